This is an optimization exercise on Yosys and OpenROAD, whose aim is small area, a short achievable clock period and few clock cycles per item, not a production implementation. In this exercise RTL edits were held to simulation tests only and were not proved equivalent to the original. Runs are listed by start time; runs that overlapped did not see each other's results, and the first one shown may already differ from the original design. Not every run is shown, and edits may drop behaviour that the tests do not exercise. No activity file was given, so power comes from the tool's default toggle rates.

==> flow/design.v <==
`timescale 1ns / 1ps
package fkect_pkg;
    localparam int KEY_W  = 31;
    localparam int SLOT_W = 4;
    typedef enum logic [2:0] {
        ST_IDLE,
        ST_SCAN,
        ST_DRAIN,
        ST_DIST,
        ST_DECIDE,
        ST_COMMIT
    } t_state;
    typedef struct packed {
        logic start;    
        logic issue;    
        logic gap;      
        logic decide;   
        logic commit;   
    } t_dp_cmd;
    typedef struct packed {
        logic empty;        
        logic last_issue;   
        logic out_free;     
    } t_dp_sts;
endpackage
`timescale 1ns / 1ps
module fkect_ram #(
    parameter int WIDTH = 31,
    parameter int DEPTH = 16
) (
    input  logic                     i_clk,
    input  logic                     i_we,
    input  logic [$clog2(DEPTH)-1:0] i_waddr,
    input  logic [WIDTH-1:0]         i_wdata,
    input  logic [$clog2(DEPTH)-1:0] i_raddr,
    output logic [WIDTH-1:0]         o_rdata
);
    logic [WIDTH-1:0] r_mem [DEPTH];
    logic [WIDTH-1:0] r_rdata;
    always_ff @(posedge i_clk) begin
        if (i_we) begin
            r_mem[i_waddr] <= i_wdata;
        end
        r_rdata <= r_mem[i_raddr];
    end
    assign o_rdata = r_rdata;
endmodule
`timescale 1ns / 1ps
module fkect_ctrl (
    input  logic               i_clk,
    input  logic               i_rst_n,
    input  logic               i_req_valid,
    output logic               o_req_ready,
    input  fkect_pkg::t_dp_sts i_sts,
    output fkect_pkg::t_dp_cmd o_cmd
);
    fkect_pkg::t_state r_state;
    fkect_pkg::t_state n_state;
    always_ff @(posedge i_clk) begin
        if (!i_rst_n) begin
            r_state <= fkect_pkg::ST_IDLE;
        end else begin
            r_state <= n_state;
        end
    end
    always_comb begin
        n_state = r_state;
        case (r_state)
            fkect_pkg::ST_IDLE: begin
                if (i_req_valid) begin
                    n_state = i_sts.empty ? fkect_pkg::ST_DIST : fkect_pkg::ST_SCAN;
                end
            end
            fkect_pkg::ST_SCAN: begin
                if (i_sts.last_issue) begin
                    n_state = fkect_pkg::ST_DRAIN;
                end
            end
            fkect_pkg::ST_DRAIN:  n_state = fkect_pkg::ST_DIST;
            fkect_pkg::ST_DIST:   n_state = fkect_pkg::ST_DECIDE;
            fkect_pkg::ST_DECIDE: n_state = fkect_pkg::ST_COMMIT;
            fkect_pkg::ST_COMMIT: begin
                if (i_sts.out_free) begin
                    n_state = fkect_pkg::ST_IDLE;
                end
            end
            default:   n_state = fkect_pkg::ST_IDLE;
        endcase
    end
    always_comb begin
        o_cmd       = '0;
        o_req_ready = 1'b0;
        case (r_state)
            fkect_pkg::ST_IDLE: begin
                o_req_ready = 1'b1;
                o_cmd.start = i_req_valid;
            end
            fkect_pkg::ST_SCAN:   o_cmd.issue  = 1'b1;
            fkect_pkg::ST_DIST:   o_cmd.gap    = 1'b1;
            fkect_pkg::ST_DECIDE: o_cmd.decide = 1'b1;
            fkect_pkg::ST_COMMIT: o_cmd.commit = i_sts.out_free;
            default: begin
                o_cmd       = '0;
                o_req_ready = 1'b0;
            end
        endcase
    end
endmodule
`timescale 1ns / 1ps
module fkect_dp #(
    parameter int CAPACITY = 16
) (
    input  logic                          i_clk,
    input  logic                          i_rst_n,
    input  fkect_pkg::t_dp_cmd            i_cmd,
    output fkect_pkg::t_dp_sts            o_sts,
    input  logic [fkect_pkg::KEY_W-1:0]   i_line_number,
    input  logic                          i_rsp_ready,
    output logic                          o_rsp_valid,
    output logic                          o_hit,
    output logic [fkect_pkg::SLOT_W-1:0]  o_slot,
    output logic                          o_evicted,
    output logic [fkect_pkg::KEY_W-1:0]   o_evicted_line
);
    localparam int IDX_W = $clog2(CAPACITY);
    localparam int CNT_W = $clog2(CAPACITY + 1);
    logic [fkect_pkg::KEY_W-1:0] r_key;
    logic [CNT_W-1:0] r_count;
    logic             full;
    logic [IDX_W-1:0] r_rd_idx;
    logic             r_dv;
    logic             r_dv_first;
    logic [IDX_W-1:0] r_dv_idx;
    logic [fkect_pkg::KEY_W-1:0] rd_key;
    logic             r_found;
    logic [IDX_W-1:0] r_hit_slot;
    logic [fkect_pkg::KEY_W-1:0] r_hi_key;
    logic [IDX_W-1:0] r_hi_slot;
    logic             r_have_lo;
    logic [fkect_pkg::KEY_W-1:0] r_lo_key;
    logic [IDX_W-1:0] r_lo_slot;
    logic [fkect_pkg::KEY_W-1:0] r_dist_lo;
    logic [fkect_pkg::KEY_W-1:0] r_dist_hi;
    logic [IDX_W-1:0] r_sel_slot;
    logic             r_ev;
    logic [fkect_pkg::KEY_W-1:0] r_ev_line;
    logic              r_o_valid;
    logic              r_o_hit;
    logic [fkect_pkg::SLOT_W-1:0] r_o_slot;
    logic              r_o_ev;
    logic [fkect_pkg::KEY_W-1:0]  r_o_ev_line;
    logic [IDX_W+fkect_pkg::SLOT_W-1:0] slot_ext;
    assign full = (r_count == CNT_W'(CAPACITY));
    fkect_ram #(
        .WIDTH (fkect_pkg::KEY_W),
        .DEPTH (CAPACITY)
    ) u_tag_ram (
        .i_clk   (i_clk),
        .i_we    (i_cmd.commit && !r_found),
        .i_waddr (r_sel_slot),
        .i_wdata (r_key),
        .i_raddr (r_rd_idx),
        .o_rdata (rd_key)
    );
    assign o_sts.empty      = (r_count == '0);
    assign o_sts.last_issue = (CNT_W'(r_rd_idx) == r_count - CNT_W'(1));
    assign o_sts.out_free   = !r_o_valid || i_rsp_ready;
    always_ff @(posedge i_clk) begin
        if (!i_rst_n) begin
            r_dv <= 1'b0;
        end else begin
            r_dv <= i_cmd.issue;
        end
        if (i_cmd.start) begin
            r_key    <= i_line_number;
            r_rd_idx <= '0;
        end else if (i_cmd.issue) begin
            r_rd_idx <= r_rd_idx + IDX_W'(1);
        end
        r_dv_first <= (r_rd_idx == '0);
        r_dv_idx   <= r_rd_idx;
    end
    always_ff @(posedge i_clk) begin
        if (i_cmd.start) begin
            r_found   <= 1'b0;
            r_have_lo <= 1'b0;
        end else if (r_dv) begin
            if (!r_found && rd_key == r_key) begin
                r_found    <= 1'b1;
                r_hit_slot <= r_dv_idx;
            end
            if (r_dv_first || rd_key > r_hi_key) begin
                r_hi_key  <= rd_key;
                r_hi_slot <= r_dv_idx;
            end
            if (rd_key != '0 && (!r_have_lo || rd_key < r_lo_key)) begin
                r_have_lo <= 1'b1;
                r_lo_key  <= rd_key;
                r_lo_slot <= r_dv_idx;
            end
        end
    end
    always_ff @(posedge i_clk) begin
        if (i_cmd.gap) begin
            r_dist_lo <= (r_key >= r_lo_key) ? r_key - r_lo_key : r_lo_key - r_key;
            r_dist_hi <= (r_hi_key >= r_key) ? r_hi_key - r_key : r_key - r_hi_key;
        end
    end
    always_ff @(posedge i_clk) begin
        if (i_cmd.decide) begin
            if (r_found) begin
                r_sel_slot <= r_hit_slot;
                r_ev       <= 1'b0;
                r_ev_line  <= '0;
            end else if (!full) begin
                r_sel_slot <= r_count[IDX_W-1:0];
                r_ev       <= 1'b0;
                r_ev_line  <= '0;
            end else if (r_have_lo && r_dist_lo >= r_dist_hi) begin
                r_sel_slot <= r_lo_slot;
                r_ev       <= 1'b1;
                r_ev_line  <= r_lo_key;
            end else begin
                r_sel_slot <= r_hi_slot;
                r_ev       <= 1'b1;
                r_ev_line  <= r_hi_key;
            end
        end
    end
    always_ff @(posedge i_clk) begin
        if (!i_rst_n) begin
            r_count <= '0;
        end else if (i_cmd.commit && !r_found && !full) begin
            r_count <= r_count + CNT_W'(1);
        end
    end
    assign slot_ext = {{fkect_pkg::SLOT_W{1'b0}}, r_sel_slot};
    always_ff @(posedge i_clk) begin
        if (!i_rst_n) begin
            r_o_valid <= 1'b0;
        end else if (i_cmd.commit) begin
            r_o_valid <= 1'b1;
        end else if (i_rsp_ready) begin
            r_o_valid <= 1'b0;
        end
        if (i_cmd.commit) begin
            r_o_hit     <= r_found;
            r_o_slot    <= slot_ext[fkect_pkg::SLOT_W-1:0];
            r_o_ev      <= r_ev;
            r_o_ev_line <= r_ev_line;
        end
    end
    assign o_rsp_valid    = r_o_valid;
    assign o_hit          = r_o_hit;
    assign o_slot         = r_o_slot;
    assign o_evicted      = r_o_ev;
    assign o_evicted_line = r_o_ev_line;
endmodule
`timescale 1ns / 1ps
module farthest_key_eviction_cache_tags_top (
    input  logic        i_clk,
    input  logic        i_rst_n,
    input  logic        i_req_valid,
    output logic        o_req_ready,
    input  logic [30:0] i_req_line_number,
    output logic        o_rsp_valid,
    input  logic        i_rsp_ready,
    output logic        o_rsp_hit,
    output logic [3:0]  o_rsp_slot,
    output logic        o_rsp_evicted,
    output logic [30:0] o_rsp_evicted_line
);
    localparam int CAPACITY = 16;
    fkect_pkg::t_dp_cmd cmd;
    fkect_pkg::t_dp_sts sts;
    fkect_ctrl u_ctrl (
        .i_clk       (i_clk),
        .i_rst_n     (i_rst_n),
        .i_req_valid (i_req_valid),
        .o_req_ready (o_req_ready),
        .i_sts       (sts),
        .o_cmd       (cmd)
    );
    fkect_dp #(
        .CAPACITY (CAPACITY)
    ) u_dp (
        .i_clk          (i_clk),
        .i_rst_n        (i_rst_n),
        .i_cmd          (cmd),
        .o_sts          (sts),
        .i_line_number  (i_req_line_number),
        .i_rsp_ready    (i_rsp_ready),
        .o_rsp_valid    (o_rsp_valid),
        .o_hit          (o_rsp_hit),
        .o_slot         (o_rsp_slot),
        .o_evicted      (o_rsp_evicted),
        .o_evicted_line (o_rsp_evicted_line)
    );
endmodule
==> flow/run.sh <==
#!/bin/bash
# synth_recipe.tcl (not shown) runs the flow's synth.tcl, then flattens the netlist and writes it again
# the make line also repeats each setting of config.mk as NAME=value (left out here)
make -C /OpenROAD-flow-scripts/flow DESIGN_CONFIG=/design/flow/config.mk WORK_HOME=/design/flow/orfs CLKGATE_MAP_FILE= SYNTH_SCRIPT=/design/flow/synth_recipe.tcl finish
==> flow/config.mk <==
export PLATFORM = sky130hd
export DESIGN_NAME = farthest_key_eviction_cache_tags_top
export DESIGN_NICKNAME = farthest_key_eviction_cache_tags_top
export VERILOG_FILES = /design/flow/design.v
export SDC_FILE = /design/flow/constraint.sdc
export NUM_CORES = 4
export LEC_CHECK = 0
export CAP_MARGIN = 20
export CORE_MARGIN = 2
export CORE_UTILIZATION = 40
export SLEW_MARGIN = 20
==> flow/constraint.sdc <==
create_clock -name core_clock -period 4.5 [get_ports {i_clk}]
set_input_delay 0.9000 -clock core_clock [delete_from_list [all_inputs] [get_ports {i_clk}]]
set_output_delay 0.9000 -clock core_clock [all_outputs]
set_load 0.01 [all_outputs]
==> flow_metrics.py, run 1 <==
metrics = {
    "status": {
        "status": "finished clean",
    },
    "placed_design": {
        "numPortBuffers": 73,
        "routabilityCongestion": 0.996,
        "dp_hpwl_um": 79600,
    },
    "clock_tree": {
        "cts_buffer_depth": 3,
        "clock_latency_ps": 650,
        "post_cts_resized": 0,
        "clock-root-buffer": "clkbuf_16",
        "cts_sinks": 788,
        "postCtsHoldBufs": 0,
        "cts_buffers": 84,
        "cts_tree": "built",
        "path_clk_slew_ps": 60,
        "cts_htree_levels": 3,
        "post_cts_buffers": 0,
    },
    "route": {
        "wirelength_um": 110000,
        "remaining_drc_errors": 0,
        "via_per_inst": 5.67,
        "drtAntennaViolNets": 0,
        "wl_met3_um": 5750,
        "drt_iter0_markers": 2156,
        "dr.max_layer_used": "met4",
        "m1WireLength_um": 47400,
        "vias": 23000,
        "dr.pass1.iters": 6,
        "routed-wl-met2_um": 50900,
        "wl_per_cell_um": 27.1,
    },
    "power_and_ir_drop": {
        "intPower_uw": 15700,
        "switching_power_uw": 7730,
        "p_sw_frac": 0.329,
        "peakVddDrop_mv": 0.334,
        "pwr-share-comb": 0.296,
        "p_clk_frac": 0.296,
        "leakagePower_uw": 0.0153,
        "p_seq_frac": 0.408,
        "p_per_area_nw_per_um2": 546,
    },
    "sta": {
        "setup_tns_ps": 0,
        "finalMaxSlewViolations": 0,
        "hold_violations": 0,
        "setup_viol": 0,
        "hold_ws_ps": 420,
        "finalCritPeriodShare": 0.904,
        "fmax_ghz": 0.246,
        "grt_setup_unrepaired": "no",
        "relSlewSlack": 0.275,
        "max_slew.worst_pin.slew_ps": 1090,
        "period_needed_ps": 4070,
        "finClkSkew_ps": 36.8,
    },
    "die": {
        "dieArea_um2": 95800,
        "ios": 74,
        "rows": 112,
        "die_w_um": 310,
        "core_area_um2": 92900,
        "die-height_um": 310,
        "initial_utilization": 0.402,
    },
    "yosys": {
        "synth_warnings": 3,
        "yosys_most_used_dff": "edfxtp_1",
        "yosys.cell_types.count": 79,
        "synthArstFlopShare": 0,
        "synth_nets": 2836,
        "netlist_area_um2": 37300,
        "synth_seq_cells": 788,
        "synthCells": 2579,
        "seq_area_frac_synth": 0.620,
        "synth_edf_count": 736,
        "syn_area_per_cell_um2": 14.5,
    },
    "layout": {
        "drive_above_1_share": 0.158,
        "nets": 2992,
        "fillerInstances": 8015,
        "multi_input_area_um2": 13200,
        "regArea_um2": 23200,
        "syn_to_final_growth_pct": 15.3,
    },
    "min_path": {
        "min-delay-path-class": "reg -> reg",
    },
    "global_route": {
        "antenna_found_initial": 2,
        "grt-ovfl-total": 0,
        "grt_pass1_wl_um": 159000,
        "grt_pass1_vias": 23200,
        "grtUsageTotal": 0.230,
        "grt_max_degree": 81,
    },
    "setup_path": {
        "crit_arrival_ps": 4460,
        "critPathCaptureType": "flip-flop",
        "required_ps": 4890,
        "critical_path_class": "reg -> reg",
        "critPathMaxFanout": 17,
        "start_kind": "flip-flop",
    },
    "job": {
        "maxCapViolCount": 0,
    },
}
[cell type report]
type                       count  area share
tap                         1254      0.0365
sequential                   788       0.538
antenna                        1   0.0000581
inverter                     168      0.0147
clock inverter                46      0.0125
clock buffer                 107      0.0522
multi-input combinational   1511       0.308
timing repair buffer         182      0.0382
[critical path, cell delays in order (launching register included)]
cell and delay [ps]:
edfxtp_1 600, buf_4 260, ha_1 350, buf_4 200
nand2_1 90, o21ai_0 220, a221o_1 470, o21ai_4 260
nand2_2 130, buf_4 220, a2111oi_0 630, a21oi_1 170
xor2_1 180
[sequential cells by signal, summed over array words and instances, names as in the netlist, 3 cells and up]
name and flops:
u_dp.r_hit_slot 4, u_dp.r_sel_slot 4, u_dp.r_o_ev_line 31, u_dp.r_hi_slot 4, u_dp.r_count 5, u_dp.r_dist_hi 31
u_dp.r_lo_key 31, u_dp.r_key 31, u_dp.u_tag_ram.r_mem 496, u_ctrl.r_state 3, u_dp.r_ev_line 31, u_dp.r_o_slot 4
u_dp.r_hi_key 31, u_dp.r_dist_lo 31, u_dp.r_dv_idx 4, u_dp.u_tag_ram.r_rdata 31, u_dp.r_rd_idx 4, u_dp.r_lo_slot 4
[layer usage]
metal  global-route usage  up-vias
li1                     -    10200
met3               0.0264      201
met2                0.367      812
met5                    0        -
met4                0.109        0
met1                0.315    11800
[cell usage in the layout (no fill, tap or decap), drive strengths merged, types with 24 or more instances in the layout]
cell	instances
nand3	26
xnor2	39
o21bai	24
nand2	98
mux4	155
o21ai	98
clkinv	35
a21oi	195
a21o	66
inv	169
ha	218
nor3	39
nand4	49
clkdlybuf4s50	73
clkbuf	107
nor4	25
xor2	59
edfxtp	736
buf	109
nor2	176
nor2b	24
dfxtp	52
[path summary, 6_finish.rpt]
kind,depth (start not counted),slack (ps),to,from
setup / recovery,12,430,u_dp.r_dist_lo[27]$_DFFE_PN_,u_dp.r_key[17]$_DFFE_PP_
hold / removal,0,420,u_dp.r_o_ev_line[0]$_DFFE_PP_,u_dp.r_ev_line[0]$_SDFFCE_PP0N_
setup reg to reg,12,430,u_dp.r_dist_lo[27]$_DFFE_PN_,u_dp.r_key[17]$_DFFE_PP_
hold reg to reg,0,420,u_dp.r_o_ev_line[0]$_DFFE_PP_,u_dp.r_ev_line[0]$_SDFFCE_PP0N_
[logic make-up after synthesis]
family          Yosys count  share of synthesized area
fa+ha+maj               222                     0.0752
flops                   788                      0.620
xor+xnor                 98                     0.0230
simple gates            489                     0.0627
compound gates          521                     0.0888
mux                     181                      0.101
buf+inv                 280                     0.0298
[synthesized netlist by cell type (all sizes together) (25+ instances only)]
cell type,count,share of area
nand4,49,0.0082
clkbuf,64,0.0065
dfxtp,52,0.028
o21ai,98,0.014
buf,48,0.0065
a21o,66,0.013
mux4,155,0.094
nor2,176,0.018
nor3,39,0.0054
inv,167,0.017
xor2,59,0.014
xnor2,39,0.0091
a21oi,195,0.026
nor4,25,0.0044
ha,218,0.073
edfxtp,736,0.59
nand2,98,0.010
nand3,26,0.0035
[power groups by stage]
stage / sequential [uW] / clock, uW / combinational, uW
floorplan: 9330 / 0 / 4600
global placement: 9700 / 0 / 6890
CTS: 9570 / 7080 / 6940
detailed placement: 9730 / 0 / 6910
global route: 9630 / 7360 / 7480
finish: 9580 / 6950 / 6950
[through the flow]
stage	utilization	cells	total power, uW	worst slack, ps	cell area (um^2)
2_1_floorplan	-	2579	13900	226	37300
3_3_place_gp	0.433	3901	16600	454	40200
3_5_place_dp	0.433	3901	16600	486	40200
4_1_cts	0.463	4054	23600	453	43000
5_1_grt	0.463	4056	24500	299	43000
6_report	0.463	4057	23500	434	43000
Testbench counts, summed over its fixed seeds: cycles 334,376, items 16,000.
==> run 2: changes to the inputs <==
==> flow/design.v (replaced) <==
`timescale 1ns / 1ps
package fkect_pkg;
    localparam int KEY_W  = 31;
    localparam int SLOT_W = 4;
    localparam int CAP    = 16;
endpackage
`timescale 1ns / 1ps
module fkect_ram (
    input  logic                            i_clk,
    input  logic                            i_rst_n,
    input  logic [fkect_pkg::KEY_W-1:0]     i_key_e,
    input  logic [fkect_pkg::CAP-1:0]       i_lt_e,     
    input  logic [fkect_pkg::CAP-1:0]       i_eq_e,     
    input  logic                            i_go,       
    input  logic                            i_down,     
    input  logic                            i_zero_e,   
    input  logic [fkect_pkg::SLOT_W-1:0]    i_slot,     
    input  logic [fkect_pkg::KEY_W-1:0]     i_key_c,
    output logic [fkect_pkg::CAP-1:0]       o_lt_c,     
    output logic [fkect_pkg::CAP-1:0]       o_eq_c,     
    output logic                            o_hit_c,    
    output logic [fkect_pkg::KEY_W-1:0]     o_lo_next,  
    output logic [fkect_pkg::KEY_W-1:0]     o_hi_next,  
    output logic                            o_full,
    output logic                            o_zero,     
    output logic [fkect_pkg::KEY_W-1:0]     o_lo,
    output logic [fkect_pkg::KEY_W-1:0]     o_hi,
    output logic [fkect_pkg::SLOT_W-1:0]    o_lo_slot,
    output logic [fkect_pkg::SLOT_W-1:0]    o_hi_slot,
    output logic [fkect_pkg::SLOT_W-1:0]    o_hit_slot
);
    localparam int N = fkect_pkg::CAP;
    localparam int W = fkect_pkg::KEY_W;
    localparam int S = fkect_pkg::SLOT_W;
    logic [W-1:0] r_nkey [N];    
    logic [W-1:0] r_key  [N];
    logic [S-1:0] r_slot [N];
    logic [N-1:0] r_v;
    logic         r_zero;
    logic [W-1:0] n_key  [N];    
    logic         zero_next;
    for (genvar i = 0; i < N; i++) begin : g_inv
        assign r_key[i] = ~r_nkey[i];
    end
    assign o_full    = r_v[N-1];
    assign o_zero    = r_zero;
    assign o_lo      = r_zero ? r_key[1] : r_key[0];
    assign o_hi      = r_key[N-1];
    assign o_lo_slot = r_zero ? r_slot[1] : r_slot[0];
    assign o_hi_slot = r_slot[N-1];
    always_comb begin
        o_hit_slot = '0;
        for (int i = 0; i < N; i++) begin
            o_hit_slot = o_hit_slot | (i_eq_e[i] ? r_slot[i] : '0);
        end
    end
    assign zero_next = r_zero || (i_go && i_zero_e);
    always_ff @(posedge i_clk) begin
        if (!i_rst_n) begin
            r_zero <= 1'b0;
            r_v    <= '0;
        end else if (i_go) begin
            r_zero <= zero_next;
            r_v    <= {r_v[N-2:0], 1'b1};
        end
    end
    assign o_lo_next = r_zero ? n_key[1] : (i_zero_e ? r_key[0] : n_key[0]);
    assign o_hi_next = n_key[N-1];
    logic [N-1:0] c_lt, c_eq;
    logic         k_lt, k_eq;
    for (genvar i = 0; i < N; i++) begin : g_cmp
        logic lt, eq;
        fkect_cmp #(.W(W)) u_cmp (.i_a(r_key[i]), .i_b(i_key_c), .o_lt(lt), .o_eq(eq));
        assign c_lt[i] = r_v[i] && lt;
        assign c_eq[i] = r_v[i] && eq;
    end
    fkect_cmp #(.W(W)) u_cmp_k (.i_a(i_key_e), .i_b(i_key_c), .o_lt(k_lt), .o_eq(k_eq));
    logic [N+1:0] lt_x;    
    assign lt_x = {1'b0, i_lt_e, 1'b1};
    assign o_hit_c = |o_eq_c;
    for (genvar i = 0; i < N; i++) begin : g_ent
        logic [W-1:0] prev_key, next_key;
        logic [S-1:0] prev_slot, next_slot;
        logic         prev_lt, next_lt, prev_eq, next_eq;
        logic         take_k, take_prev, take_next;
        logic         s_k, s_p, s_n, s_h;
        if (i == 0) begin : g_lo
            assign prev_key  = '0;
            assign prev_slot = '0;
            assign prev_lt   = 1'b0;
            assign prev_eq   = 1'b0;
        end else begin : g_mid
            assign prev_key  = r_key[i-1];
            assign prev_slot = r_slot[i-1];
            assign prev_lt   = c_lt[i-1];
            assign prev_eq   = c_eq[i-1];
        end
        if (i == N - 1) begin : g_hi
            assign next_key  = '0;
            assign next_slot = '0;
            assign next_lt   = 1'b0;
            assign next_eq   = 1'b0;
        end else begin : g_mid2
            assign next_key  = r_key[i+1];
            assign next_slot = r_slot[i+1];
            assign next_lt   = c_lt[i+1];
            assign next_eq   = c_eq[i+1];
        end
        always_comb begin
            take_k    = 1'b0;
            take_prev = 1'b0;
            take_next = 1'b0;
            if (!i_down) begin
                take_k    = !lt_x[i+1] && lt_x[i];
                take_prev = !lt_x[i];
            end else if (!(i == 0 && r_zero)) begin
                take_next = lt_x[i+2];
                take_k    = lt_x[i+1] && !lt_x[i+2];
            end
        end
        assign s_k = i_go && take_k;
        assign s_p = i_go && take_prev;
        assign s_n = i_go && take_next;
        assign s_h = !(s_k || s_p || s_n);
        assign n_key[i] = ({W{s_k}} & i_key_e)  | ({W{s_p}} & prev_key) |
                          ({W{s_n}} & next_key) | ({W{s_h}} & r_key[i]);
        always_ff @(posedge i_clk) begin
            r_nkey[i] <= ~n_key[i];
            r_slot[i] <= ({S{s_k}} & i_slot)    | ({S{s_p}} & prev_slot) |
                         ({S{s_n}} & next_slot) | ({S{s_h}} & r_slot[i]);
        end
        assign o_lt_c[i] = (s_k && k_lt) || (s_p && prev_lt) || (s_n && next_lt) || (s_h && c_lt[i]);
        assign o_eq_c[i] = (s_k && k_eq) || (s_p && prev_eq) || (s_n && next_eq) || (s_h && c_eq[i]);
    end
endmodule
module fkect_cmp #(
    parameter int W = 31
) (
    input  logic [W-1:0] i_a,
    input  logic [W-1:0] i_b,
    output logic         o_lt,
    output logic         o_eq
);
    if (W == 1) begin : g_bit
        assign o_lt = !i_a[0] && i_b[0];
        assign o_eq = !(i_a[0] ^ i_b[0]);
    end else begin : g_split
        localparam int WL = W / 2;
        localparam int WH = W - WL;
        logic lt_h, eq_h, lt_l, eq_l;
        fkect_cmp #(.W(WH)) u_h (.i_a(i_a[W-1:WL]), .i_b(i_b[W-1:WL]), .o_lt(lt_h), .o_eq(eq_h));
        fkect_cmp #(.W(WL)) u_l (.i_a(i_a[WL-1:0]), .i_b(i_b[WL-1:0]), .o_lt(lt_l), .o_eq(eq_l));
        assign o_lt = lt_h || (eq_h && lt_l);
        assign o_eq = eq_h && eq_l;
    end
endmodule
`timescale 1ns / 1ps
module fkect_ctrl (
    input  logic i_clk,
    input  logic i_rst_n,
    input  logic i_req_valid,
    output logic o_req_ready,
    input  logic i_rsp_ready,
    output logic o_rsp_valid,
    output logic o_load_c,     
    output logic o_move,       
    output logic o_exec,       
    output logic o_head_load,  
    output logic o_head_from_tail,
    output logic o_tail_load
);
    logic r_rdy;
    logic r_vc, r_ve, r_vh, r_vt;
    logic n_vc, n_ve, n_vh, n_vt;
    logic pop, head_free;
    assign o_req_ready = r_rdy;
    assign o_rsp_valid = r_vh;
    assign o_load_c    = r_rdy;
    assign o_exec      = r_ve && !(r_vh && r_vt);
    assign o_move      = r_vc && (!r_ve || o_exec);
    assign pop         = r_vh && i_rsp_ready;
    assign head_free   = !r_vh || pop;
    assign o_head_load      = head_free && (r_vt || o_exec);
    assign o_head_from_tail = r_vt;
    assign o_tail_load      = o_exec && !(head_free && !r_vt);
    always_comb begin
        n_vc = (r_rdy && i_req_valid) || (r_vc && !o_move);
        n_ve = o_move || (r_ve && !o_exec);
        if (head_free) begin
            n_vh = r_vt || o_exec;
            n_vt = r_vt && o_exec;
        end else begin
            n_vh = 1'b1;
            n_vt = r_vt || o_exec;
        end
    end
    always_ff @(posedge i_clk) begin
        if (!i_rst_n) begin
            r_rdy <= 1'b1;
            r_vc  <= 1'b0;
            r_ve  <= 1'b0;
            r_vh  <= 1'b0;
            r_vt  <= 1'b0;
        end else begin
            r_rdy <= !n_vc || !n_ve || !(n_vh && n_vt);
            r_vc  <= n_vc;
            r_ve  <= n_ve;
            r_vh  <= n_vh;
            r_vt  <= n_vt;
        end
    end
endmodule
`timescale 1ns / 1ps
module fkect_dp (
    input  logic                          i_clk,
    input  logic                          i_rst_n,
    input  logic                          i_load_c,
    input  logic                          i_move,
    input  logic                          i_exec,
    input  logic                          i_head_load,
    input  logic                          i_head_from_tail,
    input  logic                          i_tail_load,
    input  logic [fkect_pkg::KEY_W-1:0]   i_line_number,
    output logic                          o_hit,
    output logic [fkect_pkg::SLOT_W-1:0]  o_slot,
    output logic                          o_evicted,
    output logic [fkect_pkg::KEY_W-1:0]   o_evicted_line
);
    localparam int N = fkect_pkg::CAP;
    localparam int W = fkect_pkg::KEY_W;
    localparam int S = fkect_pkg::SLOT_W;
    localparam int RW = 1 + S + 1 + W;
    logic [W-1:0] r_key_c;
    logic [W-1:0] r_key_e;
    logic [N-1:0] r_lt_e, r_eq_e;
    logic         r_ev_e;       
    logic [S-1:0] r_count;
    logic [N-1:0] lt_c, eq_c;
    logic [W-1:0] lo_next, hi_next, lo_key, hi_key;
    logic [S-1:0] lo_slot, hi_slot, hit_slot, new_slot;
    logic         full, zero, hit, go;
    logic         ev_c, hit_c;
    logic         r_hit_e;
    fkect_ram u_tags (
        .i_clk     (i_clk),
        .i_rst_n   (i_rst_n),
        .i_key_e   (r_key_e),
        .i_lt_e    (r_lt_e),
        .i_eq_e    (r_eq_e),
        .i_go      (go),
        .i_down    (full && r_ev_e),
        .i_zero_e  (r_key_e == '0),
        .i_slot    (new_slot),
        .i_key_c   (r_key_c),
        .o_lt_c    (lt_c),
        .o_eq_c    (eq_c),
        .o_hit_c   (hit_c),
        .o_lo_next (lo_next),
        .o_hi_next (hi_next),
        .o_full    (full),
        .o_zero    (zero),
        .o_lo      (lo_key),
        .o_hi      (hi_key),
        .o_lo_slot (lo_slot),
        .o_hi_slot (hi_slot),
        .o_hit_slot(hit_slot)
    );
    assign hit      = r_hit_e;
    assign go       = i_exec && !hit;
    assign new_slot = !full ? r_count : (r_ev_e ? lo_slot : hi_slot);
    logic [31:0] csa_a, csa_b, csa_c, csa_s, csa_cy, csa_ns, csa_cc;
    logic        ev_lt;
    assign csa_a  = {r_key_c, 1'b0};
    assign csa_b  = ~{1'b0, lo_next};
    assign csa_c  = ~{1'b0, hi_next};
    assign csa_s  = csa_a ^ csa_b ^ csa_c;
    assign csa_cy = (csa_a & csa_b) | (csa_a & csa_c) | (csa_b & csa_c);
    assign csa_ns = ~csa_s;
    assign csa_cc = {csa_cy[30:0], 1'b1};
    fkect_cmp #(.W(32)) u_ev (.i_a(csa_cc), .i_b(csa_ns), .o_lt(ev_lt), .o_eq());
    assign ev_c   = !ev_lt;
    always_ff @(posedge i_clk) begin
        if (i_load_c) begin
            r_key_c <= i_line_number;
        end
        if (i_move) begin
            r_key_e <= r_key_c;
            r_lt_e  <= lt_c;
            r_eq_e  <= eq_c;
            r_hit_e <= hit_c;
            r_ev_e  <= ev_c;
        end
    end
    always_ff @(posedge i_clk) begin
        if (!i_rst_n) begin
            r_count <= '0;
        end else if (go && !full) begin
            r_count <= r_count + S'(1);
        end
    end
    logic [RW-1:0] rsp_new, r_head, r_tail;
    assign rsp_new = {hit,
                      hit ? hit_slot : new_slot,
                      !hit && full,
                      (!hit && full) ? (r_ev_e ? lo_key : hi_key) : W'(0)};
    always_ff @(posedge i_clk) begin
        if (i_head_load) begin
            r_head <= i_head_from_tail ? r_tail : rsp_new;
        end
        if (i_tail_load) begin
            r_tail <= rsp_new;
        end
    end
    assign {o_hit, o_slot, o_evicted, o_evicted_line} = r_head;
endmodule
`timescale 1ns / 1ps
module farthest_key_eviction_cache_tags_top (
    input  logic        i_clk,
    input  logic        i_rst_n,
    input  logic        i_req_valid,
    output logic        o_req_ready,
    input  logic [30:0] i_req_line_number,
    output logic        o_rsp_valid,
    input  logic        i_rsp_ready,
    output logic        o_rsp_hit,
    output logic [3:0]  o_rsp_slot,
    output logic        o_rsp_evicted,
    output logic [30:0] o_rsp_evicted_line
);
    logic load_c, move, exec, head_load, head_from_tail, tail_load;
    fkect_ctrl u_ctrl (
        .i_clk            (i_clk),
        .i_rst_n          (i_rst_n),
        .i_req_valid      (i_req_valid),
        .o_req_ready      (o_req_ready),
        .i_rsp_ready      (i_rsp_ready),
        .o_rsp_valid      (o_rsp_valid),
        .o_load_c         (load_c),
        .o_move           (move),
        .o_exec           (exec),
        .o_head_load      (head_load),
        .o_head_from_tail (head_from_tail),
        .o_tail_load      (tail_load)
    );
    fkect_dp u_dp (
        .i_clk            (i_clk),
        .i_rst_n          (i_rst_n),
        .i_load_c         (load_c),
        .i_move           (move),
        .i_exec           (exec),
        .i_head_load      (head_load),
        .i_head_from_tail (head_from_tail),
        .i_tail_load      (tail_load),
        .i_line_number    (i_req_line_number),
        .o_hit            (o_rsp_hit),
        .o_slot           (o_rsp_slot),
        .o_evicted        (o_rsp_evicted),
        .o_evicted_line   (o_rsp_evicted_line)
    );
endmodule
--- a/flow/config.mk
+++ b/flow/config.mk
@@ -8,4 +8,5 @@
 export CAP_MARGIN = 20
 export CORE_MARGIN = 2
 export CORE_UTILIZATION = 40
+export SETUP_SLACK_MARGIN = 1.2
 export SLEW_MARGIN = 20
==> run 2 against run 1 <==
Compared with the run above:
- utilization increased by 0.90 points
- sequential power increased by 9%
- global-route usage increased by 8.7 points
- largest cell class is now multi-input gates
- critical path type unchanged
- clock skew decreased by 11 ps
==> flow_metrics.py, run 2 <==
metrics = {
    "clock_tree": {
        "postCtsHoldBufs": 0,
        "cts_sinks": 756,
        "clock_latency_ps": 690,
        "cts_tree": "built",
        "path_clk_slew_ps": 60,
        "cts_buffer_depth": 3,
        "clock-root-buffer": "clkbuf_16",
        "cts_buffers": 91,
        "cts_htree_levels": 3,
    },
    "layout": {
        "regArea_um2": 16800,
        "final_cell_mix": "nor2_1 (722), dfxtp_1 (580), ha_1 (557)",
        "nets": 5861,
        "drive_above_1_share": 0.139,
        "reg.largest.list": "u_dp.u_tags.r_nkey (496), u_dp.u_tags.r_slot (64)",
        "registers.top_by_ff_count": "u_dp.u_tags.r_nkey",
        "syn_to_final_growth_pct": 17.2,
        "largest_register_ffs": 496,
        "layoutNonFillerInstCount": 6825,
        "fillerInstances": 10900,
        "multi_input_area_um2": 27700,
        "final_common_cell": "nor2_1",
        "antenna_cells": 0,
    },
    "setup_path": {
        "start_kind": "flip-flop",
        "slowest_delay_ps": 510,
        "required_ps": 4990,
        "path_cells": "and2_4, or4_4, o31ai_4, buf_12, buf_12, a221oi_1, mux2i_1, nor2_1, a21oi_1, fa_1, ha_1, or3_1, o21ai_0, a21oi_1, a31oi_1, buf_4, nand3_1, o211ai_1",
        "critical_path_class": "reg -> reg",
        "critPathMaxFanout": 7,
        "critPathCaptureType": "flip-flop",
        "crit_arrival_ps": 4700,
        "crit_slowest_cell": "edfxtp_1",
    },
    "yosys": {
        "synth_most_common_cell": "nor2_1",
        "synthCells": 5107,
        "synth.area.top_cells": "dfxtp_1 (25%), ha_1 (15%), edfxtp_1 (11%)",
        "synthTopCellsByCount": "nor2_1 (729), dfxtp_1 (586), ha_1 (558)",
        "yosys_most_used_dff": "dfxtp_1",
        "synthArstFlopShare": 0,
        "yosys.cell_types.count": 84,
        "synth_seq_cells": 756,
        "synth_top_area_frac": 0.255,
        "syn_area_per_cell_um2": 9.02,
        "synth_nets": 5730,
        "synth_edf_count": 170,
        "netlist_area_um2": 46100,
        "synth_warnings": 11,
        "synth_top_area_cell": "dfxtp_1",
        "seq_area_frac_synth": 0.365,
    },
    "die": {
        "die_w_um": 343,
        "initial_utilization": 0.403,
        "core_area_um2": 114000,
        "dieArea_um2": 118000,
        "rows": 124,
        "die-height_um": 343,
        "ios": 74,
    },
    "global_route": {
        "grt_max_degree": 94,
        "grt_pass1_vias": 41400,
        "grtUsageTotal": 0.317,
        "antenna_found_initial": 0,
        "grt_pass1_wl_um": 281000,
        "grt-ovfl-total": 0,
    },
    "job": {
        "maxCapViolCount": 0,
    },
    "route": {
        "drt_iter0_markers": 6342,
        "remaining_drc_errors": 0,
        "drtAntennaViolNets": 0,
        "wl_per_cell_um": 28.1,
        "dr.pass1.iters": 8,
        "wirelength_um": 191000,
        "via_per_inst": 6.49,
        "vias": 44300,
    },
    "placed_design": {
        "numPortBuffers": 73,
        "routabilityCongestion": 0.972,
        "dp_hpwl_um": 140000,
        "dpl_worst_slack_ps": 149,
        "dp.cells": 6553,
    },
    "power_and_ir_drop": {
        "peakVddDrop_mv": 0.297,
        "leakagePower_uw": 0.0217,
        "p_per_area_nw_per_um2": 441,
        "fin_total_pwr_uw": 23800,
    },
    "sta": {
        "fin_ws_ps": 292,
        "hold_violations": 0,
        "max_slew.worst_pin.slew_ps": 1040,
        "setup_tns_ps": 0,
        "grt_setup_unrepaired": "yes",
        "fmax_ghz": 0.238,
        "period_needed_ps": 4210,
        "relSlewSlack": 0.295,
        "setup_viol": 0,
        "finalMaxSlewViolations": 0,
        "finalCritPeriodShare": 0.935,
        "finClkSkew_ps": 25.4,
    },
    "status": {
        "status": "finished clean",
    },
    "min_path": {
        "min-delay-path-class": "reg -> reg",
    },
}
## run 2: kinds of logic after synthesis
group / after synthesis / synth area share
XOR/XNOR: 3 / 0.000570
AO/OA/AOI/OAI: 1732 / 0.273
multiplexers: 73 / 0.0160
buffers and inverters: 508 / 0.0425
flip-flops: 756 / 0.365
adder cells (fa/ha/maj): 589 / 0.165
AND/OR/NAND/NOR: 1446 / 0.138
## run 2: metal layers
metal  vias up  GRT usage  wire [um]
li1      19800          -          -
met1     21500      0.469      85400
met2      2564      0.447      76800
met3       411     0.0576      20200
met4         0      0.139       9160
met5         -          0          0
## run 2: layout make-up
class                      count  share of cell area
inverter                     164              0.0115
multi-input combinational   3843               0.514
tap                         1512              0.0350
clock inverter                27             0.00491
clock buffer                 141              0.0510
sequential                   756               0.312
timing repair buffer         382              0.0719
## run 2: stage by stage
| step | hold slack, ps | instance area [um^2] | utilization |
|---|---|---|---|
| CTS | 502 | 53600 | 0.469 |
| floorplan | 444 | 46200 | - |
| global route | 527 | 54000 | 0.472 |
| global placement | 488 | 49200 | 0.430 |
| finish | 503 | 54000 | 0.472 |
| detailed placement | 493 | 49200 | 0.431 |
## run 2: worst paths after layout
| kind | from | to | slack, ps | cells past startpoint |
|---|---|---|---|---|
| setup reg to reg | u_dp.r_ev_e$_DFFE_PP_ | u_dp.r_ev_e$_DFFE_PP_ | 290 | 18 |
| hold / removal | u_dp.u_tags.r_v[8]$_SDFFE_PN0N_ | u_dp.u_tags.r_v[9]$_SDFFE_PN0N_ | 500 | 2 |
| setup / recovery | u_dp.r_ev_e$_DFFE_PP_ | u_dp.r_ev_e$_DFFE_PP_ | 290 | 18 |
| hold reg to reg | u_dp.u_tags.r_v[8]$_SDFFE_PN0N_ | u_dp.u_tags.r_v[9]$_SDFFE_PN0N_ | 500 | 2 |
## run 2: power by group
group          internal (uW)  switching (uW)
Sequential              8180            2230
Combinational           2810            2990
Clock                   4480            3140
## run 2: timing repair
item                       in CTS  in global routing
gates resized for setup        52                 52
setup endpoints to repair      28                 14
pin swaps                      21                 17
cloned                          2                  1
setup buffers                  81                 19
## run 2: worst max-delay path, delay by kind of cell (launching register included)
kind            cells  cell delay (ps)
fa+ha+maj           2              640
flops               1              510
mux                 1              180
compound gates      7             1060
buf+inv             3              480
simple gates        5             1150
==> run 3: changes to the inputs <==
--- a/flow/design.v
+++ b/flow/design.v
@@ -19,8 +19,12 @@
     output logic [fkect_pkg::CAP-1:0]       o_lt_c,     
     output logic [fkect_pkg::CAP-1:0]       o_eq_c,     
     output logic                            o_hit_c,    
-    output logic [fkect_pkg::KEY_W-1:0]     o_lo_next,  
-    output logic [fkect_pkg::KEY_W-1:0]     o_hi_next,  
+    output logic [fkect_pkg::KEY_W-1:0]     o_lo_up,    
+    output logic [fkect_pkg::KEY_W-1:0]     o_hi_dn,    
+    output logic                            o_lo_k,     
+    output logic                            o_lo_n,     
+    output logic                            o_hi_k,     
+    output logic                            o_hi_p,     
     output logic                            o_full,
     output logic                            o_zero,     
     output logic [fkect_pkg::KEY_W-1:0]     o_lo,
@@ -64,8 +68,13 @@
             r_v    <= {r_v[N-2:0], 1'b1};
         end
     end
-    assign o_lo_next = r_zero ? n_key[1] : (i_zero_e ? r_key[0] : n_key[0]);
-    assign o_hi_next = n_key[N-1];
+    logic [N-1:0] sel_k, sel_n, sel_p;
+    assign o_lo_up = r_zero ? r_key[2] : r_key[1];
+    assign o_hi_dn = r_key[N-2];
+    assign o_lo_k  = r_zero ? sel_k[1] : (sel_k[0] && !i_zero_e);
+    assign o_lo_n  = r_zero ? sel_n[1] : (sel_n[0] && !i_zero_e);
+    assign o_hi_k  = sel_k[N-1];
+    assign o_hi_p  = sel_p[N-1];
     logic [N-1:0] c_lt, c_eq;
     logic         k_lt, k_eq;
     for (genvar i = 0; i < N; i++) begin : g_cmp
@@ -122,6 +131,9 @@
         assign s_p = i_go && take_prev;
         assign s_n = i_go && take_next;
         assign s_h = !(s_k || s_p || s_n);
+        assign sel_k[i] = s_k;
+        assign sel_n[i] = s_n;
+        assign sel_p[i] = s_p;
         assign n_key[i] = ({W{s_k}} & i_key_e)  | ({W{s_p}} & prev_key) |
                           ({W{s_n}} & next_key) | ({W{s_h}} & r_key[i]);
         always_ff @(posedge i_clk) begin
@@ -236,7 +248,8 @@
     logic         r_ev_e;       
     logic [S-1:0] r_count;
     logic [N-1:0] lt_c, eq_c;
-    logic [W-1:0] lo_next, hi_next, lo_key, hi_key;
+    logic [W-1:0] lo_up, hi_dn, lo_key, hi_key;
+    logic         lo_k, lo_n, hi_k, hi_p;
     logic [S-1:0] lo_slot, hi_slot, hit_slot, new_slot;
     logic         full, zero, hit, go;
     logic         ev_c, hit_c;
@@ -255,8 +268,12 @@
         .o_lt_c    (lt_c),
         .o_eq_c    (eq_c),
         .o_hit_c   (hit_c),
-        .o_lo_next (lo_next),
-        .o_hi_next (hi_next),
+        .o_lo_up   (lo_up),
+        .o_hi_dn   (hi_dn),
+        .o_lo_k    (lo_k),
+        .o_lo_n    (lo_n),
+        .o_hi_k    (hi_k),
+        .o_hi_p    (hi_p),
         .o_full    (full),
         .o_zero    (zero),
         .o_lo      (lo_key),
@@ -268,17 +285,25 @@
     assign hit      = r_hit_e;
     assign go       = i_exec && !hit;
     assign new_slot = !full ? r_count : (r_ev_e ? lo_slot : hi_slot);
-    logic [31:0] csa_a, csa_b, csa_c, csa_s, csa_cy, csa_ns, csa_cc;
-    logic        ev_lt;
-    assign csa_a  = {r_key_c, 1'b0};
-    assign csa_b  = ~{1'b0, lo_next};
-    assign csa_c  = ~{1'b0, hi_next};
-    assign csa_s  = csa_a ^ csa_b ^ csa_c;
-    assign csa_cy = (csa_a & csa_b) | (csa_a & csa_c) | (csa_b & csa_c);
-    assign csa_ns = ~csa_s;
-    assign csa_cc = {csa_cy[30:0], 1'b1};
-    fkect_cmp #(.W(32)) u_ev (.i_a(csa_cc), .i_b(csa_ns), .o_lt(ev_lt), .o_eq());
-    assign ev_c   = !ev_lt;
+    logic [6:0] ev_pair, ev_sel;
+    fkect_ev u_ev0 (.i_k(r_key_c), .i_lo(lo_key), .i_hi(hi_key),  .o_ev(ev_pair[0]));
+    fkect_ev u_ev1 (.i_k(r_key_c), .i_lo(lo_key), .i_hi(hi_dn),   .o_ev(ev_pair[1]));
+    fkect_ev u_ev2 (.i_k(r_key_c), .i_lo(lo_key), .i_hi(r_key_e), .o_ev(ev_pair[2]));
+    fkect_ev u_ev3 (.i_k(r_key_c), .i_lo(lo_up),  .i_hi(hi_key),  .o_ev(ev_pair[3]));
+    fkect_ev u_ev4 (.i_k(r_key_c), .i_lo(lo_up),  .i_hi(r_key_e), .o_ev(ev_pair[4]));
+    fkect_ev u_ev5 (.i_k(r_key_c), .i_lo(r_key_e), .i_hi(hi_dn),  .o_ev(ev_pair[5]));
+    fkect_ev u_ev6 (.i_k(r_key_c), .i_lo(r_key_e), .i_hi(hi_key), .o_ev(ev_pair[6]));
+    logic lo_h, hi_h;
+    assign lo_h      = !lo_k && !lo_n;
+    assign hi_h      = !hi_k && !hi_p;
+    assign ev_sel[0] = lo_h && hi_h;
+    assign ev_sel[1] = lo_h && hi_p;
+    assign ev_sel[2] = lo_h && hi_k;
+    assign ev_sel[3] = lo_n && !hi_k;
+    assign ev_sel[4] = lo_n && hi_k;
+    assign ev_sel[5] = lo_k && hi_p;
+    assign ev_sel[6] = lo_k && !hi_p;
+    assign ev_c      = |(ev_sel & ev_pair);
     always_ff @(posedge i_clk) begin
         if (i_load_c) begin
             r_key_c <= i_line_number;
@@ -313,6 +338,24 @@
     end
     assign {o_hit, o_slot, o_evicted, o_evicted_line} = r_head;
 endmodule
+module fkect_ev (
+    input  logic [fkect_pkg::KEY_W-1:0] i_k,
+    input  logic [fkect_pkg::KEY_W-1:0] i_lo,
+    input  logic [fkect_pkg::KEY_W-1:0] i_hi,
+    output logic                        o_ev
+);
+    logic [31:0] a, b, c, s, cy, ns, cc;
+    logic        lt;
+    assign a  = {i_k, 1'b0};
+    assign b  = ~{1'b0, i_lo};
+    assign c  = ~{1'b0, i_hi};
+    assign s  = a ^ b ^ c;
+    assign cy = (a & b) | (a & c) | (b & c);
+    assign ns = ~s;
+    assign cc = {cy[30:0], 1'b1};
+    fkect_cmp #(.W(32)) u_cmp (.i_a(cc), .i_b(ns), .o_lt(lt), .o_eq());
+    assign o_ev = !lt;
+endmodule
 `timescale 1ns / 1ps
 module farthest_key_eviction_cache_tags_top (
     input  logic        i_clk,
--- a/flow/config.mk
+++ b/flow/config.mk
@@ -8,5 +8,4 @@
 export CAP_MARGIN = 20
 export CORE_MARGIN = 2
 export CORE_UTILIZATION = 40
-export SETUP_SLACK_MARGIN = 1.2
 export SLEW_MARGIN = 20
==> run 3 against run 2 <==
Compared with the run above:
- routed wire length increased by 19%
- combinational power is 52% higher
- first-iteration DRC count grew 5.3%
- die area up 17%
- critical path type unchanged
- hold slack hardly changed
- sequential power is essentially flat
- largest power group unchanged
- via count increased by 14%
- maximum frequency shrank 2.0%
- design area up 12%
- setup slack worse by 86 ps
- still clean on timing, DRC and antenna
- critical endpoint unchanged
- synthesized cell count rose by 18%
- global-route usage increased by 1.1 points
==> flow_metrics.py, run 3 <==
metrics = {
    "layout": {
        "syn_to_final_growth_pct": 12.7,
        "final_util": 0.455,
        "final_common_cell": "nor2_1",
        "final_cell_mix": "nor2_1 (837), ha_1 (738), dfxtp_1 (583)",
        "reg.largest.list": "u_dp.u_tags.r_nkey (496), u_dp.u_tags.r_slot (64)",
        "largest_register_ffs": 496,
        "registers.top_by_ff_count": "u_dp.u_tags.r_nkey",
        "drive_above_1_share": 0.0861,
        "nets": 7122,
    },
    "sta": {
        "finClkSkew_ps": 28.9,
        "grt_setup_unrepaired": "no",
        "relSlewSlack": 0.137,
        "finalCritPeriodShare": 0.954,
        "max_slew.worst_pin.slew_ps": 1290,
        "setup_viol": 0,
        "finalMaxSlewViolations": 0,
        "period_needed_ps": 4290,
        "hold_violations": 0,
        "fmax_ghz": 0.233,
    },
    "die": {
        "dieArea_um2": 138000,
        "initial_utilization": 0.403,
        "rows": 134,
        "core_area_um2": 133000,
        "die_w_um": 371,
        "ios": 74,
        "die-height_um": 371,
    },
    "setup_path": {
        "slowest_delay_ps": 630,
        "start_kind": "flip-flop",
        "critical_path_class": "reg -> reg",
        "path_cells": "buf_12, mux2i_1, fa_1, ha_1, nand2_1, nor2_1, and2_0, a211oi_1, nor4b_1, o41ai_1, a31o_1, a2111o_1",
        "critPathMaxFanout": 31,
        "crit_slowest_cell": "dfxtp_4",
        "crit_arrival_ps": 4760,
        "required_ps": 4960,
        "critPathCaptureType": "flip-flop",
    },
    "yosys": {
        "synthArstFlopShare": 0,
        "yosys_most_used_dff": "dfxtp_1",
        "synth_warnings": 11,
        "synth_seq_cells": 756,
        "synth_edf_count": 170,
        "syn_area_per_cell_um2": 8.90,
        "seq_area_frac_synth": 0.313,
        "synth_most_common_cell": "nor2_1",
        "synth.area.top_cells": "dfxtp_1 (22%), ha_1 (17%), edfxtp_1 (9.5%)",
        "synthCells": 6046,
        "synth_top_area_frac": 0.218,
        "yosys.cell_types.count": 85,
        "synth_nets": 7029,
        "synth_top_area_cell": "dfxtp_1",
        "netlist_area_um2": 53800,
        "synthTopCellsByCount": "nor2_1 (839), ha_1 (738), dfxtp_1 (586)",
    },
    "route": {
        "dr.pass1.iters": 10,
        "remaining_drc_errors": 0,
        "drtAntennaViolNets": 0,
        "wirelength_um": 228000,
        "via_per_inst": 6.30,
        "wl_per_cell_um": 28.5,
        "drt_iter0_markers": 6680,
        "vias": 50300,
    },
    "global_route": {
        "grt_pass1_wl_um": 335000,
        "grt-ovfl-total": 0,
        "antenna_found_initial": 3,
        "grtUsageTotal": 0.328,
        "grt_pass1_vias": 48000,
        "grt_max_degree": 75,
    },
    "clock_tree": {
        "clock-root-buffer": "clkbuf_16",
        "cts_sinks": 756,
        "cts_htree_levels": 3,
        "cts_buffer_depth": 3,
        "cts_buffers": 91,
        "clock_latency_ps": 720,
        "post_cts_buffers": 0,
        "path_clk_slew_ps": 60,
        "cts_tree": "built",
    },
    "power_and_ir_drop": {
        "fin_total_pwr_uw": 27200,
        "leakagePower_uw": 0.0251,
        "p_per_area_nw_per_um2": 448,
        "peakVddDrop_mv": 0.317,
    },
    "status": {
        "status": "finished clean",
    },
    "job": {
        "maxCapViolCount": 0,
    },
    "placed_design": {
        "routabilityCongestion": 1.04,
        "dp_hpwl_um": 179000,
        "numPortBuffers": 73,
    },
    "min_path": {
        "min-delay-path-class": "reg -> reg",
    },
}
-- run 3: path summary, 6_finish.rpt --
check | from | to | slack, ps | cells past startpoint
worst min register to register | u_dp.u_tags.r_v[7]$_SDFFE_PN0P_ | u_dp.u_tags.r_v[7]$_SDFFE_PN0P_ | 500 | 2
worst max-delay path | u_dp.u_tags.r_zero$_SDFFE_PN0P_ | u_dp.r_ev_e$_DFFE_PP_ | 210 | 12
worst min-delay path | u_dp.u_tags.r_v[7]$_SDFFE_PN0P_ | u_dp.u_tags.r_v[7]$_SDFFE_PN0P_ | 500 | 2
worst max register to register | u_dp.u_tags.r_zero$_SDFFE_PN0P_ | u_dp.r_ev_e$_DFFE_PP_ | 210 | 12
-- run 3: where the power goes --
group | internal, uW | switching, uW | leakage (uW)
Combinational | 3780 | 5050 | 0.0171
Sequential | 8230 | 2370 | 0.00650
Clock | 4460 | 3270 | 0.00149
Total | 16500 | 10700 | 0.0251
-- run 3: cell families after synthesis --
logic type	after synthesis	share of synthesized area
AOI/OAI and AO/OA	1713	0.225
xor gates and xnor gates	3	0.000488
adders and majority gates	949	0.250
buffers and inverters	775	0.0545
DFF	756	0.313
muxes	75	0.0140
and+or+nand+nor	1775	0.143
-- run 3: final cells by class --
| type | instances | area (um^2) |
|---|---|---|
| fill | 13000 | 72800 |
| timing repair buffer | 349 | 2850 |
| antenna | 5 | 12.5 |
| tap | 1768 | 2210 |
| clock buffer | 120 | 2560 |
| inverter | 426 | 1600 |
| multi-input combinational | 4515 | 34200 |
| clock inverter | 48 | 448 |
| sequential | 756 | 16800 |
-- run 3: repair_timing --
action	4_1_cts	5_1_grt
resized for setup	1	0
endpoints found under the setup margin	1	0
hold buffers	0	0
-- run 3: worst max-delay path, delay by kind of cell (launching register included) --
kind,cells,cell delay [ps]
compound gates,4,760
fa+ha+maj,2,840
buf+inv,1,290
simple gates,4,950
flops,1,630
mux,1,530
-- run 3: metrics by stage --
stage	hold WS [ps]	cell area [um^2]	cells	setup TNS [ps]	setup WS, ps
2_1_floorplan	444	53800	6046	0	77.2
3_3_place_gp	487	57700	7814	0	1.98
3_5_place_dp	490	57700	7814	-64.3	-64.3
4_1_cts	499	60700	7982	0	195
5_1_grt	530	60700	7982	0	33.4
6_report	502	60700	7987	0	206
-- run 3: per-layer routing --
metal,share of wire,vias up,global-route usage
met1,0.44,24500,0.472
met5,0.00010,-,0
li1,-,22700,-
met4,0.050,4,0.148
met3,0.11,389,0.0641
met2,0.41,2773,0.472
Testbench counts for the RTL of run 3, summed over its fixed seeds: cycles 16,024, items 16,000.
==> run 4: changes to the inputs <==
--- a/flow/design.v
+++ b/flow/design.v
@@ -48,7 +48,7 @@
     end
     assign o_full    = r_v[N-1];
     assign o_zero    = r_zero;
-    assign o_lo      = r_zero ? r_key[1] : r_key[0];
+    assign o_lo      = r_lo;
     assign o_hi      = r_key[N-1];
     assign o_lo_slot = r_zero ? r_slot[1] : r_slot[0];
     assign o_hi_slot = r_slot[N-1];
@@ -69,12 +69,31 @@
         end
     end
     logic [N-1:0] sel_k, sel_n, sel_p;
-    assign o_lo_up = r_zero ? r_key[2] : r_key[1];
+    assign o_lo_up = r_lon;
     assign o_hi_dn = r_key[N-2];
     assign o_lo_k  = r_zero ? sel_k[1] : (sel_k[0] && !i_zero_e);
     assign o_lo_n  = r_zero ? sel_n[1] : (sel_n[0] && !i_zero_e);
     assign o_hi_k  = sel_k[N-1];
     assign o_hi_p  = sel_p[N-1];
+    logic [W-1:0] r_lo, r_lon;
+    logic         lon_k, lon_p, lon_n;
+    assign lon_k = r_zero ? sel_k[2] : (sel_k[1] && !i_zero_e);
+    assign lon_p = r_zero ? sel_p[2] : (sel_p[1] && !i_zero_e);
+    assign lon_n = r_zero ? sel_n[2] : sel_n[1];
+    always_ff @(posedge i_clk) begin
+        if (o_lo_k) begin
+            r_lo <= i_key_e;
+        end else if (o_lo_n) begin
+            r_lo <= r_lon;
+        end
+        if (lon_k) begin
+            r_lon <= i_key_e;
+        end else if (lon_p) begin
+            r_lon <= r_lo;
+        end else if (lon_n) begin
+            r_lon <= r_zero ? r_key[3] : r_key[2];
+        end
+    end
     logic [N-1:0] c_lt, c_eq;
     logic         k_lt, k_eq;
     for (genvar i = 0; i < N; i++) begin : g_cmp
--- a/flow/config.mk
+++ b/flow/config.mk
@@ -8,4 +8,5 @@
 export CAP_MARGIN = 20
 export CORE_MARGIN = 2
 export CORE_UTILIZATION = 40
+export SETUP_SLACK_MARGIN = 1.0
 export SLEW_MARGIN = 20
==> run 4 against run 3 <==
Compared with the run above:
- still clean on timing, DRC and antenna
- design area increased by 6.4%
- cell count increased by 5.9%
- non-clock buffer count increased by 57
- register-to-register slack improved by 760 ps
- setup slack improved by 760 ps
- count of clock-buffer cells in the layout increased by 26
- sequential share of layout area increased by 1.2 points
- sequential cell count increased by 62
- critical endpoint is now u_dp.r_hit_e$_DFFE_PP_
==> flow_metrics.py, run 4 <==
metrics = {
    "die": {
        "die_w_um": 379,
        "core_area_um2": 140000,
        "initial_utilization": 0.403,
        "die-height_um": 379,
        "dieArea_um2": 144000,
        "ios": 74,
        "rows": 137,
    },
    "setup_path": {
        "critPathMaxFanout": 5,
        "critPathCaptureType": "flip-flop",
        "crit_arrival_ps": 4130,
        "required_ps": 5090,
        "start_kind": "flip-flop",
        "rr_endpoint": "u_dp.r_hit_e$_DFFE_PP_",
        "critical_path_class": "reg -> reg",
        "rrSetupSlack_ps": 960,
        "reg2reg_depth": 11,
        "reg2reg_from": "u_dp.r_key_c[14]$_DFFE_PP_",
    },
    "sta": {
        "fmax_ghz": 0.283,
        "max_slew.worst_pin.slew_ps": 985,
        "period_needed_ps": 3540,
        "setup_viol": 0,
        "relSlewSlack": 0.335,
        "setup_tns_ps": 0,
        "finalCritPeriodShare": 0.786,
        "hold_violations": 0,
        "finClkSkew_ps": 36.2,
        "fin_ws_ps": 962,
        "grt_setup_unrepaired": "yes",
        "finalMaxSlewViolations": 0,
    },
    "route": {
        "drtAntennaViolNets": 0,
        "drt_iter0_markers": 6173,
        "wirelength_um": 226000,
        "dr.pass1.iters": 10,
        "wl_per_cell_um": 26.7,
        "via_per_inst": 6.17,
        "remaining_drc_errors": 0,
        "vias": 52200,
    },
    "yosys": {
        "synth_most_common_cell": "nor2_1",
        "seq_area_frac_synth": 0.333,
        "synth_top_area_cell": "dfxtp_1",
        "synthTopCellsByCount": "nor2_1 (995), ha_1 (738), dfxtp_1 (586)",
        "synth_seq_cells": 818,
        "syn_area_per_cell_um2": 8.91,
        "netlist_area_um2": 56200,
        "yosys.cell_types.count": 83,
        "synth.area.top_cells": "dfxtp_1 (21%), ha_1 (16%), edfxtp_1 (12%)",
        "synth_edf_count": 232,
        "synth_top_area_frac": 0.209,
        "synth_nets": 7291,
        "yosys_most_used_dff": "dfxtp_1",
        "synth_warnings": 11,
        "synthArstFlopShare": 0,
        "synthCells": 6308,
    },
    "job": {
        "maxCapViolCount": 0,
    },
    "layout": {
        "final_cell_mix": "nor2_1 (993), ha_1 (738), dfxtp_1 (582)",
        "drive_above_1_share": 0.0924,
        "nets": 7474,
        "largest_register_ffs": 496,
        "final_common_cell": "nor2_1",
        "reg.largest.list": "u_dp.u_tags.r_nkey (496), u_dp.u_tags.r_slot (64)",
        "registers.top_by_ff_count": "u_dp.u_tags.r_nkey",
        "syn_to_final_growth_pct": 14.8,
        "fillerInstances": 13400,
        "fin_area_um2": 64500,
    },
    "min_path": {
        "hold_end": "u_dp.u_tags.r_slot[6][0]$_DFF_P_",
        "whs_path_depth": 2,
        "worst_hold_startpoint": "u_dp.u_tags.r_slot[6][0]$_DFF_P_",
        "min-delay-path-class": "reg -> reg",
    },
    "placed_design": {
        "dp_hpwl_um": 173000,
        "dpl_worst_slack_ps": 412,
        "placed_area_um2": 60000,
        "routabilityCongestion": 1.00,
        "numPortBuffers": 73,
    },
    "clock_tree": {
        "postCtsHoldBufs": 0,
        "cts_buffer_depth": 3,
        "path_clk_slew_ps": 60,
        "cts_sinks": 818,
        "clock-root-buffer": "clkbuf_16",
        "cts_buffers": 101,
        "cts_tree": "built",
        "clock_latency_ps": 750,
        "cts_htree_levels": 3,
    },
    "power_and_ir_drop": {
        "peakVddDrop_mv": 0.293,
        "p_per_area_nw_per_um2": 422,
        "pwr-share-comb": 0.269,
        "leakagePower_uw": 0.0266,
        "intPower_uw": 17200,
        "p_clk_frac": 0.321,
        "p_sw_frac": 0.368,
        "p_seq_frac": 0.410,
        "switching_power_uw": 10000,
    },
    "global_route": {
        "grtUsageTotal": 0.311,
        "antenna_found_initial": 7,
        "grt_pass1_vias": 49700,
        "grt_max_degree": 75,
        "grt-ovfl-total": 0,
        "grt_pass1_wl_um": 333000,
    },
    "status": {
        "status": "finished clean",
    },
}
-- run 4: critical path: stages, from the launching register on --
cell and delay [ps]:
edfxtp_1 570, buf_4 270, buf_4 170, ha_1 300, nand4_1 100, nor2_1 390, nand2_1 280, or4_1 690
o221ai_1 330, nor4_2 100, nand4_1 90, or4_1 110
-- run 4: layer usage --
metal / global-route usage / vias to the layer above / part of all wire
met5: 0 / - / 0.00016
met4: 0.143 / 6 / 0.048
met3: 0.0710 / 392 / 0.11
met2: 0.446 / 2745 / 0.41
met1: 0.441 / 25400 / 0.44
li1: - / 23700 / -
-- run 4: through the flow --
step                 util  hold WS [ps]  total power (uW)  cells
floorplan               -           447             15100   6308
global placement    0.430           483             18000   8169
detailed placement  0.430           488             18200   8170
CTS                 0.460           504             27000   8423
global route        0.463           522             28700   8457
finish              0.463           500             27200   8460
-- run 4: logic make-up (layout without fill, tap and decap cells) --
kind of cell / count (synthesis) / count (layout) / share of synthesized area
AO/OA/AOI/OAI: 1748 / 1748 / 0.213
XOR/XNOR: 3 / 3 / 0.000468
adder cells (fa/ha/maj): 949 / 949 / 0.239
buffers and inverters: 739 / 1010 / 0.0499
flip-flops: 818 / 818 / 0.333
multiplexers: 75 / 75 / 0.0135
other: 0 / 5 / 0
AND/OR/NAND/NOR: 1976 / 1976 / 0.151
-- run 4: area by class of cell --
class / instances / area (um^2) / area share
multi-input cells: 4751 / 35000 / 0.542
flip-flops and latches: 818 / 18700 / 0.290
repair buffers: 406 / 3440 / 0.0532
clock buffers: 146 / 2960 / 0.0459
well taps: 1876 / 2350 / 0.0364
inverters: 413 / 1570 / 0.0244
clock inverters: 45 / 541 / 0.00837
diodes: 5 / 12.5 / 0.000194
-- run 4: worst max-delay path by stage --
| stage | from | endpoint |
|---|---|---|
| 4_1_cts | u_dp.r_key_e[2]$_DFFE_PP_ | u_dp.r_ev_e$_DFFE_PP_ |
| 5_1_grt | u_dp.r_key_c[23]$_DFFE_PP_ | u_dp.r_ev_e$_DFFE_PP_ |
| 6_report | u_dp.r_key_c[14]$_DFFE_PP_ | u_dp.r_hit_e$_DFFE_PP_ |
| 2_1_floorplan | u_dp.r_key_c[29]$_DFFE_PP_ | u_dp.r_ev_e$_DFFE_PP_ |
| 3_3_place_gp | u_dp.r_key_c[15]$_DFFE_PP_ | u_dp.r_ev_e$_DFFE_PP_ |
| 3_5_place_dp | u_dp.r_key_c[23]$_DFFE_PP_ | u_dp.r_ev_e$_DFFE_PP_ |
-- run 4: timing repair --
action / in CTS / in global routing
hold endpoints to repair: 0 / 0
pin swaps: 2 / 9
setup endpoints to repair: 16 / 43
setup buffers: 62 / 32
resized for setup: 26 / 34
-- run 4: power by group through the flow --
stage	clock, uW	combinational, uW	sequential (uW)
after floorplan	0	4960	10200
after global placement	0	6810	11100
after detailed placement	0	7030	11200
after CTS	8830	7200	11000
after global routing	9110	8370	11200
final	8730	7330	11200
Testbench counts for the RTL of run 4, summed over its fixed seeds: cycles 16,024, items 16,000.
==> run 5: changes to the inputs <==
--- a/flow/config.mk
+++ b/flow/config.mk
@@ -8,5 +8,5 @@
 export CAP_MARGIN = 20
 export CORE_MARGIN = 2
 export CORE_UTILIZATION = 40
-export SETUP_SLACK_MARGIN = 1.0
+export SETUP_SLACK_MARGIN = 1.6
 export SLEW_MARGIN = 20
==> run 5 against run 4 <==
Compared with the run above:
- still clean on timing, DRC and antenna
- register-to-register slack gained 90 ps
- sequential power barely moved
- critical path depth grew 2
- highest routed layer is now met4
- cell count grew 1.0%
==> flow_metrics.py, run 5 <==
metrics = {
    "status": {
        "status": "finished clean",
    },
    "die": {
        "dieArea_um2": 144000,
        "die-height_um": 379,
        "rows": 137,
        "core_area_um2": 140000,
        "initial_utilization": 0.403,
        "die_w_um": 379,
        "ios": 74,
    },
    "sta": {
        "fmax_ghz": 0.290,
        "fin_ws_ps": 1050,
        "hold_violations": 0,
        "max_slew.worst_pin.slew_ps": 1030,
        "period_needed_ps": 3450,
        "setup_tns_ps": 0,
        "hold_ws_ps": 502,
        "finalMaxSlewViolations": 0,
        "finClkSkew_ps": 37.8,
        "relSlewSlack": 0.314,
        "grt_setup_unrepaired": "yes",
        "setup_viol": 0,
        "finalCritPeriodShare": 0.767,
    },
    "setup_path": {
        "crit_path_start": "u_dp.r_key_c[26]$_DFFE_PP_",
        "crit_top_cell": "nand4_1",
        "slowest_delay_ps": 410,
        "critPathMaxFanout": 8,
        "crit_slowest_cell": "edfxtp_1",
        "rrSetupSlack_ps": 1050,
        "reg2reg_from": "u_dp.r_key_c[26]$_DFFE_PP_",
        "crit_arrival_ps": 3920,
        "reg2reg_depth": 13,
        "start_kind": "flip-flop",
        "crit_path_end": "u_dp.r_hit_e$_DFFE_PP_",
        "path_cells": "buf_12, buf_4, ha_1, nand4_1, nor3_2, nand4_1, buf_4, buf_2, o22a_1, o221ai_4, nor4_4, nand4_1, or4_1",
        "rr_endpoint": "u_dp.r_hit_e$_DFFE_PP_",
        "required_ps": 4970,
        "critical_path_class": "reg -> reg",
        "critPathCaptureType": "flip-flop",
    },
    "clock_tree": {
        "cts_tree": "built",
        "cts_buffers": 101,
        "path_clk_slew_ps": 70,
        "clock-root-buffer": "clkbuf_16",
        "clock_latency_ps": 750,
        "cts_buffer_depth": 3,
        "cts_htree_levels": 3,
        "cts_sinks": 818,
    },
    "yosys": {
        "synth_edf_count": 232,
        "yosys.cell_types.count": 83,
        "netlist_area_um2": 56200,
        "seq_area_frac_synth": 0.333,
        "synth_nets": 7291,
        "synth_most_common_cell": "nor2_1",
        "synth_warnings": 11,
        "synth_seq_cells": 818,
        "yosys_most_used_dff": "dfxtp_1",
        "synthCells": 6308,
        "synthTopCellsByCount": "nor2_1 (995), ha_1 (738), dfxtp_1 (586)",
        "synth_top_area_frac": 0.209,
        "synth.area.top_cells": "dfxtp_1 (21%), ha_1 (16%), edfxtp_1 (12%)",
        "synthArstFlopShare": 0,
        "synth_top_area_cell": "dfxtp_1",
        "syn_area_per_cell_um2": 8.91,
    },
    "power_and_ir_drop": {
        "p_per_area_nw_per_um2": 416,
        "intPower_uw": 17500,
        "switching_power_uw": 10300,
        "p_seq_frac": 0.400,
        "p_clk_frac": 0.319,
        "p_sw_frac": 0.371,
        "peakVddDrop_mv": 0.287,
        "pwr-share-comb": 0.280,
        "leakagePower_uw": 0.0274,
    },
    "route": {
        "drtAntennaViolNets": 0,
        "vias": 53200,
        "dr.pass1.iters": 9,
        "via_per_inst": 6.23,
        "wl_per_cell_um": 27.1,
        "wirelength_um": 232000,
        "remaining_drc_errors": 0,
        "drt_iter0_markers": 6853,
    },
    "layout": {
        "multi_input_area_um2": 36200,
        "regArea_um2": 18700,
        "registers.top_by_ff_count": "u_dp.u_tags.r_nkey",
        "final_common_cell": "nor2_1",
        "nets": 7559,
        "syn_to_final_growth_pct": 19.1,
        "drive_above_1_share": 0.132,
        "fillerInstances": 13200,
        "reg.largest.list": "u_dp.u_tags.r_nkey (496), u_dp.u_tags.r_slot (64)",
        "final_cell_mix": "nor2_1 (983), ha_1 (717), dfxtp_1 (582)",
        "layoutNonFillerInstCount": 8545,
        "fin_area_um2": 67000,
        "largest_register_ffs": 496,
    },
    "global_route": {
        "grtUsageTotal": 0.314,
        "antenna_found_initial": 5,
        "grt_pass1_vias": 49700,
        "grt_max_degree": 75,
        "grt-ovfl-total": 0,
        "grt_pass1_wl_um": 336000,
    },
    "placed_design": {
        "dp_hpwl_um": 173000,
        "routabilityCongestion": 0.991,
        "numPortBuffers": 73,
        "placed_area_um2": 60000,
        "dpl_worst_slack_ps": 528,
        "dp.cells": 8165,
    },
    "job": {
        "maxCapViolCount": 0,
    },
    "min_path": {
        "min-delay-path-class": "reg -> reg",
    },
}
-- run 5: cell counts after synthesis --
No cell type changed its count.
-- run 5: how the worst min path moves through the flow --
| stage | start | to | slack, ps | cells after the start |
|---|---|---|---|---|
| floorplan | u_dp.u_tags.r_slot[12][1]$_DFF_P_ | u_dp.u_tags.r_slot[12][1]$_DFF_P_ | 450 | 2 |
| global placement | u_dp.u_tags.r_nkey[0][27]$_DFF_P_ | u_dp.u_tags.r_nkey[0][27]$_DFF_P_ | 480 | 2 |
| detailed placement | u_dp.u_tags.r_slot[6][1]$_DFF_P_ | u_dp.u_tags.r_slot[6][1]$_DFF_P_ | 490 | 2 |
| CTS | u_dp.u_tags.r_slot[6][1]$_DFF_P_ | u_dp.u_tags.r_slot[6][1]$_DFF_P_ | 500 | 2 |
| global route | u_dp.u_tags.r_nkey[0][8]$_DFF_P_ | u_dp.u_tags.r_nkey[0][8]$_DFF_P_ | 520 | 2 |
| finish | u_dp.u_tags.r_slot[6][1]$_DFF_P_ | u_dp.u_tags.r_slot[6][1]$_DFF_P_ | 500 | 2 |
-- run 5: layout make-up --
type	instances	share of cell area
inverters	413	0.0240
diodes	5	0.000187
flip-flops and latches	818	0.279
repair buffers	489	0.0668
well taps	1876	0.0351
multi-input cells	4753	0.541
clock buffers	141	0.0448
clock inverters	50	0.00846
-- run 5: what timing repair did --
item | in CTS | in global routing
hold buffers | 0 | 0
resized for setup | 198 | 135
setup endpoints to repair | 485 | 190
cloned | 4 | 4
pin swaps | 56 | 84
setup buffers | 126 | 50
-- run 5: kinds of logic (layout without fill, tap and decap cells) --
kind of cell,after synthesis,count (layout),synth area share
XOR/XNOR,3,3,0.000468
AND/OR/NAND/NOR,1976,1978,0.151
AO/OA/AOI/OAI,1748,1748,0.213
flip-flops,818,818,0.333
other,0,5,0
multiplexers,75,75,0.0135
buffers and inverters,739,1093,0.0499
adder cells (fa/ha/maj),949,949,0.239
-- run 5: power by group through the flow --
stage                     clock network [uW]  registers, uW  logic [uW]
after floorplan                            0          10200        4970
after global placement                     0          11100        6790
after detailed placement                   0          11200        7030
after CTS                               8970          10900        7510
after global routing                    9250          11200        8820
final                                   8910          11200        7810
-- run 5: through the flow --
stage	total power, uW	util
after floorplan	15200	-
after global placement	17900	0.430
after detailed placement	18200	0.430
after CTS	27400	0.472
after global routing	29300	0.480
final	27900	0.480
-- run 5: metal layers --
metal / global-route usage / up-vias / part of all wire
met5: 0 / - / 0
met4: 0.129 / 0 / 0.045
met3: 0.0591 / 364 / 0.11
met2: 0.449 / 2912 / 0.41
met1: 0.459 / 26000 / 0.44
li1: - / 23900 / -
-- run 5: critical path: cells and delay by family, from the launching register on --
family                     cells  cell delay [ps]
DFF                            1              410
adders and majority gates      1              330
and+or+nand+nor                6             1240
AOI/OAI and AO/OA              2              350
buffers and inverters          4              820
==> run 6: changes to the inputs <==
--- a/flow/design.v
+++ b/flow/design.v
@@ -10,14 +10,13 @@
     input  logic                            i_rst_n,
     input  logic [fkect_pkg::KEY_W-1:0]     i_key_e,
     input  logic [fkect_pkg::CAP-1:0]       i_lt_e,     
-    input  logic [fkect_pkg::CAP-1:0]       i_eq_e,     
     input  logic                            i_go,       
     input  logic                            i_down,     
     input  logic                            i_zero_e,   
     input  logic [fkect_pkg::SLOT_W-1:0]    i_slot,     
     input  logic [fkect_pkg::KEY_W-1:0]     i_key_c,
     output logic [fkect_pkg::CAP-1:0]       o_lt_c,     
-    output logic [fkect_pkg::CAP-1:0]       o_eq_c,     
+    output logic [fkect_pkg::SLOT_W-1:0]    o_hit_slot_c,  
     output logic                            o_hit_c,    
     output logic [fkect_pkg::KEY_W-1:0]     o_lo_up,    
     output logic [fkect_pkg::KEY_W-1:0]     o_hi_dn,    
@@ -30,8 +29,7 @@
     output logic [fkect_pkg::KEY_W-1:0]     o_lo,
     output logic [fkect_pkg::KEY_W-1:0]     o_hi,
     output logic [fkect_pkg::SLOT_W-1:0]    o_lo_slot,
-    output logic [fkect_pkg::SLOT_W-1:0]    o_hi_slot,
-    output logic [fkect_pkg::SLOT_W-1:0]    o_hit_slot
+    output logic [fkect_pkg::SLOT_W-1:0]    o_hi_slot
 );
     localparam int N = fkect_pkg::CAP;
     localparam int W = fkect_pkg::KEY_W;
@@ -52,12 +50,14 @@
     assign o_hi      = r_key[N-1];
     assign o_lo_slot = r_zero ? r_slot[1] : r_slot[0];
     assign o_hi_slot = r_slot[N-1];
+    logic [S-1:0] c_slot;
     always_comb begin
-        o_hit_slot = '0;
+        c_slot = '0;
         for (int i = 0; i < N; i++) begin
-            o_hit_slot = o_hit_slot | (i_eq_e[i] ? r_slot[i] : '0);
+            c_slot = c_slot | (c_eq[i] ? r_slot[i] : '0);
         end
     end
+    assign o_hit_slot_c = (i_go && k_eq) ? i_slot : c_slot;
     assign zero_next = r_zero || (i_go && i_zero_e);
     always_ff @(posedge i_clk) begin
         if (!i_rst_n) begin
@@ -105,34 +105,42 @@
     fkect_cmp #(.W(W)) u_cmp_k (.i_a(i_key_e), .i_b(i_key_c), .o_lt(k_lt), .o_eq(k_eq));
     logic [N+1:0] lt_x;    
     assign lt_x = {1'b0, i_lt_e, 1'b1};
-    assign o_hit_c = |o_eq_c;
+    logic [N-1:0] victim;
+    for (genvar i = 0; i < N; i++) begin : g_vic
+        if (i == 0) begin : g_v0
+            assign victim[i] = i_go && o_full && i_down && !r_zero;
+        end else if (i == 1) begin : g_v1
+            assign victim[i] = i_go && o_full && i_down && r_zero;
+        end else if (i == N - 1) begin : g_v15
+            assign victim[i] = i_go && o_full && !i_down;
+        end else begin : g_vn
+            assign victim[i] = 1'b0;
+        end
+    end
+    assign o_hit_c = (i_go && k_eq) || |(c_eq & ~victim);
     for (genvar i = 0; i < N; i++) begin : g_ent
         logic [W-1:0] prev_key, next_key;
         logic [S-1:0] prev_slot, next_slot;
-        logic         prev_lt, next_lt, prev_eq, next_eq;
+        logic         prev_lt, next_lt;
         logic         take_k, take_prev, take_next;
         logic         s_k, s_p, s_n, s_h;
         if (i == 0) begin : g_lo
             assign prev_key  = '0;
             assign prev_slot = '0;
             assign prev_lt   = 1'b0;
-            assign prev_eq   = 1'b0;
         end else begin : g_mid
             assign prev_key  = r_key[i-1];
             assign prev_slot = r_slot[i-1];
             assign prev_lt   = c_lt[i-1];
-            assign prev_eq   = c_eq[i-1];
         end
         if (i == N - 1) begin : g_hi
             assign next_key  = '0;
             assign next_slot = '0;
             assign next_lt   = 1'b0;
-            assign next_eq   = 1'b0;
         end else begin : g_mid2
             assign next_key  = r_key[i+1];
             assign next_slot = r_slot[i+1];
             assign next_lt   = c_lt[i+1];
-            assign next_eq   = c_eq[i+1];
         end
         always_comb begin
             take_k    = 1'b0;
@@ -161,7 +169,6 @@
                          ({S{s_n}} & next_slot) | ({S{s_h}} & r_slot[i]);
         end
         assign o_lt_c[i] = (s_k && k_lt) || (s_p && prev_lt) || (s_n && next_lt) || (s_h && c_lt[i]);
-        assign o_eq_c[i] = (s_k && k_eq) || (s_p && prev_eq) || (s_n && next_eq) || (s_h && c_eq[i]);
     end
 endmodule
 module fkect_cmp #(
@@ -263,10 +270,12 @@
     localparam int RW = 1 + S + 1 + W;
     logic [W-1:0] r_key_c;
     logic [W-1:0] r_key_e;
-    logic [N-1:0] r_lt_e, r_eq_e;
+    logic [N-1:0] r_lt_e;
+    logic [S-1:0] r_hit_slot_e;
     logic         r_ev_e;       
     logic [S-1:0] r_count;
-    logic [N-1:0] lt_c, eq_c;
+    logic [N-1:0] lt_c;
+    logic [S-1:0] hit_slot_c;
     logic [W-1:0] lo_up, hi_dn, lo_key, hi_key;
     logic         lo_k, lo_n, hi_k, hi_p;
     logic [S-1:0] lo_slot, hi_slot, hit_slot, new_slot;
@@ -278,14 +287,13 @@
         .i_rst_n   (i_rst_n),
         .i_key_e   (r_key_e),
         .i_lt_e    (r_lt_e),
-        .i_eq_e    (r_eq_e),
         .i_go      (go),
         .i_down    (full && r_ev_e),
         .i_zero_e  (r_key_e == '0),
         .i_slot    (new_slot),
         .i_key_c   (r_key_c),
         .o_lt_c    (lt_c),
-        .o_eq_c    (eq_c),
+        .o_hit_slot_c (hit_slot_c),
         .o_hit_c   (hit_c),
         .o_lo_up   (lo_up),
         .o_hi_dn   (hi_dn),
@@ -298,8 +306,7 @@
         .o_lo      (lo_key),
         .o_hi      (hi_key),
         .o_lo_slot (lo_slot),
-        .o_hi_slot (hi_slot),
-        .o_hit_slot(hit_slot)
+        .o_hi_slot (hi_slot)
     );
     assign hit      = r_hit_e;
     assign go       = i_exec && !hit;
@@ -330,7 +337,7 @@
         if (i_move) begin
             r_key_e <= r_key_c;
             r_lt_e  <= lt_c;
-            r_eq_e  <= eq_c;
+            r_hit_slot_e <= hit_slot_c;
             r_hit_e <= hit_c;
             r_ev_e  <= ev_c;
         end
@@ -344,7 +351,7 @@
     end
     logic [RW-1:0] rsp_new, r_head, r_tail;
     assign rsp_new = {hit,
-                      hit ? hit_slot : new_slot,
+                      hit ? r_hit_slot_e : new_slot,
                       !hit && full,
                       (!hit && full) ? (r_ev_e ? lo_key : hi_key) : W'(0)};
     always_ff @(posedge i_clk) begin
--- a/flow/config.mk
+++ b/flow/config.mk
@@ -7,6 +7,8 @@
 export LEC_CHECK = 0
 export CAP_MARGIN = 20
 export CORE_MARGIN = 2
-export CORE_UTILIZATION = 40
-export SETUP_SLACK_MARGIN = 1.6
+export CORE_UTILIZATION = 55
+export CTS_BUF_LIST = sky130_fd_sc_hd__clkbuf_8
+export CTS_CLUSTER_SIZE = 30
+export SETUP_SLACK_MARGIN = 1.0
 export SLEW_MARGIN = 20
==> run 6 against run 5 <==
Compared with the run above:
- still clean
- clock skew decreased by 1.3 ps
- utilization increased by 14 points
- largest power group unchanged
- maximum frequency fell by 0.42%
- largest cell class unchanged
- setup slack lost 15 ps
- global-route usage grew 9.5 points
- non-clock buffer count decreased by 171
- sequential power barely moved
- critical path depth fell by 1
- die area down 27%
- cell count down 11%
==> flow_metrics.py, run 6 <==
metrics = {
    "yosys": {
        "synth_nets": 6959,
        "synth_seq_cells": 806,
        "synthArstFlopShare": 0,
        "yosys_most_used_dff": "dfxtp_1",
        "synthCells": 5976,
        "seq_area_frac_synth": 0.326,
        "synth_warnings": 11,
        "netlist_area_um2": 56300,
        "synth.area.top_cells": "dfxtp_1 (21%), ha_1 (16%), edfxtp_1 (12%)",
        "synth_top_area_frac": 0.208,
        "yosys.cell_types.count": 80,
        "synthTopCellsByCount": "ha_1 (738), a21oi_1 (677), nor2_1 (640)",
        "syn_area_per_cell_um2": 9.42,
        "synth_edf_count": 220,
        "synth_top_area_cell": "dfxtp_1",
        "synth_most_common_cell": "ha_1",
    },
    "clock_tree": {
        "cts_sinks": 806,
        "cts_buffers": 148,
        "cts_buffer_depth": 3,
        "cts_htree_levels": 4,
        "postCtsHoldBufs": 0,
        "clock_latency_ps": 870,
        "path_clk_slew_ps": 60,
        "cts_tree": "built",
        "clock-root-buffer": "clkbuf_8",
    },
    "global_route": {
        "grt-ovfl-total": 0,
        "grtUsageTotal": 0.409,
        "antenna_found_initial": 6,
        "grt_pass1_wl_um": 318000,
        "grt_max_degree": 74,
        "grt_pass1_vias": 48000,
    },
    "layout": {
        "nets": 7062,
        "final_common_cell": "ha_1",
        "layoutNonFillerInstCount": 7567,
        "syn_to_final_growth_pct": 11.0,
        "registers.top_by_ff_count": "u_dp.u_tags.r_nkey",
        "regArea_um2": 18300,
        "reg.largest.list": "u_dp.u_tags.r_nkey (496), u_dp.u_tags.r_slot (64)",
        "final_cell_mix": "ha_1 (737), a21oi_1 (667), nor2_1 (633)",
        "final_util": 0.615,
        "multi_input_area_um2": 35000,
        "largest_register_ffs": 496,
        "fillerInstances": 8830,
        "drive_above_1_share": 0.132,
    },
    "route": {
        "drtAntennaViolNets": 0,
        "via_per_inst": 6.70,
        "wl_per_cell_um": 28.8,
        "wirelength_um": 218000,
        "vias": 50700,
        "remaining_drc_errors": 0,
        "dr.pass1.iters": 7,
        "drt_iter0_markers": 6420,
    },
    "sta": {
        "setup_tns_ps": 0,
        "finClkSkew_ps": 36.5,
        "hold_violations": 0,
        "hold_ws_ps": 499,
        "finalCritPeriodShare": 0.770,
        "max_slew.worst_pin.slew_ps": 1090,
        "period_needed_ps": 3470,
        "finalMaxSlewViolations": 0,
        "relSlewSlack": 0.274,
        "fmax_ghz": 0.288,
        "setup_viol": 0,
        "grt_setup_unrepaired": "yes",
    },
    "placed_design": {
        "numPortBuffers": 73,
        "dp.cells": 7263,
        "dp_hpwl_um": 165000,
        "routabilityCongestion": 0.987,
    },
    "die": {
        "ios": 74,
        "die_w_um": 324,
        "die-height_um": 324,
        "dieArea_um2": 105000,
        "core_area_um2": 102000,
        "rows": 117,
        "initial_utilization": 0.554,
    },
    "job": {
        "maxCapViolCount": 0,
    },
    "min_path": {
        "min-delay-path-class": "reg -> reg",
    },
    "setup_path": {
        "critPathMaxFanout": 19,
        "critical_path_class": "reg -> reg",
        "start_kind": "flip-flop",
        "required_ps": 5100,
        "critPathCaptureType": "flip-flop",
        "crit_arrival_ps": 4060,
    },
    "power_and_ir_drop": {
        "leakagePower_uw": 0.0268,
        "p_per_area_nw_per_um2": 420,
        "fin_total_pwr_uw": 26200,
        "peakVddDrop_mv": 0.276,
    },
    "status": {
        "status": "finished clean",
    },
}
==> run 6: cell types whose count changed in the layout (fill, tap and decap cells not counted), sizes merged, moves of 103 or more <==
| cell | before | now |
|---|---|---|
| o221ai | 233 | 6 |
| nand2 | 514 | 325 |
| o22ai | 328 | 74 |
| inv | 407 | 510 |
| buf | 412 | 245 |
| nor2 | 995 | 640 |
| a21oi | 300 | 677 |
| o21ai | 287 | 162 |
| o221a | 31 | 432 |
==> run 6: repair_timing <==
action	in CTS	in global routing
resized for setup	13	22
endpoints found under the hold margin	0	0
setup buffers	21	13
pin swaps	0	1
setup endpoints to repair	55	41
==> run 6: area by class of cell <==
| class | count | area share |
|---|---|---|
| multi-input cells | 4354 | 0.560 |
| flip-flops and latches | 806 | 0.294 |
| repair buffers | 318 | 0.0433 |
| clock buffers | 178 | 0.0392 |
| well taps | 1368 | 0.0274 |
| inverters | 451 | 0.0271 |
| clock inverters | 87 | 0.00883 |
| diodes | 5 | 0.000200 |
==> run 6: final timing paths <==
check | startpoint | end | slack [ps] | depth (start not counted)
max reg2reg | u_dp.r_key_c[13]$_DFFE_PP_ | u_dp.r_ev_e$_DFFE_PP_ | 1030 | 12
min | u_dp.u_tags.r_slot[7][0]$_DFF_P_ | u_dp.u_tags.r_slot[7][0]$_DFF_P_ | 500 | 2
max | u_dp.r_key_c[13]$_DFFE_PP_ | u_dp.r_ev_e$_DFFE_PP_ | 1030 | 12
min reg2reg | u_dp.u_tags.r_slot[7][0]$_DFF_P_ | u_dp.u_tags.r_slot[7][0]$_DFF_P_ | 500 | 2
==> run 6: per-layer routing <==
layer / up-vias / global-route usage / wire length [um]
met4: 4 / 0.179 / 10200
li1: 22600 / - / -
met1: 24600 / 0.582 / 93400
met3: 488 / 0.0892 / 23600
met2: 2976 / 0.595 / 90300
met5: - / 0 / 27
==> run 6: cells by family (layout without fill, tap and decap cells) <==
group | count (synthesis) | in the layout | synth area share
AOI/OAI and AO/OA | 1917 | 1917 | 0.251
xor gates and xnor gates | 3 | 3 | 0.000467
adders and majority gates | 949 | 949 | 0.239
buffers and inverters | 816 | 1034 | 0.0575
DFF | 806 | 806 | 0.326
muxes | 78 | 78 | 0.0141
other | 0 | 5 | 0
and+or+nand+nor | 1407 | 1407 | 0.113
==> run 6: worst max-delay path: stages (launching register included) <==
cell and delay, ps:
edfxtp_1 500, buf_12 220, inv_1 240, fa_1 480, ha_1 310, nand4_1 160
nor2_1 180, a21oi_1 90, o211ai_1 90, a31oi_1 130, o31ai_2 410, a41o_1 330
nand3_1 90
==> run 6: power breakdown <==
group / switching [uW] / internal, uW
Combinational: 3950 / 3600
Sequential: 2530 / 8840
Clock: 3390 / 3930
Total: 9870 / 16400
==> run 6: stage by stage <==
step	instance area, um^2	setup slack (ps)
after floorplan	56300	1000
after global placement	59000	727
after detailed placement	59000	681
after CTS	62300	937
after global routing	62500	910
final	62500	1030
Testbench counts for the RTL of run 6, summed over its fixed seeds: cycles 16,024, items 16,000.
==> run 7: changes to the inputs <==
==> flow/design.v: back to that of run 4 <==
==> run 7 against run 6 <==
Compared with the run above:
- via count rose by 4.5%
- synthesized cell count rose by 5.6%
- hold slack improved by 12 ps
- non-clock buffer count rose by 49
- clock power fell by 2.9%
- global-route usage rose by 0.18 points
- critical endpoint is now u_dp.r_hit_e$_DFFE_PP_
- largest cell class unchanged
- largest power group unchanged
==> flow_metrics.py, run 7 <==
metrics = {
    "status": {
        "status": "finished clean",
    },
    "sta": {
        "setup_tns_ps": 0,
        "finalMaxSlewViolations": 0,
        "fmax_ghz": 0.280,
        "finClkSkew_ps": 33.8,
        "period_needed_ps": 3570,
        "grt_setup_unrepaired": "yes",
        "finalCritPeriodShare": 0.794,
        "max_slew.worst_pin.slew_ps": 1010,
        "hold_violations": 0,
        "relSlewSlack": 0.329,
        "setup_viol": 0,
    },
    "clock_tree": {
        "path_clk_slew_ps": 60,
        "cts_tree": "built",
        "clock_latency_ps": 850,
        "cts_sinks": 818,
        "cts_buffers": 150,
        "clock-root-buffer": "clkbuf_8",
        "cts_buffer_depth": 3,
        "cts_htree_levels": 4,
    },
    "die": {
        "die-height_um": 324,
        "ios": 74,
        "rows": 117,
        "core_area_um2": 102000,
        "initial_utilization": 0.553,
        "dieArea_um2": 105000,
        "die_w_um": 324,
    },
    "layout": {
        "largest_register_ffs": 496,
        "final_cell_mix": "nor2_1 (991), ha_1 (738), dfxtp_1 (581)",
        "syn_to_final_growth_pct": 12.2,
        "layoutNonFillerInstCount": 7996,
        "drive_above_1_share": 0.0929,
        "fin_area_um2": 63100,
        "reg.largest.list": "u_dp.u_tags.r_nkey (496), u_dp.u_tags.r_slot (64)",
        "final_common_cell": "nor2_1",
        "nets": 7484,
        "registers.top_by_ff_count": "u_dp.u_tags.r_nkey",
    },
    "placed_design": {
        "routabilityCongestion": 0.980,
        "placed_area_um2": 59100,
        "numPortBuffers": 73,
        "dp.cells": 7635,
        "dp_hpwl_um": 168000,
    },
    "route": {
        "drt_iter0_markers": 6937,
        "via_per_inst": 6.63,
        "vias": 53000,
        "drtAntennaViolNets": 0,
        "dr.pass1.iters": 9,
        "remaining_drc_errors": 0,
        "wirelength_um": 218000,
        "wl_per_cell_um": 27.3,
    },
    "power_and_ir_drop": {
        "p_per_area_nw_per_um2": 405,
        "peakVddDrop_mv": 0.268,
        "leakagePower_uw": 0.0264,
    },
    "yosys": {
        "synthTopCellsByCount": "nor2_1 (995), ha_1 (738), dfxtp_1 (586)",
        "synth_nets": 7291,
        "netlist_area_um2": 56200,
        "seq_area_frac_synth": 0.333,
        "synth_top_area_cell": "dfxtp_1",
        "synth_warnings": 11,
        "synthArstFlopShare": 0,
        "synth_top_area_frac": 0.209,
        "synth_edf_count": 232,
        "synth_seq_cells": 818,
        "yosys_most_used_dff": "dfxtp_1",
        "yosys.cell_types.count": 83,
        "synth_most_common_cell": "nor2_1",
        "synth.area.top_cells": "dfxtp_1 (21%), ha_1 (16%), edfxtp_1 (12%)",
        "syn_area_per_cell_um2": 8.91,
        "synthCells": 6308,
    },
    "setup_path": {
        "critPathMaxFanout": 14,
        "critPathCaptureType": "flip-flop",
        "path_cells": "buf_4, ha_1, nand4_1, nor4_1, nand4_1, o21ai_0, or4_1",
        "crit_arrival_ps": 4280,
        "rrSetupSlack_ps": 930,
        "crit_top_cell": "nand4_1",
        "slowest_delay_ps": 670,
        "crit_slowest_cell": "nor4_1",
        "crit_buf_inv": 1,
        "required_ps": 5210,
        "start_kind": "flip-flop",
        "cp_top_family": "simple AND/OR/NAND/NOR gates",
        "critical_path_class": "reg -> reg",
    },
    "min_path": {
        "min-delay-path-class": "reg -> reg",
    },
    "global_route": {
        "antenna_found_initial": 11,
        "grtUsageTotal": 0.411,
        "grt_pass1_vias": 49300,
        "grt_max_degree": 75,
        "grt-ovfl-total": 0,
        "grt_pass1_wl_um": 322000,
    },
    "job": {
        "maxCapViolCount": 0,
    },
}
## run 7: changes by cell type after synthesis, moves of 186 or more
cell | previous run | this run
o221ai_1 | 6 | 233
o22ai_1 | 74 | 328
nor2_1 | 640 | 995
nand2_1 | 325 | 511
a21oi_1 | 677 | 300
o221a_2 | 280 | 31
## run 7: kinds of logic after synthesis
family | Yosys count | synth area share
adders and majority gates | 949 | 0.239
xor gates and xnor gates | 3 | 0.000468
buffers and inverters | 739 | 0.0499
and+or+nand+nor | 1976 | 0.151
AOI/OAI and AO/OA | 1748 | 0.213
muxes | 75 | 0.0135
DFF | 818 | 0.333
## run 7: path summary, 6_finish.rpt
path,from,to,depth (start not counted)
worst max-delay path,u_dp.r_key_c[24]$_DFFE_PP_,u_dp.r_hit_e$_DFFE_PP_,7
worst min-delay path,u_dp.u_tags.r_slot[6][1]$_DFF_P_,u_dp.u_tags.r_slot[6][1]$_DFF_P_,2
worst max register to register,u_dp.r_key_c[24]$_DFFE_PP_,u_dp.r_hit_e$_DFFE_PP_,7
worst min register to register,u_dp.u_tags.r_slot[6][1]$_DFF_P_,u_dp.u_tags.r_slot[6][1]$_DFF_P_,2
## run 7: repair_timing
action | in CTS | in global routing
gates resized for setup | 19 | 41
setup buffers | 52 | 29
hold endpoints to repair | 0 | 0
setup endpoints to repair | 14 | 16
pin swaps | 2 | 5
hold buffers | 0 | 0
## run 7: area by class of cell
class / instances / area (um^2)
Tap cell: 1368 / 1710
Sequential cell: 818 / 18700
Clock inverter: 96 / 474
Multi-Input combinational cell: 4751 / 35000
Fill cell: 8851 / 38500
Timing Repair Buffer: 367 / 3200
Clock buffer: 178 / 2450
Antenna cell: 5 / 12.5
Inverter: 413 / 1570
## run 7: per-stage QoR
step	hold WS, ps	util	power, uW	setup slack [ps]
floorplan	447	-	15100	1240
detailed placement	496	0.582	18100	503
CTS	505	0.616	25200	928
global route	525	0.621	27000	887
finish	511	0.621	25500	925
global placement	493	0.582	17900	556
## run 7: per-layer routing
layer | share of wire | wire length, um | vias up | global-route usage
li1 | - | - | 23800 | -
met1 | 0.43 | 93300 | 25600 | 0.592
met2 | 0.40 | 88100 | 3206 | 0.579
met3 | 0.12 | 27000 | 431 | 0.102
met4 | 0.045 | 9930 | 8 | 0.181
met5 | 0.00021 | 46 | - | 0
## run 7: worst reg2reg max path, cell delays in order (launching register included)
cell and delay [ps]:
edfxtp_1 570, buf_4 330, ha_1 360, nand4_1 230
nor4_1 670, nand4_1 570, o21ai_0 550, or4_1 190
## run 7: power breakdown
| part | total, uW | internal (uW) | leakage, uW | switching (uW) |
|---|---|---|---|---|
| clock | 7110 | 3700 | 0.00172 | 3400 |
| sequential | 11100 | 8830 | 0.00706 | 2310 |
| combinational | 7290 | 3250 | 0.0177 | 4040 |
| total | 25500 | 15800 | 0.0264 | 9750 |
Testbench counts for the RTL of run 7, summed over its fixed seeds: cycles 16,024, items 16,000.
==> run 8: changes to the inputs <==
--- a/flow/design.v
+++ b/flow/design.v
@@ -10,14 +10,13 @@
     input  logic                            i_rst_n,
     input  logic [fkect_pkg::KEY_W-1:0]     i_key_e,
     input  logic [fkect_pkg::CAP-1:0]       i_lt_e,     
-    input  logic [fkect_pkg::CAP-1:0]       i_eq_e,     
     input  logic                            i_go,       
     input  logic                            i_down,     
     input  logic                            i_zero_e,   
     input  logic [fkect_pkg::SLOT_W-1:0]    i_slot,     
     input  logic [fkect_pkg::KEY_W-1:0]     i_key_c,
     output logic [fkect_pkg::CAP-1:0]       o_lt_c,     
-    output logic [fkect_pkg::CAP-1:0]       o_eq_c,     
+    output logic [fkect_pkg::SLOT_W-1:0]    o_hit_slot_c,  
     output logic                            o_hit_c,    
     output logic [fkect_pkg::KEY_W-1:0]     o_lo_up,    
     output logic [fkect_pkg::KEY_W-1:0]     o_hi_dn,    
@@ -30,8 +29,7 @@
     output logic [fkect_pkg::KEY_W-1:0]     o_lo,
     output logic [fkect_pkg::KEY_W-1:0]     o_hi,
     output logic [fkect_pkg::SLOT_W-1:0]    o_lo_slot,
-    output logic [fkect_pkg::SLOT_W-1:0]    o_hi_slot,
-    output logic [fkect_pkg::SLOT_W-1:0]    o_hit_slot
+    output logic [fkect_pkg::SLOT_W-1:0]    o_hi_slot
 );
     localparam int N = fkect_pkg::CAP;
     localparam int W = fkect_pkg::KEY_W;
@@ -52,12 +50,14 @@
     assign o_hi      = r_key[N-1];
     assign o_lo_slot = r_zero ? r_slot[1] : r_slot[0];
     assign o_hi_slot = r_slot[N-1];
+    logic [S-1:0] c_slot;
     always_comb begin
-        o_hit_slot = '0;
+        c_slot = '0;
         for (int i = 0; i < N; i++) begin
-            o_hit_slot = o_hit_slot | (i_eq_e[i] ? r_slot[i] : '0);
+            c_slot = c_slot | (c_eq[i] ? r_slot[i] : '0);
         end
     end
+    assign o_hit_slot_c = (i_go && k_eq) ? i_slot : c_slot;
     assign zero_next = r_zero || (i_go && i_zero_e);
     always_ff @(posedge i_clk) begin
         if (!i_rst_n) begin
@@ -105,34 +105,42 @@
     fkect_cmp #(.W(W)) u_cmp_k (.i_a(i_key_e), .i_b(i_key_c), .o_lt(k_lt), .o_eq(k_eq));
     logic [N+1:0] lt_x;    
     assign lt_x = {1'b0, i_lt_e, 1'b1};
-    assign o_hit_c = |o_eq_c;
+    logic [N-1:0] victim;
+    for (genvar i = 0; i < N; i++) begin : g_vic
+        if (i == 0) begin : g_v0
+            assign victim[i] = i_go && o_full && i_down && !r_zero;
+        end else if (i == 1) begin : g_v1
+            assign victim[i] = i_go && o_full && i_down && r_zero;
+        end else if (i == N - 1) begin : g_v15
+            assign victim[i] = i_go && o_full && !i_down;
+        end else begin : g_vn
+            assign victim[i] = 1'b0;
+        end
+    end
+    assign o_hit_c = (i_go && k_eq) || |(c_eq & ~victim);
     for (genvar i = 0; i < N; i++) begin : g_ent
         logic [W-1:0] prev_key, next_key;
         logic [S-1:0] prev_slot, next_slot;
-        logic         prev_lt, next_lt, prev_eq, next_eq;
+        logic         prev_lt, next_lt;
         logic         take_k, take_prev, take_next;
         logic         s_k, s_p, s_n, s_h;
         if (i == 0) begin : g_lo
             assign prev_key  = '0;
             assign prev_slot = '0;
             assign prev_lt   = 1'b0;
-            assign prev_eq   = 1'b0;
         end else begin : g_mid
             assign prev_key  = r_key[i-1];
             assign prev_slot = r_slot[i-1];
             assign prev_lt   = c_lt[i-1];
-            assign prev_eq   = c_eq[i-1];
         end
         if (i == N - 1) begin : g_hi
             assign next_key  = '0;
             assign next_slot = '0;
             assign next_lt   = 1'b0;
-            assign next_eq   = 1'b0;
         end else begin : g_mid2
             assign next_key  = r_key[i+1];
             assign next_slot = r_slot[i+1];
             assign next_lt   = c_lt[i+1];
-            assign next_eq   = c_eq[i+1];
         end
         always_comb begin
             take_k    = 1'b0;
@@ -161,7 +169,6 @@
                          ({S{s_n}} & next_slot) | ({S{s_h}} & r_slot[i]);
         end
         assign o_lt_c[i] = (s_k && k_lt) || (s_p && prev_lt) || (s_n && next_lt) || (s_h && c_lt[i]);
-        assign o_eq_c[i] = (s_k && k_eq) || (s_p && prev_eq) || (s_n && next_eq) || (s_h && c_eq[i]);
     end
 endmodule
 module fkect_cmp #(
@@ -193,51 +200,21 @@
     output logic o_req_ready,
     input  logic i_rsp_ready,
     output logic o_rsp_valid,
-    output logic o_load_c,     
     output logic o_move,       
-    output logic o_exec,       
-    output logic o_head_load,  
-    output logic o_head_from_tail,
-    output logic o_tail_load
+    output logic o_exec        
 );
-    logic r_rdy;
-    logic r_vc, r_ve, r_vh, r_vt;
-    logic n_vc, n_ve, n_vh, n_vt;
-    logic pop, head_free;
-    assign o_req_ready = r_rdy;
+    logic r_ve, r_vh;
+    assign o_exec      = r_ve && (!r_vh || i_rsp_ready);
+    assign o_req_ready = !r_ve || o_exec;
+    assign o_move      = i_req_valid && o_req_ready;
     assign o_rsp_valid = r_vh;
-    assign o_load_c    = r_rdy;
-    assign o_exec      = r_ve && !(r_vh && r_vt);
-    assign o_move      = r_vc && (!r_ve || o_exec);
-    assign pop         = r_vh && i_rsp_ready;
-    assign head_free   = !r_vh || pop;
-    assign o_head_load      = head_free && (r_vt || o_exec);
-    assign o_head_from_tail = r_vt;
-    assign o_tail_load      = o_exec && !(head_free && !r_vt);
-    always_comb begin
-        n_vc = (r_rdy && i_req_valid) || (r_vc && !o_move);
-        n_ve = o_move || (r_ve && !o_exec);
-        if (head_free) begin
-            n_vh = r_vt || o_exec;
-            n_vt = r_vt && o_exec;
-        end else begin
-            n_vh = 1'b1;
-            n_vt = r_vt || o_exec;
-        end
-    end
     always_ff @(posedge i_clk) begin
         if (!i_rst_n) begin
-            r_rdy <= 1'b1;
-            r_vc  <= 1'b0;
-            r_ve  <= 1'b0;
-            r_vh  <= 1'b0;
-            r_vt  <= 1'b0;
+            r_ve <= 1'b0;
+            r_vh <= 1'b0;
         end else begin
-            r_rdy <= !n_vc || !n_ve || !(n_vh && n_vt);
-            r_vc  <= n_vc;
-            r_ve  <= n_ve;
-            r_vh  <= n_vh;
-            r_vt  <= n_vt;
+            r_ve <= o_move || (r_ve && !o_exec);
+            r_vh <= o_exec || (r_vh && !i_rsp_ready);
         end
     end
 endmodule
@@ -245,12 +222,8 @@
 module fkect_dp (
     input  logic                          i_clk,
     input  logic                          i_rst_n,
-    input  logic                          i_load_c,
     input  logic                          i_move,
     input  logic                          i_exec,
-    input  logic                          i_head_load,
-    input  logic                          i_head_from_tail,
-    input  logic                          i_tail_load,
     input  logic [fkect_pkg::KEY_W-1:0]   i_line_number,
     output logic                          o_hit,
     output logic [fkect_pkg::SLOT_W-1:0]  o_slot,
@@ -261,12 +234,15 @@
     localparam int W = fkect_pkg::KEY_W;
     localparam int S = fkect_pkg::SLOT_W;
     localparam int RW = 1 + S + 1 + W;
-    logic [W-1:0] r_key_c;
+    assign key_c = i_line_number;
+    logic [W-1:0] key_c;
     logic [W-1:0] r_key_e;
-    logic [N-1:0] r_lt_e, r_eq_e;
+    logic [N-1:0] r_lt_e;
+    logic [S-1:0] r_hit_slot_e;
     logic         r_ev_e;       
     logic [S-1:0] r_count;
-    logic [N-1:0] lt_c, eq_c;
+    logic [N-1:0] lt_c;
+    logic [S-1:0] hit_slot_c;
     logic [W-1:0] lo_up, hi_dn, lo_key, hi_key;
     logic         lo_k, lo_n, hi_k, hi_p;
     logic [S-1:0] lo_slot, hi_slot, hit_slot, new_slot;
@@ -278,14 +254,13 @@
         .i_rst_n   (i_rst_n),
         .i_key_e   (r_key_e),
         .i_lt_e    (r_lt_e),
-        .i_eq_e    (r_eq_e),
         .i_go      (go),
         .i_down    (full && r_ev_e),
         .i_zero_e  (r_key_e == '0),
         .i_slot    (new_slot),
-        .i_key_c   (r_key_c),
+        .i_key_c   (key_c),
         .o_lt_c    (lt_c),
-        .o_eq_c    (eq_c),
+        .o_hit_slot_c (hit_slot_c),
         .o_hit_c   (hit_c),
         .o_lo_up   (lo_up),
         .o_hi_dn   (hi_dn),
@@ -298,20 +273,19 @@
         .o_lo      (lo_key),
         .o_hi      (hi_key),
         .o_lo_slot (lo_slot),
-        .o_hi_slot (hi_slot),
-        .o_hit_slot(hit_slot)
+        .o_hi_slot (hi_slot)
     );
     assign hit      = r_hit_e;
     assign go       = i_exec && !hit;
     assign new_slot = !full ? r_count : (r_ev_e ? lo_slot : hi_slot);
     logic [6:0] ev_pair, ev_sel;
-    fkect_ev u_ev0 (.i_k(r_key_c), .i_lo(lo_key), .i_hi(hi_key),  .o_ev(ev_pair[0]));
-    fkect_ev u_ev1 (.i_k(r_key_c), .i_lo(lo_key), .i_hi(hi_dn),   .o_ev(ev_pair[1]));
-    fkect_ev u_ev2 (.i_k(r_key_c), .i_lo(lo_key), .i_hi(r_key_e), .o_ev(ev_pair[2]));
-    fkect_ev u_ev3 (.i_k(r_key_c), .i_lo(lo_up),  .i_hi(hi_key),  .o_ev(ev_pair[3]));
-    fkect_ev u_ev4 (.i_k(r_key_c), .i_lo(lo_up),  .i_hi(r_key_e), .o_ev(ev_pair[4]));
-    fkect_ev u_ev5 (.i_k(r_key_c), .i_lo(r_key_e), .i_hi(hi_dn),  .o_ev(ev_pair[5]));
-    fkect_ev u_ev6 (.i_k(r_key_c), .i_lo(r_key_e), .i_hi(hi_key), .o_ev(ev_pair[6]));
+    fkect_ev u_ev0 (.i_k(key_c), .i_lo(lo_key), .i_hi(hi_key),  .o_ev(ev_pair[0]));
+    fkect_ev u_ev1 (.i_k(key_c), .i_lo(lo_key), .i_hi(hi_dn),   .o_ev(ev_pair[1]));
+    fkect_ev u_ev2 (.i_k(key_c), .i_lo(lo_key), .i_hi(r_key_e), .o_ev(ev_pair[2]));
+    fkect_ev u_ev3 (.i_k(key_c), .i_lo(lo_up),  .i_hi(hi_key),  .o_ev(ev_pair[3]));
+    fkect_ev u_ev4 (.i_k(key_c), .i_lo(lo_up),  .i_hi(r_key_e), .o_ev(ev_pair[4]));
+    fkect_ev u_ev5 (.i_k(key_c), .i_lo(r_key_e), .i_hi(hi_dn),  .o_ev(ev_pair[5]));
+    fkect_ev u_ev6 (.i_k(key_c), .i_lo(r_key_e), .i_hi(hi_key), .o_ev(ev_pair[6]));
     logic lo_h, hi_h;
     assign lo_h      = !lo_k && !lo_n;
     assign hi_h      = !hi_k && !hi_p;
@@ -324,13 +298,10 @@
     assign ev_sel[6] = lo_k && !hi_p;
     assign ev_c      = |(ev_sel & ev_pair);
     always_ff @(posedge i_clk) begin
-        if (i_load_c) begin
-            r_key_c <= i_line_number;
-        end
         if (i_move) begin
-            r_key_e <= r_key_c;
+            r_key_e <= key_c;
             r_lt_e  <= lt_c;
-            r_eq_e  <= eq_c;
+            r_hit_slot_e <= hit_slot_c;
             r_hit_e <= hit_c;
             r_ev_e  <= ev_c;
         end
@@ -342,17 +313,14 @@
             r_count <= r_count + S'(1);
         end
     end
-    logic [RW-1:0] rsp_new, r_head, r_tail;
+    logic [RW-1:0] rsp_new, r_head;
     assign rsp_new = {hit,
-                      hit ? hit_slot : new_slot,
+                      hit ? r_hit_slot_e : new_slot,
                       !hit && full,
                       (!hit && full) ? (r_ev_e ? lo_key : hi_key) : W'(0)};
     always_ff @(posedge i_clk) begin
-        if (i_head_load) begin
-            r_head <= i_head_from_tail ? r_tail : rsp_new;
-        end
-        if (i_tail_load) begin
-            r_tail <= rsp_new;
+        if (i_exec) begin
+            r_head <= rsp_new;
         end
     end
     assign {o_hit, o_slot, o_evicted, o_evicted_line} = r_head;
@@ -389,7 +357,7 @@
     output logic        o_rsp_evicted,
     output logic [30:0] o_rsp_evicted_line
 );
-    logic load_c, move, exec, head_load, head_from_tail, tail_load;
+    logic move, exec;
     fkect_ctrl u_ctrl (
         .i_clk            (i_clk),
         .i_rst_n          (i_rst_n),
@@ -397,22 +365,14 @@
         .o_req_ready      (o_req_ready),
         .i_rsp_ready      (i_rsp_ready),
         .o_rsp_valid      (o_rsp_valid),
-        .o_load_c         (load_c),
         .o_move           (move),
-        .o_exec           (exec),
-        .o_head_load      (head_load),
-        .o_head_from_tail (head_from_tail),
-        .o_tail_load      (tail_load)
+        .o_exec           (exec)
     );
     fkect_dp u_dp (
         .i_clk            (i_clk),
         .i_rst_n          (i_rst_n),
-        .i_load_c         (load_c),
         .i_move           (move),
         .i_exec           (exec),
-        .i_head_load      (head_load),
-        .i_head_from_tail (head_from_tail),
-        .i_tail_load      (tail_load),
         .i_line_number    (i_req_line_number),
         .o_hit            (o_rsp_hit),
         .o_slot           (o_rsp_slot),
==> run 8 against run 7 <==
Compared with the run above:
- still clean
- hold slack worse by 37 ps
- clock power is 4.2% lower
- non-clock buffer count is 4 lower
- sequential share of layout area is 2.1 points lower
- count of clock-buffer cells in the layout is 9 lower
- critical endpoint is now u_dp.r_ev_e$_DFFE_PP_
- largest power group unchanged
- highest routed layer unchanged
==> flow_metrics.py, run 8 <==
metrics = {
    "setup_path": {
        "path_cells": "clkdlybuf4s50_1, inv_1, fa_1, ha_1, a311oi_1, o31ai_1, o221ai_2, a211oi_2, o21ai_0, o2111ai_1, nand4_1",
        "critical_path_class": "in -> reg",
        "critPathMaxFanout": 5,
        "slowest_delay_ps": 650,
        "crit_arrival_ps": 4060,
        "cp_top_family": "compound AO/OA/AOI/OAI gates",
        "required_ps": 5080,
        "crit_buf_inv": 2,
        "crit_slowest_cell": "clkdlybuf4s50_1",
        "start_kind": "primary input",
        "critPathCaptureType": "flip-flop",
    },
    "power_and_ir_drop": {
        "peakVddDrop_mv": 0.381,
        "p_per_area_nw_per_um2": 459,
        "leakagePower_uw": 0.0255,
    },
    "die": {
        "die-height_um": 313,
        "rows": 113,
        "die_w_um": 313,
        "dieArea_um2": 98300,
        "core_area_um2": 95000,
        "initial_utilization": 0.554,
        "ios": 74,
    },
    "yosys": {
        "synthArstFlopShare": 0,
        "synth_top_area_frac": 0.222,
        "syn_area_per_cell_um2": 8.97,
        "synthCells": 5870,
        "synth_top_area_cell": "dfxtp_1",
        "yosys_most_used_dff": "dfxtp_1",
        "netlist_area_um2": 52700,
        "synth.area.top_cells": "dfxtp_1 (22%), ha_1 (18%), edfxtp_1 (8.7%)",
        "yosys.cell_types.count": 81,
        "seq_area_frac_synth": 0.308,
        "synthTopCellsByCount": "ha_1 (738), nor2_1 (668), dfxtp_1 (583)",
        "synth_most_common_cell": "ha_1",
        "synth_nets": 6853,
        "synth_seq_cells": 735,
        "synth_edf_count": 152,
        "synth_warnings": 11,
    },
    "sta": {
        "period_needed_ps": 3490,
        "fmax_ghz": 0.287,
        "finClkSkew_ps": 39.8,
        "hold_ws_ps": 474,
        "finalCritPeriodShare": 0.775,
        "hold_violations": 0,
        "setup_tns_ps": 0,
        "relSlewSlack": 0.300,
        "finalMaxSlewViolations": 0,
        "max_slew.worst_pin.slew_ps": 1050,
        "grt_setup_unrepaired": "yes",
        "setup_viol": 0,
    },
    "min_path": {
        "min-delay-path-class": "in -> reg",
    },
    "layout": {
        "largest_register_ffs": 496,
        "registers.top_by_ff_count": "u_dp.u_tags.r_nkey",
        "nets": 6999,
        "reg.largest.list": "u_dp.u_tags.r_nkey (496), u_dp.u_tags.r_slot (64), u_dp.r_head (37)",
        "drive_above_1_share": 0.104,
        "syn_to_final_growth_pct": 12.0,
        "final_util": 0.621,
        "final_cell_mix": "ha_1 (738), nor2_1 (662), dfxtp_1 (582)",
        "final_common_cell": "ha_1",
    },
    "clock_tree": {
        "cts_buffer_depth": 3,
        "clock_latency_ps": 840,
        "cts_tree": "built",
        "cts_buffers": 139,
        "clock-root-buffer": "clkbuf_8",
        "cts_sinks": 735,
        "postCtsHoldBufs": 0,
        "cts_htree_levels": 4,
        "path_clk_slew_ps": 70,
    },
    "global_route": {
        "grt_pass1_wl_um": 330000,
        "grt_pass1_vias": 48000,
        "grt-ovfl-total": 0,
        "grtUsageTotal": 0.456,
        "grt_max_degree": 63,
        "antenna_found_initial": 9,
    },
    "route": {
        "drtAntennaViolNets": 0,
        "remaining_drc_errors": 0,
        "drt_iter0_markers": 7067,
        "wl_per_cell_um": 30.9,
        "wirelength_um": 228000,
        "vias": 50700,
        "dr.pass1.iters": 9,
        "via_per_inst": 6.86,
    },
    "placed_design": {
        "dp_hpwl_um": 166000,
        "numPortBuffers": 73,
        "routabilityCongestion": 1.02,
    },
    "status": {
        "status": "finished clean",
    },
    "job": {
        "maxCapViolCount": 0,
    },
}
[run 8: changes by cell type in the layout (fill, tap and decap cells not counted), sizes merged, moves of 63 or more]
cell / previous run / this run
a211oi: 141 / 501
o22ai: 328 / 470
o21ai: 287 / 189
edfxtp: 232 / 152
nand2: 514 / 298
mux2i: 70 / 7
nor2: 995 / 670
o221ai: 233 / 7
[run 8: cells by family after synthesis]
logic type                 after synthesis  share of synthesized area
AOI/OAI and AO/OA                     1938                      0.248
muxes                                   20                    0.00411
xor gates and xnor gates                 3                   0.000499
and+or+nand+nor                       1421                      0.124
DFF                                    735                      0.308
buffers and inverters                  805                     0.0600
adders and majority gates              948                      0.255
[run 8: final cells by class]
class	instances	area, um^2
clock inverter	71	428
tap	1265	1580
inverter	447	1690
fill	8260	36000
timing repair buffer	363	3150
multi-input combinational	4330	33500
clock buffer	169	2330
sequential	735	16200
antenna	6	15.0
[run 8: worst paths after layout]
path | start | end | slack [ps] | cells past startpoint
max | i_req_line_number[0] | u_dp.r_ev_e$_DFFE_PP_ | 1010 | 11
min | i_req_line_number[14] | u_dp.r_key_e[14]$_DFFE_PP_ | 470 | 1
max reg2reg | u_dp.r_key_e[14]$_DFFE_PP_ | u_dp.r_ev_e$_DFFE_PP_ | 1030 | 11
min reg2reg | u_dp.u_tags.r_slot[8][0]$_DFF_P_ | u_dp.u_tags.r_slot[8][0]$_DFF_P_ | 500 | 2
[run 8: routing by layer]
metal  part of all wire  global-route usage  up-vias
met5            0.00025             0.00967        -
met4              0.073               0.287        8
met3               0.12               0.128      751
met2               0.42               0.678     3247
met1               0.39               0.584    24400
li1                   -                   -    22300
[run 8: timing repair]
action / in CTS / in global routing
setup buffers: 4 / 15
gates resized for setup: 4 / 42
cloned: 0 / 1
endpoints found under the setup margin: 80 / 266
pin swaps: 2 / 5
[run 8: worst reg2reg max path, delay by kind of cell, from the launching register on]
family	cells	cell delay, ps
flip-flops	1	510
buffers and inverters	3	570
AND/OR/NAND/NOR	5	1900
AO/OA/AOI/OAI	3	360
[run 8: through the flow]
stage	total power (uW)	cells	worst slack [ps]	instance area, um^2
after floorplan	15800	5870	1030	52700
after global routing	28500	7384	943	59000
final	27100	7386	1010	59000
after CTS	26600	7364	914	58700
after global placement	19600	7120	66.9	55800
after detailed placement	19800	7120	10.9	55800
[run 8: power breakdown]
part	switching, uW	total [uW]	internal (uW)
clock network	3190	6810	3620
registers	2810	11100	8290
logic	5170	9150	3980
Testbench counts for the RTL of run 8, summed over its fixed seeds: cycles 16,016, items 16,000.
==> run 9: changes to the inputs <==
--- a/flow/config.mk
+++ b/flow/config.mk
@@ -8,7 +8,5 @@
 export CAP_MARGIN = 20
 export CORE_MARGIN = 2
 export CORE_UTILIZATION = 55
-export CTS_BUF_LIST = sky130_fd_sc_hd__clkbuf_8
-export CTS_CLUSTER_SIZE = 30
-export SETUP_SLACK_MARGIN = 1.0
+export SETUP_SLACK_MARGIN = 0.4
 export SLEW_MARGIN = 20
==> run 9 against run 8 <==
Compared with the run above:
- clock power rose by 13%
- count of clock-buffer cells in the layout fell by 36
- register-to-register slack got worse by 680 ps
- maximum frequency fell by 16%
- via count shrank 0.56%
- die area unchanged
- routed wire length shrank 1.1%
- sequential power about the same
- hold slack gained 28 ps
- synthesized cell count unchanged
- critical endpoint unchanged
- largest power group unchanged
==> flow_metrics.py, run 9 <==
metrics = {
    "status": {
        "status": "finished clean",
    },
    "layout": {
        "syn_to_final_growth_pct": 11.8,
        "fillerInstances": 8236,
        "final_cell_mix": "ha_1 (738), nor2_1 (662), dfxtp_1 (582)",
        "reg.largest.list": "u_dp.u_tags.r_nkey (496), u_dp.u_tags.r_slot (64), u_dp.r_head (37)",
        "largest_register_ffs": 496,
        "drive_above_1_share": 0.0876,
        "registers.top_by_ff_count": "u_dp.u_tags.r_nkey",
        "nets": 6924,
        "final_common_cell": "ha_1",
    },
    "yosys": {
        "synth_nets": 6853,
        "synthTopCellsByCount": "ha_1 (738), nor2_1 (668), dfxtp_1 (583)",
        "netlist_area_um2": 52700,
        "synthArstFlopShare": 0,
        "synth_top_area_frac": 0.222,
        "synth_top_area_cell": "dfxtp_1",
        "yosys.cell_types.count": 81,
        "synthCells": 5870,
        "syn_area_per_cell_um2": 8.97,
        "synth_warnings": 11,
        "synth_edf_count": 152,
        "seq_area_frac_synth": 0.308,
        "synth_most_common_cell": "ha_1",
        "yosys_most_used_dff": "dfxtp_1",
        "synth.area.top_cells": "dfxtp_1 (22%), ha_1 (18%), edfxtp_1 (8.7%)",
        "synth_seq_cells": 735,
    },
    "route": {
        "drt_iter0_markers": 6875,
        "remaining_drc_errors": 0,
        "wl_per_cell_um": 30.9,
        "drtAntennaViolNets": 0,
        "wirelength_um": 225000,
        "via_per_inst": 6.92,
        "vias": 50400,
        "dr.pass1.iters": 9,
    },
    "setup_path": {
        "critical_path_class": "reg -> reg",
        "critPathCaptureType": "flip-flop",
        "path_cells": "nor3_1, nand4_1, nor2_2, o2bb2ai_1, or2_2, a2111oi_0, o21ai_0, nand4_1",
        "crit_arrival_ps": 4690,
        "start_kind": "flip-flop",
        "critPathMaxFanout": 8,
        "crit_slowest_cell": "nor3_1",
        "required_ps": 5040,
        "crit_top_cell": "nand4_1",
        "slowest_delay_ps": 680,
    },
    "clock_tree": {
        "postCtsHoldBufs": 0,
        "cts_buffer_depth": 3,
        "clock_latency_ps": 690,
        "cts_tree": "built",
        "clock-root-buffer": "clkbuf_16",
        "cts_buffers": 88,
        "cts_sinks": 735,
        "path_clk_slew_ps": 60,
        "cts_htree_levels": 3,
    },
    "power_and_ir_drop": {
        "peakVddDrop_mv": 0.376,
        "switching_power_uw": 11000,
        "leakagePower_uw": 0.0252,
        "p_seq_frac": 0.398,
        "fin_total_pwr_uw": 27800,
        "p_per_area_nw_per_um2": 471,
        "pwr-share-comb": 0.325,
        "p_clk_frac": 0.276,
        "p_sw_frac": 0.397,
        "intPower_uw": 16700,
    },
    "sta": {
        "finalMaxSlewViolations": 0,
        "hold_ws_ps": 502,
        "max_slew.worst_pin.slew_ps": 1170,
        "finalCritPeriodShare": 0.922,
        "finClkSkew_ps": 27.3,
        "hold_violations": 0,
        "grt_setup_unrepaired": "no",
        "period_needed_ps": 4150,
        "setup_viol": 0,
        "fmax_ghz": 0.241,
        "relSlewSlack": 0.208,
    },
    "global_route": {
        "grt_max_degree": 63,
        "grt-ovfl-total": 0,
        "grtUsageTotal": 0.448,
        "grt_pass1_vias": 46900,
        "grt_pass1_wl_um": 325000,
        "antenna_found_initial": 9,
    },
    "min_path": {
        "min-delay-path-class": "reg -> reg",
    },
    "die": {
        "die_w_um": 313,
        "die-height_um": 313,
        "rows": 113,
        "core_area_um2": 95000,
        "ios": 74,
        "initial_utilization": 0.554,
        "dieArea_um2": 98300,
    },
    "placed_design": {
        "dp_hpwl_um": 165000,
        "numPortBuffers": 73,
        "routabilityCongestion": 1.02,
    },
    "job": {
        "maxCapViolCount": 0,
    },
}
## run 9: kinds of logic (layout without fill, tap and decap cells)
family                     count (synthesis)  after routing  share of synthesized area
DFF                                      735            735                      0.308
adders and majority gates                948            948                      0.255
muxes                                     20             20                    0.00411
other                                      0              4                          0
AOI/OAI and AO/OA                       1938           1938                      0.248
xor gates and xnor gates                   3              3                   0.000499
and+or+nand+nor                         1421           1421                      0.124
buffers and inverters                    805            948                     0.0600
## run 9: path summary, 6_finish.rpt
kind | cells past startpoint | end | startpoint | slack [ps]
max reg2reg | 8 | u_dp.r_ev_e$_DFFE_PP_ | u_dp.r_key_e[16]$_DFFE_PP_ | 350
min | 2 | u_dp.u_tags.r_slot[10][2]$_DFF_P_ | u_dp.u_tags.r_slot[10][2]$_DFF_P_ | 500
max | 8 | u_dp.r_ev_e$_DFFE_PP_ | u_dp.r_key_e[16]$_DFFE_PP_ | 350
min reg2reg | 2 | u_dp.u_tags.r_slot[10][2]$_DFF_P_ | u_dp.u_tags.r_slot[10][2]$_DFF_P_ | 500
## run 9: power by group through the flow
stage	Clock, uW	Sequential, uW	Combinational (uW)
finish	7670	11100	9030
global route	7880	11100	10200
CTS	7660	10900	8850
detailed placement	0	11000	8770
global placement	0	11000	8510
floorplan	0	9760	6090
## run 9: metal layers
metal,vias to the layer above,routed length [um],global-route usage
li1,22100,-,-
met1,24400,87300,0.580
met2,3207,95300,0.671
met3,717,26000,0.119
met4,4,16700,0.273
met5,-,27,0
## run 9: what timing repair did
| action | in CTS | in global routing |
|---|---|---|
| endpoints found under the setup margin | 0 | 1 |
| setup buffers | 0 | 0 |
| gates resized for setup | 0 | 1 |
## run 9: layout make-up
cell class              count  area (um^2)  share of cell area
diodes                      4         10.0            0.000170
clock buffers             133         2760              0.0468
clock inverters            29          305             0.00519
inverters                 447         1680              0.0285
multi-input cells        4330        33400               0.568
flip-flops and latches    735        16200               0.276
well taps                1265         1580              0.0269
repair buffers            339         2880              0.0489
## run 9: critical path: cells and delay by family (launching register included)
family,cells,cell delay (ps)
flip-flops,1,590
AND/OR/NAND/NOR,5,2400
AO/OA/AOI/OAI,3,990
## run 9: per-stage QoR
| stage | TNS [ps] | worst slack (ps) | utilization | std cells | area, um^2 |
|---|---|---|---|---|---|
| after detailed placement | -62.4 | -62.4 | 0.587 | 7116 | 55800 |
| after CTS | 0 | 510 | 0.619 | 7278 | 58900 |
| after global routing | 0 | 409 | 0.620 | 7278 | 58900 |
| after floorplan | 0 | 885 | - | 5870 | 52700 |
| after global placement | -45.4 | -45.4 | 0.587 | 7116 | 55800 |
| final | 0 | 350 | 0.620 | 7282 | 58900 |
==> run 10: changes to the inputs <==
--- a/flow/config.mk
+++ b/flow/config.mk
@@ -8,5 +8,5 @@
 export CAP_MARGIN = 20
 export CORE_MARGIN = 2
 export CORE_UTILIZATION = 55
-export SETUP_SLACK_MARGIN = 0.4
+export SETUP_SLACK_MARGIN = 1.5
 export SLEW_MARGIN = 20
==> run 10 against run 9 <==
Compared with the run above:
- sequential share of layout area decreased by 0.87 points
- synthesized cell count unchanged
- cell count rose by 1.2%
==> flow_metrics.py, run 10 <==
metrics = {
    "setup_path": {
        "crit_arrival_ps": 3550,
        "crit_top_cell": "buf_4",
        "reg2reg_depth": 11,
        "critPathCaptureType": "flip-flop",
        "reg2reg_from": "u_dp.r_key_e[7]$_DFFE_PP_",
        "critical_path_class": "reg -> reg",
        "start_kind": "flip-flop",
        "slowest_delay_ps": 530,
        "crit_slowest_cell": "fa_1",
        "required_ps": 4940,
        "rr_endpoint": "u_dp.r_ev_e$_DFFE_PP_",
        "critPathMaxFanout": 14,
        "rrSetupSlack_ps": 1390,
        "path_cells": "buf_4, buf_4, fa_1, ha_1, nor2_1, nor4_2, o41ai_2, a21oi_2, o32ai_1, a21oi_1, nand4_1",
    },
    "job": {
        "maxCapViolCount": 0,
    },
    "yosys": {
        "seq_area_frac_synth": 0.308,
        "synth.area.top_cells": "dfxtp_1 (22%), ha_1 (18%), edfxtp_1 (8.7%)",
        "synth_edf_count": 152,
        "synth_top_area_cell": "dfxtp_1",
        "synthArstFlopShare": 0,
        "yosys.cell_types.count": 81,
        "synthTopCellsByCount": "ha_1 (738), nor2_1 (668), dfxtp_1 (583)",
        "synth_most_common_cell": "ha_1",
        "synth_top_area_frac": 0.222,
        "synth_nets": 6853,
        "synth_seq_cells": 735,
        "netlist_area_um2": 52700,
        "syn_area_per_cell_um2": 8.97,
        "synth_warnings": 11,
        "yosys_most_used_dff": "dfxtp_1",
        "synthCells": 5870,
    },
    "global_route": {
        "grtUsageMet1": 0.579,
        "grtUsageTotal": 0.443,
        "grt_max_degree": 65,
        "grt-ovfl-total": 0,
        "antenna_found_initial": 5,
        "grt_pass1_wl_um": 324000,
        "grt_pass1_vias": 47600,
        "top_usage_layer": "met2",
        "grtUsageMet2": 0.664,
        "grtUsageMet3": 0.0994,
    },
    "route": {
        "via_per_inst": 6.87,
        "dr.pass1.iters": 7,
        "remaining_drc_errors": 0,
        "wirelength_um": 223000,
        "vias": 50600,
        "wl_per_cell_um": 30.3,
        "drtAntennaViolNets": 0,
        "drt_iter0_markers": 7250,
    },
    "clock_tree": {
        "cts_sinks": 735,
        "cts_buffers": 88,
        "path_clk_slew_ps": 70,
        "cts_tree": "built",
        "cts_buffer_depth": 3,
        "cts_htree_levels": 3,
        "clock_latency_ps": 710,
        "clock-root-buffer": "clkbuf_16",
    },
    "sta": {
        "fin_ws_ps": 1390,
        "finalMaxSlewViolations": 0,
        "grt_setup_unrepaired": "yes",
        "fmax_ghz": 0.322,
        "relSlewSlack": 0.274,
        "hold_violations": 0,
        "hold_ws_ps": 493,
        "setup_viol": 0,
        "finClkSkew_ps": 23.1,
        "max_slew.worst_pin.slew_ps": 1090,
        "finalCritPeriodShare": 0.690,
        "period_needed_ps": 3110,
    },
    "die": {
        "die-height_um": 313,
        "die_w_um": 313,
        "ios": 74,
        "initial_utilization": 0.554,
        "core_area_um2": 95000,
        "dieArea_um2": 98300,
        "rows": 113,
    },
    "power_and_ir_drop": {
        "p_per_area_nw_per_um2": 462,
        "peakVddDrop_mv": 0.324,
        "fin_total_pwr_uw": 28100,
        "leakagePower_uw": 0.0260,
    },
    "layout": {
        "largest_register_ffs": 496,
        "final_common_cell": "ha_1",
        "final_cell_mix": "ha_1 (733), nor2_1 (656), dfxtp_1 (567)",
        "nets": 7012,
        "drive_above_1_share": 0.127,
        "final_util": 0.641,
        "fin_area_um2": 60900,
        "registers.top_by_ff_count": "u_dp.u_tags.r_nkey",
        "reg.largest.list": "u_dp.u_tags.r_nkey (496), u_dp.u_tags.r_slot (64), u_dp.r_head (37)",
        "syn_to_final_growth_pct": 15.6,
    },
    "placed_design": {
        "routabilityCongestion": 0.991,
        "dpl_worst_slack_ps": 18.5,
        "placed_area_um2": 55700,
        "numPortBuffers": 73,
        "dp_hpwl_um": 160000,
    },
    "min_path": {
        "worst_hold_startpoint": "u_dp.u_tags.r_slot[7][3]$_DFF_P_",
        "whs_path_depth": 2,
        "hold_end": "u_dp.u_tags.r_slot[7][3]$_DFF_P_",
        "min-delay-path-class": "reg -> reg",
    },
    "status": {
        "status": "finished clean",
    },
}
==> run 10: cell types whose count changed in the layout (fill, tap and decap cells not counted), sizes merged, moves of 5 or more <==
cell / delta
clkdlybuf4s50: -16
clkinvlp: +5
clkinv: +9
inv: -5
clkbuf: +5
bufbuf: +6
buf: +80
==> run 10: power by group <==
part | switching (uW) | total (uW) | internal, uW
Sequential | 2820 | 11100 | 8300
Clock | 3210 | 7690 | 4480
Combinational | 5180 | 9310 | 4130
Total | 11200 | 28100 | 16900
==> run 10: layout make-up <==
type / instances / area, um^2
Timing Repair Buffer: 426 / 4130
Sequential cell: 735 / 16300
Multi-Input combinational cell: 4331 / 34100
Inverter: 447 / 1700
Fill cell: 8014 / 34100
Clock buffer: 123 / 2650
Clock inverter: 39 / 412
Antenna cell: 1 / 2.50
Tap cell: 1265 / 1580
==> run 10: worst max path at each step <==
stage,end,depth (start not counted),slack [ps],start
3_5_place_dp,u_dp.r_ev_e$_DFFE_PP_,12,20,i_req_line_number[1]
5_1_grt,u_dp.r_ev_e$_DFFE_PP_,12,1390,u_dp.u_tags.r_lo[23]$_DFFE_PP_
3_3_place_gp,u_dp.r_ev_e$_DFFE_PP_,11,-30,i_req_line_number[1]
6_report,u_dp.r_ev_e$_DFFE_PP_,11,1390,u_dp.r_key_e[7]$_DFFE_PP_
2_1_floorplan,u_dp.r_ev_e$_DFFE_PP_,11,1450,i_req_line_number[5]
4_1_cts,u_dp.r_ev_e$_DFFE_PP_,12,1330,i_req_line_number[1]
==> run 10: metrics by stage <==
stage                     setup TNS [ps]  std cells
final                                  0       7367
after global routing                   0       7366
after CTS                              0       7296
after detailed placement               0       7086
after global placement             -27.6       7086
after floorplan                        0       5870
==> run 10: cell families after synthesis <==
group           count (synthesis)  share of synthesized area
compound gates               1938                      0.248
simple gates                 1421                      0.124
fa+ha+maj                     948                      0.255
buf+inv                       805                     0.0600
flops                         735                      0.308
mux                            20                    0.00411
xor+xnor                        3                   0.000499
==> run 10: timing repair <==
item,4_1_cts,5_1_grt
pin swaps,28,40
resized for setup,149,151
hold buffers,0,0
setup endpoints to repair,333,184
gates cloned,7,5
setup buffers,41,65
==> run 10: routing by layer <==
metal | part of all wire | vias up
li1 | - | 22300
met5 | 0.00017 | -
met2 | 0.43 | 3257
met4 | 0.078 | 6
met1 | 0.39 | 24400
met3 | 0.11 | 779
==> run 10: critical path, delay by kind of cell (launching register included) <==
| kind | cells | cell delay (ps) |
|---|---|---|
| buffers and inverters | 2 | 400 |
| DFF | 1 | 440 |
| and+or+nand+nor | 3 | 450 |
| AOI/OAI and AO/OA | 4 | 700 |
| adders and majority gates | 2 | 830 |
==> run 11: changes to the inputs <==
--- a/flow/config.mk
+++ b/flow/config.mk
@@ -10,3 +10,4 @@
 export CORE_UTILIZATION = 55
 export SETUP_SLACK_MARGIN = 1.5
 export SLEW_MARGIN = 20
+export TNS_END_PERCENT = 5
==> run 11 against run 10 <==
Compared with the run above:
- die area did not move
- via count decreased by 0.38%
- synthesized cell count unchanged
- first-iteration DRC count down 9.7%
- power down 1.8%
- sequential power barely moved
- setup slack worse by 82 ps
- critical path depth is the same
- hold slack lost 1.2 ps
- routed wire length down 0.75%
- register-to-register slack about the same
- sequential cell count unchanged
==> flow_metrics.py, run 11 <==
metrics = {
    "die": {
        "die_w_um": 313,
        "die-height_um": 313,
        "core_area_um2": 95000,
        "ios": 74,
        "rows": 113,
        "dieArea_um2": 98300,
        "initial_utilization": 0.554,
    },
    "setup_path": {
        "cp_top_family": "compound AO/OA/AOI/OAI gates",
        "required_ps": 4940,
        "rrSetupSlack_ps": 1390,
        "reg2reg_depth": 12,
        "rr_endpoint": "u_dp.u_tags.r_lon[7]$_DFFE_PP_",
        "critPathMaxFanout": 14,
        "crit_buf_inv": 2,
        "crit_slowest_cell": "o21bai_1",
        "critPathCaptureType": "flip-flop",
        "path_cells": "buf_4, buf_6, ha_1, nand2_1, nor2_1, a211oi_1, o311ai_0, o21bai_1, nand4_1, o2bb2ai_1, a221o_1",
        "crit_path_start": "i_req_line_number[3]",
        "crit_arrival_ps": 3630,
        "start_kind": "primary input",
        "reg2reg_from": "u_dp.r_key_e[3]$_DFFE_PP_",
        "slowest_delay_ps": 410,
        "critical_path_class": "in -> reg",
    },
    "sta": {
        "max_slew.worst_pin.slew_ps": 1030,
        "relSlewSlack": 0.314,
        "finalMaxSlewViolations": 0,
        "finClkSkew_ps": 17.2,
        "finalCritPeriodShare": 0.708,
        "fin_ws_ps": 1310,
        "setup_viol": 0,
        "hold_violations": 0,
        "setup_tns_ps": 0,
        "fmax_ghz": 0.314,
        "period_needed_ps": 3190,
        "grt_setup_unrepaired": "yes",
    },
    "yosys": {
        "synth_top_area_cell": "dfxtp_1",
        "synth.area.top_cells": "dfxtp_1 (22%), ha_1 (18%), edfxtp_1 (8.7%)",
        "synth_most_common_cell": "ha_1",
        "syn_area_per_cell_um2": 8.97,
        "synthCells": 5870,
        "synthArstFlopShare": 0,
        "synth_seq_cells": 735,
        "yosys_most_used_dff": "dfxtp_1",
        "synth_top_area_frac": 0.222,
        "synthTopCellsByCount": "ha_1 (738), nor2_1 (668), dfxtp_1 (583)",
        "synth_edf_count": 152,
        "netlist_area_um2": 52700,
        "seq_area_frac_synth": 0.308,
        "synth_nets": 6853,
        "yosys.cell_types.count": 81,
        "synth_warnings": 11,
    },
    "min_path": {
        "hold_end": "u_dp.u_tags.r_slot[10][2]$_DFF_P_",
        "worst_hold_startpoint": "u_dp.u_tags.r_slot[10][2]$_DFF_P_",
        "min-delay-path-class": "reg -> reg",
        "whs_path_depth": 2,
    },
    "layout": {
        "registers.top_by_ff_count": "u_dp.u_tags.r_nkey",
        "syn_to_final_growth_pct": 14.6,
        "largest_register_ffs": 496,
        "drive_above_1_share": 0.117,
        "reg.largest.list": "u_dp.u_tags.r_nkey (496), u_dp.u_tags.r_slot (64), u_dp.r_head (37)",
        "final_cell_mix": "ha_1 (734), nor2_1 (661), dfxtp_1 (570)",
        "nets": 6999,
        "fillerInstances": 8106,
        "final_common_cell": "ha_1",
    },
    "route": {
        "drt_iter0_markers": 6548,
        "wirelength_um": 222000,
        "drtAntennaViolNets": 0,
        "remaining_drc_errors": 0,
        "dr.pass1.iters": 8,
        "wl_per_cell_um": 30.2,
        "via_per_inst": 6.86,
        "vias": 50500,
    },
    "clock_tree": {
        "cts_buffer_depth": 3,
        "cts_buffers": 86,
        "cts_tree": "built",
        "cts_htree_levels": 3,
        "cts_sinks": 735,
        "clock-root-buffer": "clkbuf_16",
        "clock_latency_ps": 690,
        "path_clk_slew_ps": 60,
        "postCtsHoldBufs": 0,
    },
    "global_route": {
        "antenna_found_initial": 5,
        "grt_pass1_wl_um": 324000,
        "grt_pass1_vias": 48400,
        "top_usage_layer": "met2",
        "grtUsageMet3": 0.0972,
        "grt_max_degree": 63,
        "grtUsageTotal": 0.443,
        "grt-ovfl-total": 0,
        "grtUsageMet2": 0.687,
        "grtUsageMet1": 0.562,
    },
    "power_and_ir_drop": {
        "peakVddDrop_mv": 0.339,
        "leakagePower_uw": 0.0258,
        "fin_total_pwr_uw": 27600,
        "p_per_area_nw_per_um2": 458,
    },
    "placed_design": {
        "routabilityCongestion": 1.01,
        "dp_hpwl_um": 159000,
        "numPortBuffers": 73,
        "dpl_worst_slack_ps": 90.7,
    },
    "status": {
        "status": "finished clean",
    },
    "job": {
        "maxCapViolCount": 0,
    },
}
run 11: cell counts after synthesis:
Identical to the previous run, type by type.
run 11: per-stage QoR:
step                instance area [um^2]  utilization  std cells  hold slack (ps)
finish                             60300        0.635       7354              492
global route                       60300        0.635       7352              523
CTS                                60000        0.631       7336              488
detailed placement                 55800        0.588       7096              480
global placement                   55800        0.588       7096              475
floorplan                          52700            -       5870              447
run 11: final cells by class:
type / instances / area, um^2 / share of cell area
Clock buffer: 122 / 2570 / 0.0426
Clock inverter: 37 / 314 / 0.00520
Inverter: 447 / 1700 / 0.0281
Timing Repair Buffer: 416 / 4000 / 0.0663
Tap cell: 1265 / 1580 / 0.0262
Sequential cell: 735 / 16300 / 0.270
Multi-Input combinational cell: 4330 / 33900 / 0.562
Antenna cell: 2 / 5.00 / 0.0000829
run 11: cell families (layout without fill, tap and decap cells):
family | Yosys count | count (layout) | share of synthesized area
adder cells (fa/ha/maj) | 948 | 948 | 0.255
buffers and inverters | 805 | 1022 | 0.0600
other | 0 | 2 | 0
AO/OA/AOI/OAI | 1938 | 1938 | 0.248
flip-flops | 735 | 735 | 0.308
XOR/XNOR | 3 | 3 | 0.000499
AND/OR/NAND/NOR | 1421 | 1421 | 0.124
multiplexers | 20 | 20 | 0.00411
run 11: layer usage:
layer / share of wire / vias up
met1: 0.38 / 24300
met5: 0.00026 / -
met3: 0.10 / 794
met2: 0.44 / 3074
met4: 0.077 / 8
li1: - / 22200
run 11: worst max path at each step:
stage / to / slack, ps / depth (start not counted)
after floorplan: u_dp.r_ev_e$_DFFE_PP_ / 1450 / 11
after global placement: u_dp.r_ev_e$_DFFE_PP_ / 120 / 12
after detailed placement: u_dp.r_ev_e$_DFFE_PP_ / 90 / 12
after CTS: u_dp.r_ev_e$_DFFE_PP_ / 1410 / 13
after global routing: u_dp.r_ev_e$_DFFE_PP_ / 1270 / 13
final: u_dp.r_lt_e[2]$_DFFE_PP_ / 1310 / 11
run 11: repair_timing:
action                                  in CTS  in global routing
resized for setup                          169                 62
gates cloned                                 7                  1
setup buffers                               74                 15
pin swaps                                   26                 22
endpoints found under the setup margin     535                162
run 11: worst register-to-register path, stage by stage (launching register included):
cell and delay (ps):
edfxtp_1 430, buf_12 170, buf_4 170, nor4_2 360, nand4_1 120, buf_4 190, nor2_4 210, o31ai_4 90
buf_12 180, buf_12 180, a211oi_1 570, a21oi_1 110, a21oi_1 170
run 11: power breakdown:
part | leakage (uW) | internal (uW) | switching (uW)
clock | 0.00143 | 4210 | 3130
sequential | 0.00634 | 8300 | 2790
combinational | 0.0180 | 4060 | 5130
total | 0.0258 | 16600 | 11100
==> run 12: changes to the inputs <==
--- a/flow/config.mk
+++ b/flow/config.mk
@@ -8,6 +8,7 @@
 export CAP_MARGIN = 20
 export CORE_MARGIN = 2
 export CORE_UTILIZATION = 55
+export CTS_BUF_LIST = sky130_fd_sc_hd__clkbuf_8
+export CTS_CLUSTER_SIZE = 30
 export SETUP_SLACK_MARGIN = 1.5
 export SLEW_MARGIN = 20
-export TNS_END_PERCENT = 5
==> run 12 against run 11 <==
Compared with the run above:
- non-clock buffer count down 14
- highest routed layer unchanged
- critical endpoint unchanged
- hold slack worse by 130 ps
- critical path type unchanged
- die area unchanged
==> flow_metrics.py, run 12 <==
metrics = {
    "status": {
        "status": "finished clean",
    },
    "sta": {
        "hold_violations": 0,
        "finClkSkew_ps": 32.7,
        "setup_tns_ps": 0,
        "fin_ws_ps": 1460,
        "hold_ws_ps": 365,
        "fmax_ghz": 0.329,
        "setup_viol": 0,
        "finalCritPeriodShare": 0.676,
        "relSlewSlack": 0.279,
        "max_slew.worst_pin.slew_ps": 1080,
        "grt_setup_unrepaired": "yes",
        "finalMaxSlewViolations": 0,
        "period_needed_ps": 3040,
    },
    "clock_tree": {
        "cts_buffer_depth": 3,
        "cts_buffers": 140,
        "cts_sinks": 735,
        "cts_tree": "built",
        "cts_htree_levels": 4,
        "clock-root-buffer": "clkbuf_8",
        "path_clk_slew_ps": 70,
        "clock_latency_ps": 880,
    },
    "setup_path": {
        "required_ps": 5130,
        "critPathMaxFanout": 16,
        "crit_arrival_ps": 3670,
        "rr_endpoint": "u_dp.r_ev_e$_DFFE_PP_",
        "critical_path_class": "in -> reg",
        "reg2reg_from": "u_dp.u_tags.r_lo[23]$_DFFE_PP_",
        "rrSetupSlack_ps": 1470,
        "start_kind": "primary input",
        "critPathCaptureType": "flip-flop",
        "reg2reg_depth": 12,
    },
    "yosys": {
        "synth_warnings": 11,
        "synth_most_common_cell": "ha_1",
        "syn_area_per_cell_um2": 8.97,
        "synth_nets": 6853,
        "yosys.cell_types.count": 81,
        "yosys_most_used_dff": "dfxtp_1",
        "netlist_area_um2": 52700,
        "synth.area.top_cells": "dfxtp_1 (22%), ha_1 (18%), edfxtp_1 (8.7%)",
        "synth_seq_cells": 735,
        "synth_top_area_frac": 0.222,
        "synth_top_area_cell": "dfxtp_1",
        "synthTopCellsByCount": "ha_1 (738), nor2_1 (668), dfxtp_1 (583)",
        "synthCells": 5870,
        "seq_area_frac_synth": 0.308,
        "synth_edf_count": 152,
        "synthArstFlopShare": 0,
    },
    "layout": {
        "regArea_um2": 16300,
        "syn_to_final_growth_pct": 14.3,
        "final_cell_mix": "ha_1 (733), nor2_1 (659), dfxtp_1 (564)",
        "largest_register_ffs": 496,
        "multi_input_area_um2": 33900,
        "registers.top_by_ff_count": "u_dp.u_tags.r_nkey",
        "fillerInstances": 8140,
        "final_common_cell": "ha_1",
        "nets": 7039,
        "drive_above_1_share": 0.126,
        "reg.largest.list": "u_dp.u_tags.r_nkey (496), u_dp.u_tags.r_slot (64), u_dp.r_head (37)",
    },
    "global_route": {
        "grtUsageTotal": 0.443,
        "grt-ovfl-total": 0,
        "grt_pass1_vias": 48200,
        "grt_max_degree": 65,
        "grt_pass1_wl_um": 323000,
        "antenna_found_initial": 3,
    },
    "min_path": {
        "worst_hold_startpoint": "i_req_line_number[21]",
        "whs_path_depth": 1,
        "hold_end": "u_dp.r_key_e[21]$_DFFE_PP_",
        "min-delay-path-class": "in -> reg",
    },
    "route": {
        "vias": 50700,
        "remaining_drc_errors": 0,
        "wirelength_um": 221000,
        "via_per_inst": 6.82,
        "dr.pass1.iters": 6,
        "wl_per_cell_um": 29.8,
        "drt_iter0_markers": 7145,
        "drtAntennaViolNets": 0,
    },
    "die": {
        "die_w_um": 313,
        "dieArea_um2": 98300,
        "initial_utilization": 0.554,
        "core_area_um2": 95000,
        "ios": 74,
        "die-height_um": 313,
        "rows": 113,
    },
    "placed_design": {
        "routabilityCongestion": 0.991,
        "dpl_worst_slack_ps": 18.5,
        "dp_hpwl_um": 160000,
        "numPortBuffers": 73,
    },
    "power_and_ir_drop": {
        "fin_total_pwr_uw": 27400,
        "peakVddDrop_mv": 0.340,
        "p_per_area_nw_per_um2": 456,
        "leakagePower_uw": 0.0258,
    },
    "job": {
        "maxCapViolCount": 0,
    },
}
-- run 12: cell counts after synthesis --
Identical to the previous run, type by type.
-- run 12: metrics by stage --
step                cell area, um^2  instances  utilization
global route                  60200       7432        0.633
global placement              55700       7086        0.586
finish                        60200       7434        0.633
floorplan                     52700       5870            -
CTS                           59600       7403        0.627
detailed placement            55700       7086        0.586
-- run 12: how the worst max path moves through the flow --
stage               slack [ps]                        to                       start  cells after the start
floorplan                 1450     u_dp.r_ev_e$_DFFE_PP_        i_req_line_number[5]                     11
global placement           -30     u_dp.r_ev_e$_DFFE_PP_        i_req_line_number[1]                     11
detailed placement          20     u_dp.r_ev_e$_DFFE_PP_        i_req_line_number[1]                     12
CTS                       1450  u_dp.r_lt_e[1]$_DFFE_PP_       i_req_line_number[30]                     11
global route              1360     u_dp.r_ev_e$_DFFE_PP_  u_dp.r_key_e[15]$_DFFE_PP_                     10
finish                    1460  u_dp.r_lt_e[2]$_DFFE_PP_       i_req_line_number[11]                     11
-- run 12: area by class of cell --
class | count | share of cell area
multi-input combinational | 4330 | 0.564
sequential | 735 | 0.270
timing repair buffer | 402 | 0.0629
clock buffer | 172 | 0.0393
inverter | 447 | 0.0281
tap | 1265 | 0.0263
clock inverter | 78 | 0.00933
antenna | 5 | 0.000208
-- run 12: where the power goes --
group / leakage (uW) / switching, uW / internal (uW)
registers: 0.00634 / 2800 / 8300
logic: 0.0179 / 5110 / 4060
clock network: 0.00164 / 3240 / 3910
total: 0.0258 / 11100 / 16300
-- run 12: repair_timing --
action	4_1_cts	5_1_grt
setup endpoints to repair	341	202
setup buffers	64	23
gates resized for setup	115	104
pin swaps	21	28
cloned	3	2
hold buffers	0	0
-- run 12: critical path, cell delays in order --
cell       delay, ps
clkbuf_4         260
buf_4            290
ha_1             220
a21o_1           170
a21o_1           170
a21oi_1          190
o311ai_0         200
o21bai_1         430
nand4_1          330
o2bb2ai_1        210
a221o_1          270
-- run 12: kinds of logic after synthesis --
kind of cell / after synthesis / share of synthesized area
muxes: 20 / 0.00411
AOI/OAI and AO/OA: 1938 / 0.248
adders and majority gates: 948 / 0.255
and+or+nand+nor: 1421 / 0.124
DFF: 735 / 0.308
xor gates and xnor gates: 3 / 0.000499
buffers and inverters: 805 / 0.0600
-- run 12: routing by layer --
metal,up-vias,global-route usage,routed length [um]
li1,22300,-,-
met1,24400,0.568,86900
met2,3177,0.666,94800
met3,791,0.108,23300
met4,2,0.290,16400
met5,-,0,10
==> run 13: changes to the inputs <==
--- a/flow/config.mk
+++ b/flow/config.mk
@@ -7,8 +7,6 @@
 export LEC_CHECK = 0
 export CAP_MARGIN = 20
 export CORE_MARGIN = 2
-export CORE_UTILIZATION = 55
-export CTS_BUF_LIST = sky130_fd_sc_hd__clkbuf_8
-export CTS_CLUSTER_SIZE = 30
+export CORE_UTILIZATION = 40
 export SETUP_SLACK_MARGIN = 1.5
 export SLEW_MARGIN = 20
==> run 13 against run 12 <==
Compared with the run above:
- die area increased by 37%
- still clean
- largest cell class unchanged
- first-iteration DRC count down 13%
- count of clock-buffer cells in the layout shrank 37
- largest power group unchanged
- sequential share of layout area fell by 0.96 points
- cell count increased by 6.0%
- utilization decreased by 16 points
- synthesized cell count did not move
- power grew 2.9%
- design area increased by 3.7%
==> flow_metrics.py, run 13 <==
metrics = {
    "status": {
        "status": "finished clean",
    },
    "global_route": {
        "grt_max_degree": 63,
        "grt_pass1_vias": 48400,
        "antenna_found_initial": 5,
        "grt-ovfl-total": 0,
        "grt_pass1_wl_um": 330000,
        "grtUsageTotal": 0.327,
    },
    "power_and_ir_drop": {
        "peakVddDrop_mv": 0.337,
        "leakagePower_uw": 0.0264,
        "switching_power_uw": 11100,
        "p_sw_frac": 0.395,
        "intPower_uw": 17100,
        "p_clk_frac": 0.279,
        "pwr-share-comb": 0.331,
        "p_seq_frac": 0.390,
        "p_per_area_nw_per_um2": 452,
        "fin_total_pwr_uw": 28200,
    },
    "yosys": {
        "syn_area_per_cell_um2": 8.97,
        "synth.area.top_cells": "dfxtp_1 (22%), ha_1 (18%), edfxtp_1 (8.7%)",
        "yosys_most_used_dff": "dfxtp_1",
        "synth_top_area_frac": 0.222,
        "seq_area_frac_synth": 0.308,
        "muxShareOfSynthArea": 0.00411,
        "synth-compound-area-share": 0.248,
        "synth_warnings": 11,
        "synth_edf_count": 152,
        "synth_seq_cells": 735,
        "synth_comb_area_leader": "adder cells",
        "synthTopCellsByCount": "ha_1 (738), nor2_1 (668), dfxtp_1 (583)",
        "netlist_area_um2": 52700,
        "synthAdderAreaFrac": 0.255,
        "synthArstFlopShare": 0,
        "yosys.cell_types.count": 81,
        "synth_top_area_cell": "dfxtp_1",
        "synthCells": 5870,
        "synth_xor_area_frac": 0.000499,
        "synth_most_common_cell": "ha_1",
        "synth_nets": 6853,
        "yosys.area_share.simple": 0.124,
    },
    "route": {
        "vias": 50800,
        "via_per_inst": 6.44,
        "wl_per_cell_um": 29.0,
        "drt_iter0_markers": 6194,
        "dr.pass1.iters": 8,
        "drtAntennaViolNets": 0,
        "remaining_drc_errors": 0,
        "wirelength_um": 229000,
    },
    "layout": {
        "final_common_cell": "ha_1",
        "drive_above_1_share": 0.134,
        "final_util": 0.476,
        "reg.largest.list": "u_dp.u_tags.r_nkey (496), u_dp.u_tags.r_slot (64), u_dp.r_head (37)",
        "registers.top_by_ff_count": "u_dp.u_tags.r_nkey",
        "syn_to_final_growth_pct": 18.5,
        "nets": 7033,
        "largest_register_ffs": 496,
        "final_cell_mix": "ha_1 (733), nor2_1 (657), dfxtp_1 (572)",
    },
    "clock_tree": {
        "cts_tree": "built",
        "cts_htree_levels": 3,
        "path_clk_slew_ps": 70,
        "cts_buffers": 91,
        "postCtsHoldBufs": 0,
        "clock_latency_ps": 740,
        "cts_buffer_depth": 3,
        "cts_sinks": 735,
        "clock-root-buffer": "clkbuf_16",
    },
    "die": {
        "initial_utilization": 0.402,
        "rows": 133,
        "die-height_um": 367,
        "core_area_um2": 131000,
        "die_w_um": 367,
        "ios": 74,
        "dieArea_um2": 135000,
    },
    "sta": {
        "setup_tns_ps": 0,
        "finalMaxSlewViolations": 0,
        "setup_viol": 0,
        "finalCritPeriodShare": 0.702,
        "fin_ws_ps": 1340,
        "grt_setup_unrepaired": "yes",
        "max_slew.worst_pin.slew_ps": 1070,
        "hold_violations": 0,
        "relSlewSlack": 0.279,
        "period_needed_ps": 3160,
        "finClkSkew_ps": 35.3,
        "fmax_ghz": 0.316,
    },
    "setup_path": {
        "reg2reg_depth": 12,
        "crit_path_start": "i_req_line_number[21]",
        "critical_path_class": "in -> reg",
        "crit_path_end": "u_dp.r_ev_e$_DFFE_PP_",
        "rr_endpoint": "u_dp.r_ev_e$_DFFE_PP_",
        "reg2reg_from": "u_dp.u_tags.r_lo[3]$_DFFE_PP_",
        "required_ps": 4980,
        "critPathMaxFanout": 3,
        "critPathCaptureType": "flip-flop",
        "start_kind": "primary input",
        "rrSetupSlack_ps": 1340,
        "crit_arrival_ps": 3640,
    },
    "placed_design": {
        "dpl_worst_slack_ps": 150,
        "routabilityCongestion": 0.981,
        "dp_hpwl_um": 160000,
        "numPortBuffers": 73,
    },
    "min_path": {
        "min-delay-path-class": "reg -> reg",
    },
    "job": {
        "maxCapViolCount": 0,
    },
}
## run 13: logic make-up after synthesis
group,after synthesis
buffers and inverters,805
adder cells (fa/ha/maj),948
XOR/XNOR,3
multiplexers,20
AO/OA/AOI/OAI,1938
flip-flops,735
AND/OR/NAND/NOR,1421
## run 13: metrics by stage
step | cells | hold slack, ps | instance area [um^2]
CTS | 7840 | 489 | 61500
detailed placement | 7592 | 482 | 56600
global placement | 7592 | 479 | 56600
global route | 7882 | 517 | 62400
finish | 7883 | 496 | 62400
floorplan | 5870 | 447 | 52700
## run 13: power by group through the flow
| stage | combinational [uW] | sequential, uW | clock, uW |
|---|---|---|---|
| final | 9340 | 11000 | 7870 |
| after global routing | 10500 | 11000 | 8170 |
| after CTS | 8980 | 10800 | 7930 |
| after detailed placement | 8610 | 11000 | 0 |
| after global placement | 8310 | 11000 | 0 |
| after floorplan | 6100 | 9760 | 0 |
## run 13: per-layer routing
| layer | up-vias | global-route usage | share of wire |
|---|---|---|---|
| met5 | - | 0 | 0.00020 |
| met4 | 6 | 0.199 | 0.071 |
| met3 | 754 | 0.0802 | 0.10 |
| met2 | 3017 | 0.496 | 0.43 |
| met1 | 24700 | 0.418 | 0.40 |
| li1 | 22300 | - | - |
## run 13: worst min path at each step
stage	start	to	slack [ps]	cells after the start
3_3_place_gp	u_dp.u_tags.r_slot[3][2]$_DFF_P_	u_dp.u_tags.r_slot[3][2]$_DFF_P_	480	2
3_5_place_dp	u_dp.u_tags.r_slot[3][2]$_DFF_P_	u_dp.u_tags.r_slot[3][2]$_DFF_P_	480	2
4_1_cts	u_dp.u_tags.r_slot[3][2]$_DFF_P_	u_dp.u_tags.r_slot[3][2]$_DFF_P_	490	2
6_report	u_dp.u_tags.r_slot[3][0]$_DFF_P_	u_dp.u_tags.r_slot[3][0]$_DFF_P_	500	2
2_1_floorplan	u_dp.u_tags.r_slot[8][0]$_DFF_P_	u_dp.u_tags.r_slot[8][0]$_DFF_P_	450	2
5_1_grt	u_dp.u_tags.r_slot[3][2]$_DFF_P_	u_dp.u_tags.r_slot[3][2]$_DFF_P_	520	2
## run 13: area by class of cell
class / count / area [um^2]
fill: 12400 / 68700
multi-input combinational: 4331 / 34200
sequential: 735 / 16300
timing repair buffer: 444 / 4860
clock buffer: 135 / 2800
tap: 1755 / 2200
inverter: 447 / 1710
clock inverter: 34 / 350
antenna: 2 / 5.00
## run 13: timing repair
action | in CTS | in global routing
gates resized for setup | 242 | 153
cloned | 15 | 8
pin swaps | 23 | 28
endpoints found under the setup margin | 594 | 445
setup buffers | 64 | 33
## run 13: critical path, cell delays in order
cell,delay [ps]
buf_8,120
buf_12,120
fa_1,550
inv_2,50
ha_4,260
nand4_1,220
nor4b_2,300
buf_4,210
o2111ai_4,170
buf_6,170
o211ai_1,210
a2111oi_2,140
o21ai_1,120
nand4_1,100

==> re-timing with driven ports <==
Ports are ideal in the flow. The routed layouts listed here were re-timed in OpenROAD. Step 1 sets driving cells, clkbuf_16 on the clock port and buf_2 on the other inputs (assumed; they add their load-dependent delay and slew). Step 2 also shifts input and output timing later by t, the mid clock arrival at the registers, as if the neighbouring blocks saw the same clock. a / b / c = ideal ports / drivers / drivers and shift; a / b = the first two.
run	shift t [ns]	slack for setup (ns)	clock arrival spread, ns	cell pins on the clock port's net
run 1	0.700	0.434 / 0.434 / 0.434	0.041 / 0.041	1
run 2	0.752	0.292 / 0.292 / 0.292	0.027 / 0.027	1
run 3	0.785	0.206 / 0.206 / 0.206	0.032 / 0.032	1
run 4	0.817	0.962 / 0.962 / 0.962	0.037 / 0.036	1
run 5	0.818	1.047 / 1.047 / 1.047	0.039 / 0.040	1
run 6	0.916	1.033 / 1.033 / 1.033	0.044 / 0.043	1
run 7	0.909	0.925 / 0.925 / 0.925	0.038 / 0.038	1
run 8	0.899	1.015 / 1.026 / 0.170	0.039 / 0.040	1
run 9	0.753	0.350 / 0.350 / -0.119	0.028 / 0.028	1
run 10	0.778	1.394 / 1.394 / 0.697	0.025 / 0.025	1
run 11	0.764	1.312 / 1.369 / 0.605	0.018 / 0.019	1
run 12	0.943	1.460 / 1.472 / 0.580	0.036 / 0.036	1
run 13	0.803	1.340 / 1.342 / 0.583	0.035 / 0.035	1
Met with ideal ports but missed after step 2: setup timing in run 9. For run 12, which loses most, drivers alone change the setup slack by +0.012 ns; drivers and shift together by -0.880 ns.
